From an optimization exercise on the open Yosys and OpenROAD flow, aimed at small area and a short achievable clock period; shortcuts taken in it are not production practice.
Function was checked by simulation only, so behaviour that the tests miss may differ from the original.
Runs are listed by start time; runs that overlapped did not see each other's results, and the first one shown may already differ from the original design.
Not every run is shown, and edits may drop behaviour that the tests do not exercise.

### design/flow/config.mk
export PLATFORM = sky130hd
export DESIGN_NAME = bus_responder
export DESIGN_NICKNAME = bus_responder
export VERILOG_FILES = /design/flow/design.v
export SDC_FILE = /design/flow/constraint.sdc
export NUM_CORES = 4
export LEC_CHECK = 0
export CAP_MARGIN = 20
export CORE_MARGIN = 2
export CORE_UTILIZATION = 40
export SLEW_MARGIN = 20
### design/flow/constraint.sdc
create_clock -name core_clock -period 4.0 [get_ports {clk}]
set_input_delay 0.8000 -clock core_clock [delete_from_list [all_inputs] [get_ports {clk}]]
set_output_delay 0.8000 -clock core_clock [all_outputs]
set_load 0.01 [all_outputs]
### design/flow/design.v
package bus_pkg;
  localparam int AW_DEF = 8;
  localparam int DW_DEF = 8;
  localparam logic BUS_RD = 1'b1;
  localparam logic BUS_WR = 1'b0;
  typedef enum logic [1:0] {
    ST_IDLE  = 2'd0,
    ST_GRANT = 2'd1,
    ST_WAIT  = 2'd2,
    ST_ACK   = 2'd3
  } bus_state_e;
endpackage
module bus_ram #(
  parameter int AW    = 8,
  parameter int DW    = 8,
  parameter int DEPTH = 200
) (
  input  logic          clk,
  input  logic          rst,
  input  logic          we,
  input  logic          re,
  input  logic [AW-1:0] addr,
  input  logic [DW-1:0] wdata,
  output logic [DW-1:0] rdata
);
  logic [DW-1:0] mem_r [DEPTH];
  logic [DW-1:0] rdata_r;
  always_ff @(posedge clk) begin
    if (we) begin
      mem_r[addr] <= wdata;
    end
  end
  always_ff @(posedge clk) begin
    if (rst) begin
      rdata_r <= {DW{1'b0}};
    end else if (re) begin
      rdata_r <= mem_r[addr];
    end
  end
  assign rdata = rdata_r;
endmodule
module bus_responder #(
  parameter int AW    = bus_pkg::AW_DEF,
  parameter int DW    = bus_pkg::DW_DEF,
  parameter int DEPTH = 200,
  parameter int WAIT  = 2
) (
  input  logic          clk,
  input  logic          rst,
  input  logic          mreq,
  output logic          mgrnt,
  input  logic          mas,
  input  logic          mrw,
  input  logic [AW-1:0] maddr,
  input  logic [DW-1:0] mwdata,
  output logic [DW-1:0] mrdata,
  output logic          mrdy,
  output logic          merr
);
  localparam logic [AW:0] DEPTH_LIM = (AW+1)'(DEPTH);
  localparam logic [3:0]  WAIT_LD   = 4'(WAIT);
  bus_pkg::bus_state_e    state_r;
  bus_pkg::bus_state_e    state_s;
  logic [3:0]    cnt_r;
  logic          rw_r;
  logic [AW-1:0] addr_r;
  logic [DW-1:0] wdata_r;
  logic          oor_r;
  logic          mgrnt_r;
  logic          mrdy_r;
  logic          merr_r;
  logic [DW-1:0] mrdata_r;
  logic          acc_rw_s;
  logic [AW-1:0] acc_addr_s;
  logic [DW-1:0] acc_wdata_s;
  logic          inrange_s;
  logic          commit_s;
  logic          ram_we_s;
  logic          ram_re_s;
  logic [DW-1:0] ram_rdata_s;
  always_comb begin
    state_s = state_r;
    case (state_r)
      bus_pkg::ST_IDLE: begin
        if (mreq) state_s = bus_pkg::ST_GRANT;
        else      state_s = bus_pkg::ST_IDLE;
      end
      bus_pkg::ST_GRANT: begin
        if (mas) begin
          if (WAIT_LD == 4'd0) state_s = bus_pkg::ST_ACK;
          else                 state_s = bus_pkg::ST_WAIT;
        end else if (!mreq) begin
          state_s = bus_pkg::ST_IDLE;
        end else begin
          state_s = bus_pkg::ST_GRANT;
        end
      end
      bus_pkg::ST_WAIT: begin
        if (cnt_r <= 4'd1) state_s = bus_pkg::ST_ACK;
        else               state_s = bus_pkg::ST_WAIT;
      end
      bus_pkg::ST_ACK: begin
        if (mreq) state_s = bus_pkg::ST_GRANT;
        else      state_s = bus_pkg::ST_IDLE;
      end
      default: state_s = bus_pkg::ST_IDLE;
    endcase
  end
  always_comb begin
    if (state_r == bus_pkg::ST_GRANT) begin
      acc_rw_s    = mrw;
      acc_addr_s  = maddr;
      acc_wdata_s = mwdata;
    end else begin
      acc_rw_s    = rw_r;
      acc_addr_s  = addr_r;
      acc_wdata_s = wdata_r;
    end
    inrange_s = ({1'b0, acc_addr_s} < DEPTH_LIM);
    commit_s  = (state_s == bus_pkg::ST_ACK) && (state_r != bus_pkg::ST_ACK) && !rst;
    ram_we_s  = commit_s && inrange_s && (acc_rw_s == bus_pkg::BUS_WR);
    ram_re_s  = commit_s && inrange_s && (acc_rw_s == bus_pkg::BUS_RD);
  end
  bus_ram #(
    .AW    (AW),
    .DW    (DW),
    .DEPTH (DEPTH)
  ) u_ram (
    .clk   (clk),
    .rst   (rst),
    .we    (ram_we_s),
    .re    (ram_re_s),
    .addr  (acc_addr_s),
    .wdata (acc_wdata_s),
    .rdata (ram_rdata_s)
  );
  always_ff @(posedge clk) begin
    if (rst) begin
      state_r <= bus_pkg::ST_IDLE;
      cnt_r   <= 4'd0;
      rw_r    <= bus_pkg::BUS_WR;
      addr_r  <= {AW{1'b0}};
      wdata_r <= {DW{1'b0}};
      oor_r   <= 1'b0;
    end else begin
      state_r <= state_s;
      if (state_r == bus_pkg::ST_GRANT && mas) begin
        cnt_r   <= WAIT_LD;
        rw_r    <= mrw;
        addr_r  <= maddr;
        wdata_r <= mwdata;
      end else if (state_r == bus_pkg::ST_WAIT && cnt_r != 4'd0) begin
        cnt_r <= cnt_r - 4'd1;
      end
      if (commit_s) begin
        oor_r <= !inrange_s;
      end
    end
  end
  always_ff @(posedge clk) begin
    if (rst) begin
      mgrnt_r  <= 1'b0;
      mrdy_r   <= 1'b0;
      merr_r   <= 1'b0;
      mrdata_r <= {DW{1'b0}};
    end else begin
      mgrnt_r <= (state_r != bus_pkg::ST_IDLE);
      mrdy_r  <= (state_r == bus_pkg::ST_ACK);
      merr_r  <= (state_r == bus_pkg::ST_ACK) && oor_r;
      if (state_r == bus_pkg::ST_ACK && rw_r == bus_pkg::BUS_RD) begin
        mrdata_r <= oor_r ? {DW{1'b0}} : ram_rdata_s;
      end
    end
  end
  assign mgrnt  = mgrnt_r;
  assign mrdy   = mrdy_r;
  assign merr   = merr_r;
  assign mrdata = mrdata_r;
endmodule
### design/flow/run.sh
#!/bin/bash
# synth_recipe.tcl (not shown) runs the flow's synth.tcl, then flattens the netlist and writes it again
# the make line also repeats each setting of config.mk as NAME=value (left out here)
make -C /OpenROAD-flow-scripts/flow DESIGN_CONFIG=/design/flow/config.mk WORK_HOME=/design/flow/orfs CLKGATE_MAP_FILE= SYNTH_SCRIPT=/design/flow/synth_recipe.tcl finish
==> results of run 1 <==
-- area by class of cell --
cell class | instances | area [µm²] | share of cell area (%)
antenna | 2 | 5.00 | 0.00655
clock buffer | 198 | 4360 | 5.71
multi-input combinational | 1636 | 14500 | 19.0
tap | 2160 | 2700 | 3.54
clock inverter | 112 | 1200 | 1.57
sequential | 1643 | 48900 | 64.1
inverter | 5 | 18.8 | 0.0246
timing repair buffer | 505 | 4630 | 6.06
-- critical path: stages (launching register included) --
cell     delay, ns
dfxtp_1       0.33
inv_1         0.12
ha_4          0.33
mux2i_4       0.36
buf_12        0.22
buf_12        0.22
buf_12        0.21
buf_4         0.20
mux4_2        0.54
a32o_1        0.30
a31oi_1       0.15
and4_1        0.39
o21a_1        0.18
a31oi_1       0.08
-- per-stage QoR --
stage,worst slack (ns),TNS [ns]
floorplan,0.569,0
finish,0.200,0
global route,0.128,0
detailed placement,-0.165,-0.710
CTS,0.0847,0
global placement,-0.232,-0.758
-- kinds of logic after synthesis --
logic type	count (synthesis)
AOI/OAI and AO/OA	293
xor gates and xnor gates	3
adders and majority gates	7
buffers and inverters	214
DFF	1643
muxes	474
and+or+nand+nor	859
-- worst paths after layout --
kind / to / cells past startpoint
max reg2reg: u_ram.rdata_r[3]$_SDFFE_PP0P_ / 13
min: wdata_r[5]$_SDFFE_PP0P_ / 2
min reg2reg: wdata_r[5]$_SDFFE_PP0P_ / 2
max: u_ram.rdata_r[3]$_SDFFE_PP0P_ / 13
-- layer usage --
layer / global-route usage, % / vias to the layer above / wire, µm
li1: - / 14910 / -
met1: 29.5 / 18368 / 71300
met2: 32.3 / 1442 / 80100
met3: 4.12 / 272 / 13500
met4: 6.21 / 4 / 4730
met5: 0 / - / 24
-- cells in the final DEF, fill, tap and decap left out, drive strengths merged, types with 9 or more instances in the layout --
master | synthesis | final
o21ai | 14 | 14
a21oi | 60 | 60
nand4 | 33 | 33
clkinv | 0 | 86
and2 | 10 | 10
a211oi | 12 | 12
nor3b | 9 | 9
a22oi | 104 | 104
mux2 | 13 | 13
o21bai | 9 | 9
buf | 146 | 475
clkbuf | 63 | 198
a31oi | 19 | 19
nor3 | 14 | 14
nor2 | 231 | 231
clkdlybuf4s50 | 0 | 30
dfxtp | 43 | 43
mux2i | 180 | 180
edfxtp | 1600 | 1600
nand3 | 158 | 158
nand2 | 369 | 369
a32oi | 21 | 21
inv | 5 | 11
bufinv | 0 | 15
mux4 | 281 | 281
-- flip-flops by register name, indices dropped and copies added (netlist names) --
signal,count
mrdy_r,1
state_r,2
addr_r,8
cnt_r,4
mrdata_r,8
mgrnt_r,1
rw_r,1
merr_r,1
u_ram.rdata_r,8
u_ram.mem_r,1600
oor_r,1
wdata_r,8
-- repair_timing --
action                     4_1_cts  5_1_grt
setup endpoints to repair        0        3
setup buffers                    0        0
gates resized for setup          0        1
==> qor.yml, run 1 <==
floorplan:
  die_y_um: 405
  num_rows: 147
  pin_count: 32
  chipWidth_um: 405
  start_util_pct: 40.2
  core_region_area_mm2: 0.160
  die-area_mm2: 0.164
synth:
  yosysTopAreaCell: "edfxtp_1"
  synth_comb_area_leader: "multiplexers"
  yosysWarnings: 2
  synth-xor-area-share_pct: 0.0408
  synth.area.mux_share_pct: 12.9
  synth-adder-area-share_pct: 0.136
  async_flop_share_pct: 0
  synth_area_mm2: 0.0644
  ys_ff_latch: 1643
  ys_seq_area_share_pct: 75.9
  synth-simple-area-share_pct: 5.77
  ys.flop_type: "edfxtp_1"
  synth_area_leaders: "edfxtp_1 (75%), mux4_2 (9.8%), mux2i_1 (2.8%), nand2_1 (2.1%), dfxtp_1 (1.3%)"
  synth_compound_area_share_pct: 3.37
  syn-mean-instance-area_um2: 18.4
  netlist_instances: 3493
  synth_edf_count: 1600
  syn_nets: 3521
  yosysTopAreaCellShare_pct: 74.6
  synth.distinct_cells: 66
  synthMostInstantiatedCell: "edfxtp_1"
  synth_commonest_cells: "edfxtp_1 (1600), nand2_1 (369), mux4_2 (281), nor2_1 (228), mux2i_1 (178)"
detailed_routing:
  wl_per_cell_um: 27.1
  vias: 34996
  via_per_inst: 5.59
  ant_nets: 0
  drt_iter0_drc: 4091
  drt_first_pass_iters: 6
  route.detailed.drc: 0
  wl_mm: 170
clock_network:
  ctsRootBufferMaster: "clkbuf_16"
  clock_latency_ns: 0.81
  clkSlewWorstSetupHoldPaths_ns: 0.06
  cts_hold_buf: 0
  clock_path_buffers: 3
  clock-sinks: 1643
  tritoncts: "done"
  cts-htree-levels: 4
  cts_made_buffers: 170
worst_setup_path:
  end_kind: "flop"
  reg2reg_setup_slack_ns: 0.20
  reg2reg_from: "state_r[1]$_SDFF_PP0_"
  worstPathRequired_ns: 4.70
  cp.arrival_ns: 4.50
  path_class: "reg -> reg"
  worstSetupStartpoint: "state_r[1]$_SDFF_PP0_"
  critPathMaxFanout: 17
  crit_path_start_kind: "flop"
finish:
  final_cells: 6261
  fin_area_mm2: 0.0764
  final_nets: 3989
  nFillCells: 13287
  area_growth_pct: 18.5
  final_util_pct: 47.7
  drive_above_1_share_pct: 25.3
sta:
  setup_violations: 0
  relSlewSlack_pct: 28.3
  rsz0062_at_grt: "no"
  tightest_slew_ns: 1.07
  layout_min_cycle_time_ns: 3.80
  holdWs_ns: 0.470
  fin_crit_sh_pct: 95.0
  finalHoldViolations: 0
  clock_skew_ns: 0.0598
  fmax_ghz: 0.263
  drv_slew: 0
grt:
  grt_util_all_layers_pct: 20.7
  antenna_found_initial: 7
  grt_pass1_wl_mm: 245
  grt_pass1_vias: 34588
  grt_start_max_net_pins: 121
  grt_overflow: 0
hold_path:
  hold_path_class: "reg -> reg"
  worstHoldStart: "wdata_r[5]$_SDFFE_PP0P_"
placement:
  placedCellCount: 5949
  place_congestion: 0.899
  port_buffers: 31
  placed_area_mm2: 0.0708
  dp_hpwl_mm: 110
status:
  outcome: "complete, no violations"
flow_run:
  cap_violations: 0
Power of run 1 is not shown: the default activity estimate is doubtful for this run.
==> run 2, diff against run 1 <==
==> design/flow/design.v (replaced) <==
package bus_pkg;
  localparam int AW_DEF = 8;
  localparam int DW_DEF = 8;
  localparam logic BUS_RD = 1'b1;
  localparam logic BUS_WR = 1'b0;
  typedef enum logic [1:0] {
    ST_IDLE  = 2'd0,
    ST_GRANT = 2'd1,
    ST_WAIT  = 2'd2,
    ST_ACK   = 2'd3
  } bus_state_e;
endpackage
module bus_ram #(
  parameter int DW    = 8,
  parameter int NRING = 50,
  parameter int RW    = 6
) (
  input  logic                     clk,
  input  logic                     ins,
  input  logic [RW-1:0]            ins_ring,
  input  logic [DW-1:0]            ins_data,
  input  logic [RW-1:0]            rd_ring,
  input  logic                     rd_pos2,
  output logic [DW-1:0]            rd_data
);
  logic [DW-1:0] pos0 [NRING];
  logic [DW-1:0] pos2 [NRING];
  for (genvar r = 0; r < NRING; r++) begin : g_ring
    logic [4*DW-1:0] ring_q;
    logic            ins_here;
    assign ins_here = ins && (ins_ring == r);
    always_ff @(posedge clk) begin
      ring_q <= {ring_q[3*DW-1:0], ins_here ? ins_data : ring_q[4*DW-1:3*DW]};
    end
    assign pos0[r] = ring_q[DW-1:0];
    assign pos2[r] = ring_q[3*DW-1:2*DW];
  end
  always_comb begin
    rd_data = {DW{1'b0}};
    for (int r = 0; r < NRING; r++) begin
      if (rd_ring == r) begin
        rd_data = rd_data | (rd_pos2 ? pos2[r] : pos0[r]);
      end
    end
  end
endmodule
module bus_responder #(
  parameter int AW    = bus_pkg::AW_DEF,
  parameter int DW    = bus_pkg::DW_DEF,
  parameter int DEPTH = 200,
  parameter int WAIT  = 2
) (
  input  logic          clk,
  input  logic          rst,
  input  logic          mreq,
  output logic          mgrnt,
  input  logic          mas,
  input  logic          mrw,
  input  logic [AW-1:0] maddr,
  input  logic [DW-1:0] mwdata,
  output logic [DW-1:0] mrdata,
  output logic          mrdy,
  output logic          merr
);
  localparam int NRING = DEPTH / 4;
  localparam int RW    = AW - 2;
  logic s_grant, s_w1, s_w2, s_ack;
  logic s_idle;
  logic          rw_r;
  logic [AW-1:0] addr_r;
  logic [DW-1:0] wdata_r;
  logic [1:0]    phase_r;
  logic          wb_valid_r;
  logic [AW-1:0] wb_addr_r;
  logic [DW-1:0] wb_data_r;
  logic [DW-1:0] rd_hold_r;
  logic          mgrnt_r;
  logic          mrdy_r;
  logic          merr_r;
  logic [DW-1:0] mrdata_r;
  logic          strobe_s;
  logic          oor_s;
  logic          wcommit_s;
  logic          drain_s;
  logic [1:0]    rpos_s;
  logic          cap_s;
  logic          fwd_s;
  logic [DW-1:0] ram_rdata_s;
  assign s_idle   = !(s_grant || s_w1 || s_w2 || s_ack);
  assign strobe_s = s_grant && mas;
  assign oor_s    = ({1'b0, addr_r} >= (AW+1)'(DEPTH));
  always_ff @(posedge clk) begin
    if (rst) begin
      s_grant <= 1'b0;
      s_w1    <= 1'b0;
      s_w2    <= 1'b0;
      s_ack   <= 1'b0;
    end else begin
      s_grant <= ((s_idle || s_ack) && mreq) || (s_grant && !mas && mreq);
      s_w1    <= strobe_s;
      s_w2    <= s_w1;
      s_ack   <= s_w2;
    end
  end
  always_ff @(posedge clk) begin
    if (strobe_s) begin
      rw_r    <= mrw;
      addr_r  <= maddr;
      wdata_r <= mwdata;
    end
  end
  always_ff @(posedge clk) begin
    phase_r <= phase_r + 2'd1;
  end
  assign wcommit_s = s_w2 && !rst && (rw_r == bus_pkg::BUS_WR) && !oor_s;
  assign drain_s   = wb_valid_r && ((wb_addr_r[1:0] + phase_r) == 2'd3);
  always_ff @(posedge clk) begin
    wb_valid_r <= wcommit_s || (wb_valid_r && !drain_s);
    if (wcommit_s) begin
      wb_addr_r <= addr_r;
      wb_data_r <= wdata_r;
    end
  end
  assign rpos_s = addr_r[1:0] + phase_r;
  assign cap_s  = (s_w1 || s_w2) && !rpos_s[0];
  assign fwd_s  = wb_valid_r && (wb_addr_r == addr_r);
  bus_ram #(
    .DW    (DW),
    .NRING (NRING),
    .RW    (RW)
  ) u_ram (
    .clk      (clk),
    .ins      (drain_s),
    .ins_ring (wb_addr_r[AW-1:2]),
    .ins_data (wb_data_r),
    .rd_ring  (addr_r[AW-1:2]),
    .rd_pos2  (rpos_s[1]),
    .rd_data  (ram_rdata_s)
  );
  always_ff @(posedge clk) begin
    if (cap_s) begin
      rd_hold_r <= fwd_s ? wb_data_r : ram_rdata_s;
    end
  end
  always_ff @(posedge clk) begin
    if (rst) begin
      mgrnt_r  <= 1'b0;
      mrdy_r   <= 1'b0;
      merr_r   <= 1'b0;
      mrdata_r <= {DW{1'b0}};
    end else begin
      mgrnt_r <= !s_idle;
      mrdy_r  <= s_ack;
      merr_r  <= s_ack && oor_s;
      if (s_ack && rw_r == bus_pkg::BUS_RD) begin
        mrdata_r <= oor_s ? {DW{1'b0}} : rd_hold_r;
      end
    end
  end
  assign mgrnt  = mgrnt_r;
  assign mrdy   = mrdy_r;
  assign merr   = merr_r;
  assign mrdata = mrdata_r;
endmodule
==> run 2 against run 1 <==
  * Now fails the layout checks on negative setup slack
  * Non-clock buffer count fell by 289
  * Register-to-register slack got worse by 0.28 ns
  * Synthesized cell count shrank 8.8%
  * Clock-buffer cell count is 32 higher
  * First-iteration DRC count down 41%
  * Flip-flop and latch count up 16
  * Final area is 29% lower
  * Largest cell class unchanged
==> qor.yml, run 2 <==
grt:
  grt_pass1_wl_mm: 188
  grt_overflow: 0
  grt_util_all_layers_pct: 22.5
  grt_pass1_vias: 25598
  antenna_found_initial: 5
  grt_start_max_net_pins: 52
finish:
  drive_above_1_share_pct: 25.0
  fin_area_mm2: 0.0544
  final_util_pct: 48.2
  top_register: "u_ram.g_ring.ring_q"
  largest_reg_flops: 1600
  final_cells: 5058
  area_growth_pct: 19.2
  final_cell_mix: "dfxtp_1 (1618), mux2_2 (401), mux2i_1 (281)"
  mostFrequentLayoutCell: "dfxtp_1"
  final_nets: 3450
synth:
  synth_area_leaders: "dfxtp_1 (71%), mux2_2 (9.9%), mux2i_1 (6.2%), edfxtp_1 (2.7%), o22ai_1 (1.9%)"
  async_flop_share_pct: 0
  yosysWarnings: 4
  synth-simple-area-share_pct: 4.44
  ys_ff_latch: 1659
  synthMostInstantiatedCell: "dfxtp_1"
  synth_area_mm2: 0.0457
  syn-mean-instance-area_um2: 14.3
  ys.flop_type: "dfxtp_1"
  yosysTopAreaCell: "dfxtp_1"
  synth.distinct_cells: 64
  synth_commonest_cells: "dfxtp_1 (1618), mux2_2 (401), mux2i_1 (281), nand2_1 (192), o22ai_1 (140)"
  syn_nets: 3210
  synth_edf_count: 41
  yosysTopAreaCellShare_pct: 70.9
  synth_compound_area_share_pct: 4.14
  synth.area.mux_share_pct: 16.0
  synth-adder-area-share_pct: 0.0548
  synth-xor-area-share_pct: 0.312
  synth_comb_area_leader: "multiplexers"
  ys_seq_area_share_pct: 73.6
  netlist_instances: 3187
detailed_routing:
  via_per_inst: 5.10
  drt_iter0_drc: 2427
  drt_first_pass_iters: 6
  vias: 25789
  wl_per_cell_um: 26.2
  ant_nets: 0
  route.detailed.drc: 0
  wl_mm: 133
placement:
  dp_hpwl_mm: 88.0
  place_congestion: 0.939
  port_buffers: 31
  placed_area_mm2: 0.0488
  placedCellCount: 4766
worst_setup_path:
  cp.arrival_ns: 4.61
  path_delay_family: "simple AND/OR/NAND/NOR gates"
  crit_path_start_kind: "flop"
  crit_chain: "ha_1 -> xnor3_4 -> buf_12 -> buf_4 -> mux2i_1 -> o22ai_1 -> nor4_1 -> nand4_1 -> o22a_1"
  critPathMaxStageDelay_ns: 0.89
  end_kind: "flop"
  critPathMaxFanout: 25
  reg2reg_from: "addr_r[0]$_DFFE_PP_"
  regToRegEndpoint: "rd_hold_r[3]$_DFFE_PP_"
  reg2reg_depth: 9
  reg2reg_setup_slack_ns: -0.08
  crit_path_top_delay_cell: "nor4_1"
  path_class: "reg -> reg"
  cp_num_buf_inv: 2
  worstPathRequired_ns: 4.52
sta:
  fmax_ghz: 0.245
  rsz0062_at_grt: "no"
  setup_violations: 2
  fin_crit_sh_pct: 102
  clock_skew_ns: 0.0439
  relSlewSlack_pct: 25.2
  drv_slew: 0
  finalHoldViolations: 0
  setup_slack_ns: -0.0841
  holdWs_ns: 0.299
  layout_min_cycle_time_ns: 4.08
  tightest_slew_ns: 1.11
status:
  so_faults: "negative setup slack"
  outcome: "finished with violations"
flow_run:
  cap_violations: 0
floorplan:
  start_util_pct: 40.5
  core_region_area_mm2: 0.113
  num_rows: 123
  die-area_mm2: 0.117
  die_y_um: 342
  pin_count: 32
  chipWidth_um: 342
clock_network:
  clock_path_buffers: 3
  cts-htree-levels: 4
  tritoncts: "done"
  clock_latency_ns: 0.77
  clock-sinks: 1659
  cts_made_buffers: 159
  ctsRootBufferMaster: "clkbuf_16"
  cts_hold_buf: 0
  clkSlewWorstSetupHoldPaths_ns: 0.06
hold_path:
  whs_endpoint: "u_ram.g_ring[9].ring_q[16]$_DFF_P_"
  worstHoldStart: "u_ram.g_ring[9].ring_q[8]$_DFF_P_"
  worstHoldPathCells: 0
  hold_path_class: "reg -> reg"
## run 2: cell types whose count changed after synthesis, moves of 177 or more
cell      previous run  this run
edfxtp_1          1600        41
nand2_1            369       192
nor2_1             228        21
mux2_2              11       401
dfxtp_1             43      1618
mux4_2             281         0
## run 2: worst register-to-register path: stages (launching register included)
cell and delay, ns:
edfxtp_1 0.43, ha_1 0.25, xnor3_4 0.45, buf_12 0.28, buf_4 0.37, mux2i_1 0.29
o22ai_1 0.19, nor4_1 0.89, nand4_1 0.41, o22a_1 0.27
## run 2: timing repair
item / 4_1_cts / 5_1_grt
setup endpoints to repair: 2 / 0
setup buffers: 0 / 0
hold endpoints to repair: 0 / 0
resized for setup: 2 / 0
## run 2: logic make-up (layout without fill, tap and decap cells)
| logic type | Yosys count | after routing |
|---|---|---|
| AO/OA/AOI/OAI | 285 | 285 |
| XOR/XNOR | 13 | 13 |
| adder cells (fa/ha/maj) | 2 | 2 |
| buffers and inverters | 145 | 515 |
| flip-flops | 1659 | 1659 |
| multiplexers | 682 | 682 |
| other | 0 | 1 |
| AND/OR/NAND/NOR | 401 | 401 |
## run 2: layout make-up
cell class              count  area, µm²
diodes                      1       2.50
fillers                  9699      58400
repair buffers            216       1840
clock inverters            61        724
clock buffers             230       4820
flip-flops and latches   1659      33600
well taps                1500       1880
inverters                   8       30.0
multi-input cells        1383      11500
## run 2: routing by layer
layer	vias up	track usage, %	wire length, µm	part of all wire, %
li1	11716	-	-	-
met1	12845	31.9	61300	46
met2	989	33.0	56300	42
met3	239	5.14	9750	7.4
met4	0	9.13	5270	4.0
met5	-	0	0	0
## run 2: worst max-delay path by stage
| stage | start | endpoint | slack, ns | depth (start not counted) |
|---|---|---|---|---|
| 2_1_floorplan | addr_r[0]$_DFFE_PP_ | rd_hold_r[5]$_DFFE_PP_ | 1.42 | 11 |
| 3_3_place_gp | addr_r[0]$_DFFE_PP_ | rd_hold_r[5]$_DFFE_PP_ | -0.02 | 10 |
| 3_5_place_dp | addr_r[0]$_DFFE_PP_ | rd_hold_r[5]$_DFFE_PP_ | -0.06 | 10 |
| 4_1_cts | addr_r[0]$_DFFE_PP_ | rd_hold_r[3]$_DFFE_PP_ | 0.08 | 9 |
| 5_1_grt | addr_r[0]$_DFFE_PP_ | rd_hold_r[3]$_DFFE_PP_ | 0.05 | 9 |
| 6_report | addr_r[0]$_DFFE_PP_ | rd_hold_r[3]$_DFFE_PP_ | -0.08 | 9 |
## run 2: metrics by stage
step | worst slack [ns] | setup TNS, ns
floorplan | 1.42 | 0
global placement | -0.0199 | -0.0199
detailed placement | -0.0563 | -0.0563
CTS | 0.0788 | 0
global route | 0.0473 | 0
finish | -0.0841 | -0.103
Power of run 2 is not shown: the default activity estimate is doubtful for this run.
==> run 3, diff against run 2 <==
--- a/design/flow/design.v
+++ b/design/flow/design.v
@@ -15,32 +15,34 @@
   parameter int NRING = 50,
   parameter int RW    = 6
 ) (
-  input  logic                     clk,
-  input  logic                     ins,
-  input  logic [RW-1:0]            ins_ring,
-  input  logic [DW-1:0]            ins_data,
-  input  logic [RW-1:0]            rd_ring,
-  input  logic                     rd_pos2,
-  output logic [DW-1:0]            rd_data
+  input  logic          clk,
+  input  logic          ins,
+  input  logic [RW-1:0] ins_ring,
+  input  logic [DW-1:0] ins_data,
+  input  logic [RW-1:0] rd_ring,
+  input  logic          rd_pos2,
+  output logic [DW-1:0] rd_data
 );
   logic [DW-1:0] pos0 [NRING];
   logic [DW-1:0] pos2 [NRING];
+  logic          sel0 [NRING];
+  logic          sel2 [NRING];
   for (genvar r = 0; r < NRING; r++) begin : g_ring
     logic [4*DW-1:0] ring_q;
     logic            ins_here;
-    assign ins_here = ins && (ins_ring == r);
+    assign ins_here = ins && (ins_ring == RW'(r));
     always_ff @(posedge clk) begin
       ring_q <= {ring_q[3*DW-1:0], ins_here ? ins_data : ring_q[4*DW-1:3*DW]};
     end
     assign pos0[r] = ring_q[DW-1:0];
     assign pos2[r] = ring_q[3*DW-1:2*DW];
+    assign sel0[r] = (rd_ring == RW'(r)) && !rd_pos2;
+    assign sel2[r] = (rd_ring == RW'(r)) && rd_pos2;
   end
   always_comb begin
     rd_data = {DW{1'b0}};
     for (int r = 0; r < NRING; r++) begin
-      if (rd_ring == r) begin
-        rd_data = rd_data | (rd_pos2 ? pos2[r] : pos0[r]);
-      end
+      rd_data = rd_data | ({DW{sel0[r]}} & pos0[r]) | ({DW{sel2[r]}} & pos2[r]);
     end
   end
 endmodule
@@ -74,6 +76,9 @@
   logic [AW-1:0] wb_addr_r;
   logic [DW-1:0] wb_data_r;
   logic [DW-1:0] rd_hold_r;
+  logic          drain_r;
+  logic          cap_r;
+  logic          rpos2_r;
   logic          mgrnt_r;
   logic          mrdy_r;
   logic          merr_r;
@@ -81,9 +86,10 @@
   logic          strobe_s;
   logic          oor_s;
   logic          wcommit_s;
-  logic          drain_s;
+  logic          wb_valid_s;
+  logic [1:0]    wb_slot_s;
   logic [1:0]    rpos_s;
-  logic          cap_s;
+  logic [AW-1:0] addr_s;
   logic          fwd_s;
   logic [DW-1:0] ram_rdata_s;
   assign s_idle   = !(s_grant || s_w1 || s_w2 || s_ack);
@@ -112,33 +118,39 @@
   always_ff @(posedge clk) begin
     phase_r <= phase_r + 2'd1;
   end
-  assign wcommit_s = s_w2 && !rst && (rw_r == bus_pkg::BUS_WR) && !oor_s;
-  assign drain_s   = wb_valid_r && ((wb_addr_r[1:0] + phase_r) == 2'd3);
+  assign wcommit_s  = s_w2 && !rst && (rw_r == bus_pkg::BUS_WR) && !oor_s;
+  assign wb_valid_s = wcommit_s || (wb_valid_r && !drain_r);
+  assign wb_slot_s  = wcommit_s ? addr_r[1:0] : wb_addr_r[1:0];
   always_ff @(posedge clk) begin
-    wb_valid_r <= wcommit_s || (wb_valid_r && !drain_s);
+    wb_valid_r <= wb_valid_s;
+    drain_r    <= wb_valid_s && ((wb_slot_s + phase_r) == 2'd2);
     if (wcommit_s) begin
       wb_addr_r <= addr_r;
       wb_data_r <= wdata_r;
     end
   end
-  assign rpos_s = addr_r[1:0] + phase_r;
-  assign cap_s  = (s_w1 || s_w2) && !rpos_s[0];
+  assign addr_s = strobe_s ? maddr : addr_r;
+  assign rpos_s = addr_s[1:0] + phase_r + 2'd1;
   assign fwd_s  = wb_valid_r && (wb_addr_r == addr_r);
+  always_ff @(posedge clk) begin
+    cap_r   <= (strobe_s || s_w1) && !rpos_s[0];
+    rpos2_r <= rpos_s[1];
+  end
   bus_ram #(
     .DW    (DW),
     .NRING (NRING),
     .RW    (RW)
   ) u_ram (
     .clk      (clk),
-    .ins      (drain_s),
+    .ins      (drain_r),
     .ins_ring (wb_addr_r[AW-1:2]),
     .ins_data (wb_data_r),
     .rd_ring  (addr_r[AW-1:2]),
-    .rd_pos2  (rpos_s[1]),
+    .rd_pos2  (rpos2_r),
     .rd_data  (ram_rdata_s)
   );
   always_ff @(posedge clk) begin
-    if (cap_s) begin
+    if (cap_r) begin
       rd_hold_r <= fwd_s ? wb_data_r : ram_rdata_s;
     end
   end
--- a/design/flow/config.mk
+++ b/design/flow/config.mk
@@ -7,5 +7,5 @@
 export LEC_CHECK = 0
 export CAP_MARGIN = 20
 export CORE_MARGIN = 2
-export CORE_UTILIZATION = 40
+export CORE_UTILIZATION = 65
 export SLEW_MARGIN = 20
==> run 3 against run 2 <==
  * Clock skew is 0.0058 ns lower
  * Global-route usage is 22 points higher
  * Sequential share of layout area is 2.2 points higher
  * Critical path depth is 1 lower
  * Register-to-register slack better by 0.38 ns
  * Area after synthesis is 0.45% lower
  * The run now finishes clean
  * Final area is 3.3% lower
  * Clock-buffer cell count is 23 lower
  * Worst hold slack better by 0.011 ns
  * Utilization is 28 points higher
  * Die area is 38% lower
  * Routed wire length is 20% higher
==> qor.yml, run 3 <==
detailed_routing:
  vias: 29300
  route.detailed.drc: 0
  drt_iter0_drc: 4564
  drt_first_pass_iters: 9
  wl_mm: 160
  ant_nets: 0
  via_per_inst: 6.65
  wl_per_cell_um: 36.2
synth:
  synthMostInstantiatedCell: "dfxtp_1"
  synth_area_leaders: "dfxtp_1 (71%), mux2_2 (10%), a22oi_1 (2.7%), edfxtp_1 (2.6%), nand3_1 (1.7%)"
  synth_commonest_cells: "dfxtp_1 (1623), mux2_2 (420), a22oi_1 (166), nand3_1 (152), clkbuf_1 (98)"
  yosysTopAreaCellShare_pct: 71.5
  synth.distinct_cells: 70
  syn_nets: 3247
  synth_edf_count: 39
  ys_seq_area_share_pct: 74.1
  yosysWarnings: 6
  synth_area_mm2: 0.0455
  syn-mean-instance-area_um2: 14.1
  yosysTopAreaCell: "dfxtp_1"
  async_flop_share_pct: 0
  ys.flop_type: "dfxtp_1"
  netlist_instances: 3224
  ys_ff_latch: 1662
sta:
  rsz0062_at_grt: "no"
  fmax_ghz: 0.270
  setup_tns_ns: 0
  fin_crit_sh_pct: 92.5
  layout_min_cycle_time_ns: 3.70
  clock_skew_ns: 0.0381
  relSlewSlack_pct: 12.5
  drv_slew: 0
  holdWs_ns: 0.310
  setup_violations: 0
  tightest_slew_ns: 1.31
  finalHoldViolations: 0
placement:
  port_buffers: 31
  place_congestion: 1.10
  dp_hpwl_mm: 106
floorplan:
  num_rows: 96
  chipWidth_um: 268
  pin_count: 32
  die-area_mm2: 0.0721
  die_y_um: 268
  core_region_area_mm2: 0.0689
  start_util_pct: 65.9
finish:
  drive_above_1_share_pct: 24.7
  largest_reg_flops: 1600
  final_nets: 3375
  mostFrequentLayoutCell: "dfxtp_1"
  top_register: "u_ram.g_ring.ring_q"
  area_growth_pct: 15.8
  final_cell_mix: "dfxtp_1 (1622), mux2_2 (420), a22oi_1 (166)"
worst_setup_path:
  path_class: "reg -> reg"
  cp.arrival_ns: 4.17
  crit_path_frequent_cell: "nor4_1"
  crit_path_top_delay_cell: "edfxtp_1"
  crit_path_start_kind: "flop"
  cp_num_buf_inv: 1
  critPathMaxStageDelay_ns: 0.90
  path_delay_family: "simple AND/OR/NAND/NOR gates"
  end_kind: "flop"
  worstPathRequired_ns: 4.47
  critPathMaxFanout: 21
  crit_chain: "and4b_2 -> buf_4 -> a22oi_1 -> o22ai_1 -> nor4_1 -> nand4_1 -> nor4_1 -> a21oi_1"
grt:
  grt_start_max_net_pins: 52
  grt_pass1_vias: 28713
  antenna_found_initial: 10
  grt_pass1_wl_mm: 219
  grt_util_all_layers_pct: 44.3
  grt_overflow: 0
clock_network:
  clkSlewWorstSetupHoldPaths_ns: 0.06
  clock_latency_ns: 0.77
  clock_path_buffers: 3
  ctsRootBufferMaster: "clkbuf_16"
  cts-htree-levels: 4
  cts_hold_buf: 0
  tritoncts: "done"
  postCtsSetupRepairBufs: 0
  cts-resized-gates: 0
  clock-sinks: 1662
  cts_made_buffers: 151
flow_run:
  cap_violations: 0
status:
  outcome: "complete, no violations"
hold_path:
  hold_path_class: "reg -> reg"
-- run 3: cell types whose count changed in the layout (fill, tap and decap cells not counted), sizes merged, moves of 47 or more --
cell / delta
mux2i: -268
a22oi: +153
nand2: -119
nand3: +113
o22ai: -90
buf: -47
-- run 3: kinds of logic (layout without fill, tap and decap cells) --
| family | count (synthesis) | count (layout) | synth area share (%) |
|---|---|---|---|
| xor gates and xnor gates | 13 | 13 | 0.250 |
| AOI/OAI and AO/OA | 440 | 440 | 7.22 |
| other | 0 | 2 | 0 |
| DFF | 1662 | 1662 | 74.1 |
| adders and majority gates | 2 | 2 | 0.0550 |
| muxes | 433 | 433 | 10.7 |
| buffers and inverters | 202 | 454 | 2.02 |
| and+or+nand+nor | 472 | 472 | 5.71 |
-- run 3: layout make-up --
cell class / count / area [µm²]
clock buffers: 207 / 4290
fillers: 4266 / 16300
well taps: 931 / 1160
repair buffers: 169 / 1530
multi-input cells: 1360 / 11100
clock inverters: 70 / 886
flip-flops and latches: 1662 / 33700
inverters: 8 / 30.0
diodes: 2 / 5.00
-- run 3: final timing paths --
path                                        from                                   to  slack, ns  depth (start not counted)
max                          addr_r[4]$_DFFE_PP_               rd_hold_r[7]$_DFFE_PP_       0.30                          8
min reg2reg  u_ram.g_ring[24].ring_q[10]$_DFF_P_  u_ram.g_ring[24].ring_q[18]$_DFF_P_       0.31                          0
max reg2reg                  addr_r[4]$_DFFE_PP_               rd_hold_r[7]$_DFFE_PP_       0.30                          8
min          u_ram.g_ring[24].ring_q[10]$_DFF_P_  u_ram.g_ring[24].ring_q[18]$_DFF_P_       0.31                          0
-- run 3: worst reg2reg max path: cells and delay by family, from the launching register on --
family                 cells  cell delay (ns)
AO/OA/AOI/OAI              3             0.50
AND/OR/NAND/NOR            4             1.74
buffers and inverters      1             0.29
flip-flops                 1             0.90
-- run 3: stage by stage --
| step | util, % | std cells | setup WS [ns] | cell area, µm² |
|---|---|---|---|---|
| floorplan | - | 3224 | 1.24 | 45500 |
| global placement | 68.7 | 4124 | 0.587 | 47300 |
| detailed placement | 68.7 | 4125 | 0.533 | 47400 |
| CTS | 76.2 | 4402 | 0.488 | 52500 |
| global route | 76.3 | 4407 | 0.347 | 52600 |
| finish | 76.3 | 4409 | 0.300 | 52600 |
-- run 3: layer usage --
| metal | part of all wire, % | GRT usage (%) |
|---|---|---|
| met3 | 13 | 15.1 |
| met1 | 37 | 55.7 |
| met2 | 41 | 63.2 |
| met4 | 9.1 | 32.8 |
| met5 | 0.17 | 1.96 |
Power of run 3 is not shown: the default activity estimate is doubtful for this run.
==> run 4, diff against run 3 <==
--- a/design/flow/config.mk
+++ b/design/flow/config.mk
@@ -7,5 +7,5 @@
 export LEC_CHECK = 0
 export CAP_MARGIN = 20
 export CORE_MARGIN = 2
-export CORE_UTILIZATION = 65
+export CORE_UTILIZATION = 40
 export SLEW_MARGIN = 20
==> run 4 against run 3 <==
  * Still clean on timing, DRC and antenna
  * Utilization shrank 29 points
  * Synthesized cell count is the same
  * Clock-buffer cell count grew 26
  * Maximum frequency shrank 4.1%
  * Register-to-register slack lost 0.16 ns
  * Sequential share of layout area shrank 1.1 points
  * Setup slack lost 0.16 ns
  * Critical path depth grew 1
  * Clock skew shrank 0.0063 ns
  * Die area grew 61%
  * Global-route usage shrank 18 points
  * Largest cell class unchanged
==> qor.yml, run 4 <==
sta:
  layout_min_cycle_time_ns: 3.86
  fmax_ghz: 0.259
  clock_skew_ns: 0.0318
  setup_tns_ns: 0
  relSlewSlack_pct: 19.4
  finalHoldViolations: 0
  drv_slew: 0
  setup_violations: 0
  tightest_slew_ns: 1.21
  rsz0062_at_grt: "no"
  fin_crit_sh_pct: 96.5
  holdWs_ns: 0.303
worst_setup_path:
  crit_chain: "buf_4 -> buf_4 -> or4b_2 -> nor2_1 -> a32o_1 -> a2111oi_1 -> nand3_1 -> nor3_1 -> a21oi_1"
  path_class: "reg -> reg"
  critPathMaxFanout: 14
  critPathMaxStageDelay_ns: 0.87
  reg2reg_setup_slack_ns: 0.14
  crit_path_start_kind: "flop"
  cp.arrival_ns: 4.36
  path_delay_family: "compound AO/OA/AOI/OAI gates"
  end_kind: "flop"
  crit_path_frequent_cell: "buf_4"
  worstPathRequired_ns: 4.50
  cp_num_buf_inv: 2
  crit_path_top_delay_cell: "a2111oi_1"
clock_network:
  cts-resized-gates: 0
  clock_latency_ns: 0.78
  clock_path_buffers: 3
  cts-htree-levels: 4
  postCtsSetupRepairBufs: 0
  cts_made_buffers: 155
  clkSlewWorstSetupHoldPaths_ns: 0.07
  cts_hold_buf: 0
  ctsRootBufferMaster: "clkbuf_16"
  tritoncts: "done"
  clock-sinks: 1662
placement:
  dp_hpwl_mm: 105
  port_buffers: 31
  placed_area_mm2: 0.0481
  place_congestion: 0.967
synth:
  yosysWarnings: 6
  synth_area_mm2: 0.0455
  syn_nets: 3247
  ys_ff_latch: 1662
  synth_commonest_cells: "dfxtp_1 (1623), mux2_2 (420), a22oi_1 (166), nand3_1 (152), clkbuf_1 (98)"
  synth_area_leaders: "dfxtp_1 (71%), mux2_2 (10%), a22oi_1 (2.7%), edfxtp_1 (2.6%), nand3_1 (1.7%)"
  netlist_instances: 3224
  syn-mean-instance-area_um2: 14.1
  yosysTopAreaCellShare_pct: 71.5
  ys_seq_area_share_pct: 74.1
  yosysTopAreaCell: "dfxtp_1"
  ys.flop_type: "dfxtp_1"
  async_flop_share_pct: 0
  synth_edf_count: 39
  synthMostInstantiatedCell: "dfxtp_1"
  synth.distinct_cells: 70
floorplan:
  die-area_mm2: 0.116
  die_y_um: 341
  pin_count: 32
  num_rows: 123
  core_region_area_mm2: 0.113
  start_util_pct: 40.4
  chipWidth_um: 341
detailed_routing:
  vias: 27894
  wl_mm: 158
  via_per_inst: 5.59
  drt_iter0_drc: 3716
  ant_nets: 0
  route.detailed.drc: 0
  wl_per_cell_um: 31.6
  drt_first_pass_iters: 9
flow_run:
  cap_violations: 0
finish:
  largest_reg_flops: 1600
  area_growth_pct: 17.9
  insertedDiodeCount: 0
  drive_above_1_share_pct: 24.7
  final_cell_mix: "dfxtp_1 (1622), mux2_2 (420), a22oi_1 (166)"
  top_register: "u_ram.g_ring.ring_q"
  mostFrequentLayoutCell: "dfxtp_1"
  final_nets: 3383
  fin_area_mm2: 0.0536
grt:
  grt_pass1_vias: 26800
  grt_util_all_layers_pct: 26.5
  grt_start_max_net_pins: 52
  antenna_found_initial: 2
  grt_overflow: 0
  grt_pass1_wl_mm: 215
hold_path:
  hold_path_class: "reg -> reg"
status:
  outcome: "complete, no violations"
[run 4: cell counts after synthesis]
No cell type changed its count.
[run 4: layer usage]
metal  track usage (%)  wire [µm]  up-vias  part of all wire (%)
li1                  -          -    11878                     -
met1              35.6      65400    13920                    42
met2              39.1      67000     1707                    42
met3              5.92      14500      389                   9.2
met4              16.2      10700        0                   6.8
met5                 0          0        -                     0
[run 4: through the flow]
stage / cells / worst slack (ns) / util, %
after floorplan: 3224 / 1.24 / -
after global placement: 4703 / 0.159 / 42.7
after CTS: 4988 / 0.377 / 47.6
after detailed placement: 4703 / 0.406 / 42.7
after global routing: 4988 / 0.111 / 47.6
final: 4988 / 0.142 / 47.6
[run 4: worst register-to-register path, cell delays in order (launching register included)]
cell and delay [ns]:
edfxtp_1 0.74, buf_4 0.33, buf_4 0.18, or4b_2 0.35, nor2_1 0.34, a32o_1 0.31
a2111oi_1 0.87, nand3_1 0.16, nor3_1 0.22, a21oi_1 0.09
[run 4: final timing paths]
path	depth (start not counted)	to	start
worst min-delay path	0	u_ram.g_ring[16].ring_q[18]$_DFF_P_	u_ram.g_ring[16].ring_q[10]$_DFF_P_
worst max register to register	9	rd_hold_r[1]$_DFFE_PP_	addr_r[2]$_DFFE_PP_
worst max-delay path	9	rd_hold_r[1]$_DFFE_PP_	addr_r[2]$_DFFE_PP_
worst min register to register	0	u_ram.g_ring[16].ring_q[18]$_DFF_P_	u_ram.g_ring[16].ring_q[10]$_DFF_P_
[run 4: cell families (layout without fill, tap and decap cells)]
family	after synthesis	after routing	share of synthesized area, %
AO/OA/AOI/OAI	440	440	7.22
flip-flops	1662	1662	74.1
multiplexers	433	433	10.7
adder cells (fa/ha/maj)	2	2	0.0550
XOR/XNOR	13	13	0.250
AND/OR/NAND/NOR	472	472	5.71
buffers and inverters	202	466	2.02
[run 4: cell type report]
class                           instances  area (µm²)
Clock inverter                         52         703
Clock buffer                          233        4730
Inverter                                8        30.0
Tap cell                             1500        1880
Sequential cell                      1662       33700
Multi-Input combinational cell       1360       11000
Timing Repair Buffer                  173        1540
Fill cell                            9881       59100
Power of run 4 is not shown: the default activity estimate is doubtful for this run.
==> run 5, diff against run 4 <==
--- a/design/flow/config.mk
+++ b/design/flow/config.mk
@@ -5,7 +5,9 @@
 export SDC_FILE = /design/flow/constraint.sdc
 export NUM_CORES = 4
 export LEC_CHECK = 0
+export ABC_CLOCK_PERIOD_IN_PS = 2500
 export CAP_MARGIN = 20
 export CORE_MARGIN = 2
-export CORE_UTILIZATION = 40
+export CORE_UTILIZATION = 60
+export SETUP_SLACK_MARGIN = 1.5
 export SLEW_MARGIN = 20
==> run 5 against run 4 <==
  * Worst hold slack better by 0.0091 ns
  * Via count rose by 5.7%
  * Global-route usage rose by 15 points
  * Still clean
  * Critical path type unchanged
  * Final cell count shrank 8.8%
  * First-iteration DRC count grew 12%
  * Sequential share of layout area decreased by 0.95 points
  * Non-clock buffer count grew 92
  * Routed wire length increased by 3.8%
==> qor.yml, run 5 <==
grt:
  grt_start_max_net_pins: 52
  grt_pass1_wl_mm: 224
  grt_overflow: 0
  grt_util_met3_pct: 12.1
  grt_util_all_layers_pct: 41.5
  antenna_found_initial: 5
  grt_pass1_vias: 28924
  met2_usage_pct: 60.3
  met1_usage_pct: 54.3
  grt-busiest-layer: "met2"
synth:
  synth_edf_count: 39
  yosysTopAreaCell: "dfxtp_1"
  synth.distinct_cells: 70
  ys_ff_latch: 1662
  yosysWarnings: 6
  syn_nets: 3247
  async_flop_share_pct: 0
  yosysTopAreaCellShare_pct: 71.5
  ys.flop_type: "dfxtp_1"
  synth_commonest_cells: "dfxtp_1 (1623), mux2_2 (420), a22oi_1 (166), nand3_1 (152), clkbuf_1 (98)"
  synth_area_leaders: "dfxtp_1 (71%), mux2_2 (10%), a22oi_1 (2.7%), edfxtp_1 (2.6%), nand3_1 (1.7%)"
  ys_seq_area_share_pct: 74.1
  synth_area_mm2: 0.0455
  syn-mean-instance-area_um2: 14.1
  netlist_instances: 3224
  synthMostInstantiatedCell: "dfxtp_1"
detailed_routing:
  vias: 29489
  ant_nets: 0
  drt_iter0_drc: 4157
  wl_per_cell_um: 36.0
  drt_first_pass_iters: 8
  wl_mm: 164
  route.detailed.drc: 0
  via_per_inst: 6.49
sta:
  holdWs_ns: 0.313
  finalHoldViolations: 0
  setup_tns_ns: 0
  drv_slew: 0
  relSlewSlack_pct: 18.2
  tightest_slew_ns: 1.22
  setup_violations: 0
  rsz0062_at_grt: "yes"
  layout_min_cycle_time_ns: 2.98
  fmax_ghz: 0.335
  fin_crit_sh_pct: 74.5
  clock_skew_ns: 0.0363
finish:
  drive_above_1_share_pct: 29.2
  top_register: "u_ram.g_ring.ring_q"
  area_growth_pct: 19.7
  final_cells: 4547
  fin_area_mm2: 0.0544
  mostFrequentLayoutCell: "dfxtp_1"
  final_nets: 3478
  final_cell_mix: "dfxtp_1 (1622), mux2_2 (419), buf_4 (184)"
  largest_reg_flops: 1600
floorplan:
  die-area_mm2: 0.0780
  pin_count: 32
  die_y_um: 279
  core_region_area_mm2: 0.0747
  chipWidth_um: 279
  start_util_pct: 60.9
  num_rows: 100
worst_setup_path:
  reg2reg_setup_slack_ns: 1.02
  regToRegEndpoint: "rd_hold_r[1]$_DFFE_PP_"
  critPathMaxStageDelay_ns: 0.62
  reg2reg_depth: 9
  crit_path_top_delay_cell: "or4_4"
  path_class: "reg -> reg"
  end_kind: "flop"
  crit_chain: "buf_4 -> buf_4 -> or3b_4 -> nor2_1 -> a32oi_1 -> o211ai_1 -> or4_4 -> nor3_2 -> a21oi_1"
  crit_path_frequent_cell: "buf_4"
  cp.arrival_ns: 3.47
  worstPathRequired_ns: 4.49
  reg2reg_from: "addr_r[7]$_DFFE_PP_"
  cp_num_buf_inv: 2
  endpoint: "rd_hold_r[1]$_DFFE_PP_"
  crit_path_start_kind: "flop"
  worstSetupStartpoint: "addr_r[7]$_DFFE_PP_"
  path_delay_family: "simple AND/OR/NAND/NOR gates"
  crit_cells: 9
  critPathMaxFanout: 12
placement:
  port_buffers: 31
  dp_hpwl_mm: 103
  placed_area_mm2: 0.0475
  placedCellCount: 4178
  place_congestion: 0.989
clock_network:
  ctsRootBufferMaster: "clkbuf_16"
  clock-sinks: 1662
  clock_path_buffers: 3
  cts_made_buffers: 155
  cts_hold_buf: 0
  clkSlewWorstSetupHoldPaths_ns: 0.07
  cts-htree-levels: 4
  clock_latency_ns: 0.78
  tritoncts: "done"
flow_run:
  cap_violations: 0
status:
  outcome: "complete, no violations"
hold_path:
  hold_path_class: "reg -> reg"
-- run 5: changes by cell type in the layout (fill, tap and decap cells not counted), moves of 7 or more --
cell	before	now
a22oi_1	166	150
a22oi_2	0	16
buf_4	129	184
buf_6	0	23
nand2_1	70	53
nand2_2	3	20
nor2_1	47	40
nor4_1	21	13
nor4_2	1	8
-- run 5: worst min-delay path by stage --
| stage | startpoint | to | slack (ns) | depth (start not counted) |
|---|---|---|---|---|
| floorplan | u_ram.g_ring[0].ring_q[8]$_DFF_P_ | u_ram.g_ring[0].ring_q[16]$_DFF_P_ | 0.31 | 0 |
| global placement | u_ram.g_ring[40].ring_q[10]$_DFF_P_ | u_ram.g_ring[40].ring_q[18]$_DFF_P_ | 0.31 | 0 |
| detailed placement | u_ram.g_ring[49].ring_q[13]$_DFF_P_ | u_ram.g_ring[49].ring_q[21]$_DFF_P_ | 0.31 | 0 |
| CTS | u_ram.g_ring[23].ring_q[8]$_DFF_P_ | u_ram.g_ring[23].ring_q[16]$_DFF_P_ | 0.31 | 0 |
| global route | u_ram.g_ring[31].ring_q[9]$_DFF_P_ | u_ram.g_ring[31].ring_q[17]$_DFF_P_ | 0.32 | 0 |
| finish | u_ram.g_ring[31].ring_q[9]$_DFF_P_ | u_ram.g_ring[31].ring_q[17]$_DFF_P_ | 0.31 | 0 |
-- run 5: cells by family (layout without fill, tap and decap cells) --
logic type / after synthesis / after routing / synth area share, %
buffers and inverters: 202 / 551 / 2.02
AOI/OAI and AO/OA: 440 / 440 / 7.22
and+or+nand+nor: 472 / 475 / 5.71
muxes: 433 / 433 / 10.7
other: 0 / 2 / 0
DFF: 1662 / 1662 / 74.1
adders and majority gates: 2 / 2 / 0.0550
xor gates and xnor gates: 13 / 13 / 0.250
-- run 5: per-layer routing --
| layer | wire [µm] | share of wire, % |
|---|---|---|
| met1 | 64500 | 39 |
| met3 | 18000 | 11 |
| met5 | 56 | 0.034 |
| met2 | 68500 | 42 |
| met4 | 12500 | 7.7 |
-- run 5: final cells by class --
class	count	area, µm²
Sequential cell	1662	33700
Tap cell	969	1210
Fill cell	4935	20300
Clock inverter	54	701
Inverter	8	33.8
Antenna cell	2	5.00
Multi-Input combinational cell	1363	11600
Clock buffer	224	4650
Timing Repair Buffer	265	2520
-- run 5: worst register-to-register path, cell delays in order (launching register included) --
cell	delay [ns]
edfxtp_1	0.38
buf_4	0.15
buf_4	0.28
or3b_4	0.32
nor2_1	0.18
a32oi_1	0.23
o211ai_1	0.35
or4_4	0.62
nor3_2	0.14
a21oi_1	0.09
-- run 5: metrics by stage --
| stage | setup slack [ns] | utilization (%) |
|---|---|---|
| 6_report | 1.02 | 72.8 |
| 5_1_grt | 1.04 | 72.8 |
| 4_1_cts | 1.16 | 72.3 |
| 3_5_place_dp | 0.506 | 63.6 |
| 3_3_place_gp | 0.474 | 63.6 |
| 2_1_floorplan | 1.49 | - |
-- run 5: timing repair --
item | in CTS | in global routing
setup buffers | 65 | 15
endpoints found under the setup margin | 89 | 82
hold endpoints to repair | 0 | 0
pin swaps | 24 | 21
gates resized for setup | 109 | 55
gates cloned | 8 | 1
Power of run 5 is not shown: the default activity estimate is doubtful for this run.
==> run 6, diff against run 5 <==
==> design/flow/design.v (replaced) <==
package bus_pkg;
  localparam int AW_DEF = 8;
  localparam int DW_DEF = 8;
  localparam logic BUS_RD = 1'b1;
  localparam logic BUS_WR = 1'b0;
  typedef enum logic [1:0] {
    ST_IDLE  = 2'd0,
    ST_GRANT = 2'd1,
    ST_WAIT  = 2'd2,
    ST_ACK   = 2'd3
  } bus_state_e;
endpackage
module bus_ram #(
  parameter int DW    = 8,
  parameter int NRING = 50
) (
  input  logic          clk,
  input  logic [7:0]    ins_hi,
  input  logic [7:0]    ins_lo,
  input  logic [DW-1:0] ins_data,
  input  logic [7:0]    rd_hi,
  input  logic [7:0]    rd_lo0,
  input  logic [7:0]    rd_lo2,
  output logic [DW-1:0] rd_data
);
  localparam int NGRP = (NRING + 7) / 8;
  logic [DW-1:0] pos0 [NGRP*8];
  logic [DW-1:0] pos2 [NGRP*8];
  for (genvar r = 0; r < NGRP*8; r++) begin : g_ring
    if (r < NRING) begin : g_on
      logic [4*DW-1:0] ring_q;
      logic            ins_here;
      assign ins_here = ins_hi[r/8] && ins_lo[r%8];
      always_ff @(posedge clk) begin
        ring_q <= {ring_q[3*DW-1:0],
                   ~(({DW{!ins_here}} & ring_q[4*DW-1:3*DW]) | ({DW{ins_here}} & ins_data))};
      end
      assign pos0[r] = ring_q[DW-1:0];
      assign pos2[r] = ring_q[3*DW-1:2*DW];
    end else begin : g_off
      assign pos0[r] = {DW{1'b0}};
      assign pos2[r] = {DW{1'b0}};
    end
  end
  always_comb begin
    logic [DW-1:0] grp;
    rd_data = {DW{1'b0}};
    for (int k = 0; k < NGRP; k++) begin
      grp = {DW{1'b0}};
      for (int j = 0; j < 8; j++) begin
        grp = grp | ({DW{rd_lo0[j]}} & pos0[8*k+j]) | ({DW{rd_lo2[j]}} & pos2[8*k+j]);
      end
      rd_data = rd_data | ({DW{rd_hi[k]}} & grp);
    end
  end
endmodule
module bus_responder #(
  parameter int AW    = bus_pkg::AW_DEF,
  parameter int DW    = bus_pkg::DW_DEF,
  parameter int DEPTH = 200,
  parameter int WAIT  = 2
) (
  input  logic          clk,
  input  logic          rst,
  input  logic          mreq,
  output logic          mgrnt,
  input  logic          mas,
  input  logic          mrw,
  input  logic [AW-1:0] maddr,
  input  logic [DW-1:0] mwdata,
  output logic [DW-1:0] mrdata,
  output logic          mrdy,
  output logic          merr
);
  localparam int NRING = DEPTH / 4;
  logic s_grant, s_w1, s_w2, s_ack;
  logic s_idle;
  logic          rw_r;
  logic [AW-1:0] addr_r;
  logic [DW-1:0] wdata_r;
  logic [2:0]    phase_r;
  logic          wb_valid_r;
  logic [AW-1:0] wb_addr_r;
  logic [DW-1:0] wb_data_r;
  logic [DW-1:0] rd_hold_r;
  logic          drain_r;
  logic          cap_r;
  logic [7:0]    rd_hi_r;
  logic [7:0]    rd_lo0_r;
  logic [7:0]    rd_lo2_r;
  logic          fwd_r;
  logic          ins_pol_r;
  logic [7:0]    ins_hi_r;
  logic [7:0]    ins_lo_r;
  logic          drain_s;
  logic          rd_pol_r;
  logic          rd_hpol_r;
  logic          mgrnt_r;
  logic          mrdy_r;
  logic          merr_r;
  logic [DW-1:0] mrdata_r;
  logic          strobe_s;
  logic          oor_s;
  logic          wcommit_s;
  logic          wb_valid_s;
  logic [1:0]    wb_slot_s;
  logic [1:0]    rpos_s;
  logic [AW-1:0] addr_s;
  logic [AW-1:0] wb_addr_s;
  logic [DW-1:0] ram_rdata_s;
  assign s_idle   = !(s_grant || s_w1 || s_w2 || s_ack);
  assign strobe_s = s_grant && mas;
  assign oor_s    = ({1'b0, addr_r} >= (AW+1)'(DEPTH));
  always_ff @(posedge clk) begin
    if (rst) begin
      s_grant <= 1'b0;
      s_w1    <= 1'b0;
      s_w2    <= 1'b0;
      s_ack   <= 1'b0;
    end else begin
      s_grant <= ((s_idle || s_ack) && mreq) || (s_grant && !mas && mreq);
      s_w1    <= strobe_s;
      s_w2    <= s_w1;
      s_ack   <= s_w2;
    end
  end
  always_ff @(posedge clk) begin
    if (strobe_s) begin
      rw_r    <= mrw;
      addr_r  <= maddr;
      wdata_r <= mwdata;
    end
  end
  always_ff @(posedge clk) begin
    phase_r <= phase_r + 3'd1;
  end
  assign wcommit_s  = s_w2 && !rst && (rw_r == bus_pkg::BUS_WR) && !oor_s;
  assign wb_valid_s = wcommit_s || (wb_valid_r && !drain_r);
  assign wb_addr_s  = wcommit_s ? addr_r : wb_addr_r;
  assign wb_slot_s  = wb_addr_s[1:0];
  assign drain_s    = wb_valid_s && ((wb_slot_s + phase_r[1:0]) == 2'd2);
  always_ff @(posedge clk) begin
    wb_valid_r <= wb_valid_s;
    drain_r    <= drain_s;
    ins_pol_r  <= 1'(({1'b0, wb_slot_s} + phase_r + 3'd2) >> 2);
    for (int k = 0; k < 8; k++) begin
      ins_hi_r[k] <= drain_s && (wb_addr_s[7:5] == 3'(k));
      ins_lo_r[k] <= (wb_addr_s[4:2] == 3'(k));
    end
    if (wcommit_s) begin
      wb_addr_r <= addr_r;
      wb_data_r <= wdata_r;
    end
  end
  assign addr_s = strobe_s ? maddr : addr_r;
  assign rpos_s = addr_s[1:0] + phase_r[1:0] + 2'd1;
  always_ff @(posedge clk) begin
    cap_r <= (strobe_s || s_w1) && !rpos_s[0];
    fwd_r <= wb_valid_s && (wb_addr_s == addr_s);
    rd_pol_r <= 1'(({1'b0, addr_s[1:0]} + phase_r + 3'd1) >> 2);
    for (int k = 0; k < 8; k++) begin
      rd_hi_r[k]  <= (addr_s[7:5] == 3'(k));
      rd_lo0_r[k] <= (addr_s[4:2] == 3'(k)) && !rpos_s[1];
      rd_lo2_r[k] <= (addr_s[4:2] == 3'(k)) && rpos_s[1];
    end
  end
  bus_ram #(
    .DW    (DW),
    .NRING (NRING)
  ) u_ram (
    .clk      (clk),
    .ins_hi   (ins_hi_r),
    .ins_lo   (ins_lo_r),
    .ins_data (wb_data_r ^ {DW{!ins_pol_r}}),
    .rd_hi    (rd_hi_r),
    .rd_lo0   (rd_lo0_r),
    .rd_lo2   (rd_lo2_r),
    .rd_data  (ram_rdata_s)
  );
  always_ff @(posedge clk) begin
    if (cap_r) begin
      rd_hold_r <= fwd_r ? wb_data_r : ram_rdata_s;
      rd_hpol_r <= !fwd_r && rd_pol_r;
    end
  end
  always_ff @(posedge clk) begin
    if (rst) begin
      mgrnt_r  <= 1'b0;
      mrdy_r   <= 1'b0;
      merr_r   <= 1'b0;
      mrdata_r <= {DW{1'b0}};
    end else begin
      mgrnt_r <= !s_idle;
      mrdy_r  <= s_ack;
      merr_r  <= s_ack && oor_s;
      if (s_ack && rw_r == bus_pkg::BUS_RD) begin
        mrdata_r <= oor_s ? {DW{1'b0}} : (rd_hold_r ^ {DW{rd_hpol_r}});
      end
    end
  end
  assign mgrnt  = mgrnt_r;
  assign mrdy   = mrdy_r;
  assign merr   = merr_r;
  assign mrdata = mrdata_r;
endmodule
--- a/design/flow/config.mk
+++ b/design/flow/config.mk
@@ -9,5 +9,7 @@
 export CAP_MARGIN = 20
 export CORE_MARGIN = 2
 export CORE_UTILIZATION = 60
+export CTS_CLUSTER_DIAMETER = 80
+export CTS_CLUSTER_SIZE = 28
 export SETUP_SLACK_MARGIN = 1.5
 export SLEW_MARGIN = 20
==> run 6 against run 5 <==
  * Still clean
  * Non-clock buffer count fell by 113
  * Die area is 3.1% lower
  * First-iteration DRC count is 43% lower
  * Global-route usage shrank 10 points
  * Final area down 11%
  * Critical path depth shrank 3
  * Final cell count fell by 2.7%
  * Utilization decreased by 6.1 points
  * Clock skew down 0.011 ns
  * Flip-flop and latch count grew 42
  * Synthesized cell count up 6.2%
  * Critical endpoint unchanged
  * Highest routed layer unchanged
==> qor.yml, run 6 <==
synth:
  synth_edf_count: 26
  synth.distinct_cells: 43
  netlist_instances: 3423
  ys.flop_type: "dfxtp_1"
  syn-mean-instance-area_um2: 12.9
  async_flop_share_pct: 0
  synth_area_leaders: "dfxtp_1 (76%), a21oi_1 (4.7%), a221oi_1 (4.0%), a22o_1 (3.8%), nor2_1 (3.7%)"
  ys_ff_latch: 1704
  synth_commonest_cells: "dfxtp_1 (1678), nor2_1 (429), a21oi_1 (410), a221oi_1 (201), a22o_1 (192)"
  syn_nets: 3449
  yosysTopAreaCell: "dfxtp_1"
  yosysWarnings: 4
  synthMostInstantiatedCell: "dfxtp_1"
  synth_area_mm2: 0.0440
  yosysTopAreaCellShare_pct: 76.3
  ys_seq_area_share_pct: 78.0
hold_path:
  worstHoldPathCells: 0
  hold_path_class: "reg -> reg"
grt:
  antenna_found_initial: 2
  grt_util_all_layers_pct: 31.4
  grt_pass1_vias: 25801
  grt_pass1_wl_mm: 173
  grt_start_max_net_pins: 51
  grt_overflow: 0
finish:
  top_register: "u_ram.g_ring.g_on.ring_q"
  largest_reg_flops: 1600
  final_nets: 3477
  drive_above_1_share_pct: 8.08
  area_growth_pct: 10.4
  mostFrequentLayoutCell: "dfxtp_1"
  final_cell_mix: "dfxtp_1 (1661), nor2_1 (429), a21oi_1 (410)"
  nFillCells: 5278
sta:
  setup_violations: 0
  layout_min_cycle_time_ns: 2.62
  drv_slew: 0
  finalHoldViolations: 0
  tightest_slew_ns: 0.907
  fmax_ghz: 0.382
  setup_tns_ns: 0
  relSlewSlack_pct: 39.4
  rsz0062_at_grt: "yes"
  fin_crit_sh_pct: 65.5
  clock_skew_ns: 0.0255
detailed_routing:
  route.detailed.drc: 0
  via_per_inst: 5.89
  wl_mm: 121
  drt_first_pass_iters: 6
  drt_iter0_drc: 2364
  vias: 26086
  ant_nets: 0
  wl_per_cell_um: 27.2
placement:
  place_congestion: 0.842
  port_buffers: 31
  dp_hpwl_mm: 68.2
worst_setup_path:
  crit_path_start_kind: "flop"
  worstPathRequired_ns: 4.38
  cp.arrival_ns: 3.00
  critPathMaxFanout: 7
  end_kind: "flop"
  path_class: "reg -> reg"
  reg2reg_setup_slack_ns: 1.38
  reg2reg_depth: 6
clock_network:
  cts-htree-levels: 3
  clock_path_buffers: 3
  clock-sinks: 1704
  tritoncts: "done"
  cts_made_buffers: 70
  clkSlewWorstSetupHoldPaths_ns: 0.11
  ctsRootBufferMaster: "clkbuf_16"
  clock_latency_ns: 0.67
  cts_hold_buf: 0
floorplan:
  start_util_pct: 60.5
  pin_count: 32
  die-area_mm2: 0.0756
  num_rows: 99
  chipWidth_um: 275
  die_y_um: 275
  core_region_area_mm2: 0.0728
status:
  outcome: "complete, no violations"
flow_run:
  cap_violations: 0
## run 6: cell types whose count changed after synthesis, moves of 141 or more
cell / delta
a21oi_1: +363
a221oi_1: +180
a22o_1: +167
a22oi_1: -141
mux2_2: -420
nand3_1: -151
nor2_1: +379
## run 6: path summary, 6_finish.rpt
kind | start | to
setup / recovery | rd_lo2_r[2]$_DFF_P_ | rd_hold_r[1]$_DFFE_PP_
hold / removal | u_ram.g_ring[46].g_on.ring_q[12]$_DFF_P_ | u_ram.g_ring[46].g_on.ring_q[20]$_DFF_P_
setup reg to reg | rd_lo2_r[2]$_DFF_P_ | rd_hold_r[1]$_DFFE_PP_
hold reg to reg | u_ram.g_ring[46].g_on.ring_q[12]$_DFF_P_ | u_ram.g_ring[46].g_on.ring_q[20]$_DFF_P_
## run 6: worst max-delay path, stage by stage (launching register included)
cell and delay (ns):
dfxtp_4 0.46, buf_4 0.18, a22o_1 0.21, a221oi_2 0.17, nand4_1 0.36, a222oi_1 0.76, a32oi_1 0.21
## run 6: logic make-up (layout without fill, tap and decap cells)
group                    count (synthesis)  count (layout)  share of synthesized area (%)
AND/OR/NAND/NOR                        594             595                           5.53
AO/OA/AOI/OAI                          856             856                           13.5
other                                    0               1                              0
XOR/XNOR                                29              29                          0.577
buffers and inverters                  225             267                           1.96
multiplexers                            10              10                          0.256
flip-flops                            1704            1704                           78.0
adder cells (fa/ha/maj)                  5               5                          0.159
## run 6: per-stage QoR
step	util (%)	cells	instance area [µm²]	setup WS, ns	hold slack [ns]
2_1_floorplan	-	3423	44100	1.36	0.310
6_report	66.8	4426	48600	1.38	0.318
3_5_place_dp	62.5	4267	45500	0.676	0.312
3_3_place_gp	62.5	4267	45500	0.721	0.310
4_1_cts	66.2	4409	48200	1.44	0.326
5_1_grt	66.8	4425	48600	1.39	0.333
## run 6: cell type report
| cell class | instances | area [µm²] | share of cell area (%) |
|---|---|---|---|
| Clock inverter | 3 | 58.8 | 0.121 |
| Inverter | 28 | 109 | 0.224 |
| Tap cell | 959 | 1200 | 2.47 |
| Sequential cell | 1704 | 34400 | 70.8 |
| Antenna cell | 1 | 2.50 | 0.00515 |
| Multi-Input combinational cell | 1495 | 9230 | 19.0 |
| Timing Repair Buffer | 152 | 1690 | 3.47 |
| Clock buffer | 84 | 1910 | 3.93 |
## run 6: per-layer routing
layer | global-route usage [%] | up-vias | routed length, µm
li1 | - | 11906 | -
met1 | 43.2 | 13014 | 52500
met2 | 50.2 | 928 | 55200
met3 | 5.88 | 236 | 8180
met4 | 11.2 | 2 | 4660
met5 | 0 | - | 13
## run 6: repair_timing
action | in CTS | in global routing
gates cloned | 2 | 0
pin swaps | 21 | 36
resized for setup | 21 | 52
setup endpoints to repair | 103 | 27
setup buffers | 53 | 16
Power of run 6 is not shown: the default activity estimate is doubtful for this run.
==> run 7, diff against run 6 <==
==> design/flow/config.mk (replaced) <==
export PLATFORM = sky130hd
export DESIGN_NAME = bus_responder
export DESIGN_NICKNAME = bus_responder
export VERILOG_FILES = /design/flow/design.v
export SDC_FILE = /design/flow/constraint.sdc
export NUM_CORES = 4
export LEC_CHECK = 0
export ABC_CLOCK_PERIOD_IN_PS = 2000
export CAP_MARGIN = 20
export CORE_MARGIN = 2
export CORE_UTILIZATION = 60
export CTS_CLUSTER_DIAMETER = 60
export CTS_CLUSTER_SIZE = 30
export SETUP_SLACK_MARGIN = 2.0
export SLEW_MARGIN = 20
==> run 7 against run 6 <==
  * Flip-flop and latch count unchanged
  * Critical path depth unchanged
  * Still clean
  * Setup slack lost 0.11 ns
  * Sequential share of layout area shrank 1.9 points
  * Critical endpoint is now rd_hold_r[3]$_DFFE_PP_
  * Final area grew 2.8%
  * Die area did not move
  * Routed wire length grew 0.74%
  * First-iteration DRC count fell by 0.97%
  * Highest routed layer unchanged
  * Worst hold slack worse by 0.0053 ns
  * Clock skew grew 0.010 ns
  * Synthesized cell count unchanged
  * Maximum frequency down 4.1%
==> qor.yml, run 7 <==
floorplan:
  die-area_mm2: 0.0756
  pin_count: 32
  core_region_area_mm2: 0.0728
  die_y_um: 275
  num_rows: 99
  chipWidth_um: 275
  start_util_pct: 60.5
worst_setup_path:
  critPathMaxStageDelay_ns: 0.90
  cp.arrival_ns: 3.10
  critPathMaxFanout: 5
  end_kind: "flop"
  crit_path_top_delay_cell: "a222oi_1"
  crit_path_start_kind: "flop"
  reg2reg_from: "rd_lo2_r[5]$_DFF_P_"
  worstSetupStartpoint: "rd_lo2_r[5]$_DFF_P_"
  path_class: "reg -> reg"
  crit_chain: "buf_6 -> a22o_1 -> a221oi_2 -> nand4_1 -> a222oi_1 -> a32oi_1"
  worstPathRequired_ns: 4.37
hold_path:
  hold_path_class: "reg -> reg"
  worstHoldStart: "u_ram.g_ring[16].g_on.ring_q[15]$_DFF_P_"
detailed_routing:
  wl_mm: 121
  route.detailed.drc: 0
  wl_per_cell_um: 27.0
  via_per_inst: 5.84
  drt_first_pass_iters: 6
  ant_nets: 0
  vias: 26293
  drt_iter0_drc: 2341
finish:
  fin_area_mm2: 0.0500
  largest_reg_flops: 1600
  final_cell_mix: "dfxtp_1 (1649), nor2_1 (422), a21oi_1 (410)"
  mostFrequentLayoutCell: "dfxtp_1"
  final_nets: 3528
  multi_input_area_mm2: 0.00956
  top_register: "u_ram.g_ring.g_on.ring_q"
  regArea_mm2: 0.0345
  final_cells: 4506
  drive_above_1_share_pct: 13.0
  nFillCells: 5177
  area_growth_pct: 13.5
  insertedDiodeCount: 0
sta:
  tightest_slew_ns: 0.980
  clock_skew_ns: 0.0357
  fin_crit_sh_pct: 68.3
  rsz0062_at_grt: "yes"
  setup_tns_ns: 0
  layout_min_cycle_time_ns: 2.73
  relSlewSlack_pct: 34.7
  finalHoldViolations: 0
  setup_violations: 0
  fmax_ghz: 0.366
  drv_slew: 0
placement:
  placed_area_mm2: 0.0456
  port_buffers: 31
  placedCellCount: 4275
  dp_hpwl_mm: 69.6
  place_congestion: 0.847
synth:
  synth_area_leaders: "dfxtp_1 (76%), a21oi_1 (4.7%), a221oi_1 (4.0%), a22o_1 (3.8%), nor2_1 (3.7%)"
  async_flop_share_pct: 0
  synthMostInstantiatedCell: "dfxtp_1"
  syn_nets: 3449
  syn-mean-instance-area_um2: 12.9
  ys_ff_latch: 1704
  ys_seq_area_share_pct: 78.0
  ys.flop_type: "dfxtp_1"
  netlist_instances: 3423
  yosysTopAreaCell: "dfxtp_1"
  synth.distinct_cells: 43
  synth_edf_count: 26
  synth_area_mm2: 0.0440
  yosysWarnings: 4
  yosysTopAreaCellShare_pct: 76.3
  synth_commonest_cells: "dfxtp_1 (1678), nor2_1 (429), a21oi_1 (410), a221oi_1 (201), a22o_1 (192)"
clock_network:
  clkSlewWorstSetupHoldPaths_ns: 0.10
  tritoncts: "done"
  cts_hold_buf: 0
  cts-htree-levels: 3
  cts_made_buffers: 76
  clock-sinks: 1704
  clock_latency_ns: 0.68
  ctsRootBufferMaster: "clkbuf_16"
  clock_path_buffers: 3
grt:
  antenna_found_initial: 1
  grt_overflow: 0
  grt_start_max_net_pins: 51
  grt_pass1_wl_mm: 175
  grt_pass1_vias: 26101
  grt_util_all_layers_pct: 31.9
status:
  outcome: "complete, no violations"
flow_run:
  cap_violations: 0
==> run 7: cell type report <==
cell class / count / share of cell area [%]
multi-input cells: 1494 / 19.1
well taps: 959 / 2.40
clock buffers: 86 / 3.94
inverters: 28 / 0.260
flip-flops and latches: 1704 / 68.9
repair buffers: 198 / 4.32
clock inverters: 37 / 1.02
==> run 7: repair_timing <==
| item | CTS | global route |
|---|---|---|
| pin swaps | 48 | 43 |
| setup buffers | 81 | 26 |
| cloned | 0 | 1 |
| gates resized for setup | 166 | 76 |
| endpoints found under the setup margin | 406 | 153 |
==> run 7: logic make-up (layout without fill, tap and decap cells) <==
family	after synthesis	in the layout	synth area share, %
AO/OA/AOI/OAI	856	856	13.5
XOR/XNOR	29	29	0.577
adder cells (fa/ha/maj)	5	5	0.159
buffers and inverters	225	349	1.96
flip-flops	1704	1704	78.0
multiplexers	10	10	0.256
AND/OR/NAND/NOR	594	594	5.53
==> run 7: worst max-delay path, delay by kind of cell, from the launching register on <==
family	cells	cell delay [ns]
AND/OR/NAND/NOR	1	0.31
AO/OA/AOI/OAI	4	1.51
buffers and inverters	1	0.17
flip-flops	1	0.43
==> run 7: final timing paths <==
path	end	slack, ns	depth (start not counted)
hold reg to reg	u_ram.g_ring[16].g_on.ring_q[23]$_DFF_P_	0.31	0
setup / recovery	rd_hold_r[3]$_DFFE_PP_	1.27	6
hold / removal	u_ram.g_ring[16].g_on.ring_q[23]$_DFF_P_	0.31	0
setup reg to reg	rd_hold_r[3]$_DFFE_PP_	1.27	6
==> run 7: per-layer routing <==
metal / global-route usage (%) / share of wire (%) / vias to the layer above
li1: - / - / 12063
met4: 12.7 / 4.1 / 2
met2: 51.5 / 47 / 864
met1: 43.3 / 43 / 13139
met3: 4.94 / 6.1 / 225
met5: 0 / 0.011 / -
==> run 7: metrics by stage <==
stage               hold slack (ns)  utilization [%]  setup WS (ns)
floorplan                     0.310                -           1.36
global placement              0.310             62.7          0.714
detailed placement            0.312             62.7          0.652
CTS                           0.314             67.7           1.45
global route                  0.315             68.6           1.28
finish                        0.313             68.6           1.27
Power of run 7 is not shown: the default activity estimate is doubtful for this run.
==> run 8, diff against run 7 <==
==> design/flow/design.v (replaced) <==
package bus_pkg;
  localparam int AW_DEF = 8;
  localparam int DW_DEF = 8;
  localparam logic BUS_RD = 1'b1;
  localparam logic BUS_WR = 1'b0;
  typedef enum logic [1:0] {
    ST_IDLE  = 2'd0,
    ST_GRANT = 2'd1,
    ST_WAIT  = 2'd2,
    ST_ACK   = 2'd3
  } bus_state_e;
endpackage
module bus_ram #(
  parameter int DW    = 8,
  parameter int NRING = 50
) (
  input  logic            clk,
  input  logic [7:0]      ins_hi,
  input  logic [7:0]      ins_lo,
  input  logic [DW-1:0]   ins_data,
  input  logic [7:0]      rd_hi,
  input  logic [7:0]      rd_lo0,
  input  logic [7:0]      rd_lo2,
  output logic [4*DW-1:0] rd_part
);
  localparam int NGRP = (NRING + 7) / 8;
  logic [DW-1:0] pos0 [64];
  logic [DW-1:0] pos2 [64];
  for (genvar r = 0; r < 64; r++) begin : g_ring
    if (r < NRING) begin : g_on
      logic [4*DW-1:0] ring_q;
      logic            ins_here;
      assign ins_here = ins_hi[r/8] && ins_lo[r%8];
      always_ff @(posedge clk) begin
        ring_q <= {ring_q[3*DW-1:0],
                   ~(({DW{!ins_here}} & ring_q[4*DW-1:3*DW]) | ({DW{ins_here}} & ins_data))};
      end
      assign pos0[r] = ring_q[DW-1:0];
      assign pos2[r] = ring_q[3*DW-1:2*DW];
    end else begin : g_off
      assign pos0[r] = {DW{1'b0}};
      assign pos2[r] = {DW{1'b0}};
    end
  end
  always_comb begin
    logic [DW-1:0] grp;
    rd_part = {4*DW{1'b0}};
    for (int k = 0; k < NGRP; k++) begin
      grp = {DW{1'b0}};
      for (int j = 0; j < 8; j++) begin
        grp = grp | ({DW{rd_lo0[j]}} & pos0[8*k+j]) | ({DW{rd_lo2[j]}} & pos2[8*k+j]);
      end
      rd_part[(k/2)*DW +: DW] = rd_part[(k/2)*DW +: DW] | ({DW{rd_hi[k]}} & grp);
    end
  end
endmodule
module bus_responder #(
  parameter int AW    = bus_pkg::AW_DEF,
  parameter int DW    = bus_pkg::DW_DEF,
  parameter int DEPTH = 200,
  parameter int WAIT  = 2
) (
  input  logic          clk,
  input  logic          rst,
  input  logic          mreq,
  output logic          mgrnt,
  input  logic          mas,
  input  logic          mrw,
  input  logic [AW-1:0] maddr,
  input  logic [DW-1:0] mwdata,
  output logic [DW-1:0] mrdata,
  output logic          mrdy,
  output logic          merr
);
  localparam int NRING = DEPTH / 4;
  typedef struct packed {
    logic          valid;
    logic [AW-1:0] addr;
    logic [DW-1:0] data;
    logic          drain;
    logic [DW-1:0] ins_data;
    logic [7:0]    ins_hi;
    logic [7:0]    ins_lo;
  } wb_next_t;
  typedef struct packed {
    logic       pol;
    logic [7:0] hi;
    logic [7:0] lo0;
    logic [7:0] lo2;
    logic       even;
  } rd_next_t;
  logic s_grant, s_w1, s_w2, s_ack;
  logic s_idle;
  logic          rw_r;
  logic [AW-1:0] addr_r;
  logic [DW-1:0] wdata_r;
  logic [2:0]    phase_r;
  logic          wb_valid_r;
  logic [AW-1:0] wb_addr_r;
  logic [DW-1:0] wb_data_r;
  logic          drain_r;
  logic [DW-1:0] ins_data_r;
  logic [7:0]    ins_hi_r;
  logic [7:0]    ins_lo_r;
  logic          cap_r;
  logic          fwd_r;
  logic          rd_pol_r;
  logic [7:0]    rd_hi_r;
  logic [7:0]    rd_lo0_r;
  logic [7:0]    rd_lo2_r;
  logic [4*DW-1:0] part_r;
  logic            hfwd_r;
  logic            hpol_r;
  logic          mgrnt_r;
  logic          mrdy_r;
  logic          merr_r;
  logic [DW-1:0] mrdata_r;
  logic            strobe_s;
  logic            oor_s;
  logic            wcommit_s;
  wb_next_t        wb_c_s;
  wb_next_t        wb_n_s;
  wb_next_t        wb_s;
  rd_next_t        rd_m_s;
  rd_next_t        rd_a_s;
  logic [4*DW-1:0] ram_part_s;
  logic [DW-1:0]   rd_word_s;
  assign s_idle   = !(s_grant || s_w1 || s_w2 || s_ack);
  assign strobe_s = s_grant && mas;
  assign oor_s    = ({1'b0, addr_r} >= (AW+1)'(DEPTH));
  always_ff @(posedge clk) begin
    if (rst) begin
      s_grant <= 1'b0;
      s_w1    <= 1'b0;
      s_w2    <= 1'b0;
      s_ack   <= 1'b0;
    end else begin
      s_grant <= ((s_idle || s_ack) && mreq) || (s_grant && !mas && mreq);
      s_w1    <= strobe_s;
      s_w2    <= s_w1;
      s_ack   <= s_w2;
    end
  end
  always_ff @(posedge clk) begin
    if (strobe_s) begin
      rw_r    <= mrw;
      addr_r  <= maddr;
      wdata_r <= mwdata;
    end
  end
  always_ff @(posedge clk) begin
    phase_r <= phase_r + 3'd1;
  end
  function automatic wb_next_t wb_next(input logic          commit,
                                       input logic          valid,
                                       input logic          drain,
                                       input logic [AW-1:0] wb_addr,
                                       input logic [DW-1:0] wb_data,
                                       input logic [AW-1:0] addr,
                                       input logic [DW-1:0] data,
                                       input logic [2:0]    phase);
    wb_next_t n;
    n.valid    = commit || (valid && !drain);
    n.addr     = commit ? addr : wb_addr;
    n.data     = commit ? data : wb_data;
    n.drain    = n.valid && ((n.addr[1:0] + phase[1:0]) == 2'd2);
    n.ins_data = n.data ^ {DW{!(1'(({1'b0, n.addr[1:0]} + phase + 3'd2) >> 2))}};
    for (int k = 0; k < 8; k++) begin
      n.ins_hi[k] = n.drain && (n.addr[7:5] == 3'(k));
      n.ins_lo[k] = (n.addr[4:2] == 3'(k));
    end
    wb_next = n;
  endfunction
  assign wcommit_s = s_w2 && (rw_r == bus_pkg::BUS_WR) && !oor_s;
  assign wb_c_s = wb_next(wcommit_s, wb_valid_r, drain_r, wb_addr_r, wb_data_r,
                          addr_r, wdata_r, phase_r);
  assign wb_n_s = wb_next(1'b0, wb_valid_r, drain_r, wb_addr_r, wb_data_r,
                          addr_r, wdata_r, phase_r);
  assign wb_s   = rst ? wb_n_s : wb_c_s;
  always_ff @(posedge clk) begin
    wb_valid_r <= wb_s.valid;
    wb_addr_r  <= wb_s.addr;
    wb_data_r  <= wb_s.data;
    drain_r    <= wb_s.drain;
    ins_data_r <= wb_s.ins_data;
    ins_hi_r   <= wb_s.ins_hi;
    ins_lo_r   <= wb_s.ins_lo;
  end
  function automatic rd_next_t rd_next(input logic [AW-1:0] addr,
                                       input logic [2:0]    phase);
    rd_next_t   n;
    logic [1:0] rpos;
    rpos  = addr[1:0] + phase[1:0] + 2'd1;
    n.pol = 1'(({1'b0, addr[1:0]} + phase + 3'd1) >> 2);
    for (int k = 0; k < 8; k++) begin
      n.hi[k]  = (addr[7:5] == 3'(k));
      n.lo0[k] = (addr[4:2] == 3'(k)) && !rpos[1];
      n.lo2[k] = (addr[4:2] == 3'(k)) && rpos[1];
    end
    n.even = !rpos[0];
    rd_next = n;
  endfunction
  assign rd_m_s = rd_next(maddr, phase_r);
  assign rd_a_s = rd_next(addr_r, phase_r);
  always_ff @(posedge clk) begin
    if (strobe_s) begin
      cap_r    <= rd_m_s.even;
      fwd_r    <= wb_n_s.valid && (wb_n_s.addr == maddr);
      rd_pol_r <= rd_m_s.pol;
      rd_hi_r  <= rd_m_s.hi;
      rd_lo0_r <= rd_m_s.lo0;
      rd_lo2_r <= rd_m_s.lo2;
    end else begin
      cap_r    <= s_w1 && rd_a_s.even;
      fwd_r    <= wb_n_s.valid && (wb_n_s.addr == addr_r);
      rd_pol_r <= rd_a_s.pol;
      rd_hi_r  <= rd_a_s.hi;
      rd_lo0_r <= rd_a_s.lo0;
      rd_lo2_r <= rd_a_s.lo2;
    end
  end
  bus_ram #(
    .DW    (DW),
    .NRING (NRING)
  ) u_ram (
    .clk      (clk),
    .ins_hi   (ins_hi_r),
    .ins_lo   (ins_lo_r),
    .ins_data (ins_data_r),
    .rd_hi    (rd_hi_r),
    .rd_lo0   (rd_lo0_r),
    .rd_lo2   (rd_lo2_r),
    .rd_part  (ram_part_s)
  );
  always_ff @(posedge clk) begin
    if (cap_r) begin
      part_r <= ram_part_s;
      hfwd_r <= fwd_r;
      hpol_r <= rd_pol_r;
    end
  end
  assign rd_word_s = hfwd_r ? wb_data_r
                   : ((part_r[0 +: DW] | part_r[DW +: DW] | part_r[2*DW +: DW]
                       | part_r[3*DW +: DW]) ^ {DW{hpol_r}});
  always_ff @(posedge clk) begin
    if (rst) begin
      mgrnt_r  <= 1'b0;
      mrdy_r   <= 1'b0;
      merr_r   <= 1'b0;
      mrdata_r <= {DW{1'b0}};
    end else begin
      mgrnt_r <= !s_idle;
      mrdy_r  <= s_ack;
      merr_r  <= s_ack && oor_s;
      if (s_ack && rw_r == bus_pkg::BUS_RD) begin
        mrdata_r <= oor_s ? {DW{1'b0}} : rd_word_s;
      end
    end
  end
  assign mgrnt  = mgrnt_r;
  assign mrdy   = mrdy_r;
  assign merr   = merr_r;
  assign mrdata = mrdata_r;
endmodule
==> design/flow/config.mk (replaced) <==
export PLATFORM = sky130hd
export DESIGN_NAME = bus_responder
export DESIGN_NICKNAME = bus_responder
export VERILOG_FILES = /design/flow/design.v
export SDC_FILE = /design/flow/constraint.sdc
export NUM_CORES = 4
export LEC_CHECK = 0
export ABC_CLOCK_PERIOD_IN_PS = 2500
export CAP_MARGIN = 20
export CORE_MARGIN = 2
export CORE_UTILIZATION = 60
export CTS_CLUSTER_DIAMETER = 80
export CTS_CLUSTER_SIZE = 28
export SETUP_SLACK_MARGIN = 1.5
export SLEW_MARGIN = 20
==> run 8 against run 7 <==
  * Area after synthesis is 5.0% higher
  * Setup slack better by 0.18 ns
  * Utilization is 3.0 points lower
  * Routed wire length is 4.4% lower
  * Register-to-register slack better by 0.18 ns
  * Global-route usage is 2.6 points lower
  * Highest routed layer unchanged
  * Non-clock buffer count is 112 lower
==> qor.yml, run 8 <==
status:
  outcome: "complete, no violations"
worst_setup_path:
  path_class: "reg -> reg"
  end_kind: "flop"
  critPathMaxFanout: 10
  worstPathRequired_ns: 4.52
  crit_chain: "o311a_4 -> nand2b_4 -> nor2_4 -> a21o_1 -> inv_2 -> ha_4 -> nand2b_4 -> xnor2_4 -> buf_12 -> o31ai_4 -> a211oi_1"
  crit_path_top_delay_cell: "edfxtp_1"
  crit_path_start_kind: "flop"
  cp.arrival_ns: 3.07
  critPathMaxStageDelay_ns: 0.43
  crit_path_frequent_cell: "nand2b_4"
sta:
  drv_slew: 0
  clock_skew_ns: 0.0269
  fmax_ghz: 0.392
  setup_tns_ns: 0
  setup_violations: 0
  fin_crit_sh_pct: 63.8
  finalHoldViolations: 0
  relSlewSlack_pct: 23.1
  rsz0062_at_grt: "yes"
  layout_min_cycle_time_ns: 2.55
  tightest_slew_ns: 1.15
clock_network:
  ctsRootBufferMaster: "clkbuf_16"
  clock_path_buffers: 3
  clock_latency_ns: 0.66
  clkSlewWorstSetupHoldPaths_ns: 0.11
  clock-sinks: 1736
  cts_made_buffers: 72
  cts-htree-levels: 3
  tritoncts: "done"
finish:
  insertedDiodeCount: 0
  largest_reg_flops: 1600
  reg.largest.list: "u_ram.g_ring.g_on.ring_q (1600), part_r (32)"
  mostFrequentLayoutCell: "dfxtp_1"
  final_cell_mix: "dfxtp_1 (1644), mux2i_1 (405), a22o_1 (216)"
  top_register: "u_ram.g_ring.g_on.ring_q"
  drive_above_1_share_pct: 6.14
  fin_area_mm2: 0.0499
  area_growth_pct: 7.94
  final_nets: 3164
detailed_routing:
  route.detailed.drc: 0
  drt_iter0_drc: 2047
  via_per_inst: 5.92
  ant_nets: 0
  wl_per_cell_um: 27.7
  wl_mm: 116
  drt_first_pass_iters: 5
  vias: 24796
hold_path:
  hold_path_class: "reg -> reg"
floorplan:
  core_region_area_mm2: 0.0761
  start_util_pct: 60.8
  die-area_mm2: 0.0793
  chipWidth_um: 282
  die_y_um: 282
  pin_count: 32
  num_rows: 101
placement:
  dp_hpwl_mm: 67.8
  place_congestion: 0.823
  port_buffers: 31
  placed_area_mm2: 0.0477
synth:
  yosysTopAreaCellShare_pct: 72.3
  netlist_instances: 3143
  ys.flop_type: "dfxtp_1"
  synth_area_leaders: "dfxtp_1 (72%), mux2i_1 (8.8%), edfxtp_1 (4.4%), a22o_1 (4.1%), a221oi_1 (3.6%)"
  syn-mean-instance-area_um2: 14.7
  synth.distinct_cells: 54
  yosysWarnings: 4
  async_flop_share_pct: 0
  synthMostInstantiatedCell: "dfxtp_1"
  syn_nets: 3173
  synth_edf_count: 67
  yosysTopAreaCell: "dfxtp_1"
  synth_commonest_cells: "dfxtp_1 (1669), mux2i_1 (405), a22o_1 (216), a221oi_1 (192), clkbuf_1 (119)"
  synth_area_mm2: 0.0462
  ys_seq_area_share_pct: 76.6
  ys_ff_latch: 1736
grt:
  grt_pass1_wl_mm: 170
  grt_start_max_net_pins: 49
  grt_overflow: 0
  antenna_found_initial: 1
  grt_pass1_vias: 25382
  grt_util_all_layers_pct: 29.3
flow_run:
  cap_violations: 0
==> run 8: cell count changes after synthesis, sizes merged, moves of 13 or more <==
| cell | before | now |
|---|---|---|
| a21oi | 410 | 15 |
| a22o | 192 | 216 |
| buf | 24 | 49 |
| clkbuf | 173 | 120 |
| edfxtp | 26 | 67 |
| inv | 28 | 13 |
| mux2i | 10 | 405 |
| nand2 | 74 | 113 |
| nand2b | 1 | 14 |
| nor2 | 429 | 40 |
| nor3 | 28 | 1 |
| o22ai | 1 | 19 |
==> run 8: repair_timing <==
action	4_1_cts	5_1_grt
setup buffers	11	2
pin swaps	5	4
resized for setup	7	5
setup endpoints to repair	16	15
hold buffers	0	0
==> run 8: path summary, 6_finish.rpt <==
kind	start	to	slack, ns	cells past startpoint
hold / removal	u_ram.g_ring[36].g_on.ring_q[11]$_DFF_P_	u_ram.g_ring[36].g_on.ring_q[19]$_DFF_P_	0.32	0
setup / recovery	addr_r[3]$_DFFE_PP_	ins_data_r[4]$_DFF_P_	1.45	11
setup reg to reg	addr_r[3]$_DFFE_PP_	ins_data_r[4]$_DFF_P_	1.45	11
hold reg to reg	u_ram.g_ring[36].g_on.ring_q[11]$_DFF_P_	u_ram.g_ring[36].g_on.ring_q[19]$_DFF_P_	0.32	0
==> run 8: critical path: cells and delay by family (launching register included) <==
kind	cells	cell delay [ns]
flip-flops	1	0.43
adder cells (fa/ha/maj)	1	0.21
AND/OR/NAND/NOR	3	0.43
XOR/XNOR	1	0.15
buffers and inverters	2	0.20
AO/OA/AOI/OAI	4	1.00
==> run 8: cells by family (layout without fill, tap and decap cells) <==
kind of cell / after synthesis / in the layout / share of synthesized area, %
buffers and inverters: 183 / 202 / 1.50
and+or+nand+nor: 263 / 263 / 2.79
adders and majority gates: 9 / 9 / 0.276
muxes: 410 / 410 / 8.90
DFF: 1736 / 1736 / 76.6
AOI/OAI and AO/OA: 511 / 511 / 9.29
xor gates and xnor gates: 31 / 31 / 0.644
==> run 8: per-layer routing <==
| layer | track usage, % | wire length, µm |
|---|---|---|
| met5 | 0 | 27 |
| met3 | 4.14 | 5990 |
| met2 | 46.2 | 52500 |
| met1 | 42.2 | 54100 |
| met4 | 8.72 | 3540 |
==> run 8: area by class of cell <==
class / count / area, µm²
multi-input combinational: 1224 / 10200
tap: 1030 / 1290
fill: 5537 / 26200
sequential: 1736 / 35500
timing repair buffer: 86 / 811
clock inverter: 5 / 51.3
clock buffer: 97 / 2000
inverter: 14 / 52.6
==> run 8: stage by stage <==
step                setup WS (ns)  hold WS [ns]  cells  utilization (%)
finish                       1.45         0.324   4192             65.6
global route                 1.36         0.332   4192             65.6
CTS                          1.39         0.330   4190             65.6
detailed placement          0.854         0.312   4077             62.7
global placement            0.846         0.310   4077             62.7
floorplan                    1.39         0.310   3143                -
Power of run 8 is not shown: the default activity estimate is doubtful for this run.
==> run 9, diff against run 8 <==
==> design/flow/design.v: back to that of run 6 <==
==> design/flow/flow/run.sh (new file) <==
#!/bin/bash
# The standard layout, with two changes: the port buffers are buf_4 cells
# instead of the slow delay-buffer cell buffer_ports picks by itself, and
# timing repair may resize a cell to any drive strength of the same function,
# not only to cells of the same footprint.
set -euo pipefail
bash standard.sh MATCH_CELL_FOOTPRINT=0 \
  "BUFFER_PORTS_ARGS=-buffer_cell sky130_fd_sc_hd__buf_4" \
  finish > standard_flow.log 2>&1
==> design/flow/standard.sh (new file) <==
#!/bin/bash
# synth_recipe.tcl (not shown) runs the flow's synth.tcl, then flattens the netlist and writes it again
# the make line also repeats each setting of config.mk as NAME=value (left out here)
make -C /OpenROAD-flow-scripts/flow DESIGN_CONFIG=/design/flow/config.mk WORK_HOME=/design/flow/orfs CLKGATE_MAP_FILE= SYNTH_SCRIPT=/design/flow/synth_recipe.tcl "${@:-finish}"
removed: design/flow/run.sh
==> run 9 against run 8 <==
  * Routed wire length is 3.3% higher
  * Worst hold slack improved by 0.0014 ns
  * Setup slack got worse by 0.15 ns
  * First-iteration DRC count up 24%
  * Final area decreased by 2.6%
  * Clock-buffer cell count decreased by 14
  * Non-clock buffer count up 79
  * Critical endpoint is now rd_hold_r[2]$_DFFE_PP_
  * Largest cell class unchanged
==> qor.yml, run 9 <==
synth:
  synth.distinct_cells: 43
  ys.flop_type: "dfxtp_1"
  yosysWarnings: 4
  synth_commonest_cells: "dfxtp_1 (1678), nor2_1 (429), a21oi_1 (410), a221oi_1 (201), a22o_1 (192)"
  yosysTopAreaCell: "dfxtp_1"
  yosysTopAreaCellShare_pct: 76.3
  syn_nets: 3449
  synth_edf_count: 26
  synth_area_leaders: "dfxtp_1 (76%), a21oi_1 (4.7%), a221oi_1 (4.0%), a22o_1 (3.8%), nor2_1 (3.7%)"
  async_flop_share_pct: 0
  synth_area_mm2: 0.0440
  synthMostInstantiatedCell: "dfxtp_1"
  ys_ff_latch: 1704
  syn-mean-instance-area_um2: 12.9
  ys_seq_area_share_pct: 78.0
  netlist_instances: 3423
finish:
  regArea_mm2: 0.0344
  drive_above_1_share_pct: 9.24
  nFillCells: 5281
  area_growth_pct: 10.4
  mostFrequentLayoutCell: "dfxtp_1"
  top_register: "u_ram.g_ring.g_on.ring_q"
  multi_input_area_mm2: 0.00926
  insertedDiodeCount: 0
  final_cells: 4433
  final_nets: 3489
  final_cell_mix: "dfxtp_1 (1661), nor2_1 (429), a21oi_1 (410)"
  largest_reg_flops: 1600
sta:
  finalHoldViolations: 0
  setup_tns_ns: 0
  setup_slack_ns: 1.30
  layout_min_cycle_time_ns: 2.70
  clock_skew_ns: 0.0212
  fin_crit_sh_pct: 67.6
  tightest_slew_ns: 0.911
  drv_slew: 0
  rsz0062_at_grt: "yes"
  relSlewSlack_pct: 39.3
  fmax_ghz: 0.370
  setup_violations: 0
worst_setup_path:
  crit_path_start_kind: "flop"
  worstPathRequired_ns: 4.34
  end_kind: "flop"
  reg2reg_depth: 6
  endpoint: "rd_hold_r[2]$_DFFE_PP_"
  worstSetupStartpoint: "rd_lo2_r[5]$_DFF_P_"
  reg2reg_setup_slack_ns: 1.30
  reg2reg_from: "rd_lo2_r[5]$_DFF_P_"
  critPathMaxFanout: 8
  path_class: "reg -> reg"
  regToRegEndpoint: "rd_hold_r[2]$_DFFE_PP_"
  cp.arrival_ns: 3.04
clock_network:
  clock_latency_ns: 0.65
  ctsRootBufferMaster: "clkbuf_16"
  clkSlewWorstSetupHoldPaths_ns: 0.11
  tritoncts: "done"
  cts_made_buffers: 70
  clock_path_buffers: 3
  cts-htree-levels: 3
  clock-sinks: 1704
  cts_hold_buf: 0
detailed_routing:
  drt_first_pass_iters: 5
  route.detailed.drc: 0
  drt_iter0_drc: 2548
  ant_nets: 0
  vias: 26217
  via_per_inst: 5.91
  wl_per_cell_um: 27.1
  wl_mm: 120
grt:
  grt_start_max_net_pins: 51
  antenna_found_initial: 3
  grt_util_all_layers_pct: 31.6
  grt_overflow: 0
  grt_pass1_vias: 26050
  grt_pass1_wl_mm: 174
floorplan:
  start_util_pct: 60.5
  die-area_mm2: 0.0756
  num_rows: 99
  die_y_um: 275
  pin_count: 32
  chipWidth_um: 275
  core_region_area_mm2: 0.0728
hold_path:
  worstHoldStart: "u_ram.g_ring[47].g_on.ring_q[12]$_DFF_P_"
  hold_path_class: "reg -> reg"
  worstHoldPathCells: 0
flow_run:
  cap_violations: 0
placement:
  port_buffers: 31
  place_congestion: 0.857
  placedCellCount: 4265
  dp_slack_ns: 0.840
  dp_hpwl_mm: 69.9
status:
  outcome: "complete, no violations"
==> run 9: cell types whose count changed after synthesis, moves of 12 or more <==
cell	before	now
mux2i_1	405	9
nand2b_1	13	1
nor2_1	39	429
edfxtp_1	67	26
buf_1	44	21
nand2_1	112	74
clkbuf_1	119	171
a21oi_1	15	410
a22o_1	216	192
o22ai_1	19	1
nor3_1	1	28
inv_1	13	28
==> run 9: how the worst min path moves through the flow <==
stage	to	slack [ns]
final	u_ram.g_ring[47].g_on.ring_q[20]$_DFF_P_	0.33
after global routing	wdata_r[0]$_DFFE_PP_	0.30
after CTS	wdata_r[0]$_DFFE_PP_	0.30
after detailed placement	u_ram.g_ring[17].g_on.ring_q[22]$_DFF_P_	0.31
after global placement	u_ram.g_ring[14].g_on.ring_q[16]$_DFF_P_	0.31
after floorplan	u_ram.g_ring[0].g_on.ring_q[16]$_DFF_P_	0.31
==> run 9: layer usage <==
layer	share of wire, %	routed length, µm	GRT usage, %
met2	47	56000	51.6
met4	4.0	4780	11.4
met5	0.033	40	0
met3	6.4	7630	5.10
met1	43	51500	42.8
==> run 9: critical path, cell delays in order, from the launching register on <==
cell and delay, ns:
dfxtp_4 0.45, buf_12 0.16, a22o_1 0.18, a221oi_2 0.18
nand4_1 0.55, a222oi_1 0.63, a32oi_1 0.23
==> run 9: timing repair <==
| item | 4_1_cts | 5_1_grt |
|---|---|---|
| setup endpoints to repair | 20 | 76 |
| gates resized for setup | 39 | 43 |
| pin swaps | 23 | 29 |
| endpoints found under the hold margin | 0 | 0 |
| setup buffers | 62 | 23 |
| gates cloned | 0 | 0 |
==> run 9: area by class of cell <==
type | instances | area share (%)
repair buffers | 165 | 3.53
inverters | 28 | 0.234
multi-input cells | 1494 | 19.1
clock buffers | 83 | 3.88
flip-flops and latches | 1704 | 70.8
well taps | 959 | 2.47
==> run 9: cell families (layout without fill, tap and decap cells) <==
kind of cell,after synthesis,in the layout,synth area share (%)
DFF,1704,1704,78.0
AOI/OAI and AO/OA,856,856,13.5
and+or+nand+nor,594,594,5.53
buffers and inverters,225,276,1.96
xor gates and xnor gates,29,29,0.577
muxes,10,10,0.256
adders and majority gates,5,5,0.159
==> run 9: through the flow <==
step / hold slack (ns) / util (%) / cell area [µm²]
2_1_floorplan: 0.310 / - / 44100
3_3_place_gp: 0.310 / 62.3 / 45400
3_5_place_dp: 0.312 / 62.3 / 45400
4_1_cts: 0.301 / 66.1 / 48200
5_1_grt: 0.300 / 66.7 / 48600
6_report: 0.326 / 66.7 / 48600
Power of run 9 is not shown: the default activity estimate is doubtful for this run.
==> run 10, diff against run 9 <==
==> design/flow/design.v (replaced) <==
package bus_pkg;
  localparam int AW_DEF = 8;
  localparam int DW_DEF = 8;
  localparam logic BUS_RD = 1'b1;
  localparam logic BUS_WR = 1'b0;
  typedef enum logic [1:0] {
    ST_IDLE  = 2'd0,
    ST_GRANT = 2'd1,
    ST_WAIT  = 2'd2,
    ST_ACK   = 2'd3
  } bus_state_e;
endpackage
module bus_ram #(
  parameter int DW    = 8,
  parameter int NRING = 50
) (
  input  logic            clk,
  input  logic [7:0]      ins_hi,
  input  logic [7:0]      ins_lo,
  input  logic [DW-1:0]   ins_data,
  input  logic [7:0]      rd_hi,
  input  logic [7:0]      rd_lo0,
  input  logic [7:0]      rd_lo2,
  output logic [4*DW-1:0] rd_part
);
  localparam int NGRP = (NRING + 7) / 8;
  logic [DW-1:0] pos0 [64];
  logic [DW-1:0] pos2 [64];
  for (genvar r = 0; r < 64; r++) begin : g_ring
    if (r < NRING) begin : g_on
      logic [4*DW-1:0] ring_q;
      logic            ins_here;
      assign ins_here = ins_hi[r/8] && ins_lo[r%8];
      always_ff @(posedge clk) begin
        ring_q <= {ring_q[3*DW-1:0],
                   ~(({DW{!ins_here}} & ring_q[4*DW-1:3*DW]) | ({DW{ins_here}} & ins_data))};
      end
      assign pos0[r] = ring_q[DW-1:0];
      assign pos2[r] = ring_q[3*DW-1:2*DW];
    end else begin : g_off
      assign pos0[r] = {DW{1'b0}};
      assign pos2[r] = {DW{1'b0}};
    end
  end
  always_comb begin
    logic [DW-1:0] grp;
    rd_part = {4*DW{1'b0}};
    for (int k = 0; k < NGRP; k++) begin
      grp = {DW{1'b0}};
      for (int j = 0; j < 8; j++) begin
        grp = grp | ({DW{rd_lo0[j]}} & pos0[8*k+j]) | ({DW{rd_lo2[j]}} & pos2[8*k+j]);
      end
      rd_part[(k/2)*DW +: DW] = rd_part[(k/2)*DW +: DW] | ({DW{rd_hi[k]}} & grp);
    end
  end
endmodule
module bus_responder #(
  parameter int AW    = bus_pkg::AW_DEF,
  parameter int DW    = bus_pkg::DW_DEF,
  parameter int DEPTH = 200,
  parameter int WAIT  = 2
) (
  input  logic          clk,
  input  logic          rst,
  input  logic          mreq,
  output logic          mgrnt,
  input  logic          mas,
  input  logic          mrw,
  input  logic [AW-1:0] maddr,
  input  logic [DW-1:0] mwdata,
  output logic [DW-1:0] mrdata,
  output logic          mrdy,
  output logic          merr
);
  localparam int NRING = DEPTH / 4;
  typedef struct packed {
    logic          valid;
    logic [AW-1:0] addr;
    logic [DW-1:0] data;
    logic          drain;
    logic [DW-1:0] ins_data;
    logic [7:0]    ins_hi;
    logic [7:0]    ins_lo;
  } wb_next_t;
  typedef struct packed {
    logic       pol;
    logic [7:0] hi;
    logic [7:0] lo0;
    logic [7:0] lo2;
    logic       even;
  } rd_next_t;
  logic s_grant, s_w1, s_w2, s_ack;
  logic s_idle;
  logic          rw_r;
  logic          oor_r;
  logic          wr_ok_r;
  logic [AW-1:0] addr_r;
  logic [DW-1:0] wdata_r;
  logic [2:0]    phase_r;
  logic          wb_valid_r;
  logic [AW-1:0] wb_addr_r;
  logic [DW-1:0] wb_data_r;
  logic          drain_r;
  logic [DW-1:0] ins_data_r;
  logic [7:0]    ins_hi_r;
  logic [7:0]    ins_lo_r;
  logic          cap_r;
  logic          fwd_r;
  logic          rd_pol_r;
  logic [7:0]    rd_hi_r;
  logic [7:0]    rd_lo0_r;
  logic [7:0]    rd_lo2_r;
  logic [4*DW-1:0] part_r;
  logic            hfwd_r;
  logic            hpol_r;
  logic          mgrnt_r;
  logic          mrdy_r;
  logic          merr_r;
  logic [DW-1:0] mrdata_r;
  logic            strobe_s;
  logic            oor_s;
  logic            wcommit_s;
  wb_next_t        wb_c_s;
  wb_next_t        wb_n_s;
  wb_next_t        wb_s;
  rd_next_t        rd_m_s;
  rd_next_t        rd_a_s;
  logic [4*DW-1:0] ram_part_s;
  logic [DW-1:0]   rd_word_s;
  assign s_idle   = !(s_grant || s_w1 || s_w2 || s_ack);
  assign strobe_s = s_grant && mas;
  assign oor_s    = oor_r;
  always_ff @(posedge clk) begin
    if (rst) begin
      s_grant <= 1'b0;
      s_w1    <= 1'b0;
      s_w2    <= 1'b0;
      s_ack   <= 1'b0;
    end else begin
      s_grant <= ((s_idle || s_ack) && mreq) || (s_grant && !mas && mreq);
      s_w1    <= strobe_s;
      s_w2    <= s_w1;
      s_ack   <= s_w2;
    end
  end
  always_ff @(posedge clk) begin
    if (strobe_s) begin
      rw_r    <= mrw;
      addr_r  <= maddr;
      wdata_r <= mwdata;
      oor_r   <= ({1'b0, maddr} >= (AW+1)'(DEPTH));
      wr_ok_r <= (mrw == bus_pkg::BUS_WR) && ({1'b0, maddr} < (AW+1)'(DEPTH));
    end
  end
  always_ff @(posedge clk) begin
    phase_r <= phase_r + 3'd1;
  end
  function automatic wb_next_t wb_next(input logic          commit,
                                       input logic          valid,
                                       input logic          drain,
                                       input logic [AW-1:0] wb_addr,
                                       input logic [DW-1:0] wb_data,
                                       input logic [AW-1:0] addr,
                                       input logic [DW-1:0] data,
                                       input logic [2:0]    phase);
    wb_next_t n;
    n.valid    = commit || (valid && !drain);
    n.addr     = commit ? addr : wb_addr;
    n.data     = commit ? data : wb_data;
    n.drain    = n.valid && ((n.addr[1:0] + phase[1:0]) == 2'd2);
    n.ins_data = n.data ^ {DW{!(1'(({1'b0, n.addr[1:0]} + phase + 3'd2) >> 2))}};
    for (int k = 0; k < 8; k++) begin
      n.ins_hi[k] = n.drain && (n.addr[7:5] == 3'(k));
      n.ins_lo[k] = (n.addr[4:2] == 3'(k));
    end
    wb_next = n;
  endfunction
  assign wcommit_s = s_w2 && wr_ok_r && !rst;
  assign wb_c_s = wb_next(1'b1, wb_valid_r, drain_r, wb_addr_r, wb_data_r,
                          addr_r, wdata_r, phase_r);
  assign wb_n_s = wb_next(1'b0, wb_valid_r, drain_r, wb_addr_r, wb_data_r,
                          addr_r, wdata_r, phase_r);
  assign wb_s   = wcommit_s ? wb_c_s : wb_n_s;
  always_ff @(posedge clk) begin
    wb_valid_r <= wb_s.valid;
    wb_addr_r  <= wb_s.addr;
    wb_data_r  <= wb_s.data;
    drain_r    <= wb_s.drain;
    ins_data_r <= wb_s.ins_data;
    ins_hi_r   <= wb_s.ins_hi;
    ins_lo_r   <= wb_s.ins_lo;
  end
  function automatic rd_next_t rd_next(input logic [AW-1:0] addr,
                                       input logic [2:0]    phase);
    rd_next_t   n;
    logic [1:0] rpos;
    rpos  = addr[1:0] + phase[1:0] + 2'd1;
    n.pol = 1'(({1'b0, addr[1:0]} + phase + 3'd1) >> 2);
    for (int k = 0; k < 8; k++) begin
      n.hi[k]  = (addr[7:5] == 3'(k));
      n.lo0[k] = (addr[4:2] == 3'(k)) && !rpos[1];
      n.lo2[k] = (addr[4:2] == 3'(k)) && rpos[1];
    end
    n.even = !rpos[0];
    rd_next = n;
  endfunction
  assign rd_m_s = rd_next(maddr, phase_r);
  assign rd_a_s = rd_next(addr_r, phase_r);
  always_ff @(posedge clk) begin
    if (strobe_s) begin
      cap_r    <= rd_m_s.even;
      fwd_r    <= wb_n_s.valid && (wb_n_s.addr == maddr);
      rd_pol_r <= rd_m_s.pol;
      rd_hi_r  <= rd_m_s.hi;
      rd_lo0_r <= rd_m_s.lo0;
      rd_lo2_r <= rd_m_s.lo2;
    end else begin
      cap_r    <= s_w1 && rd_a_s.even;
      fwd_r    <= wb_n_s.valid && (wb_n_s.addr == addr_r);
      rd_pol_r <= rd_a_s.pol;
      rd_hi_r  <= rd_a_s.hi;
      rd_lo0_r <= rd_a_s.lo0;
      rd_lo2_r <= rd_a_s.lo2;
    end
  end
  bus_ram #(
    .DW    (DW),
    .NRING (NRING)
  ) u_ram (
    .clk      (clk),
    .ins_hi   (ins_hi_r),
    .ins_lo   (ins_lo_r),
    .ins_data (ins_data_r),
    .rd_hi    (rd_hi_r),
    .rd_lo0   (rd_lo0_r),
    .rd_lo2   (rd_lo2_r),
    .rd_part  (ram_part_s)
  );
  always_ff @(posedge clk) begin
    if (cap_r) begin
      part_r <= ram_part_s;
      hfwd_r <= fwd_r;
      hpol_r <= rd_pol_r;
    end
  end
  assign rd_word_s = hfwd_r ? wb_data_r
                   : ((part_r[0 +: DW] | part_r[DW +: DW] | part_r[2*DW +: DW]
                       | part_r[3*DW +: DW]) ^ {DW{hpol_r}});
  always_ff @(posedge clk) begin
    if (rst) begin
      mgrnt_r  <= 1'b0;
      mrdy_r   <= 1'b0;
      merr_r   <= 1'b0;
      mrdata_r <= {DW{1'b0}};
    end else begin
      mgrnt_r <= !s_idle;
      mrdy_r  <= s_ack;
      merr_r  <= s_ack && oor_s;
      if (s_ack && rw_r == bus_pkg::BUS_RD) begin
        mrdata_r <= oor_s ? {DW{1'b0}} : rd_word_s;
      end
    end
  end
  assign mgrnt  = mgrnt_r;
  assign mrdy   = mrdy_r;
  assign merr   = merr_r;
  assign mrdata = mrdata_r;
endmodule
==> design/flow/run.sh (new file) <==
#!/bin/bash
# synth_recipe.tcl (not shown) runs the flow's synth.tcl, then flattens the netlist and writes it again
# the make line also repeats each setting of config.mk as NAME=value (left out here)
make -C /OpenROAD-flow-scripts/flow DESIGN_CONFIG=/design/flow/config.mk WORK_HOME=/design/flow/orfs CLKGATE_MAP_FILE= SYNTH_SCRIPT=/design/flow/synth_recipe.tcl finish
removed: design/flow/flow/run.sh
removed: design/flow/standard.sh
==> run 10 against run 9 <==
  * Critical path depth grew 1
  * Via count shrank 7.3%
  * Flip-flop and latch count grew 34
  * Sequential share of layout area grew 1.2 points
  * Highest routed layer is now met4
  * Area after synthesis grew 4.6%
  * Die area grew 4.5%
==> qor.yml, run 10 <==
status:
  outcome: "complete, no violations"
clock_network:
  clock_latency_ns: 0.65
  ctsRootBufferMaster: "clkbuf_16"
  clkSlewWorstSetupHoldPaths_ns: 0.10
  cts_made_buffers: 72
  clock_path_buffers: 3
  tritoncts: "done"
  cts-htree-levels: 3
  cts_hold_buf: 0
  postCtsSetupRepairBufs: 0
  clock-sinks: 1738
sta:
  clock_skew_ns: 0.0183
  finalHoldViolations: 0
  fin_crit_sh_pct: 61.2
  layout_min_cycle_time_ns: 2.45
  rsz0062_at_grt: "no"
  setup_violations: 0
  relSlewSlack_pct: 32.4
  tightest_slew_ns: 1.00
  fmax_ghz: 0.409
  setup_tns_ns: 0
  drv_slew: 0
placement:
  place_congestion: 0.803
  port_buffers: 31
  placedCellCount: 4006
  dp_hpwl_mm: 66.0
detailed_routing:
  wl_mm: 115
  vias: 24301
  wl_per_cell_um: 28.0
  route.detailed.drc: 0
  ant_nets: 0
  via_per_inst: 5.92
  drt_first_pass_iters: 5
  drt_iter0_drc: 1962
finish:
  reg.largest.list: "u_ram.g_ring.g_on.ring_q (1600), part_r (32)"
  insertedDiodeCount: 0
  final_cells: 4102
  nFillCells: 5513
  final_nets: 3080
  drive_above_1_share_pct: 4.95
  area_growth_pct: 7.17
  mostFrequentLayoutCell: "dfxtp_1"
  top_register: "u_ram.g_ring.g_on.ring_q"
  final_cell_mix: "dfxtp_1 (1644), mux2i_1 (412), a22o_1 (217)"
  largest_reg_flops: 1600
hold_path:
  hold_path_class: "reg -> reg"
worst_setup_path:
  reg2reg_depth: 7
  reg2reg_setup_slack_ns: 1.55
  endpoint: "ins_hi_r[0]$_DFF_P_"
  regToRegEndpoint: "ins_hi_r[0]$_DFF_P_"
  cp.arrival_ns: 3.01
  path_class: "reg -> reg"
  worstSetupStartpoint: "addr_r[0]$_DFFE_PP_"
  worstPathRequired_ns: 4.56
  crit_path_start_kind: "flop"
  end_kind: "flop"
  reg2reg_from: "addr_r[0]$_DFFE_PP_"
  critPathMaxFanout: 4
synth:
  syn_nets: 3116
  syn-mean-instance-area_um2: 14.9
  synth_area_mm2: 0.0461
  ys.flop_type: "dfxtp_1"
  async_flop_share_pct: 0
  ys_ff_latch: 1738
  ys_seq_area_share_pct: 77.1
  synth_area_leaders: "dfxtp_1 (73%), mux2i_1 (9.0%), edfxtp_1 (4.5%), a22o_1 (4.1%), a221oi_1 (3.7%)"
  synth_commonest_cells: "dfxtp_1 (1669), mux2i_1 (412), a22o_1 (217), a221oi_1 (192), clkbuf_1 (124)"
  synthMostInstantiatedCell: "dfxtp_1"
  synth.distinct_cells: 55
  synth_edf_count: 69
  yosysTopAreaCellShare_pct: 72.6
  yosysWarnings: 4
  yosysTopAreaCell: "dfxtp_1"
  netlist_instances: 3086
grt:
  grt_pass1_wl_mm: 168
  grt_pass1_vias: 25006
  antenna_found_initial: 2
  grt_util_all_layers_pct: 29.1
  grt_start_max_net_pins: 51
  grt_overflow: 0
floorplan:
  chipWidth_um: 281
  start_util_pct: 60.6
  num_rows: 101
  die_y_um: 281
  pin_count: 32
  core_region_area_mm2: 0.0759
  die-area_mm2: 0.0790
flow_run:
  cap_violations: 0
==> run 10: what timing repair did <==
item,in CTS,in global routing
hold endpoints to repair,0,0
gates cloned,0,0
pin swaps,0,0
setup endpoints to repair,2,3
resized for setup,2,1
==> run 10: critical path: stages (launching register included) <==
cell,delay (ns)
edfxtp_1,0.46
ha_1,0.22
fa_1,0.57
ha_1,0.29
nand2_1,0.10
or2_2,0.32
or3_1,0.34
o31ai_2,0.07
==> run 10: stage by stage <==
stage / util (%) / hold WS (ns) / setup WS, ns / instance area, µm²
2_1_floorplan: - / 0.310 / 1.55 / 46100
3_3_place_gp: 62.3 / 0.310 / 0.863 / 47400
3_5_place_dp: 62.3 / 0.312 / 0.757 / 47400
4_1_cts: 65.0 / 0.321 / 1.57 / 49300
5_1_grt: 65.0 / 0.323 / 1.51 / 49400
6_report: 65.0 / 0.325 / 1.55 / 49400
==> run 10: area by class of cell <==
cell class	count	area [µm²]	area share (%)
timing repair buffer	63	613	1.24
clock buffer	89	1910	3.87
multi-input combinational	1164	9880	20.0
tap	1030	1290	2.61
inverter	11	45.0	0.0913
sequential	1738	35500	72.0
clock inverter	7	75.1	0.152
==> run 10: worst min-delay path by stage <==
stage | startpoint | end | depth (start not counted)
after detailed placement | u_ram.g_ring[2].g_on.ring_q[8]$_DFF_P_ | u_ram.g_ring[2].g_on.ring_q[16]$_DFF_P_ | 0
after global placement | u_ram.g_ring[8].g_on.ring_q[15]$_DFF_P_ | u_ram.g_ring[8].g_on.ring_q[23]$_DFF_P_ | 0
after CTS | u_ram.g_ring[7].g_on.ring_q[14]$_DFF_P_ | u_ram.g_ring[7].g_on.ring_q[22]$_DFF_P_ | 0
final | u_ram.g_ring[34].g_on.ring_q[10]$_DFF_P_ | u_ram.g_ring[34].g_on.ring_q[18]$_DFF_P_ | 0
after floorplan | u_ram.g_ring[0].g_on.ring_q[8]$_DFF_P_ | u_ram.g_ring[0].g_on.ring_q[16]$_DFF_P_ | 0
after global routing | u_ram.g_ring[7].g_on.ring_q[14]$_DFF_P_ | u_ram.g_ring[7].g_on.ring_q[22]$_DFF_P_ | 0
==> run 10: kinds of logic after synthesis <==
kind of cell / after synthesis / share of synthesized area, %
fa+ha+maj: 9 / 0.277
xor+xnor: 31 / 0.622
buf+inv: 184 / 1.50
simple gates: 216 / 2.46
flops: 1738 / 77.1
compound gates: 496 / 9.13
mux: 412 / 8.96
==> run 10: layer usage <==
layer  wire length, µm  global-route usage, %  vias up  share of wire (%)
li1                  -                      -    10949                  -
met2             52700                   46.4      742                 46
met3              6910                   4.69      144                6.0
met4              2620                   7.86        0                2.3
met1             52500                   41.6    12466                 46
met5                 0                      0        -                  0
Power of run 10 is not shown: the default activity estimate is doubtful for this run.
==> run 11, diff against run 10 <==
==> design/flow/flow/run.sh (new file) <==
#!/bin/bash
# The standard layout, with two changes: the port buffers are buf_4 cells
# instead of the slow delay-buffer cell buffer_ports picks by itself, and
# timing repair may resize a cell to any drive strength of the same function,
# not only to cells of the same footprint.
set -euo pipefail
bash standard.sh MATCH_CELL_FOOTPRINT=0 \
  "BUFFER_PORTS_ARGS=-buffer_cell sky130_fd_sc_hd__buf_4" \
  finish > standard_flow.log 2>&1
==> design/flow/standard.sh (new file) <==
#!/bin/bash
# synth_recipe.tcl (not shown) runs the flow's synth.tcl, then flattens the netlist and writes it again
# the make line also repeats each setting of config.mk as NAME=value (left out here)
make -C /OpenROAD-flow-scripts/flow DESIGN_CONFIG=/design/flow/config.mk WORK_HOME=/design/flow/orfs CLKGATE_MAP_FILE= SYNTH_SCRIPT=/design/flow/synth_recipe.tcl "${@:-finish}"
removed: design/flow/run.sh
==> run 11 against run 10 <==
  * Flip-flop and latch count unchanged
  * Clock skew up 0.0080 ns
  * Non-clock buffer count up 5
  * Synthesized cell count unchanged
  * Maximum frequency down 2.0%
  * Register-to-register slack worse by 0.05 ns
  * Critical path depth down 2
  * Via count up 0.23%
  * Routed wire length down 0.23%
  * Highest routed layer unchanged
==> qor.yml, run 11 <==
worst_setup_path:
  crit_chain: "buf_4 -> a22o_1 -> a221oi_1 -> nand4_1 -> a22o_1"
  end_kind: "flop"
  crit_path_frequent_cell: "a22o_1"
  critPathMaxStageDelay_ns: 0.83
  crit_path_top_delay_cell: "dfxtp_2"
  cp.arrival_ns: 3.00
  reg2reg_from: "rd_lo0_r[3]$_DFF_P_"
  reg2reg_depth: 5
  crit_path_start_kind: "flop"
  worstPathRequired_ns: 4.51
  worstSetupStartpoint: "rd_lo0_r[3]$_DFF_P_"
  regToRegEndpoint: "part_r[1]$_DFFE_PP_"
  reg2reg_setup_slack_ns: 1.50
  critPathMaxFanout: 31
  path_class: "reg -> reg"
finish:
  area_growth_pct: 7.12
  nFillCells: 5526
  largest_reg_flops: 1600
  drive_above_1_share_pct: 6.23
  fin_area_mm2: 0.0493
  mostFrequentLayoutCell: "dfxtp_1"
  reg.largest.list: "u_ram.g_ring.g_on.ring_q (1600), part_r (32)"
  top_register: "u_ram.g_ring.g_on.ring_q"
  final_nets: 3086
  final_cell_mix: "dfxtp_1 (1644), mux2i_1 (412), a22o_1 (217)"
  insertedDiodeCount: 0
sta:
  setup_tns_ns: 0
  rsz0062_at_grt: "no"
  layout_min_cycle_time_ns: 2.50
  relSlewSlack_pct: 24.7
  fmax_ghz: 0.400
  setup_violations: 0
  clock_skew_ns: 0.0264
  fin_crit_sh_pct: 62.4
  finalHoldViolations: 0
  tightest_slew_ns: 1.13
  setup_slack_ns: 1.50
  drv_slew: 0
synth:
  syn-mean-instance-area_um2: 14.9
  yosysTopAreaCell: "dfxtp_1"
  synth_edf_count: 69
  yosysWarnings: 4
  synthMostInstantiatedCell: "dfxtp_1"
  synth_area_mm2: 0.0461
  synth_area_leaders: "dfxtp_1 (73%), mux2i_1 (9.0%), edfxtp_1 (4.5%), a22o_1 (4.1%), a221oi_1 (3.7%)"
  synth.distinct_cells: 55
  netlist_instances: 3086
  syn_nets: 3116
  ys_seq_area_share_pct: 77.1
  ys_ff_latch: 1738
  synth_commonest_cells: "dfxtp_1 (1669), mux2i_1 (412), a22o_1 (217), a221oi_1 (192), clkbuf_1 (124)"
  yosysTopAreaCellShare_pct: 72.6
  ys.flop_type: "dfxtp_1"
  async_flop_share_pct: 0
grt:
  grt_pass1_wl_mm: 166
  antenna_found_initial: 1
  grt_overflow: 0
  grt_start_max_net_pins: 51
  grt_pass1_vias: 24673
  grt_util_all_layers_pct: 28.8
hold_path:
  worstHoldStart: "u_ram.g_ring[49].g_on.ring_q[13]$_DFF_P_"
  hold_path_class: "reg -> reg"
  worstHoldPathCells: 0
  whs_endpoint: "u_ram.g_ring[49].g_on.ring_q[21]$_DFF_P_"
detailed_routing:
  ant_nets: 0
  via_per_inst: 5.92
  drt_first_pass_iters: 6
  vias: 24357
  wl_per_cell_um: 27.8
  wl_mm: 114
  drt_iter0_drc: 1926
  route.detailed.drc: 0
placement:
  place_congestion: 0.796
  placed_area_mm2: 0.0472
  port_buffers: 31
  dp_slack_ns: 0.666
  dp_hpwl_mm: 66.1
status:
  outcome: "complete, no violations"
clock_network:
  tritoncts: "done"
  clock-sinks: 1738
  cts_made_buffers: 72
  clkSlewWorstSetupHoldPaths_ns: 0.10
  clock_path_buffers: 3
  cts_hold_buf: 0
  ctsRootBufferMaster: "clkbuf_16"
  cts-htree-levels: 3
  clock_latency_ns: 0.66
floorplan:
  num_rows: 101
  die_y_um: 281
  start_util_pct: 60.6
  die-area_mm2: 0.0790
  core_region_area_mm2: 0.0759
  chipWidth_um: 281
  pin_count: 32
flow_run:
  cap_violations: 0
run 11: cell count changes in the layout (fill, tap and decap cells not counted), sizes merged:
cell / delta
buf: +36
clkdlybuf4s50: -31
clkbuf: +5
inv: -5
clkinv: +3
clkinvlp: +2
bufinv: -1
run 11: through the flow:
| step | hold WS, ns | utilization, % | std cells |
|---|---|---|---|
| 2_1_floorplan | 0.310 | - | 3086 |
| 3_3_place_gp | 0.310 | 62.2 | 4008 |
| 3_5_place_dp | 0.312 | 62.2 | 4008 |
| 4_1_cts | 0.300 | 64.9 | 4107 |
| 5_1_grt | 0.306 | 64.9 | 4111 |
| 6_report | 0.316 | 64.9 | 4111 |
run 11: worst max path at each step:
| stage | slack, ns | end |
|---|---|---|
| 2_1_floorplan | 1.55 | addr_r[0]$_DFFE_PP_ |
| 3_3_place_gp | 0.73 | fwd_r$_DFF_P_ |
| 3_5_place_dp | 0.67 | fwd_r$_DFF_P_ |
| 4_1_cts | 1.51 | fwd_r$_DFF_P_ |
| 5_1_grt | 1.51 | ins_hi_r[0]$_DFF_P_ |
| 6_report | 1.50 | part_r[1]$_DFFE_PP_ |
run 11: layout make-up:
type	instances	area, µm²	area share [%]
multi-input cells	1164	9880	20.0
well taps	1030	1290	2.61
clock buffers	94	2010	4.08
clock inverters	5	52.6	0.107
flip-flops and latches	1738	35500	72.0
repair inverters	1	5.00	0.0101
repair buffers	68	510	1.03
inverters	11	45.0	0.0913
run 11: what timing repair did:
item,4_1_cts,5_1_grt
resized for setup,1,1
cloned,0,1
setup endpoints to repair,10,2
setup buffers,0,3
run 11: logic make-up (layout without fill, tap and decap cells):
family / Yosys count / count (layout) / share of synthesized area [%]
xor+xnor: 31 / 31 / 0.622
flops: 1738 / 1738 / 77.1
compound gates: 496 / 496 / 9.13
fa+ha+maj: 9 / 9 / 0.277
buf+inv: 184 / 179 / 1.50
mux: 412 / 412 / 8.96
simple gates: 216 / 216 / 2.46
run 11: metal layers:
layer,wire (µm),vias up,share of wire [%],GRT usage [%]
met5,0,-,0,0
met4,2680,0,2.3,8.06
met3,6520,143,5.7,4.05
met2,52200,727,46,45.4
met1,53000,12524,46,41.6
li1,-,10963,-,-
run 11: worst max-delay path, delay by kind of cell (launching register included):
kind / cells / cell delay, ns
flops: 1 / 0.83
buf+inv: 1 / 0.69
compound gates: 3 / 0.53
simple gates: 1 / 0.26
Power of run 11 is not shown: the default activity estimate is doubtful for this run.
==> run 12, diff against run 11 <==
--- a/design/flow/design.v
+++ b/design/flow/design.v
@@ -15,8 +15,10 @@
   parameter int NRING = 50
 ) (
   input  logic            clk,
-  input  logic [7:0]      ins_hi,
-  input  logic [7:0]      ins_lo,
+  input  logic [7:0]      ins_hi_n,
+  input  logic [7:0]      ins_lo_n,
+  input  logic [7:0]      keep_hi,
+  input  logic [7:0]      keep_lo,
   input  logic [DW-1:0]   ins_data,
   input  logic [7:0]      rd_hi,
   input  logic [7:0]      rd_lo0,
@@ -30,10 +32,12 @@
     if (r < NRING) begin : g_on
       logic [4*DW-1:0] ring_q;
       logic            ins_here;
-      assign ins_here = ins_hi[r/8] && ins_lo[r%8];
+      logic            keep;
+      assign ins_here = !(ins_hi_n[r/8] || ins_lo_n[r%8]);
+      assign keep     = !(keep_hi[r/8] && keep_lo[r%8]);
       always_ff @(posedge clk) begin
         ring_q <= {ring_q[3*DW-1:0],
-                   ~(({DW{!ins_here}} & ring_q[4*DW-1:3*DW]) | ({DW{ins_here}} & ins_data))};
+                   ~(({DW{keep}} & ring_q[4*DW-1:3*DW]) | ({DW{ins_here}} & ins_data))};
       end
       assign pos0[r] = ring_q[DW-1:0];
       assign pos2[r] = ring_q[3*DW-1:2*DW];
@@ -102,8 +106,10 @@
   logic [DW-1:0] wb_data_r;
   logic          drain_r;
   logic [DW-1:0] ins_data_r;
-  logic [7:0]    ins_hi_r;
-  logic [7:0]    ins_lo_r;
+  logic [7:0]    ins_hi_n_r;
+  logic [7:0]    ins_lo_n_r;
+  logic [7:0]    keep_hi_r;
+  logic [7:0]    keep_lo_r;
   logic          cap_r;
   logic          fwd_r;
   logic          rd_pol_r;
@@ -155,6 +161,17 @@
   always_ff @(posedge clk) begin
     phase_r <= phase_r + 3'd1;
   end
+  function automatic logic sum_bit(input logic [1:0] slot,
+                                   input logic [2:0] phase,
+                                   input int         off,
+                                   input int         b);
+    logic r;
+    r = 1'b0;
+    for (int i = 0; i < 32; i++) begin
+      if ({slot, phase} == 5'(i)) r = 1'((((i >> 3) + (i & 7) + off) >> b) & 1);
+    end
+    sum_bit = r;
+  endfunction
   function automatic wb_next_t wb_next(input logic          commit,
                                        input logic          valid,
                                        input logic          drain,
@@ -167,8 +184,8 @@
     n.valid    = commit || (valid && !drain);
     n.addr     = commit ? addr : wb_addr;
     n.data     = commit ? data : wb_data;
-    n.drain    = n.valid && ((n.addr[1:0] + phase[1:0]) == 2'd2);
-    n.ins_data = n.data ^ {DW{!(1'(({1'b0, n.addr[1:0]} + phase + 3'd2) >> 2))}};
+    n.drain    = n.valid && sum_bit(n.addr[1:0], phase, 0, 1) && !sum_bit(n.addr[1:0], phase, 0, 0);
+    n.ins_data = n.data ^ {DW{!sum_bit(n.addr[1:0], phase, 2, 2)}};
     for (int k = 0; k < 8; k++) begin
       n.ins_hi[k] = n.drain && (n.addr[7:5] == 3'(k));
       n.ins_lo[k] = (n.addr[4:2] == 3'(k));
@@ -187,15 +204,17 @@
     wb_data_r  <= wb_s.data;
     drain_r    <= wb_s.drain;
     ins_data_r <= wb_s.ins_data;
-    ins_hi_r   <= wb_s.ins_hi;
-    ins_lo_r   <= wb_s.ins_lo;
+    ins_hi_n_r <= ~wb_s.ins_hi;
+    ins_lo_n_r <= ~wb_s.ins_lo;
+    keep_hi_r  <= wb_s.ins_hi;
+    keep_lo_r  <= wb_s.ins_lo;
   end
   function automatic rd_next_t rd_next(input logic [AW-1:0] addr,
                                        input logic [2:0]    phase);
     rd_next_t   n;
     logic [1:0] rpos;
-    rpos  = addr[1:0] + phase[1:0] + 2'd1;
-    n.pol = 1'(({1'b0, addr[1:0]} + phase + 3'd1) >> 2);
+    rpos  = {sum_bit(addr[1:0], phase, 1, 1), sum_bit(addr[1:0], phase, 1, 0)};
+    n.pol = sum_bit(addr[1:0], phase, 1, 2);
     for (int k = 0; k < 8; k++) begin
       n.hi[k]  = (addr[7:5] == 3'(k));
       n.lo0[k] = (addr[4:2] == 3'(k)) && !rpos[1];
@@ -228,8 +247,10 @@
     .NRING (NRING)
   ) u_ram (
     .clk      (clk),
-    .ins_hi   (ins_hi_r),
-    .ins_lo   (ins_lo_r),
+    .ins_hi_n (ins_hi_n_r),
+    .ins_lo_n (ins_lo_n_r),
+    .keep_hi  (keep_hi_r),
+    .keep_lo  (keep_lo_r),
     .ins_data (ins_data_r),
     .rd_hi    (rd_hi_r),
     .rd_lo0   (rd_lo0_r),
==> design/flow/run.sh (new file) <==
#!/bin/bash
# synth_recipe.tcl (not shown) runs the flow's synth.tcl, then flattens the netlist and writes it again
# the make line also repeats each setting of config.mk as NAME=value (left out here)
make -C /OpenROAD-flow-scripts/flow DESIGN_CONFIG=/design/flow/config.mk WORK_HOME=/design/flow/orfs CLKGATE_MAP_FILE= SYNTH_SCRIPT=/design/flow/synth_recipe.tcl finish
removed: design/flow/flow/run.sh
removed: design/flow/standard.sh
==> run 12 against run 11 <==
  * Routed wire length rose by 16%
  * Worst hold slack got worse by 0.0067 ns
  * Die area increased by 0.72%
  * Clock-buffer cell count down 7
  * Sequential share of layout area is 0.17 points lower
  * Final cell count rose by 4.8%
  * Synthesized cell count increased by 6.5%
  * Flip-flop and latch count rose by 15
  * Largest cell class unchanged
==> qor.yml, run 12 <==
status:
  outcome: "complete, no violations"
sta:
  tightest_slew_ns: 1.30
  drv_slew: 0
  rsz0062_at_grt: "no"
  setup_violations: 0
  fin_crit_sh_pct: 63.0
  setup_slack_ns: 1.48
  fmax_ghz: 0.397
  setup_tns_ns: 0
  relSlewSlack_pct: 13.2
  layout_min_cycle_time_ns: 2.52
  finalHoldViolations: 0
  clock_skew_ns: 0.0324
synth:
  synth_area_leaders: "dfxtp_1 (73%), a22oi_1 (6.9%), edfxtp_1 (4.5%), a22o_1 (4.2%), a221oi_1 (3.6%)"
  syn_nets: 3312
  yosysWarnings: 4
  ys_ff_latch: 1753
  synthMostInstantiatedCell: "dfxtp_1"
  synth_area_mm2: 0.0464
  ys.flop_type: "dfxtp_1"
  synth-simple-area-share_pct: 3.56
  yosysTopAreaCellShare_pct: 72.7
  synth.distinct_cells: 70
  synth-xor-area-share_pct: 0.453
  netlist_instances: 3287
  synth_comb_area_leader: "compound AO/OA/AOI/OAI gates"
  synth.area.mux_share_pct: 0.413
  ys_seq_area_share_pct: 77.1
  syn-mean-instance-area_um2: 14.1
  synth-adder-area-share_pct: 0.108
  yosysTopAreaCell: "dfxtp_1"
  synth_compound_area_share_pct: 16.6
  synth_commonest_cells: "dfxtp_1 (1684), a22oi_1 (428), a22o_1 (220), a221oi_1 (192), clkbuf_1 (138)"
  synth_edf_count: 69
  async_flop_share_pct: 0
worst_setup_path:
  crit_cells: 5
  path_class: "reg -> reg"
  regToRegEndpoint: "part_r[20]$_DFFE_PP_"
  reg2reg_depth: 5
  endpoint: "part_r[20]$_DFFE_PP_"
  path_delay_family: "flip-flops"
  worstPathRequired_ns: 4.50
  reg2reg_setup_slack_ns: 1.48
  worstSetupStartpoint: "rd_lo0_r[2]$_DFF_P_"
  reg2reg_from: "rd_lo0_r[2]$_DFF_P_"
  crit_chain: "buf_4 -> a22o_1 -> a221oi_1 -> nand4_1 -> a22o_1"
  critPathMaxStageDelay_ns: 1.17
  end_kind: "flop"
  cp_num_buf_inv: 1
  critPathMaxFanout: 25
  crit_path_frequent_cell: "a22o_1"
  cp.arrival_ns: 3.02
  crit_path_start_kind: "flop"
  crit_path_top_delay_cell: "dfxtp_2"
detailed_routing:
  ant_nets: 0
  wl_mm: 133
  via_per_inst: 6.47
  route.detailed.drc: 0
  vias: 27886
  drt_iter0_drc: 3074
  drt_first_pass_iters: 6
  wl_per_cell_um: 30.9
grt:
  grt_start_max_net_pins: 49
  grt_pass1_vias: 27792
  met2_usage_pct: 51.5
  grt_util_all_layers_pct: 33.1
  grt_overflow: 0
  met1_usage_pct: 46.7
  grt-busiest-layer: "met2"
  antenna_found_initial: 2
  grt_pass1_wl_mm: 190
  grt_util_met3_pct: 5.83
floorplan:
  num_rows: 101
  chipWidth_um: 282
  pin_count: 32
  die_y_um: 282
  core_region_area_mm2: 0.0762
  start_util_pct: 60.9
  die-area_mm2: 0.0796
placement:
  place_congestion: 0.845
  dp_hpwl_mm: 77.8
  port_buffers: 31
  dp_slack_ns: 0.946
clock_network:
  tritoncts: "done"
  ctsRootBufferMaster: "clkbuf_16"
  clock_latency_ns: 0.66
  clock-sinks: 1753
  cts_made_buffers: 72
  clkSlewWorstSetupHoldPaths_ns: 0.11
  cts-htree-levels: 3
  clock_path_buffers: 3
  cts_hold_buf: 0
finish:
  nFillCells: 5581
  final_nets: 3286
  drive_above_1_share_pct: 5.67
  reg.largest.list: "u_ram.g_ring.g_on.ring_q (1600), part_r (32)"
  final_cell_mix: "dfxtp_1 (1659), a22oi_1 (427), a22o_1 (220)"
  mostFrequentLayoutCell: "dfxtp_1"
  regArea_mm2: 0.0358
  multi_input_area_mm2: 0.00985
  area_growth_pct: 7.46
  top_register: "u_ram.g_ring.g_on.ring_q"
  largest_reg_flops: 1600
flow_run:
  cap_violations: 0
hold_path:
  hold_path_class: "reg -> reg"
-- run 12: routing by layer --
metal / share of wire [%] / wire (µm)
met3: 7.6 / 10100
met5: 0.0098 / 13
met1: 44 / 58100
met4: 3.8 / 5100
met2: 45 / 59700
-- run 12: layout make-up --
cell class / count / share of cell area [%]
well taps: 1030 / 2.59
inverters: 18 / 0.136
diodes: 1 / 0.00502
clock inverters: 4 / 0.0778
multi-input cells: 1332 / 19.8
flip-flops and latches: 1753 / 71.9
clock buffers: 87 / 3.90
repair buffers: 84 / 1.65
-- run 12: worst min-delay path by stage --
| stage | startpoint | endpoint | slack (ns) | cells past startpoint |
|---|---|---|---|---|
| after floorplan | u_ram.g_ring[0].g_on.ring_q[8]$_DFF_P_ | u_ram.g_ring[0].g_on.ring_q[16]$_DFF_P_ | 0.31 | 0 |
| after global placement | u_ram.g_ring[3].g_on.ring_q[13]$_DFF_P_ | u_ram.g_ring[3].g_on.ring_q[21]$_DFF_P_ | 0.31 | 0 |
| after detailed placement | u_ram.g_ring[48].g_on.ring_q[11]$_DFF_P_ | u_ram.g_ring[48].g_on.ring_q[19]$_DFF_P_ | 0.31 | 0 |
| after CTS | u_ram.g_ring[48].g_on.ring_q[14]$_DFF_P_ | u_ram.g_ring[48].g_on.ring_q[22]$_DFF_P_ | 0.30 | 0 |
| after global routing | u_ram.g_ring[48].g_on.ring_q[14]$_DFF_P_ | u_ram.g_ring[48].g_on.ring_q[22]$_DFF_P_ | 0.31 | 0 |
| final | u_ram.g_ring[48].g_on.ring_q[14]$_DFF_P_ | u_ram.g_ring[48].g_on.ring_q[22]$_DFF_P_ | 0.31 | 0 |
-- run 12: repair_timing --
action                                  in CTS  in global routing
pin swaps                                    1                  1
endpoints found under the setup margin      25                 28
gates cloned                                 0                  0
gates resized for setup                      3                  7
setup buffers                                1                  2
-- run 12: cells by family (layout without fill, tap and decap cells) --
group	count (synthesis)	count (layout)
buffers and inverters	202	193
other	0	1
xor gates and xnor gates	24	24
AOI/OAI and AO/OA	962	962
muxes	19	19
DFF	1753	1753
and+or+nand+nor	323	323
adders and majority gates	4	4
-- run 12: stage by stage --
stage / hold slack [ns] / cell area [µm²] / cells / util [%]
after floorplan: 0.310 / 46400 / 3287 / -
after global placement: 0.310 / 47700 / 4213 / 62.7
after detailed placement: 0.312 / 47700 / 4213 / 62.7
after CTS: 0.301 / 49800 / 4305 / 65.3
after global routing: 0.315 / 49800 / 4308 / 65.4
final: 0.309 / 49800 / 4309 / 65.4
Power of run 12 is not shown: the default activity estimate is doubtful for this run.
==> run 13, diff against run 12 <==
--- a/design/flow/design.v
+++ b/design/flow/design.v
@@ -161,17 +161,6 @@
   always_ff @(posedge clk) begin
     phase_r <= phase_r + 3'd1;
   end
-  function automatic logic sum_bit(input logic [1:0] slot,
-                                   input logic [2:0] phase,
-                                   input int         off,
-                                   input int         b);
-    logic r;
-    r = 1'b0;
-    for (int i = 0; i < 32; i++) begin
-      if ({slot, phase} == 5'(i)) r = 1'((((i >> 3) + (i & 7) + off) >> b) & 1);
-    end
-    sum_bit = r;
-  endfunction
   function automatic wb_next_t wb_next(input logic          commit,
                                        input logic          valid,
                                        input logic          drain,
@@ -184,8 +173,8 @@
     n.valid    = commit || (valid && !drain);
     n.addr     = commit ? addr : wb_addr;
     n.data     = commit ? data : wb_data;
-    n.drain    = n.valid && sum_bit(n.addr[1:0], phase, 0, 1) && !sum_bit(n.addr[1:0], phase, 0, 0);
-    n.ins_data = n.data ^ {DW{!sum_bit(n.addr[1:0], phase, 2, 2)}};
+    n.drain    = n.valid && ((n.addr[1:0] + phase[1:0]) == 2'd2);
+    n.ins_data = n.data ^ {DW{!(1'(({1'b0, n.addr[1:0]} + phase + 3'd2) >> 2))}};
     for (int k = 0; k < 8; k++) begin
       n.ins_hi[k] = n.drain && (n.addr[7:5] == 3'(k));
       n.ins_lo[k] = (n.addr[4:2] == 3'(k));
@@ -213,8 +202,8 @@
                                        input logic [2:0]    phase);
     rd_next_t   n;
     logic [1:0] rpos;
-    rpos  = {sum_bit(addr[1:0], phase, 1, 1), sum_bit(addr[1:0], phase, 1, 0)};
-    n.pol = sum_bit(addr[1:0], phase, 1, 2);
+    rpos  = addr[1:0] + phase[1:0] + 2'd1;
+    n.pol = 1'(({1'b0, addr[1:0]} + phase + 3'd1) >> 2);
     for (int k = 0; k < 8; k++) begin
       n.hi[k]  = (addr[7:5] == 3'(k));
       n.lo0[k] = (addr[4:2] == 3'(k)) && !rpos[1];
==> run 13 against run 12 <==
  * Still clean
  * First-iteration DRC count is 2.9% lower
  * Via count is 3.8% lower
  * Final area is 1.7% lower
  * Synthesized cell count is 3.6% lower
  * Utilization is 0.59 points lower
  * Clock-buffer cell count is 6 higher
  * Die area is 1.6% lower
  * Area after synthesis is 1.6% lower
  * Setup slack better by 0.030 ns
  * Critical endpoint is now part_r[22]$_DFFE_PP_
  * Largest cell class unchanged
  * Highest routed layer unchanged
==> qor.yml, run 13 <==
finish:
  final_nets: 3176
  top_register: "u_ram.g_ring.g_on.ring_q"
  mostFrequentLayoutCell: "dfxtp_1"
  final_util_pct: 64.8
  largest_reg_flops: 1600
  reg.largest.list: "u_ram.g_ring.g_on.ring_q (1600), part_r (32)"
  final_cell_mix: "dfxtp_1 (1660), a22oi_1 (417), a22o_1 (216)"
  area_growth_pct: 7.31
  drive_above_1_share_pct: 5.27
worst_setup_path:
  worstPathRequired_ns: 4.53
  endpoint: "part_r[22]$_DFFE_PP_"
  critPathMaxFanout: 28
  path_class: "reg -> reg"
  cp.arrival_ns: 3.01
  crit_path_start_kind: "flop"
  worstSetupStartpoint: "rd_lo0_r[4]$_DFF_P_"
  crit_chain: "buf_4 -> buf_4 -> a221oi_1 -> nand4_1 -> a22o_1"
  reg2reg_from: "rd_lo0_r[4]$_DFF_P_"
  end_kind: "flop"
  reg2reg_depth: 5
  critPathMaxStageDelay_ns: 1.09
  crit_path_top_delay_cell: "dfxtp_2"
  reg2reg_setup_slack_ns: 1.51
  regToRegEndpoint: "part_r[22]$_DFFE_PP_"
  crit_path_frequent_cell: "buf_4"
detailed_routing:
  route.detailed.drc: 0
  via_per_inst: 6.46
  drt_iter0_drc: 2984
  wl_mm: 129
  vias: 26819
  ant_nets: 0
  wl_per_cell_um: 31.2
  drt_first_pass_iters: 6
synth:
  synth_area_mm2: 0.0456
  async_flop_share_pct: 0
  yosysTopAreaCellShare_pct: 73.9
  ys_seq_area_share_pct: 78.4
  netlist_instances: 3169
  syn-mean-instance-area_um2: 14.4
  synth_commonest_cells: "dfxtp_1 (1684), a22oi_1 (417), a22o_1 (216), a221oi_1 (192), clkbuf_1 (138)"
  yosysTopAreaCell: "dfxtp_1"
  ys.flop_type: "dfxtp_1"
  synth_edf_count: 69
  synth_area_leaders: "dfxtp_1 (74%), a22oi_1 (6.9%), edfxtp_1 (4.5%), a22o_1 (4.1%), a221oi_1 (3.7%)"
  synthMostInstantiatedCell: "dfxtp_1"
  syn_nets: 3199
  ys_ff_latch: 1753
  yosysWarnings: 4
  synth.distinct_cells: 54
placement:
  place_congestion: 0.862
  port_buffers: 31
  dp_slack_ns: 0.678
  dp_hpwl_mm: 76.6
sta:
  rsz0062_at_grt: "no"
  tightest_slew_ns: 1.30
  clock_skew_ns: 0.0322
  setup_violations: 0
  fmax_ghz: 0.402
  relSlewSlack_pct: 12.8
  holdWs_ns: 0.325
  setup_tns_ns: 0
  layout_min_cycle_time_ns: 2.49
  setup_slack_ns: 1.51
  finalHoldViolations: 0
  drv_slew: 0
  fin_crit_sh_pct: 62.2
clock_network:
  cts_made_buffers: 72
  postCtsSetupRepairBufs: 0
  clock-sinks: 1753
  clock_path_buffers: 3
  cts-htree-levels: 3
  ctsRootBufferMaster: "clkbuf_16"
  clock_latency_ns: 0.67
  clkSlewWorstSetupHoldPaths_ns: 0.10
  cts_hold_buf: 0
  tritoncts: "done"
hold_path:
  hold_path_class: "reg -> reg"
grt:
  grt_overflow: 0
  grt_pass1_vias: 27059
  antenna_found_initial: 3
  grt_pass1_wl_mm: 185
  grt_util_all_layers_pct: 32.7
  grt_start_max_net_pins: 51
floorplan:
  num_rows: 101
  core_region_area_mm2: 0.0756
  die-area_mm2: 0.0783
  die_y_um: 280
  chipWidth_um: 280
  pin_count: 32
  start_util_pct: 60.4
flow_run:
  cap_violations: 0
status:
  outcome: "complete, no violations"
-- run 13: cell count changes after synthesis, sizes merged, moves of 10 or more --
cell | previous run | this run
nor2b | 17 | 7
a22oi | 428 | 417
buf | 45 | 32
xnor2 | 3 | 23
o211ai | 13 | 1
xor2 | 21 | 10
nor3 | 17 | 0
o21ai | 29 | 10
nand2b | 7 | 20
-- run 13: cell families after synthesis --
family                     after synthesis  synth area share [%]
DFF                                   1753                  78.4
adders and majority gates                9                 0.280
buffers and inverters                  192                  1.58
xor gates and xnor gates                33                 0.666
AOI/OAI and AO/OA                      901                  15.9
and+or+nand+nor                        270                  2.90
muxes                                   11                 0.241
-- run 13: worst min path at each step --
| stage | from | end | slack (ns) | cells after the start |
|---|---|---|---|---|
| floorplan | u_ram.g_ring[0].g_on.ring_q[8]$_DFF_P_ | u_ram.g_ring[0].g_on.ring_q[16]$_DFF_P_ | 0.31 | 0 |
| global placement | u_ram.g_ring[37].g_on.ring_q[15]$_DFF_P_ | u_ram.g_ring[37].g_on.ring_q[23]$_DFF_P_ | 0.31 | 0 |
| detailed placement | u_ram.g_ring[30].g_on.ring_q[14]$_DFF_P_ | u_ram.g_ring[30].g_on.ring_q[22]$_DFF_P_ | 0.31 | 0 |
| CTS | u_ram.g_ring[5].g_on.ring_q[15]$_DFF_P_ | u_ram.g_ring[5].g_on.ring_q[23]$_DFF_P_ | 0.33 | 0 |
| global route | u_ram.g_ring[8].g_on.ring_q[9]$_DFF_P_ | u_ram.g_ring[8].g_on.ring_q[17]$_DFF_P_ | 0.33 | 0 |
| finish | u_ram.g_ring[38].g_on.ring_q[12]$_DFF_P_ | u_ram.g_ring[38].g_on.ring_q[20]$_DFF_P_ | 0.32 | 0 |
-- run 13: repair_timing --
| action | in CTS | in global routing |
|---|---|---|
| endpoints found under the setup margin | 1 | 1 |
| hold endpoints to repair | 0 | 0 |
| pin swaps | 0 | 0 |
| gates resized for setup | 1 | 1 |
-- run 13: layout make-up --
type                    count  area [µm²]
clock buffers              93        2030
clock inverters             3        28.8
well taps                 978        1220
repair buffers             73         642
flip-flops and latches   1753       35800
diodes                      3        7.51
fillers                  5505       26600
multi-input cells        1224        9150
inverters                  22        83.8
-- run 13: worst max-delay path: cells and delay by family, from the launching register on --
family,cells,cell delay (ns)
flops,1,1.09
simple gates,1,0.21
compound gates,2,0.31
buf+inv,2,0.70
-- run 13: layer usage --
metal	vias to the layer above	wire, µm	track usage (%)	share of wire [%]
li1	11625	-	-	-
met1	13636	55900	45.8	43
met2	1267	57600	50.5	45
met3	289	10000	5.80	7.8
met4	2	5870	13.5	4.5
met5	-	11	0	0.0085
-- run 13: through the flow --
stage	std cells	instance area [µm²]
2_1_floorplan	3169	45600
3_3_place_gp	4049	46900
3_5_place_dp	4049	46900
4_1_cts	4145	49000
5_1_grt	4146	49000
6_report	4149	49000
Power of run 13 is not shown: the default activity estimate is doubtful for this run.
==> run 14, diff against run 13 <==
--- a/design/flow/design.v
+++ b/design/flow/design.v
@@ -20,10 +20,9 @@
   input  logic [7:0]      keep_hi,
   input  logic [7:0]      keep_lo,
   input  logic [DW-1:0]   ins_data,
-  input  logic [7:0]      rd_hi,
   input  logic [7:0]      rd_lo0,
   input  logic [7:0]      rd_lo2,
-  output logic [4*DW-1:0] rd_part
+  output logic [7*DW-1:0] rd_grp
 );
   localparam int NGRP = (NRING + 7) / 8;
   logic [DW-1:0] pos0 [64];
@@ -48,13 +47,13 @@
   end
   always_comb begin
     logic [DW-1:0] grp;
-    rd_part = {4*DW{1'b0}};
+    rd_grp = {7*DW{1'b0}};
     for (int k = 0; k < NGRP; k++) begin
       grp = {DW{1'b0}};
       for (int j = 0; j < 8; j++) begin
         grp = grp | ({DW{rd_lo0[j]}} & pos0[8*k+j]) | ({DW{rd_lo2[j]}} & pos2[8*k+j]);
       end
-      rd_part[(k/2)*DW +: DW] = rd_part[(k/2)*DW +: DW] | ({DW{rd_hi[k]}} & grp);
+      rd_grp[k*DW +: DW] = grp;
     end
   end
 endmodule
@@ -116,7 +115,7 @@
   logic [7:0]    rd_hi_r;
   logic [7:0]    rd_lo0_r;
   logic [7:0]    rd_lo2_r;
-  logic [4*DW-1:0] part_r;
+  logic [7*DW-1:0] grp_r;
   logic            hfwd_r;
   logic            hpol_r;
   logic          mgrnt_r;
@@ -131,7 +130,7 @@
   wb_next_t        wb_s;
   rd_next_t        rd_m_s;
   rd_next_t        rd_a_s;
-  logic [4*DW-1:0] ram_part_s;
+  logic [7*DW-1:0] ram_grp_s;
   logic [DW-1:0]   rd_word_s;
   assign s_idle   = !(s_grant || s_w1 || s_w2 || s_ack);
   assign strobe_s = s_grant && mas;
@@ -241,21 +240,25 @@
     .keep_hi  (keep_hi_r),
     .keep_lo  (keep_lo_r),
     .ins_data (ins_data_r),
-    .rd_hi    (rd_hi_r),
     .rd_lo0   (rd_lo0_r),
     .rd_lo2   (rd_lo2_r),
-    .rd_part  (ram_part_s)
+    .rd_grp   (ram_grp_s)
   );
   always_ff @(posedge clk) begin
     if (cap_r) begin
-      part_r <= ram_part_s;
+      grp_r  <= ram_grp_s;
       hfwd_r <= fwd_r;
       hpol_r <= rd_pol_r;
     end
   end
-  assign rd_word_s = hfwd_r ? wb_data_r
-                   : ((part_r[0 +: DW] | part_r[DW +: DW] | part_r[2*DW +: DW]
-                       | part_r[3*DW +: DW]) ^ {DW{hpol_r}});
+  always_comb begin
+    logic [DW-1:0] w;
+    w = {DW{1'b0}};
+    for (int k = 0; k < 7; k++) begin
+      w = w | ({DW{rd_hi_r[k]}} & grp_r[k*DW +: DW]);
+    end
+    rd_word_s = hfwd_r ? wb_data_r : (w ^ {DW{hpol_r}});
+  end
   always_ff @(posedge clk) begin
     if (rst) begin
       mgrnt_r  <= 1'b0;
--- a/design/flow/config.mk
+++ b/design/flow/config.mk
@@ -8,7 +8,7 @@
 export ABC_CLOCK_PERIOD_IN_PS = 2500
 export CAP_MARGIN = 20
 export CORE_MARGIN = 2
-export CORE_UTILIZATION = 60
+export CORE_UTILIZATION = 70
 export CTS_CLUSTER_DIAMETER = 80
 export CTS_CLUSTER_SIZE = 28
 export SETUP_SLACK_MARGIN = 1.5
==> run 14 against run 13 <==
  * Still clean on timing, DRC and antenna
  * Die area down 13%
  * Sequential share of layout area up 0.50 points
  * Final area up 1.3%
  * Routed wire length down 1.3%
  * Global-route usage up 4.4 points
  * Utilization up 11 points
  * Worst hold slack better by 0.0024 ns
  * Via count up 3.5%
  * Flip-flop and latch count up 24
  * Final cell count down 1.4%
  * Highest routed layer unchanged
==> qor.yml, run 14 <==
synth:
  synth_area_leaders: "dfxtp_1 (73%), a22oi_1 (7.0%), edfxtp_1 (6.0%), a221oi_1 (3.8%), a22o_1 (3.6%)"
  syn-mean-instance-area_um2: 14.4
  ys.flop_type: "dfxtp_1"
  synth.distinct_cells: 57
  ys_ff_latch: 1777
  synth_commonest_cells: "dfxtp_1 (1684), a22oi_1 (433), a221oi_1 (200), a22o_1 (192), clkbuf_1 (136)"
  synthMostInstantiatedCell: "dfxtp_1"
  synth_edf_count: 93
  yosysTopAreaCell: "dfxtp_1"
  yosysWarnings: 4
  yosysTopAreaCellShare_pct: 72.7
  async_flop_share_pct: 0
  syn_nets: 3244
  synth_area_mm2: 0.0464
  ys_seq_area_share_pct: 78.7
  netlist_instances: 3214
sta:
  fmax_ghz: 0.417
  tightest_slew_ns: 1.25
  setup_violations: 0
  layout_min_cycle_time_ns: 2.40
  rsz0062_at_grt: "no"
  setup_tns_ns: 0
  setup_slack_ns: 1.60
  relSlewSlack_pct: 16.1
  finalHoldViolations: 0
  clock_skew_ns: 0.0323
  fin_crit_sh_pct: 59.9
  drv_slew: 0
detailed_routing:
  wl_per_cell_um: 31.2
  via_per_inst: 6.79
  vias: 27766
  ant_nets: 0
  route.detailed.drc: 0
  drt_first_pass_iters: 6
  wl_mm: 128
  drt_iter0_drc: 3897
hold_path:
  whs_endpoint: "u_ram.g_ring[13].g_on.ring_q[21]$_DFF_P_"
  worstHoldPathCells: 0
  hold_path_class: "reg -> reg"
  worstHoldStart: "u_ram.g_ring[13].g_on.ring_q[13]$_DFF_P_"
clock_network:
  clkSlewWorstSetupHoldPaths_ns: 0.10
  cts_made_buffers: 73
  tritoncts: "done"
  postCtsSetupRepairBufs: 0
  clock-sinks: 1777
  cts_hold_buf: 0
  clock_path_buffers: 3
  clock_latency_ns: 0.67
  ctsRootBufferMaster: "clkbuf_16"
  cts-htree-levels: 3
worst_setup_path:
  regToRegEndpoint: "grp_r[26]$_DFFE_PP_"
  crit_path_start_kind: "input port"
  critPathMaxFanout: 26
  critPathMaxStageDelay_ns: 0.57
  path_class: "in -> reg"
  reg2reg_from: "rd_lo2_r[1]$_DFF_P_"
  worstPathRequired_ns: 4.54
  crit_chain: "clkdlybuf4s50_1 -> buf_4 -> nor2b_2 -> nand2_4 -> inv_4 -> or4_4 -> clkinv_1 -> nand2_2 -> o32a_1"
  end_kind: "flop"
  crit_path_top_delay_cell: "or4_4"
  reg2reg_setup_slack_ns: 1.70
  reg2reg_depth: 3
  cp.arrival_ns: 2.94
floorplan:
  die_y_um: 261
  start_util_pct: 70.6
  chipWidth_um: 261
  die-area_mm2: 0.0683
  num_rows: 94
  core_region_area_mm2: 0.0656
  pin_count: 32
grt:
  grt_pass1_wl_mm: 183
  grt_pass1_vias: 27307
  antenna_found_initial: 4
  grt_util_all_layers_pct: 37.1
  grt_start_max_net_pins: 51
  grt_overflow: 0
finish:
  top_register: "u_ram.g_ring.g_on.ring_q"
  final_cells: 4091
  area_growth_pct: 7.04
  mostFrequentLayoutCell: "dfxtp_1"
  final_cell_mix: "dfxtp_1 (1659), a22oi_1 (433), a221oi_1 (200)"
  drive_above_1_share_pct: 4.99
  final_nets: 3217
  reg.largest.list: "u_ram.g_ring.g_on.ring_q (1600), grp_r (56)"
  largest_reg_flops: 1600
placement:
  placedCellCount: 3975
  port_buffers: 31
  dp_slack_ns: 0.776
  place_congestion: 0.915
  dp_hpwl_mm: 73.7
flow_run:
  cap_violations: 0
status:
  outcome: "complete, no violations"
==> run 14: metrics by stage <==
| step | instance area (µm²) | utilization, % | hold WS, ns |
|---|---|---|---|
| final | 49600 | 75.6 | 0.327 |
| after floorplan | 46400 | - | 0.310 |
| after detailed placement | 47600 | 72.5 | 0.312 |
| after CTS | 49600 | 75.6 | 0.317 |
| after global routing | 49600 | 75.6 | 0.329 |
| after global placement | 47600 | 72.5 | 0.310 |
==> run 14: layout make-up <==
cell class | count | area [µm²]
sequential | 1777 | 36500
fill | 4002 | 16000
multi-input combinational | 1238 | 9120
clock buffer | 107 | 2000
tap | 864 | 1080
timing repair buffer | 70 | 728
inverter | 27 | 108
clock inverter | 5 | 46.3
antenna | 3 | 7.51
==> run 14: worst max-delay path, delay by kind of cell <==
kind,cells,cell delay (ns)
AND/OR/NAND/NOR,4,0.93
buffers and inverters,4,0.88
AO/OA/AOI/OAI,1,0.31
==> run 14: how the worst max path moves through the flow <==
stage               start                    end  slack [ns]  cells past startpoint
floorplan             rst  ins_hi_n_r[2]$_DFF_P_        1.84                      7
global placement      rst  ins_hi_n_r[1]$_DFF_P_        0.80                      9
detailed placement    rst  ins_hi_n_r[1]$_DFF_P_        0.78                      9
CTS                   rst  ins_hi_n_r[1]$_DFF_P_        1.56                      9
global route          rst  ins_hi_n_r[1]$_DFF_P_        1.54                      9
finish                rst  ins_hi_n_r[1]$_DFF_P_        1.60                      9
==> run 14: timing repair <==
item,in CTS,in global routing
setup endpoints to repair,1,3
pin swaps,0,1
gates cloned,0,1
gates resized for setup,1,1
==> run 14: kinds of logic after synthesis <==
| logic type | after synthesis | share of synthesized area [%] |
|---|---|---|
| AOI/OAI and AO/OA | 915 | 15.8 |
| xor gates and xnor gates | 39 | 0.769 |
| adders and majority gates | 9 | 0.275 |
| buffers and inverters | 200 | 1.62 |
| DFF | 1777 | 78.7 |
| and+or+nand+nor | 274 | 2.81 |
==> run 14: per-layer routing <==
layer | vias to the layer above | track usage [%] | share of wire [%]
li1 | 11792 | - | -
met1 | 14012 | 51.7 | 41
met2 | 1609 | 56.2 | 44
met3 | 347 | 8.75 | 10
met4 | 6 | 15.4 | 4.4
met5 | - | 0.694 | 0.072
Power of run 14 is not shown: the default activity estimate is doubtful for this run.
==> run 15, diff against run 14 <==
--- a/design/flow/config.mk
+++ b/design/flow/config.mk
@@ -8,7 +8,7 @@
 export ABC_CLOCK_PERIOD_IN_PS = 2500
 export CAP_MARGIN = 20
 export CORE_MARGIN = 2
-export CORE_UTILIZATION = 70
+export CORE_UTILIZATION = 60
 export CTS_CLUSTER_DIAMETER = 80
 export CTS_CLUSTER_SIZE = 28
 export SETUP_SLACK_MARGIN = 1.5
==> run 15 against run 14 <==
  * Non-clock buffer count grew 1
  * Clock-buffer cell count is 8 lower
  * First-iteration DRC count shrank 25%
  * Routed wire length increased by 3.0%
  * Highest routed layer is now met4
  * Synthesized cell count unchanged
  * Flip-flop and latch count stayed put
  * Via count is 1.7% lower
  * Sequential share of layout area fell by 0.26 points
  * Area after synthesis is the same
  * Maximum frequency grew 0.36%
  * Register-to-register slack about the same
==> qor.yml, run 15 <==
worst_setup_path:
  cp.arrival_ns: 1.59
  end_kind: "output port"
  reg2reg_setup_slack_ns: 1.70
  cp_num_buf_inv: 1
  crit_path_start_kind: "flop"
  path_delay_family: "buffers and inverters"
  critPathMaxStageDelay_ns: 0.56
  crit_path_top_delay_cell: "clkdlybuf4s50_1"
  path_class: "reg -> out"
  crit_chain: "clkdlybuf4s50_1"
  critPathMaxFanout: 3
  worstPathRequired_ns: 3.20
floorplan:
  num_rows: 101
  chipWidth_um: 282
  start_util_pct: 60.8
  die_y_um: 282
  pin_count: 32
  core_region_area_mm2: 0.0762
  die-area_mm2: 0.0795
synth:
  synthMostInstantiatedCell: "dfxtp_1"
  ys_seq_area_share_pct: 78.7
  syn-mean-instance-area_um2: 14.4
  synth_area_mm2: 0.0464
  yosysTopAreaCell: "dfxtp_1"
  ys_ff_latch: 1777
  syn_nets: 3244
  synth_area_leaders: "dfxtp_1 (73%), a22oi_1 (7.0%), edfxtp_1 (6.0%), a221oi_1 (3.8%), a22o_1 (3.6%)"
  ys.flop_type: "dfxtp_1"
  synth_commonest_cells: "dfxtp_1 (1684), a22oi_1 (433), a221oi_1 (200), a22o_1 (192), clkbuf_1 (136)"
  async_flop_share_pct: 0
  synth.distinct_cells: 57
  synth_edf_count: 93
  netlist_instances: 3214
  yosysWarnings: 4
  yosysTopAreaCellShare_pct: 72.7
detailed_routing:
  vias: 27305
  drt_iter0_drc: 2925
  drt_first_pass_iters: 6
  ant_nets: 0
  route.detailed.drc: 0
  via_per_inst: 6.43
  wl_mm: 132
  wl_per_cell_um: 31.0
sta:
  fin_crit_sh_pct: 59.7
  finalHoldViolations: 0
  relSlewSlack_pct: 17.9
  rsz0062_at_grt: "no"
  setup_violations: 0
  fmax_ghz: 0.419
  setup_slack_ns: 1.61
  tightest_slew_ns: 1.23
  drv_slew: 0
  setup_tns_ns: 0
  clock_skew_ns: 0.0275
  holdWs_ns: 0.323
  layout_min_cycle_time_ns: 2.39
clock_network:
  ctsRootBufferMaster: "clkbuf_16"
  cts_made_buffers: 73
  clock_latency_ns: 0.66
  clock_path_buffers: 3
  cts_hold_buf: 0
  clock-sinks: 1777
  clkSlewWorstSetupHoldPaths_ns: 0.11
  cts-htree-levels: 3
  tritoncts: "done"
finish:
  mostFrequentLayoutCell: "dfxtp_1"
  drive_above_1_share_pct: 5.07
  largest_reg_flops: 1600
  area_growth_pct: 7.44
  final_cell_mix: "dfxtp_1 (1659), a22oi_1 (433), a221oi_1 (200)"
  final_nets: 3217
  multi_input_area_mm2: 0.00912
  top_register: "u_ram.g_ring.g_on.ring_q"
  nFillCells: 5572
  regArea_mm2: 0.0366
  reg.largest.list: "u_ram.g_ring.g_on.ring_q (1600), grp_r (56)"
status:
  outcome: "complete, no violations"
placement:
  dp_hpwl_mm: 75.9
  dp_slack_ns: 0.795
  port_buffers: 31
  place_congestion: 0.835
grt:
  grt_util_all_layers_pct: 33.0
  antenna_found_initial: 0
  grt_pass1_vias: 27219
  grt_overflow: 0
  grt_start_max_net_pins: 59
  grt_pass1_wl_mm: 189
flow_run:
  cap_violations: 0
hold_path:
  hold_path_class: "reg -> reg"
[run 15: cell counts after synthesis]
Identical to the previous run, type by type.
[run 15: area by class of cell]
cell class              instances  share of cell area (%)
diodes                          1                 0.00502
clock buffers                  99                    3.95
clock inverters                 4                  0.0854
inverters                      27                   0.211
multi-input cells            1237                    18.3
flip-flops and latches       1777                    73.4
well taps                    1030                    2.59
repair buffers                 71                    1.48
[run 15: worst paths after layout]
kind / from / to / cells after the start
hold / removal: u_ram.g_ring[17].g_on.ring_q[11]$_DFF_P_ / u_ram.g_ring[17].g_on.ring_q[19]$_DFF_P_ / 0
setup reg to reg: rd_hi_r[3]$_DFF_P_ / mrdata_r[3]$_SDFFE_PP0P_ / 4
setup / recovery: mrdata_r[4]$_SDFFE_PP0P_ / mrdata[4] / 1
hold reg to reg: u_ram.g_ring[17].g_on.ring_q[11]$_DFF_P_ / u_ram.g_ring[17].g_on.ring_q[19]$_DFF_P_ / 0
[run 15: per-stage QoR]
stage	utilization, %	area [µm²]	cells
after global routing	65.4	49800	4245
after detailed placement	62.7	47800	4142
final	65.4	49800	4246
after global placement	62.7	47800	4142
after CTS	65.3	49800	4245
after floorplan	-	46400	3214
[run 15: logic make-up after synthesis]
family | share of synthesized area, %
compound gates | 15.8
simple gates | 2.81
buf+inv | 1.62
fa+ha+maj | 0.275
flops | 78.7
xor+xnor | 0.769
[run 15: worst register-to-register path: stages (launching register included)]
cell	delay [ns]
dfxtp_1	0.49
a222oi_1	0.98
nand3_1	0.26
xnor2_1	0.24
a221oi_1	0.25
[run 15: per-layer routing]
metal / vias up / global-route usage (%) / routed length, µm
met5: - / 0 / 0
met4: 0 / 11.7 / 5010
met3: 270 / 7.63 / 10800
met2: 1226 / 50.3 / 58600
met1: 14039 / 46.3 / 57200
li1: 11770 / - / -
[run 15: timing repair]
item / CTS / global route
setup buffers: 0 / 0
resized for setup: 0 / 2
setup endpoints to repair: 0 / 13
Power of run 15 is not shown: the default activity estimate is doubtful for this run.
==> run 16, diff against run 15 <==
--- a/design/flow/design.v
+++ b/design/flow/design.v
@@ -160,6 +160,17 @@
   always_ff @(posedge clk) begin
     phase_r <= phase_r + 3'd1;
   end
+  function automatic logic sum_bit(input logic [1:0] slot,
+                                   input logic [2:0] phase,
+                                   input int         off,
+                                   input int         b);
+    logic r;
+    r = 1'b0;
+    for (int i = 0; i < 32; i++) begin
+      if ({slot, phase} == 5'(i)) r = 1'((((i >> 3) + (i & 7) + off) >> b) & 1);
+    end
+    sum_bit = r;
+  endfunction
   function automatic wb_next_t wb_next(input logic          commit,
                                        input logic          valid,
                                        input logic          drain,
@@ -172,8 +183,8 @@
     n.valid    = commit || (valid && !drain);
     n.addr     = commit ? addr : wb_addr;
     n.data     = commit ? data : wb_data;
-    n.drain    = n.valid && ((n.addr[1:0] + phase[1:0]) == 2'd2);
-    n.ins_data = n.data ^ {DW{!(1'(({1'b0, n.addr[1:0]} + phase + 3'd2) >> 2))}};
+    n.drain    = n.valid && sum_bit(n.addr[1:0], phase, 0, 1) && !sum_bit(n.addr[1:0], phase, 0, 0);
+    n.ins_data = n.data ^ {DW{!sum_bit(n.addr[1:0], phase, 2, 2)}};
     for (int k = 0; k < 8; k++) begin
       n.ins_hi[k] = n.drain && (n.addr[7:5] == 3'(k));
       n.ins_lo[k] = (n.addr[4:2] == 3'(k));
@@ -201,8 +212,8 @@
                                        input logic [2:0]    phase);
     rd_next_t   n;
     logic [1:0] rpos;
-    rpos  = addr[1:0] + phase[1:0] + 2'd1;
-    n.pol = 1'(({1'b0, addr[1:0]} + phase + 3'd1) >> 2);
+    rpos  = {sum_bit(addr[1:0], phase, 1, 1), sum_bit(addr[1:0], phase, 1, 0)};
+    n.pol = sum_bit(addr[1:0], phase, 1, 2);
     for (int k = 0; k < 8; k++) begin
       n.hi[k]  = (addr[7:5] == 3'(k));
       n.lo0[k] = (addr[4:2] == 3'(k)) && !rpos[1];
@@ -246,7 +257,9 @@
   );
   always_ff @(posedge clk) begin
     if (cap_r) begin
-      grp_r  <= ram_grp_s;
+      for (int k = 0; k < 7; k++) begin
+        grp_r[k*DW +: DW] <= ram_grp_s[k*DW +: DW] & {DW{rd_hi_r[k]}};
+      end
       hfwd_r <= fwd_r;
       hpol_r <= rd_pol_r;
     end
@@ -255,7 +268,7 @@
     logic [DW-1:0] w;
     w = {DW{1'b0}};
     for (int k = 0; k < 7; k++) begin
-      w = w | ({DW{rd_hi_r[k]}} & grp_r[k*DW +: DW]);
+      w = w | grp_r[k*DW +: DW];
     end
     rd_word_s = hfwd_r ? wb_data_r : (w ^ {DW{hpol_r}});
   end
==> run 16 against run 15 <==
  * Final area is 1.9% higher
  * First-iteration DRC count is 4.1% higher
  * Die area is 1.9% higher
==> qor.yml, run 16 <==
synth:
  netlist_instances: 3404
  synth_area_mm2: 0.0473
  async_flop_share_pct: 0
  ys.flop_type: "dfxtp_1"
  synth_commonest_cells: "dfxtp_1 (1684), a22oi_1 (666), clkbuf_1 (125), edfxtp_1 (93), nand3_1 (91)"
  synth_area_leaders: "dfxtp_1 (71%), a22oi_1 (11%), edfxtp_1 (5.9%), a22o_1 (1.4%), a221oi_1 (1.3%)"
  ys_seq_area_share_pct: 77.2
  yosysTopAreaCellShare_pct: 71.3
  synthMostInstantiatedCell: "dfxtp_1"
  ys_ff_latch: 1777
  synth.distinct_cells: 70
  syn_nets: 3429
  syn-mean-instance-area_um2: 13.9
  yosysTopAreaCell: "dfxtp_1"
  yosysWarnings: 4
  synth_edf_count: 93
worst_setup_path:
  crit_path_top_delay_cell: "clkdlybuf4s50_1"
  reg2reg_setup_slack_ns: 1.61
  reg2reg_from: "rd_lo0_r[2]$_DFF_P_"
  path_class: "reg -> out"
  cp.arrival_ns: 1.60
  worstPathRequired_ns: 3.20
  path_delay_family: "buffers and inverters"
  regToRegEndpoint: "grp_r[42]$_DFFE_PP_"
  end_kind: "output port"
  crit_path_start_kind: "flop"
  worstSetupStartpoint: "mrdata_r[5]$_SDFFE_PP0P_"
  critPathMaxStageDelay_ns: 0.56
  crit_chain: "clkdlybuf4s50_1"
  cp_num_buf_inv: 1
  reg2reg_depth: 5
  critPathMaxFanout: 2
clock_network:
  postCtsSetupRepairBufs: 0
  clkSlewWorstSetupHoldPaths_ns: 0.11
  tritoncts: "done"
  cts_made_buffers: 74
  ctsRootBufferMaster: "clkbuf_16"
  clock-sinks: 1777
  clock_path_buffers: 3
  cts_hold_buf: 0
  clock_latency_ns: 0.66
  cts-htree-levels: 3
placement:
  place_congestion: 0.864
  port_buffers: 31
  placedCellCount: 4332
  dp_hpwl_mm: 79.8
hold_path:
  whs_endpoint: "u_ram.g_ring[19].g_on.ring_q[19]$_DFF_P_"
  worstHoldStart: "u_ram.g_ring[19].g_on.ring_q[11]$_DFF_P_"
  worstHoldPathCells: 0
  hold_path_class: "reg -> reg"
detailed_routing:
  drt_first_pass_iters: 5
  vias: 28737
  wl_per_cell_um: 30.7
  wl_mm: 136
  ant_nets: 0
  route.detailed.drc: 0
  via_per_inst: 6.47
  drt_iter0_drc: 3044
floorplan:
  chipWidth_um: 285
  die-area_mm2: 0.0810
  pin_count: 32
  start_util_pct: 60.8
  num_rows: 102
  core_region_area_mm2: 0.0777
  die_y_um: 285
grt:
  grt_overflow: 0
  grt_pass1_wl_mm: 197
  antenna_found_initial: 6
  grt_util_all_layers_pct: 33.1
  grt_pass1_vias: 28770
  grt_start_max_net_pins: 51
sta:
  clock_skew_ns: 0.0311
  layout_min_cycle_time_ns: 2.40
  tightest_slew_ns: 1.28
  holdWs_ns: 0.325
  fin_crit_sh_pct: 60.1
  setup_tns_ns: 0
  relSlewSlack_pct: 14.5
  rsz0062_at_grt: "no"
  drv_slew: 0
  finalHoldViolations: 0
  fmax_ghz: 0.416
  setup_violations: 0
finish:
  mostFrequentLayoutCell: "dfxtp_1"
  final_cell_mix: "dfxtp_1 (1658), a22oi_1 (665), edfxtp_1 (93)"
  final_nets: 3393
  top_register: "u_ram.g_ring.g_on.ring_q"
  area_growth_pct: 7.36
  largest_reg_flops: 1600
  reg.largest.list: "u_ram.g_ring.g_on.ring_q (1600), grp_r (56)"
  final_cells: 4443
  drive_above_1_share_pct: 5.24
flow_run:
  cap_violations: 0
status:
  outcome: "complete, no violations"
run 16: cell count changes after synthesis, sizes merged, moves of 13 or more:
cell    before  now
a22o       192   75
xnor2       34    2
nor2b        5   25
mux2i        0   24
nand4       49   31
buf         37   59
a221oi     200   71
nand2      102   86
a31oi        0   17
nor2        66   82
o21a         6   50
nand2b      11   24
nand3       21   91
a22oi      433  666
run 16: final cells by class:
| class | count | area (µm²) |
|---|---|---|
| Tap cell | 1040 | 1300 |
| Fill cell | 5658 | 27000 |
| Clock buffer | 103 | 2010 |
| Multi-Input combinational cell | 1423 | 9990 |
| Clock inverter | 5 | 72.6 |
| Inverter | 19 | 71.3 |
| Sequential cell | 1777 | 36500 |
| Antenna cell | 3 | 7.51 |
| Timing Repair Buffer | 73 | 749 |
run 16: logic make-up (layout without fill, tap and decap cells):
group / after synthesis / in the layout / synth area share [%]
multiplexers: 24 / 24 / 0.508
adder cells (fa/ha/maj): 4 / 4 / 0.106
XOR/XNOR: 10 / 10 / 0.185
other: 0 / 3 / 0
buffers and inverters: 204 / 200 / 1.72
AO/OA/AOI/OAI: 991 / 991 / 16.1
flip-flops: 1777 / 1777 / 77.2
AND/OR/NAND/NOR: 394 / 394 / 4.20
run 16: per-layer routing:
layer	routed length (µm)	GRT usage (%)	up-vias	part of all wire [%]
met5	48	0	-	0.035
met4	4880	11.8	8	3.6
met3	10100	6.16	277	7.4
met2	62100	51.8	1303	46
met1	59200	46.4	14736	43
li1	-	-	12413	-
run 16: per-stage QoR:
step / setup WS (ns) / instance area, µm² / util, %
5_1_grt: 1.51 / 50700 / 65.3
3_3_place_gp: 0.890 / 48600 / 62.6
6_report: 1.60 / 50700 / 65.3
3_5_place_dp: 0.784 / 48600 / 62.6
2_1_floorplan: 1.63 / 47300 / -
4_1_cts: 1.56 / 50700 / 65.3
run 16: worst max-delay path by stage:
stage	to	slack [ns]	cells after the start
3_3_place_gp	rd_lo2_r[6]$_DFF_P_	0.89	6
2_1_floorplan	wb_addr_r[0]$_DFFE_PP_	1.63	4
6_report	mrdata[5]	1.60	1
4_1_cts	mrdata[5]	1.56	1
3_5_place_dp	rd_lo2_r[1]$_DFF_P_	0.78	6
5_1_grt	ins_data_r[3]$_DFF_P_	1.51	7
run 16: what timing repair did:
| action | in CTS | in global routing |
|---|---|---|
| setup endpoints to repair | 17 | 32 |
| resized for setup | 6 | 6 |
| cloned | 0 | 0 |
Power of run 16 is not shown: the default activity estimate is doubtful for this run.
==> run 17, diff against run 16 <==
==> design/flow/flow/run.sh (new file) <==
#!/bin/bash
# The standard layout, with two changes: the port buffers are buf_4 cells
# instead of the slow delay-buffer cell buffer_ports picks by itself, and
# timing repair may resize a cell to any drive strength of the same function,
# not only to cells of the same footprint.
set -euo pipefail
bash standard.sh MATCH_CELL_FOOTPRINT=0 \
  "BUFFER_PORTS_ARGS=-buffer_cell sky130_fd_sc_hd__buf_4" \
  finish > standard_flow.log 2>&1
==> design/flow/standard.sh (new file) <==
#!/bin/bash
# synth_recipe.tcl (not shown) runs the flow's synth.tcl, then flattens the netlist and writes it again
# the make line also repeats each setting of config.mk as NAME=value (left out here)
make -C /OpenROAD-flow-scripts/flow DESIGN_CONFIG=/design/flow/config.mk WORK_HOME=/design/flow/orfs CLKGATE_MAP_FILE= SYNTH_SCRIPT=/design/flow/synth_recipe.tcl "${@:-finish}"
removed: design/flow/run.sh
==> run 17 against run 16 <==
  * Non-clock buffer count rose by 5
  * First-iteration DRC count rose by 12%
  * Via count fell by 0.70%
  * Critical path type is now reg -> reg
==> qor.yml, run 17 <==
status:
  outcome: "complete, no violations"
clock_network:
  tritoncts: "done"
  clock-sinks: 1777
  cts_made_buffers: 74
  ctsRootBufferMaster: "clkbuf_16"
  postCtsSetupRepairBufs: 0
  clkSlewWorstSetupHoldPaths_ns: 0.10
  clock_latency_ns: 0.67
  clock_path_buffers: 3
  cts-htree-levels: 3
  cts_hold_buf: 0
placement:
  place_congestion: 0.861
  dp_slack_ns: 1.28
  port_buffers: 31
  dp_hpwl_mm: 80.4
sta:
  fin_crit_sh_pct: 63.2
  finalHoldViolations: 0
  holdWs_ns: 0.314
  fmax_ghz: 0.395
  tightest_slew_ns: 1.24
  rsz0062_at_grt: "no"
  drv_slew: 0
  setup_slack_ns: 1.47
  layout_min_cycle_time_ns: 2.53
  clock_skew_ns: 0.0279
  relSlewSlack_pct: 16.9
  setup_tns_ns: 0
  setup_violations: 0
grt:
  grt_util_all_layers_pct: 32.8
  grt_start_max_net_pins: 51
  grt_pass1_wl_mm: 196
  grt_overflow: 0
  antenna_found_initial: 1
  grt_pass1_vias: 28714
synth:
  synth.distinct_cells: 70
  synthMostInstantiatedCell: "dfxtp_1"
  synth_area_leaders: "dfxtp_1 (71%), a22oi_1 (11%), edfxtp_1 (5.9%), a22o_1 (1.4%), a221oi_1 (1.3%)"
  ys_ff_latch: 1777
  synth_area_mm2: 0.0473
  netlist_instances: 3404
  ys.flop_type: "dfxtp_1"
  yosysTopAreaCellShare_pct: 71.3
  yosysWarnings: 4
  yosysTopAreaCell: "dfxtp_1"
  syn-mean-instance-area_um2: 13.9
  synth_edf_count: 93
  synth_commonest_cells: "dfxtp_1 (1684), a22oi_1 (666), clkbuf_1 (125), edfxtp_1 (93), nand3_1 (91)"
  ys_seq_area_share_pct: 77.2
  async_flop_share_pct: 0
  syn_nets: 3429
worst_setup_path:
  regToRegEndpoint: "mrdata_r[2]$_SDFFE_PP0P_"
  endpoint: "mrdata_r[2]$_SDFFE_PP0P_"
  end_kind: "flop"
  path_class: "reg -> reg"
  worstSetupStartpoint: "grp_r[34]$_DFFE_PP_"
  reg2reg_setup_slack_ns: 1.47
  worstPathRequired_ns: 4.60
  reg2reg_depth: 5
  crit_path_start_kind: "flop"
  cp.arrival_ns: 3.13
  reg2reg_from: "grp_r[34]$_DFFE_PP_"
  critPathMaxFanout: 1
finish:
  drive_above_1_share_pct: 6.43
  reg.largest.list: "u_ram.g_ring.g_on.ring_q (1600), grp_r (56)"
  multi_input_area_mm2: 0.0100
  top_register: "u_ram.g_ring.g_on.ring_q"
  final_nets: 3398
  nFillCells: 5666
  final_cell_mix: "dfxtp_1 (1658), a22oi_1 (665), edfxtp_1 (93)"
  mostFrequentLayoutCell: "dfxtp_1"
  area_growth_pct: 7.26
  regArea_mm2: 0.0366
  largest_reg_flops: 1600
  insertedDiodeCount: 0
floorplan:
  die-area_mm2: 0.0810
  num_rows: 102
  core_region_area_mm2: 0.0777
  die_y_um: 285
  chipWidth_um: 285
  start_util_pct: 60.8
  pin_count: 32
hold_path:
  hold_path_class: "in -> reg"
flow_run:
  cap_violations: 0
detailed_routing:
  drt_iter0_drc: 3403
  route.detailed.drc: 0
  drt_first_pass_iters: 6
  ant_nets: 0
  vias: 28535
  via_per_inst: 6.42
  wl_per_cell_um: 30.4
  wl_mm: 135
## run 17: cell count changes in the layout (fill, tap and decap cells not counted), sizes merged
| cell | change |
|---|---|
| diode | -3 |
| buf | +36 |
| inv | +2 |
| dlygate4sd2 | -1 |
| clkinv | +1 |
| clkdlybuf4s50 | -30 |
## run 17: timing repair
action	4_1_cts	5_1_grt
setup endpoints to repair	30	31
pin swaps	0	0
resized for setup	4	9
## run 17: logic make-up after synthesis
group / after synthesis / share of synthesized area (%)
flops: 1777 / 77.2
compound gates: 991 / 16.1
simple gates: 394 / 4.20
buf+inv: 204 / 1.72
mux: 24 / 0.508
xor+xnor: 10 / 0.185
fa+ha+maj: 4 / 0.106
## run 17: final cells by class
cell class | instances | area share [%]
clock buffers | 103 | 3.97
clock inverters | 8 | 0.220
inverters | 19 | 0.141
multi-input cells | 1423 | 19.8
flip-flops and latches | 1777 | 72.1
well taps | 1040 | 2.57
repair buffers | 78 | 1.25
## run 17: worst min path at each step
stage                                             start                                       end  slack [ns]  depth (start not counted)
6_report                                      mwdata[4]                      wdata_r[4]$_DFFE_PP_        0.31                          1
5_1_grt                                       mwdata[4]                      wdata_r[4]$_DFFE_PP_        0.30                          1
4_1_cts                                       mwdata[4]                      wdata_r[4]$_DFFE_PP_        0.29                          1
3_5_place_dp   u_ram.g_ring[15].g_on.ring_q[13]$_DFF_P_  u_ram.g_ring[15].g_on.ring_q[21]$_DFF_P_        0.31                          0
3_3_place_gp   u_ram.g_ring[39].g_on.ring_q[14]$_DFF_P_  u_ram.g_ring[39].g_on.ring_q[22]$_DFF_P_        0.31                          0
2_1_floorplan    u_ram.g_ring[0].g_on.ring_q[8]$_DFF_P_   u_ram.g_ring[0].g_on.ring_q[16]$_DFF_P_        0.31                          0
## run 17: routing by layer
layer  share of wire, %  GRT usage [%]  vias to the layer above
met3                8.2           6.52                      278
met4                3.5           11.1                        2
met5             0.0096              0                        -
met1                 43           45.5                    14451
met2                 46           51.8                     1390
li1                   -              -                    12414
## run 17: worst max-delay path, cell delays in order, from the launching register on
cell	delay (ns)
edfxtp_1	0.52
or4_1	0.56
nor4_1	0.75
mux2i_1	0.37
a32oi_1	0.15
nor2_1	0.11
## run 17: per-stage QoR
| stage | instances | util, % | cell area (µm²) |
|---|---|---|---|
| floorplan | 3404 | - | 47300 |
| global placement | 4335 | 62.4 | 48500 |
| detailed placement | 4336 | 62.4 | 48500 |
| CTS | 4447 | 65.2 | 50700 |
| global route | 4448 | 65.2 | 50700 |
| finish | 4448 | 65.2 | 50700 |
Power of run 17 is not shown: the default activity estimate is doubtful for this run.
==> run 18, diff against run 17 <==
--- a/design/flow/design.v
+++ b/design/flow/design.v
@@ -160,17 +160,6 @@
   always_ff @(posedge clk) begin
     phase_r <= phase_r + 3'd1;
   end
-  function automatic logic sum_bit(input logic [1:0] slot,
-                                   input logic [2:0] phase,
-                                   input int         off,
-                                   input int         b);
-    logic r;
-    r = 1'b0;
-    for (int i = 0; i < 32; i++) begin
-      if ({slot, phase} == 5'(i)) r = 1'((((i >> 3) + (i & 7) + off) >> b) & 1);
-    end
-    sum_bit = r;
-  endfunction
   function automatic wb_next_t wb_next(input logic          commit,
                                        input logic          valid,
                                        input logic          drain,
@@ -183,8 +172,8 @@
     n.valid    = commit || (valid && !drain);
     n.addr     = commit ? addr : wb_addr;
     n.data     = commit ? data : wb_data;
-    n.drain    = n.valid && sum_bit(n.addr[1:0], phase, 0, 1) && !sum_bit(n.addr[1:0], phase, 0, 0);
-    n.ins_data = n.data ^ {DW{!sum_bit(n.addr[1:0], phase, 2, 2)}};
+    n.drain    = n.valid && ((n.addr[1:0] + phase[1:0]) == 2'd2);
+    n.ins_data = n.data ^ {DW{!(1'(({1'b0, n.addr[1:0]} + phase + 3'd2) >> 2))}};
     for (int k = 0; k < 8; k++) begin
       n.ins_hi[k] = n.drain && (n.addr[7:5] == 3'(k));
       n.ins_lo[k] = (n.addr[4:2] == 3'(k));
@@ -212,8 +201,8 @@
                                        input logic [2:0]    phase);
     rd_next_t   n;
     logic [1:0] rpos;
-    rpos  = {sum_bit(addr[1:0], phase, 1, 1), sum_bit(addr[1:0], phase, 1, 0)};
-    n.pol = sum_bit(addr[1:0], phase, 1, 2);
+    rpos  = addr[1:0] + phase[1:0] + 2'd1;
+    n.pol = 1'(({1'b0, addr[1:0]} + phase + 3'd1) >> 2);
     for (int k = 0; k < 8; k++) begin
       n.hi[k]  = (addr[7:5] == 3'(k));
       n.lo0[k] = (addr[4:2] == 3'(k)) && !rpos[1];
@@ -257,9 +246,7 @@
   );
   always_ff @(posedge clk) begin
     if (cap_r) begin
-      for (int k = 0; k < 7; k++) begin
-        grp_r[k*DW +: DW] <= ram_grp_s[k*DW +: DW] & {DW{rd_hi_r[k]}};
-      end
+      grp_r  <= ram_grp_s;
       hfwd_r <= fwd_r;
       hpol_r <= rd_pol_r;
     end
@@ -268,7 +255,7 @@
     logic [DW-1:0] w;
     w = {DW{1'b0}};
     for (int k = 0; k < 7; k++) begin
-      w = w | grp_r[k*DW +: DW];
+      w = w | ({DW{rd_hi_r[k]}} & grp_r[k*DW +: DW]);
     end
     rd_word_s = hfwd_r ? wb_data_r : (w ^ {DW{hpol_r}});
   end
==> design/flow/run.sh (new file) <==
#!/bin/bash
# synth_recipe.tcl (not shown) runs the flow's synth.tcl, then flattens the netlist and writes it again
# the make line also repeats each setting of config.mk as NAME=value (left out here)
make -C /OpenROAD-flow-scripts/flow DESIGN_CONFIG=/design/flow/config.mk WORK_HOME=/design/flow/orfs CLKGATE_MAP_FILE= SYNTH_SCRIPT=/design/flow/synth_recipe.tcl finish
--- a/design/flow/config.mk
+++ b/design/flow/config.mk
@@ -11,5 +11,5 @@
 export CORE_UTILIZATION = 60
 export CTS_CLUSTER_DIAMETER = 80
 export CTS_CLUSTER_SIZE = 28
-export SETUP_SLACK_MARGIN = 1.5
+export SETUP_SLACK_MARGIN = 1.9
 export SLEW_MARGIN = 20
removed: design/flow/flow/run.sh
removed: design/flow/standard.sh
==> run 18 against run 17 <==
  * Routed wire length fell by 1.1%
  * Setup slack improved by 0.34 ns
  * Synthesized cell count decreased by 5.6%
  * Maximum frequency rose by 15%
  * Global-route usage increased by 0.45 points
  * Final area is 1.1% lower
  * Worst hold slack improved by 0.0063 ns
  * Die area decreased by 1.9%
  * Register-to-register slack improved by 0.34 ns
  * Critical path depth is 3 lower
  * First-iteration DRC count fell by 5.7%
  * Critical path type unchanged
  * Critical endpoint is now u_ram.g_ring[33].g_on.ring_q[3]$_DFF_P_
==> qor.yml, run 18 <==
finish:
  area_growth_pct: 8.14
  mostFrequentLayoutCell: "dfxtp_1"
  reg.largest.list: "u_ram.g_ring.g_on.ring_q (1600), grp_r (56)"
  drive_above_1_share_pct: 6.58
  final_nets: 3235
  top_register: "u_ram.g_ring.g_on.ring_q"
  largest_reg_flops: 1600
  final_cell_mix: "dfxtp_1 (1649), a22oi_1 (433), a221oi_1 (199)"
synth:
  ys.flop_type: "dfxtp_1"
  synth_edf_count: 93
  yosysTopAreaCell: "dfxtp_1"
  syn_nets: 3244
  synth_commonest_cells: "dfxtp_1 (1684), a22oi_1 (433), a221oi_1 (200), a22o_1 (192), clkbuf_1 (136)"
  yosysTopAreaCellShare_pct: 72.7
  ys_ff_latch: 1777
  synthMostInstantiatedCell: "dfxtp_1"
  syn-mean-instance-area_um2: 14.4
  netlist_instances: 3214
  synth.distinct_cells: 57
  yosysWarnings: 4
  async_flop_share_pct: 0
  synth_area_mm2: 0.0464
  synth_area_leaders: "dfxtp_1 (73%), a22oi_1 (7.0%), edfxtp_1 (6.0%), a221oi_1 (3.8%), a22o_1 (3.6%)"
  ys_seq_area_share_pct: 78.7
sta:
  relSlewSlack_pct: 19.3
  rsz0062_at_grt: "yes"
  drv_slew: 0
  fin_crit_sh_pct: 54.8
  clock_skew_ns: 0.0239
  finalHoldViolations: 0
  holdWs_ns: 0.321
  setup_violations: 0
  setup_tns_ns: 0
  fmax_ghz: 0.456
  tightest_slew_ns: 1.21
  layout_min_cycle_time_ns: 2.19
grt:
  grt_pass1_wl_mm: 190
  grt_util_all_layers_pct: 33.3
  grt_start_max_net_pins: 59
  antenna_found_initial: 2
  grt_pass1_vias: 27209
  grt_overflow: 0
worst_setup_path:
  reg2reg_depth: 2
  end_kind: "flop"
  critPathMaxStageDelay_ns: 0.99
  crit_path_start_kind: "flop"
  regToRegEndpoint: "u_ram.g_ring[33].g_on.ring_q[3]$_DFF_P_"
  cp.arrival_ns: 2.76
  path_delay_family: "flip-flops"
  cp_num_buf_inv: 0
  crit_path_top_delay_cell: "dfxtp_1"
  critPathMaxFanout: 8
  reg2reg_setup_slack_ns: 1.81
  reg2reg_from: "keep_lo_r[1]$_DFF_P_"
  path_class: "reg -> reg"
  crit_chain: "nand2_1 -> a22oi_1"
  worstPathRequired_ns: 4.56
detailed_routing:
  drt_first_pass_iters: 6
  drt_iter0_drc: 3209
  route.detailed.drc: 0
  ant_nets: 0
  vias: 27426
  wl_per_cell_um: 31.3
  wl_mm: 134
  via_per_inst: 6.42
clock_network:
  ctsRootBufferMaster: "clkbuf_16"
  tritoncts: "done"
  cts-htree-levels: 3
  clock_path_buffers: 3
  clock_latency_ns: 0.66
  clock-sinks: 1777
  cts_made_buffers: 73
  clkSlewWorstSetupHoldPaths_ns: 0.11
  cts_hold_buf: 0
hold_path:
  whs_endpoint: "u_ram.g_ring[10].g_on.ring_q[21]$_DFF_P_"
  worstHoldPathCells: 0
  hold_path_class: "reg -> reg"
  worstHoldStart: "u_ram.g_ring[10].g_on.ring_q[13]$_DFF_P_"
placement:
  place_congestion: 0.853
  dp_hpwl_mm: 77.8
  port_buffers: 31
floorplan:
  chipWidth_um: 282
  core_region_area_mm2: 0.0762
  start_util_pct: 60.8
  num_rows: 101
  die-area_mm2: 0.0795
  pin_count: 32
  die_y_um: 282
status:
  outcome: "complete, no violations"
flow_run:
  cap_violations: 0
## run 18: cell types whose count changed after synthesis, moves of 11 or more
cell	change
nor2_1	-16
nor2b_1	-21
xnor2_1	+30
clkbuf_1	+11
mux2i_1	-24
nand2b_1	-13
a22o_1	+117
a22oi_1	-233
nand2_1	+14
o21a_1	-44
nand4_1	+18
a221oi_1	+130
a31oi_1	-15
nand3_1	-70
## run 18: cell families after synthesis
kind of cell    count (synthesis)  share of synthesized area, %
simple gates                  274                          2.81
buf+inv                       200                          1.62
fa+ha+maj                       9                         0.275
xor+xnor                       39                         0.769
compound gates                915                          15.8
flops                        1777                          78.7
## run 18: worst register-to-register path: cells and delay by family (launching register included)
| family | cells | cell delay, ns |
|---|---|---|
| flip-flops | 1 | 0.99 |
| AND/OR/NAND/NOR | 1 | 0.69 |
| AO/OA/AOI/OAI | 1 | 0.42 |
## run 18: how the worst max path moves through the flow
stage | end | startpoint | slack (ns) | cells past startpoint
2_1_floorplan | addr_r[0]$_DFFE_PP_ | mas | 1.91 | 4
3_3_place_gp | ins_hi_n_r[1]$_DFF_P_ | rst | 0.87 | 8
3_5_place_dp | ins_hi_n_r[1]$_DFF_P_ | rst | 0.81 | 8
4_1_cts | mrdata_r[2]$_SDFFE_PP0P_ | rd_hi_r[3]$_DFF_P_ | 1.89 | 4
5_1_grt | mrdata_r[2]$_SDFFE_PP0P_ | rd_hi_r[3]$_DFF_P_ | 1.85 | 4
6_report | u_ram.g_ring[33].g_on.ring_q[3]$_DFF_P_ | keep_lo_r[1]$_DFF_P_ | 1.81 | 2
## run 18: timing repair
| item | in CTS | in global routing |
|---|---|---|
| resized for setup | 40 | 30 |
| setup buffers | 1 | 9 |
| pin swaps | 2 | 9 |
| endpoints found under the setup margin | 59 | 43 |
| cloned | 0 | 1 |
## run 18: cell type report
type	instances	area, µm²
inverters	27	105
multi-input cells	1238	9230
flip-flops and latches	1777	36600
clock buffers	103	2020
diodes	4	10.0
well taps	1030	1290
clock inverters	3	33.8
repair buffers	88	865
fillers	5589	26100
## run 18: metal layers
metal	vias up	wire length, µm	global-route usage, %
li1	11831	-	-
met1	13997	56600	46.7
met2	1352	60200	51.5
met3	246	12300	7.65
met4	0	4770	10.4
met5	-	0	0
## run 18: per-stage QoR
| stage | instance area (µm²) | util, % | setup WS (ns) | instances |
|---|---|---|---|---|
| floorplan | 46400 | - | 1.91 | 3214 |
| global placement | 47800 | 62.7 | 0.873 | 4148 |
| detailed placement | 47800 | 62.8 | 0.807 | 4149 |
| CTS | 49900 | 65.5 | 1.89 | 4256 |
| global route | 50100 | 65.8 | 1.85 | 4266 |
| finish | 50100 | 65.8 | 1.81 | 4270 |
Power of run 18 is not shown: the default activity estimate is doubtful for this run.
==> run 19, diff against run 18 <==
==> design/flow/flow/run.sh (new file) <==
#!/bin/bash
# The standard layout, with two changes: the port buffers are buf_4 cells
# instead of the slow delay-buffer cell buffer_ports picks by itself, and
# timing repair may resize a cell to any drive strength of the same function,
# not only to cells of the same footprint.
set -euo pipefail
bash standard.sh MATCH_CELL_FOOTPRINT=0 \
  "BUFFER_PORTS_ARGS=-buffer_cell sky130_fd_sc_hd__buf_4" \
  finish > standard_flow.log 2>&1
==> design/flow/standard.sh (new file) <==
#!/bin/bash
# synth_recipe.tcl (not shown) runs the flow's synth.tcl, then flattens the netlist and writes it again
# the make line also repeats each setting of config.mk as NAME=value (left out here)
make -C /OpenROAD-flow-scripts/flow DESIGN_CONFIG=/design/flow/config.mk WORK_HOME=/design/flow/orfs CLKGATE_MAP_FILE= SYNTH_SCRIPT=/design/flow/synth_recipe.tcl "${@:-finish}"
--- a/design/flow/config.mk
+++ b/design/flow/config.mk
@@ -11,5 +11,5 @@
 export CORE_UTILIZATION = 60
 export CTS_CLUSTER_DIAMETER = 80
 export CTS_CLUSTER_SIZE = 28
-export SETUP_SLACK_MARGIN = 1.9
+export SETUP_SLACK_MARGIN = 2.0
 export SLEW_MARGIN = 20
removed: design/flow/run.sh
==> run 19 against run 18 <==
  * Worst hold slack about the same
  * Synthesized cell count unchanged
  * First-iteration DRC count up 11%
  * Routed wire length up 0.69%
  * Clock skew up 0.0013 ns
  * Via count up 1.4%
  * Flip-flop and latch count unchanged
  * Final cell count about the same
==> qor.yml, run 19 <==
synth:
  synthMostInstantiatedCell: "dfxtp_1"
  yosysTopAreaCellShare_pct: 72.7
  synth.distinct_cells: 57
  yosysWarnings: 4
  yosysTopAreaCell: "dfxtp_1"
  synth-xor-area-share_pct: 0.769
  synth_area_mm2: 0.0464
  synth_edf_count: 93
  ys_ff_latch: 1777
  ys_seq_area_share_pct: 78.7
  synth_comb_area_leader: "compound AO/OA/AOI/OAI gates"
  synth.area.mux_share_pct: 0
  syn_nets: 3244
  synth-adder-area-share_pct: 0.275
  synth_compound_area_share_pct: 15.8
  synth_area_leaders: "dfxtp_1 (73%), a22oi_1 (7.0%), edfxtp_1 (6.0%), a221oi_1 (3.8%), a22o_1 (3.6%)"
  synth-simple-area-share_pct: 2.81
  ys.flop_type: "dfxtp_1"
  syn-mean-instance-area_um2: 14.4
  netlist_instances: 3214
  synth_commonest_cells: "dfxtp_1 (1684), a22oi_1 (433), a221oi_1 (200), a22o_1 (192), clkbuf_1 (136)"
  async_flop_share_pct: 0
clock_network:
  cts_hold_buf: 0
  cts-htree-levels: 3
  clkSlewWorstSetupHoldPaths_ns: 0.11
  clock_latency_ns: 0.66
  cts_made_buffers: 73
  clock-sinks: 1777
  ctsRootBufferMaster: "clkbuf_16"
  clock_path_buffers: 3
  tritoncts: "done"
worst_setup_path:
  worstPathRequired_ns: 4.56
  crit_path_top_delay_cell: "a222oi_1"
  path_delay_family: "compound AO/OA/AOI/OAI gates"
  critPathMaxFanout: 1
  crit_chain: "a222oi_1 -> nand3_1 -> xnor2_1 -> a221oi_2"
  cp.arrival_ns: 2.71
  end_kind: "flop"
  path_class: "reg -> reg"
  crit_path_start_kind: "flop"
  critPathMaxStageDelay_ns: 0.82
  worstSetupStartpoint: "grp_r[26]$_DFFE_PP_"
  reg2reg_from: "grp_r[26]$_DFFE_PP_"
  cp_num_buf_inv: 0
grt:
  grt_overflow: 0
  grt_start_max_net_pins: 59
  grt_pass1_wl_mm: 191
  grt_util_all_layers_pct: 33.6
  antenna_found_initial: 2
  grt_pass1_vias: 27505
finish:
  nFillCells: 5499
  mostFrequentLayoutCell: "dfxtp_1"
  final_cell_mix: "dfxtp_1 (1652), a22oi_1 (431), a221oi_1 (197)"
  area_growth_pct: 8.35
  largest_reg_flops: 1600
  fin_area_mm2: 0.0502
  drive_above_1_share_pct: 7.94
  final_util_pct: 65.9
  final_nets: 3236
  reg.largest.list: "u_ram.g_ring.g_on.ring_q (1600), grp_r (56)"
  final_cells: 4267
  insertedDiodeCount: 0
  top_register: "u_ram.g_ring.g_on.ring_q"
floorplan:
  die_y_um: 282
  chipWidth_um: 282
  start_util_pct: 60.8
  pin_count: 32
  num_rows: 101
  core_region_area_mm2: 0.0762
  die-area_mm2: 0.0795
placement:
  placed_area_mm2: 0.0477
  place_congestion: 0.856
  port_buffers: 31
  dp_hpwl_mm: 76.8
  placedCellCount: 4147
detailed_routing:
  drt_iter0_drc: 3558
  wl_mm: 135
  wl_per_cell_um: 31.6
  drt_first_pass_iters: 9
  via_per_inst: 6.52
  vias: 27815
  ant_nets: 0
  route.detailed.drc: 0
sta:
  layout_min_cycle_time_ns: 2.14
  clock_skew_ns: 0.0252
  rsz0062_at_grt: "yes"
  finalHoldViolations: 0
  fin_crit_sh_pct: 53.6
  relSlewSlack_pct: 17.2
  drv_slew: 0
  setup_violations: 0
  fmax_ghz: 0.467
  tightest_slew_ns: 1.24
  setup_tns_ns: 0
flow_run:
  cap_violations: 0
hold_path:
  worstHoldStart: "mwdata[0]"
  hold_path_class: "in -> reg"
status:
  outcome: "complete, no violations"
## run 19: worst paths after layout
kind                                               to  slack, ns  depth (start not counted)
max                          mrdata_r[2]$_SDFFE_PP0P_       1.86                          4
min                              wdata_r[0]$_DFFE_PP_       0.32                          1
max reg2reg                  mrdata_r[2]$_SDFFE_PP0P_       1.86                          4
min reg2reg  u_ram.g_ring[19].g_on.ring_q[23]$_DFF_P_       0.32                          0
## run 19: what timing repair did
action / in CTS / in global routing
resized for setup: 22 / 57
cloned: 1 / 1
setup endpoints to repair: 63 / 55
setup buffers: 6 / 5
pin swaps: 9 / 17
## run 19: area by class of cell
class	count	area, µm²	area share, %
inverters	27	110	0.219
flip-flops and latches	1777	36600	72.8
multi-input cells	1238	9390	18.7
well taps	1030	1290	2.57
repair buffers	88	817	1.63
clock buffers	102	2000	3.98
repair inverters	1	5.00	0.00996
clock inverters	4	42.5	0.0847
## run 19: worst register-to-register path, stage by stage, from the launching register on
cell and delay, ns:
edfxtp_1 0.39, a222oi_1 0.82, nand3_1 0.36, xnor2_1 0.23, a221oi_2 0.24
## run 19: per-stage QoR
step                hold slack [ns]  setup slack [ns]
CTS                           0.295              1.96
detailed placement            0.312              1.26
global placement              0.309              1.28
global route                  0.294              1.87
finish                        0.321              1.86
floorplan                     0.310              1.97
## run 19: cells by family after synthesis
| logic type | count (synthesis) |
|---|---|
| AO/OA/AOI/OAI | 915 |
| XOR/XNOR | 39 |
| adder cells (fa/ha/maj) | 9 |
| flip-flops | 1777 |
| buffers and inverters | 200 |
| AND/OR/NAND/NOR | 274 |
## run 19: per-layer routing
metal	vias to the layer above	wire length [µm]	GRT usage (%)
met4	8	5870	12.9
met3	315	12500	7.34
met2	1501	58800	50.4
met1	14173	57400	47.7
li1	11818	-	-
met5	-	209	0.549
Power of run 19 is not shown: the default activity estimate is doubtful for this run.
==> run 20, diff against run 19 <==
==> design/flow/run.sh (new file) <==
#!/bin/bash
# synth_recipe.tcl (not shown) runs the flow's synth.tcl, then flattens the netlist and writes it again
# the make line also repeats each setting of config.mk as NAME=value (left out here)
make -C /OpenROAD-flow-scripts/flow DESIGN_CONFIG=/design/flow/config.mk WORK_HOME=/design/flow/orfs CLKGATE_MAP_FILE= SYNTH_SCRIPT=/design/flow/synth_recipe.tcl finish
--- a/design/flow/config.mk
+++ b/design/flow/config.mk
@@ -11,5 +11,5 @@
 export CORE_UTILIZATION = 60
 export CTS_CLUSTER_DIAMETER = 80
 export CTS_CLUSTER_SIZE = 28
-export SETUP_SLACK_MARGIN = 2.0
+export SETUP_SLACK_MARGIN = 2.2
 export SLEW_MARGIN = 20
removed: design/flow/flow/run.sh
removed: design/flow/standard.sh
==> run 20 against run 19 <==
  * Setup slack better by 0.11 ns
  * Clock skew down 0.0069 ns
  * Via count about the same
  * Die area unchanged
  * Register-to-register slack better by 0.11 ns
  * Critical path type unchanged
  * Largest cell class unchanged
==> qor.yml, run 20 <==
floorplan:
  die-area_mm2: 0.0795
  start_util_pct: 60.8
  num_rows: 101
  pin_count: 32
  core_region_area_mm2: 0.0762
  chipWidth_um: 282
  die_y_um: 282
grt:
  grt_overflow: 0
  grt_start_max_net_pins: 59
  grt_pass1_wl_mm: 193
  grt_util_all_layers_pct: 33.9
  antenna_found_initial: 4
  grt_pass1_vias: 27706
worst_setup_path:
  cp.arrival_ns: 2.57
  critPathMaxFanout: 4
  path_class: "reg -> reg"
  worstPathRequired_ns: 4.54
  end_kind: "flop"
  crit_path_start_kind: "flop"
sta:
  setup_tns_ns: 0
  rsz0062_at_grt: "yes"
  finalHoldViolations: 0
  relSlewSlack_pct: 26.7
  layout_min_cycle_time_ns: 2.03
  tightest_slew_ns: 1.10
  clock_skew_ns: 0.0183
  fin_crit_sh_pct: 50.7
  drv_slew: 0
  setup_violations: 0
  fmax_ghz: 0.493
detailed_routing:
  wl_mm: 137
  ant_nets: 0
  route.detailed.drc: 0
  wl_per_cell_um: 31.6
  drt_first_pass_iters: 9
  vias: 27826
  via_per_inst: 6.45
  drt_iter0_drc: 3126
synth:
  async_flop_share_pct: 0
  synth_commonest_cells: "dfxtp_1 (1684), a22oi_1 (433), a221oi_1 (200), a22o_1 (192), clkbuf_1 (136)"
  synthMostInstantiatedCell: "dfxtp_1"
  synth_area_leaders: "dfxtp_1 (73%), a22oi_1 (7.0%), edfxtp_1 (6.0%), a221oi_1 (3.8%), a22o_1 (3.6%)"
  yosysTopAreaCellShare_pct: 72.7
  yosysTopAreaCell: "dfxtp_1"
  ys_seq_area_share_pct: 78.7
  yosysWarnings: 4
  ys_ff_latch: 1777
  syn_nets: 3244
  synth_edf_count: 93
  synth.distinct_cells: 57
  syn-mean-instance-area_um2: 14.4
  netlist_instances: 3214
  synth_area_mm2: 0.0464
  ys.flop_type: "dfxtp_1"
flow_run:
  cap_violations: 0
finish:
  drive_above_1_share_pct: 11.7
  area_growth_pct: 11.3
  reg.largest.list: "u_ram.g_ring.g_on.ring_q (1600), grp_r (56)"
  top_register: "u_ram.g_ring.g_on.ring_q"
  final_cell_mix: "dfxtp_1 (1637), a22oi_1 (426), a22o_1 (192)"
  largest_reg_flops: 1600
  final_nets: 3284
  mostFrequentLayoutCell: "dfxtp_1"
clock_network:
  tritoncts: "done"
  cts_hold_buf: 0
  clkSlewWorstSetupHoldPaths_ns: 0.11
  clock_latency_ns: 0.66
  clock_path_buffers: 3
  ctsRootBufferMaster: "clkbuf_16"
  cts-htree-levels: 3
  cts_made_buffers: 73
  clock-sinks: 1777
placement:
  port_buffers: 31
  dp_hpwl_mm: 75.2
  place_congestion: 0.887
hold_path:
  hold_path_class: "reg -> reg"
status:
  outcome: "complete, no violations"
[run 20: per-stage QoR]
stage	cells	hold slack [ns]	worst slack [ns]	instance area (µm²)	utilization, %
floorplan	3214	0.310	1.99	46500	-
global placement	4138	0.310	0.894	47900	62.9
detailed placement	4138	0.312	0.818	47900	62.9
CTS	4297	0.321	2.02	51000	67.0
global route	4313	0.334	1.93	51600	67.7
finish	4316	0.325	1.97	51600	67.7
[run 20: per-layer routing]
layer / wire [µm] / vias to the layer above / track usage, %
li1: - / 11923 / -
met1: 57900 / 14101 / 47.9
met5: 14 / - / 0
met3: 12400 / 339 / 7.10
met4: 6730 / 2 / 14.6
met2: 59400 / 1461 / 50.9
[run 20: final timing paths]
check,start,end,slack (ns),cells past startpoint
max,addr_r[0]$_DFFE_PP_,ins_hi_n_r[2]$_DFF_P_,1.97,6
min,u_ram.g_ring[43].g_on.ring_q[8]$_DFF_P_,u_ram.g_ring[43].g_on.ring_q[16]$_DFF_P_,0.32,0
max reg2reg,addr_r[0]$_DFFE_PP_,ins_hi_n_r[2]$_DFF_P_,1.97,6
min reg2reg,u_ram.g_ring[43].g_on.ring_q[8]$_DFF_P_,u_ram.g_ring[43].g_on.ring_q[16]$_DFF_P_,0.32,0
[run 20: critical path, cell delays in order, from the launching register on]
cell and delay (ns):
edfxtp_1 0.41, ha_2 0.20, fa_2 0.61, ha_4 0.19, nand2_4 0.05, or2_4 0.25, o22a_1 0.21
[run 20: kinds of logic after synthesis]
family / count (synthesis) / share of synthesized area, %
flops: 1777 / 78.7
compound gates: 915 / 15.8
simple gates: 274 / 2.81
buf+inv: 200 / 1.62
xor+xnor: 39 / 0.769
fa+ha+maj: 9 / 0.275
[run 20: area by class of cell]
type,instances,area (µm²)
Tap cell,1030,1290
Multi-Input combinational cell,1238,9830
Antenna cell,3,7.51
Sequential cell,1777,36600
Fill cell,5398,24600
Clock buffer,100,2010
Inverter,27,126
Timing Repair inverter,1,3.75
Clock inverter,4,35.0
Timing Repair Buffer,136,1680
[run 20: what timing repair did]
action | 4_1_cts | 5_1_grt
cloned | 5 | 4
pin swaps | 17 | 30
gates resized for setup | 157 | 91
endpoints found under the setup margin | 286 | 204
setup buffers | 50 | 12
Power of run 20 is not shown: the default activity estimate is doubtful for this run.
==> run 21, diff against run 20 <==
--- a/design/flow/config.mk
+++ b/design/flow/config.mk
@@ -11,5 +11,5 @@
 export CORE_UTILIZATION = 60
 export CTS_CLUSTER_DIAMETER = 80
 export CTS_CLUSTER_SIZE = 28
-export SETUP_SLACK_MARGIN = 2.2
+export SETUP_SLACK_MARGIN = 2.5
 export SLEW_MARGIN = 20
==> run 21 against run 20 <==
  * Clock skew up 0.011 ns
  * Final area up 5.8%
  * Flip-flop and latch count unchanged
  * Register-to-register slack worse by 0.03 ns
  * Largest cell class unchanged
  * Via count up 4.6%
  * Utilization up 3.9 points
  * Area after synthesis unchanged
  * Synthesized cell count unchanged
  * Worst hold slack worse by 0.0045 ns
  * Routed wire length up 10%
  * Final cell count up 2.6%
  * Critical path depth unchanged
  * Highest routed layer unchanged
  * Still clean on timing, DRC and antenna
==> qor.yml, run 21 <==
status:
  outcome: "complete, no violations"
synth:
  yosysTopAreaCell: "dfxtp_1"
  synthMostInstantiatedCell: "dfxtp_1"
  synth_area_mm2: 0.0464
  synth_area_leaders: "dfxtp_1 (73%), a22oi_1 (7.0%), edfxtp_1 (6.0%), a221oi_1 (3.8%), a22o_1 (3.6%)"
  syn_nets: 3244
  syn-mean-instance-area_um2: 14.4
  async_flop_share_pct: 0
  synth_commonest_cells: "dfxtp_1 (1684), a22oi_1 (433), a221oi_1 (200), a22o_1 (192), clkbuf_1 (136)"
  ys_seq_area_share_pct: 78.7
  synth.distinct_cells: 57
  ys.flop_type: "dfxtp_1"
  yosysWarnings: 4
  yosysTopAreaCellShare_pct: 72.7
  netlist_instances: 3214
  ys_ff_latch: 1777
  synth_edf_count: 93
worst_setup_path:
  reg2reg_depth: 6
  critPathMaxFanout: 4
  path_class: "reg -> reg"
  worstPathRequired_ns: 4.57
  regToRegEndpoint: "ins_hi_n_r[2]$_DFF_P_"
  reg2reg_from: "addr_r[0]$_DFFE_PP_"
  cp.arrival_ns: 2.62
  crit_path_start_kind: "flop"
  worstSetupStartpoint: "addr_r[0]$_DFFE_PP_"
  endpoint: "ins_hi_n_r[2]$_DFF_P_"
  end_kind: "flop"
  reg2reg_setup_slack_ns: 1.94
clock_network:
  tritoncts: "done"
  clock-sinks: 1777
  clock_latency_ns: 0.69
  clkSlewWorstSetupHoldPaths_ns: 0.11
  cts_made_buffers: 73
  clock_path_buffers: 3
  ctsRootBufferMaster: "clkbuf_16"
  cts_hold_buf: 0
  cts-htree-levels: 3
finish:
  reg.largest.list: "u_ram.g_ring.g_on.ring_q (1600), grp_r (56)"
  nFillCells: 4948
  final_cells: 4429
  final_util_pct: 71.6
  mostFrequentLayoutCell: "dfxtp_1"
  top_register: "u_ram.g_ring.g_on.ring_q"
  final_cell_mix: "dfxtp_1 (1622), a22oi_1 (430), a22o_1 (191)"
  drive_above_1_share_pct: 20.4
  largest_reg_flops: 1600
  regArea_mm2: 0.0366
  multi_input_area_mm2: 0.0111
  area_growth_pct: 17.8
  final_nets: 3391
detailed_routing:
  wl_per_cell_um: 34.0
  route.detailed.drc: 0
  vias: 29097
  drt_first_pass_iters: 7
  via_per_inst: 6.57
  ant_nets: 0
  drt_iter0_drc: 3622
  wl_mm: 151
grt:
  grt_pass1_wl_mm: 210
  grt_pass1_vias: 28645
  grt_overflow: 0
  antenna_found_initial: 5
  grt_start_max_net_pins: 59
  grt_util_all_layers_pct: 37.5
sta:
  tightest_slew_ns: 1.03
  setup_violations: 0
  rsz0062_at_grt: "yes"
  holdWs_ns: 0.320
  setup_tns_ns: 0
  layout_min_cycle_time_ns: 2.06
  drv_slew: 0
  relSlewSlack_pct: 31.5
  finalHoldViolations: 0
  fmax_ghz: 0.486
  fin_crit_sh_pct: 51.5
  clock_skew_ns: 0.0295
hold_path:
  worstHoldPathCells: 0
  hold_path_class: "reg -> reg"
  worstHoldStart: "u_ram.g_ring[2].g_on.ring_q[15]$_DFF_P_"
floorplan:
  num_rows: 101
  pin_count: 32
  chipWidth_um: 282
  die-area_mm2: 0.0795
  start_util_pct: 60.8
  die_y_um: 282
  core_region_area_mm2: 0.0762
placement:
  port_buffers: 31
  place_congestion: 0.849
  placedCellCount: 4147
  dp_hpwl_mm: 76.4
flow_run:
  cap_violations: 0
-- run 21: cell counts after synthesis --
No cell type changed its count.
-- run 21: worst min-delay path by stage --
stage | end | slack (ns)
after floorplan | u_ram.g_ring[0].g_on.ring_q[16]$_DFF_P_ | 0.31
after global placement | u_ram.g_ring[0].g_on.ring_q[22]$_DFF_P_ | 0.31
after detailed placement | u_ram.g_ring[29].g_on.ring_q[23]$_DFF_P_ | 0.31
after CTS | u_ram.g_ring[41].g_on.ring_q[16]$_DFF_P_ | 0.32
after global routing | u_ram.g_ring[41].g_on.ring_q[16]$_DFF_P_ | 0.33
final | u_ram.g_ring[2].g_on.ring_q[23]$_DFF_P_ | 0.32
-- run 21: area by class of cell --
class	count	area share [%]
sequential	1777	67.1
multi-input combinational	1238	20.3
timing repair buffer	243	6.14
clock buffer	101	3.66
tap	1030	2.36
inverter	27	0.248
clock inverter	7	0.154
antenna	5	0.0229
timing repair inverter	1	0.0160
-- run 21: cells by family (layout without fill, tap and decap cells) --
group	after synthesis	in the layout	share of synthesized area, %
other	0	5	0
adder cells (fa/ha/maj)	9	9	0.275
buffers and inverters	200	379	1.62
AND/OR/NAND/NOR	274	275	2.81
flip-flops	1777	1777	78.7
XOR/XNOR	39	39	0.769
AO/OA/AOI/OAI	915	915	15.8
-- run 21: critical path: stages (launching register included) --
cell	delay [ns]
edfxtp_1	0.44
ha_2	0.21
fa_2	0.59
ha_4	0.19
nand2_4	0.05
or2_4	0.25
o22a_1	0.22
-- run 21: metrics by stage --
step / instance area [µm²] / setup WS [ns]
finish: 54600 / 1.94
global route: 54600 / 1.92
CTS: 53800 / 2.01
detailed placement: 48000 / 0.837
global placement: 48000 / 0.890
floorplan: 46600 / 1.99
-- run 21: what timing repair did --
item,in CTS,in global routing
pin swaps,96,71
endpoints found under the setup margin,551,291
gates resized for setup,473,101
hold endpoints to repair,0,0
cloned,25,2
setup buffers,123,19
-- run 21: metal layers --
metal | vias to the layer above | wire, µm | track usage (%)
li1 | 12189 | - | -
met1 | 14853 | 62100 | 52.7
met5 | - | 24 | 0
met4 | 4 | 6690 | 15.6
met2 | 1709 | 65200 | 55.5
met3 | 342 | 16500 | 9.31
Power of run 21 is not shown: the default activity estimate is doubtful for this run.
==> run 22, diff against run 21 <==
--- a/design/flow/design.v
+++ b/design/flow/design.v
@@ -160,6 +160,17 @@
   always_ff @(posedge clk) begin
     phase_r <= phase_r + 3'd1;
   end
+  function automatic logic sum_bit(input logic [1:0] slot,
+                                   input logic [2:0] phase,
+                                   input int         off,
+                                   input int         b);
+    logic r;
+    r = 1'b0;
+    for (int i = 0; i < 32; i++) begin
+      if ({slot, phase} == 5'(i)) r = 1'((((i >> 3) + (i & 7) + off) >> b) & 1);
+    end
+    sum_bit = r;
+  endfunction
   function automatic wb_next_t wb_next(input logic          commit,
                                        input logic          valid,
                                        input logic          drain,
@@ -172,8 +183,8 @@
     n.valid    = commit || (valid && !drain);
     n.addr     = commit ? addr : wb_addr;
     n.data     = commit ? data : wb_data;
-    n.drain    = n.valid && ((n.addr[1:0] + phase[1:0]) == 2'd2);
-    n.ins_data = n.data ^ {DW{!(1'(({1'b0, n.addr[1:0]} + phase + 3'd2) >> 2))}};
+    n.drain    = n.valid && sum_bit(n.addr[1:0], phase, 0, 1) && !sum_bit(n.addr[1:0], phase, 0, 0);
+    n.ins_data = n.data ^ {DW{!sum_bit(n.addr[1:0], phase, 2, 2)}};
     for (int k = 0; k < 8; k++) begin
       n.ins_hi[k] = n.drain && (n.addr[7:5] == 3'(k));
       n.ins_lo[k] = (n.addr[4:2] == 3'(k));
@@ -201,8 +212,8 @@
                                        input logic [2:0]    phase);
     rd_next_t   n;
     logic [1:0] rpos;
-    rpos  = addr[1:0] + phase[1:0] + 2'd1;
-    n.pol = 1'(({1'b0, addr[1:0]} + phase + 3'd1) >> 2);
+    rpos  = {sum_bit(addr[1:0], phase, 1, 1), sum_bit(addr[1:0], phase, 1, 0)};
+    n.pol = sum_bit(addr[1:0], phase, 1, 2);
     for (int k = 0; k < 8; k++) begin
       n.hi[k]  = (addr[7:5] == 3'(k));
       n.lo0[k] = (addr[4:2] == 3'(k)) && !rpos[1];
--- a/design/flow/config.mk
+++ b/design/flow/config.mk
@@ -11,5 +11,5 @@
 export CORE_UTILIZATION = 60
 export CTS_CLUSTER_DIAMETER = 80
 export CTS_CLUSTER_SIZE = 28
-export SETUP_SLACK_MARGIN = 2.5
+export SETUP_SLACK_MARGIN = 2.2
 export SLEW_MARGIN = 20
==> run 22 against run 21 <==
  * Die area grew 1.0%
  * Synthesized cell count increased by 1.8%
  * Maximum frequency is 3.4% lower
  * Setup slack worse by 0.073 ns
  * Register-to-register slack lost 0.07 ns
  * Final cell count up 0.81%
  * Global-route usage shrank 2.0 points
  * Highest routed layer unchanged
  * Critical path depth grew 4
  * First-iteration DRC count down 4.5%
  * Largest cell class unchanged
  * Clock-buffer cell count stayed put
==> qor.yml, run 22 <==
status:
  outcome: "complete, no violations"
sta:
  setup_violations: 0
  setup_slack_ns: 1.87
  layout_min_cycle_time_ns: 2.13
  relSlewSlack_pct: 29.0
  clock_skew_ns: 0.0274
  rsz0062_at_grt: "yes"
  tightest_slew_ns: 1.06
  drv_slew: 0
  fin_crit_sh_pct: 53.3
  holdWs_ns: 0.321
  setup_tns_ns: 0
  finalHoldViolations: 0
  fmax_ghz: 0.469
worst_setup_path:
  critPathMaxFanout: 6
  cp.arrival_ns: 2.67
  worstPathRequired_ns: 4.54
  reg2reg_depth: 10
  crit_path_start_kind: "flop"
  path_class: "reg -> reg"
  reg2reg_setup_slack_ns: 1.87
  end_kind: "flop"
synth:
  synth_commonest_cells: "dfxtp_1 (1684), a22oi_1 (432), a22o_1 (206), a221oi_1 (193), clkbuf_1 (141)"
  yosysWarnings: 4
  yosysTopAreaCell: "dfxtp_1"
  yosysTopAreaCellShare_pct: 72.0
  synth_area_leaders: "dfxtp_1 (72%), a22oi_1 (6.9%), edfxtp_1 (6.0%), a22o_1 (3.9%), a221oi_1 (3.6%)"
  ys_ff_latch: 1777
  syn-mean-instance-area_um2: 14.3
  synthMostInstantiatedCell: "dfxtp_1"
  syn_nets: 3297
  ys_seq_area_share_pct: 77.9
  netlist_instances: 3272
  synth_edf_count: 93
  async_flop_share_pct: 0
  synth.distinct_cells: 70
  synth_area_mm2: 0.0468
  ys.flop_type: "dfxtp_1"
finish:
  final_nets: 3416
  nFillCells: 5415
  final_util_pct: 69.2
  mostFrequentLayoutCell: "dfxtp_1"
  area_growth_pct: 14.2
  largest_reg_flops: 1600
  top_register: "u_ram.g_ring.g_on.ring_q"
  final_cell_mix: "dfxtp_1 (1635), a22oi_1 (431), a22o_1 (206)"
  drive_above_1_share_pct: 16.1
  reg.largest.list: "u_ram.g_ring.g_on.ring_q (1600), grp_r (56)"
grt:
  antenna_found_initial: 2
  grt_util_all_layers_pct: 35.5
  grt_pass1_wl_mm: 207
  grt_overflow: 0
  grt_pass1_vias: 28835
  grt_start_max_net_pins: 51
floorplan:
  start_util_pct: 60.6
  pin_count: 32
  num_rows: 102
  core_region_area_mm2: 0.0773
  chipWidth_um: 283
  die_y_um: 283
  die-area_mm2: 0.0803
placement:
  place_congestion: 0.867
  dp_slack_ns: 0.965
  dp_hpwl_mm: 80.2
  port_buffers: 31
detailed_routing:
  ant_nets: 0
  drt_first_pass_iters: 6
  m1WireLength_mm: 60.0
  wl_per_cell_um: 32.8
  vias: 29154
  drt_iter0_drc: 3458
  via_per_inst: 6.53
  wl_mm: 147
  top_layer_used: "met5"
  route.detailed.drc: 0
  met2_length_mm: 65.3
  wl_met3_mm: 14.4
clock_network:
  clock_latency_ns: 0.67
  ctsRootBufferMaster: "clkbuf_16"
  clock-sinks: 1777
  cts_made_buffers: 73
  tritoncts: "done"
  cts_hold_buf: 0
  cts-htree-levels: 3
  clock_path_buffers: 3
  clkSlewWorstSetupHoldPaths_ns: 0.11
hold_path:
  worstHoldPathCells: 0
  hold_path_class: "reg -> reg"
flow_run:
  cap_violations: 0
run 22: cell types whose count changed after synthesis, moves of 10 or more:
| cell | previous run | this run |
|---|---|---|
| nor2_1 | 65 | 77 |
| inv_1 | 24 | 14 |
| mux2i_1 | 0 | 17 |
| xnor2_1 | 32 | 9 |
| nand2_1 | 100 | 82 |
| a22o_1 | 192 | 206 |
| and2_1 | 2 | 13 |
run 22: stage by stage:
step,std cells,area [µm²]
6_report,4465,53500
5_1_grt,4464,53500
4_1_cts,4439,52600
3_5_place_dp,4212,48400
3_3_place_gp,4210,48400
2_1_floorplan,3272,47100
run 22: final timing paths:
kind / start / to
setup / recovery: phase_r[0]$_DFF_P_ / ins_hi_n_r[6]$_DFF_P_
hold reg to reg: u_ram.g_ring[41].g_on.ring_q[13]$_DFF_P_ / u_ram.g_ring[41].g_on.ring_q[21]$_DFF_P_
setup reg to reg: phase_r[0]$_DFF_P_ / ins_hi_n_r[6]$_DFF_P_
hold / removal: u_ram.g_ring[41].g_on.ring_q[13]$_DFF_P_ / u_ram.g_ring[41].g_on.ring_q[21]$_DFF_P_
run 22: area by class of cell:
cell class | count | area (µm²) | share of cell area, %
diodes | 1 | 2.50 | 0.00468
clock buffers | 101 | 1970 | 3.69
clock inverters | 7 | 87.6 | 0.164
inverters | 16 | 93.8 | 0.175
multi-input cells | 1299 | 10700 | 20.1
flip-flops and latches | 1777 | 36600 | 68.5
well taps | 1040 | 1300 | 2.43
repair buffers | 223 | 2660 | 4.97
repair inverters | 1 | 8.76 | 0.0164
run 22: cell families after synthesis:
logic type / count (synthesis) / synth area share [%]
AOI/OAI and AO/OA: 939 / 16.1
xor gates and xnor gates: 19 / 0.355
adders and majority gates: 4 / 0.107
buffers and inverters: 198 / 1.65
DFF: 1777 / 77.9
muxes: 17 / 0.363
and+or+nand+nor: 318 / 3.47
run 22: repair_timing:
action,in CTS,in global routing
gates resized for setup,254,150
setup buffers,107,24
pin swaps,67,71
endpoints found under the setup margin,336,216
cloned,12,1
run 22: metal layers:
metal,global-route usage [%],vias to the layer above
li1,-,12393
met1,48.4,14787
met2,54.7,1618
met3,8.60,354
met4,14.6,2
met5,0,-
run 22: critical path, stage by stage (launching register included):
cell and delay [ns]:
dfxtp_4 0.37, inv_4 0.07, ha_4 0.14, buf_6 0.13
buf_8 0.14, nand2b_4 0.05, a211o_1 0.32, a221oi_4 0.28
buf_12 0.16, o21ai_4 0.09, o22a_1 0.23
Power of run 22 is not shown: the default activity estimate is doubtful for this run.
==> run 23, diff against run 22 <==
--- a/design/flow/config.mk
+++ b/design/flow/config.mk
@@ -11,5 +11,5 @@
 export CORE_UTILIZATION = 60
 export CTS_CLUSTER_DIAMETER = 80
 export CTS_CLUSTER_SIZE = 28
-export SETUP_SLACK_MARGIN = 2.2
+export SETUP_SLACK_MARGIN = 2.0
 export SLEW_MARGIN = 20
==> run 23 against run 22 <==
  * Area after synthesis did not move
  * Global-route usage fell by 2.0 points
  * Worst hold slack improved by 0.0029 ns
  * Die area did not move
  * Highest routed layer unchanged
  * First-iteration DRC count barely moved
  * Sequential share of layout area rose by 2.7 points
  * Routed wire length fell by 4.6%
  * Final cell count fell by 2.0%
  * Non-clock buffer count fell by 89
  * Clock skew fell by 0.0033 ns
  * Synthesized cell count did not move
==> qor.yml, run 23 <==
worst_setup_path:
  path_class: "reg -> reg"
  cp_num_buf_inv: 0
  critPathMaxStageDelay_ns: 0.68
  crit_chain: "a222oi_1 -> nand3_1 -> xnor2_1 -> o21ai_0 -> a22o_1"
  crit_path_top_delay_cell: "a222oi_1"
  worstSetupStartpoint: "rd_hi_r[6]$_DFF_P_"
  end_kind: "flop"
  critPathMaxFanout: 8
  cp.arrival_ns: 2.75
  reg2reg_depth: 5
  reg2reg_setup_slack_ns: 1.80
  reg2reg_from: "rd_hi_r[6]$_DFF_P_"
  regToRegEndpoint: "mrdata_r[0]$_SDFFE_PP0P_"
  worstPathRequired_ns: 4.55
  crit_path_start_kind: "flop"
  path_delay_family: "compound AO/OA/AOI/OAI gates"
placement:
  dp_hpwl_mm: 80.5
  placedCellCount: 4211
  port_buffers: 31
  place_congestion: 0.853
clock_network:
  cts_hold_buf: 0
  ctsRootBufferMaster: "clkbuf_16"
  clock_path_buffers: 3
  clock_latency_ns: 0.67
  clkSlewWorstSetupHoldPaths_ns: 0.10
  cts_made_buffers: 73
  cts-htree-levels: 3
  clock-sinks: 1777
  tritoncts: "done"
flow_run:
  cap_violations: 0
detailed_routing:
  wl_mm: 140
  drt_iter0_drc: 3459
  wl_per_cell_um: 32.0
  drt_first_pass_iters: 6
  route.detailed.drc: 0
  ant_nets: 0
  via_per_inst: 6.53
  vias: 28592
synth:
  synthMostInstantiatedCell: "dfxtp_1"
  synth_area_mm2: 0.0468
  ys_ff_latch: 1777
  synth.distinct_cells: 70
  synth_area_leaders: "dfxtp_1 (72%), a22oi_1 (6.9%), edfxtp_1 (6.0%), a22o_1 (3.9%), a221oi_1 (3.6%)"
  netlist_instances: 3272
  async_flop_share_pct: 0
  syn-mean-instance-area_um2: 14.3
  yosysTopAreaCell: "dfxtp_1"
  yosysWarnings: 4
  yosysTopAreaCellShare_pct: 72.0
  ys_seq_area_share_pct: 77.9
  synth-simple-area-share_pct: 3.47
  synth_compound_area_share_pct: 16.1
  synth.area.mux_share_pct: 0.363
  synth-adder-area-share_pct: 0.107
  syn_nets: 3297
  synth_comb_area_leader: "compound AO/OA/AOI/OAI gates"
  synth_edf_count: 93
  ys.flop_type: "dfxtp_1"
  synth-xor-area-share_pct: 0.355
  synth_commonest_cells: "dfxtp_1 (1684), a22oi_1 (432), a22o_1 (206), a221oi_1 (193), clkbuf_1 (141)"
finish:
  final_nets: 3329
  reg.largest.list: "u_ram.g_ring.g_on.ring_q (1600), grp_r (56)"
  final_cell_mix: "dfxtp_1 (1643), a22oi_1 (432), a22o_1 (206)"
  drive_above_1_share_pct: 9.42
  final_cells: 4376
  top_register: "u_ram.g_ring.g_on.ring_q"
  mostFrequentLayoutCell: "dfxtp_1"
  final_util_pct: 66.5
  largest_reg_flops: 1600
  area_growth_pct: 9.82
sta:
  relSlewSlack_pct: 18.1
  fin_crit_sh_pct: 55.1
  layout_min_cycle_time_ns: 2.20
  clock_skew_ns: 0.0241
  finalHoldViolations: 0
  setup_violations: 0
  rsz0062_at_grt: "yes"
  setup_tns_ns: 0
  drv_slew: 0
  tightest_slew_ns: 1.22
  fmax_ghz: 0.454
floorplan:
  pin_count: 32
  num_rows: 102
  chipWidth_um: 283
  die_y_um: 283
  start_util_pct: 60.6
  die-area_mm2: 0.0803
  core_region_area_mm2: 0.0773
status:
  outcome: "complete, no violations"
grt:
  antenna_found_initial: 2
  grt_util_all_layers_pct: 33.5
  grt_pass1_vias: 28069
  grt_start_max_net_pins: 59
  grt_pass1_wl_mm: 197
  grt_overflow: 0
hold_path:
  hold_path_class: "reg -> reg"
  whs_endpoint: "u_ram.g_ring[5].g_on.ring_q[19]$_DFF_P_"
  worstHoldStart: "u_ram.g_ring[5].g_on.ring_q[11]$_DFF_P_"
  worstHoldPathCells: 0
[run 23: cell counts after synthesis]
No cell type changed its count.
[run 23: what timing repair did]
action,4_1_cts,5_1_grt
gates cloned,5,1
endpoints found under the setup margin,100,68
pin swaps,27,47
setup buffers,34,18
resized for setup,141,49
[run 23: routing by layer]
metal | GRT usage, % | up-vias | wire length, µm
li1 | - | 12209 | -
met1 | 47.6 | 14606 | 59300
met2 | 51.7 | 1497 | 62700
met3 | 5.98 | 278 | 12200
met4 | 12.2 | 2 | 5620
met5 | 0 | - | 13
[run 23: layout make-up]
class | count | area, µm²
clock inverters | 8 | 86.3
inverters | 16 | 87.6
fillers | 5524 | 25900
clock buffers | 98 | 1960
repair buffers | 134 | 1320
diodes | 1 | 2.50
well taps | 1040 | 1300
repair inverters | 1 | 8.76
multi-input cells | 1301 | 10100
flip-flops and latches | 1777 | 36600
[run 23: cells by family after synthesis]
group	Yosys count
adders and majority gates	4
xor gates and xnor gates	19
and+or+nand+nor	318
DFF	1777
buffers and inverters	198
muxes	17
AOI/OAI and AO/OA	939
[run 23: worst register-to-register path, cell delays in order, from the launching register on]
cell and delay (ns):
dfxtp_1 0.46, a222oi_1 0.69, nand3_1 0.33, xnor2_1 0.26, o21ai_0 0.13, a22o_1 0.22
[run 23: per-stage QoR]
step / setup WS [ns] / hold WS (ns) / instance area [µm²]
finish: 1.80 / 0.324 / 51400
global route: 1.82 / 0.337 / 51400
CTS: 1.78 / 0.321 / 51000
detailed placement: 0.839 / 0.312 / 48300
global placement: 0.913 / 0.310 / 48300
floorplan: 2.00 / 0.310 / 46900
[run 23: worst max path at each step]
stage,cells past startpoint,end,slack (ns)
6_report,5,mrdata_r[0]$_SDFFE_PP0P_,1.80
4_1_cts,5,mrdata_r[6]$_SDFFE_PP0P_,1.78
5_1_grt,10,rd_lo2_r[1]$_DFF_P_,1.82
3_3_place_gp,5,ins_lo_n_r[2]$_DFF_P_,0.91
3_5_place_dp,5,ins_lo_n_r[2]$_DFF_P_,0.84
2_1_floorplan,6,rd_lo2_r[7]$_DFF_P_,2.00
Power of run 23 is not shown: the default activity estimate is doubtful for this run.
==> run 24, diff against run 23 <==
--- a/design/flow/design.v
+++ b/design/flow/design.v
@@ -100,6 +100,11 @@
   logic [AW-1:0] addr_r;
   logic [DW-1:0] wdata_r;
   logic [2:0]    phase_r;
+  logic [3:0]    t_drain_r;    
+  logic [3:0]    t_ipol_r;     
+  logic [3:0]    t_rp0_r;      
+  logic [3:0]    t_rp1_r;      
+  logic [3:0]    t_rpol_r;     
   logic          wb_valid_r;
   logic [AW-1:0] wb_addr_r;
   logic [DW-1:0] wb_data_r;
@@ -160,17 +165,15 @@
   always_ff @(posedge clk) begin
     phase_r <= phase_r + 3'd1;
   end
-  function automatic logic sum_bit(input logic [1:0] slot,
-                                   input logic [2:0] phase,
-                                   input int         off,
-                                   input int         b);
-    logic r;
-    r = 1'b0;
-    for (int i = 0; i < 32; i++) begin
-      if ({slot, phase} == 5'(i)) r = 1'((((i >> 3) + (i & 7) + off) >> b) & 1);
-    end
-    sum_bit = r;
-  endfunction
+  always_ff @(posedge clk) begin
+    for (int k = 0; k < 4; k++) begin
+      t_drain_r[k] <= (2'(k) + phase_r[1:0] + 2'd1) == 2'd2;
+      t_ipol_r[k]  <= 1'((3'(k) + phase_r + 3'd3) >> 2);
+      t_rp0_r[k]   <= 1'(2'(k) + phase_r[1:0] + 2'd2);
+      t_rp1_r[k]   <= 1'((2'(k) + phase_r[1:0] + 2'd2) >> 1);
+      t_rpol_r[k]  <= 1'((3'(k) + phase_r + 3'd2) >> 2);
+    end
+  end
   function automatic wb_next_t wb_next(input logic          commit,
                                        input logic          valid,
                                        input logic          drain,
@@ -178,13 +181,14 @@
                                        input logic [DW-1:0] wb_data,
                                        input logic [AW-1:0] addr,
                                        input logic [DW-1:0] data,
-                                       input logic [2:0]    phase);
+                                       input logic [3:0]    t_drain,
+                                       input logic [3:0]    t_ipol);
     wb_next_t n;
     n.valid    = commit || (valid && !drain);
     n.addr     = commit ? addr : wb_addr;
     n.data     = commit ? data : wb_data;
-    n.drain    = n.valid && sum_bit(n.addr[1:0], phase, 0, 1) && !sum_bit(n.addr[1:0], phase, 0, 0);
-    n.ins_data = n.data ^ {DW{!sum_bit(n.addr[1:0], phase, 2, 2)}};
+    n.drain    = n.valid && t_drain[n.addr[1:0]];
+    n.ins_data = n.data ^ {DW{!t_ipol[n.addr[1:0]]}};
     for (int k = 0; k < 8; k++) begin
       n.ins_hi[k] = n.drain && (n.addr[7:5] == 3'(k));
       n.ins_lo[k] = (n.addr[4:2] == 3'(k));
@@ -193,9 +197,9 @@
   endfunction
   assign wcommit_s = s_w2 && wr_ok_r && !rst;
   assign wb_c_s = wb_next(1'b1, wb_valid_r, drain_r, wb_addr_r, wb_data_r,
-                          addr_r, wdata_r, phase_r);
+                          addr_r, wdata_r, t_drain_r, t_ipol_r);
   assign wb_n_s = wb_next(1'b0, wb_valid_r, drain_r, wb_addr_r, wb_data_r,
-                          addr_r, wdata_r, phase_r);
+                          addr_r, wdata_r, t_drain_r, t_ipol_r);
   assign wb_s   = wcommit_s ? wb_c_s : wb_n_s;
   always_ff @(posedge clk) begin
     wb_valid_r <= wb_s.valid;
@@ -209,11 +213,13 @@
     keep_lo_r  <= wb_s.ins_lo;
   end
   function automatic rd_next_t rd_next(input logic [AW-1:0] addr,
-                                       input logic [2:0]    phase);
+                                       input logic [3:0]    t_rp0,
+                                       input logic [3:0]    t_rp1,
+                                       input logic [3:0]    t_rpol);
     rd_next_t   n;
     logic [1:0] rpos;
-    rpos  = {sum_bit(addr[1:0], phase, 1, 1), sum_bit(addr[1:0], phase, 1, 0)};
-    n.pol = sum_bit(addr[1:0], phase, 1, 2);
+    rpos  = {t_rp1[addr[1:0]], t_rp0[addr[1:0]]};
+    n.pol = t_rpol[addr[1:0]];
     for (int k = 0; k < 8; k++) begin
       n.hi[k]  = (addr[7:5] == 3'(k));
       n.lo0[k] = (addr[4:2] == 3'(k)) && !rpos[1];
@@ -222,8 +228,8 @@
     n.even = !rpos[0];
     rd_next = n;
   endfunction
-  assign rd_m_s = rd_next(maddr, phase_r);
-  assign rd_a_s = rd_next(addr_r, phase_r);
+  assign rd_m_s = rd_next(maddr, t_rp0_r, t_rp1_r, t_rpol_r);
+  assign rd_a_s = rd_next(addr_r, t_rp0_r, t_rp1_r, t_rpol_r);
   always_ff @(posedge clk) begin
     if (strobe_s) begin
       cap_r    <= rd_m_s.even;
--- a/design/flow/config.mk
+++ b/design/flow/config.mk
@@ -11,5 +11,5 @@
 export CORE_UTILIZATION = 60
 export CTS_CLUSTER_DIAMETER = 80
 export CTS_CLUSTER_SIZE = 28
-export SETUP_SLACK_MARGIN = 2.0
+export SETUP_SLACK_MARGIN = 2.2
 export SLEW_MARGIN = 20
==> run 24 against run 23 <==
  * Highest routed layer unchanged
  * Clock skew up 0.0036 ns
  * Utilization barely moved
  * Sequential share of layout area is 0.65 points higher
  * Routed wire length fell by 2.0%
==> qor.yml, run 24 <==
worst_setup_path:
  crit_chain: "buf_6"
  crit_path_start_kind: "flop"
  end_kind: "output port"
  path_delay_family: "flip-flops"
  critPathMaxFanout: 3
  critPathMaxStageDelay_ns: 0.37
  cp.arrival_ns: 1.13
  worstPathRequired_ns: 3.20
  crit_path_top_delay_cell: "dfxtp_4"
  cp_num_buf_inv: 1
  path_class: "reg -> out"
clock_network:
  cts-htree-levels: 3
  clock-sinks: 1793
  tritoncts: "done"
  ctsRootBufferMaster: "clkbuf_16"
  cts_hold_buf: 0
  clock_path_buffers: 3
  cts_made_buffers: 74
  clkSlewWorstSetupHoldPaths_ns: 0.11
  clock_latency_ns: 0.66
synth:
  synth_area_mm2: 0.0469
  synthMostInstantiatedCell: "dfxtp_1"
  yosysWarnings: 4
  async_flop_share_pct: 0
  syn_nets: 3258
  syn-mean-instance-area_um2: 14.5
  netlist_instances: 3233
  yosysTopAreaCellShare_pct: 72.6
  synth.distinct_cells: 66
  ys_seq_area_share_pct: 78.6
  ys_ff_latch: 1793
  ys.flop_type: "dfxtp_1"
  synth_edf_count: 93
  yosysTopAreaCell: "dfxtp_1"
  synth_area_leaders: "dfxtp_1 (73%), a22oi_1 (6.9%), edfxtp_1 (6.0%), a221oi_1 (3.7%), a22o_1 (3.6%)"
  synth_commonest_cells: "dfxtp_1 (1700), a22oi_1 (433), a221oi_1 (200), a22o_1 (193), clkbuf_1 (142)"
floorplan:
  num_rows: 102
  start_util_pct: 60.6
  die_y_um: 283
  chipWidth_um: 283
  core_region_area_mm2: 0.0773
  die-area_mm2: 0.0803
  pin_count: 32
grt:
  grt_util_met3_pct: 6.00
  met2_usage_pct: 51.2
  grt-busiest-layer: "met2"
  met1_usage_pct: 47.6
  grt_util_all_layers_pct: 33.3
  grt_start_max_net_pins: 36
  antenna_found_initial: 2
  grt_overflow: 0
  grt_pass1_wl_mm: 194
  grt_pass1_vias: 27610
detailed_routing:
  via_per_inst: 6.44
  wl_per_cell_um: 31.6
  ant_nets: 0
  wl_mm: 137
  vias: 27916
  drt_first_pass_iters: 6
  drt_iter0_drc: 3355
  route.detailed.drc: 0
sta:
  tightest_slew_ns: 1.06
  finalHoldViolations: 0
  setup_tns_ns: 0
  rsz0062_at_grt: "yes"
  layout_min_cycle_time_ns: 1.93
  relSlewSlack_pct: 28.9
  drv_slew: 0
  fmax_ghz: 0.518
  setup_violations: 0
  fin_crit_sh_pct: 48.3
  clock_skew_ns: 0.0277
finish:
  insertedDiodeCount: 0
  drive_above_1_share_pct: 10.1
  nFillCells: 5639
  reg.largest.list: "u_ram.g_ring.g_on.ring_q (1600), grp_r (56)"
  mostFrequentLayoutCell: "dfxtp_1"
  final_cell_mix: "dfxtp_1 (1656), a22oi_1 (425), a22o_1 (193)"
  final_nets: 3286
  largest_reg_flops: 1600
  top_register: "u_ram.g_ring.g_on.ring_q"
  area_growth_pct: 9.72
flow_run:
  cap_violations: 0
placement:
  port_buffers: 31
  dp_hpwl_mm: 76.6
  place_congestion: 0.831
status:
  outcome: "complete, no violations"
hold_path:
  hold_path_class: "reg -> reg"
-- run 24: changes by cell type after synthesis, moves of 7 or more --
cell,before,now
a211o_1,9,0
dfxtp_1,1684,1700
nand4_1,58,48
a22o_1,206,193
xnor2_1,9,22
o21ai_0,21,11
and2_1,13,2
mux2i_1,17,2
a21oi_1,10,19
a221oi_1,193,200
-- run 24: timing repair --
action                                  in CTS  in global routing
pin swaps                                    6                  9
endpoints found under the setup margin     252                175
gates resized for setup                    119                 57
gates cloned                                 1                  0
setup buffers                               38                 17
-- run 24: final timing paths --
| path | start | end | slack [ns] | depth (start not counted) |
|---|---|---|---|---|
| worst max register to register | rd_hi_r[2]$_DFF_P_ | mrdata_r[5]$_SDFFE_PP0P_ | 2.11 | 4 |
| worst min register to register | u_ram.g_ring[15].g_on.ring_q[15]$_DFF_P_ | u_ram.g_ring[15].g_on.ring_q[23]$_DFF_P_ | 0.32 | 0 |
| worst max-delay path | mrdata_r[1]$_SDFFE_PP0P_ | mrdata[1] | 2.07 | 1 |
| worst min-delay path | u_ram.g_ring[15].g_on.ring_q[15]$_DFF_P_ | u_ram.g_ring[15].g_on.ring_q[23]$_DFF_P_ | 0.32 | 0 |
-- run 24: cell families after synthesis --
family | Yosys count | share of synthesized area, %
DFF | 1793 | 78.6
muxes | 9 | 0.355
xor gates and xnor gates | 35 | 0.654
AOI/OAI and AO/OA | 929 | 15.9
adders and majority gates | 4 | 0.107
and+or+nand+nor | 271 | 2.84
buffers and inverters | 192 | 1.57
-- run 24: metrics by stage --
| step | setup slack (ns) | util, % | area (µm²) | hold slack, ns | cells |
|---|---|---|---|---|---|
| after floorplan | 2.10 | - | 46900 | 0.310 | 3233 |
| after global placement | 0.820 | 62.4 | 48300 | 0.309 | 4169 |
| after detailed placement | 0.728 | 62.4 | 48300 | 0.312 | 4169 |
| after CTS | 2.05 | 66.0 | 51000 | 0.317 | 4318 |
| after global routing | 2.04 | 66.5 | 51400 | 0.330 | 4335 |
| final | 2.07 | 66.5 | 51400 | 0.321 | 4335 |
-- run 24: cell type report --
class,instances,area (µm²),share of cell area [%]
clock buffer,104,2040,3.96
clock inverter,6,48.8,0.0949
inverter,15,56.3,0.110
multi-input combinational,1248,9560,18.6
sequential,1793,36900,71.8
tap,1040,1300,2.53
timing repair buffer,129,1490,2.91
-- run 24: per-layer routing --
metal  vias to the layer above  wire [µm]
li1                      12008          -
met1                     14202      58200
met2                      1454      61200
met3                       250      13000
met4                         2       4560
met5                         -         13
Power of run 24 is not shown: the default activity estimate is doubtful for this run.
==> run 25, diff against run 24 <==
--- a/design/flow/config.mk
+++ b/design/flow/config.mk
@@ -11,5 +11,5 @@
 export CORE_UTILIZATION = 60
 export CTS_CLUSTER_DIAMETER = 80
 export CTS_CLUSTER_SIZE = 28
-export SETUP_SLACK_MARGIN = 2.2
+export SETUP_SLACK_MARGIN = 2.4
 export SLEW_MARGIN = 20
==> run 25 against run 24 <==
  * Clock skew is 0.0072 ns lower
  * Final cell count grew 2.1%
  * Sequential share of layout area down 2.9 points
  * Final area increased by 4.4%
  * Highest routed layer unchanged
==> qor.yml, run 25 <==
status:
  outcome: "complete, no violations"
synth:
  synth_area_mm2: 0.0469
  syn_nets: 3258
  synth_area_leaders: "dfxtp_1 (73%), a22oi_1 (6.9%), edfxtp_1 (6.0%), a221oi_1 (3.7%), a22o_1 (3.6%)"
  synth_commonest_cells: "dfxtp_1 (1700), a22oi_1 (433), a221oi_1 (200), a22o_1 (193), clkbuf_1 (142)"
  synth.distinct_cells: 66
  ys_seq_area_share_pct: 78.6
  synth_edf_count: 93
  ys_ff_latch: 1793
  syn-mean-instance-area_um2: 14.5
  synthMostInstantiatedCell: "dfxtp_1"
  netlist_instances: 3233
  yosysTopAreaCellShare_pct: 72.6
  async_flop_share_pct: 0
  ys.flop_type: "dfxtp_1"
  yosysTopAreaCell: "dfxtp_1"
  yosysWarnings: 4
clock_network:
  clock_latency_ns: 0.66
  cts-htree-levels: 3
  clkSlewWorstSetupHoldPaths_ns: 0.10
  ctsRootBufferMaster: "clkbuf_16"
  tritoncts: "done"
  cts_made_buffers: 74
  clock-sinks: 1793
  clock_path_buffers: 3
sta:
  tightest_slew_ns: 0.904
  clock_skew_ns: 0.0205
  rsz0062_at_grt: "yes"
  fmax_ghz: 0.478
  layout_min_cycle_time_ns: 2.09
  setup_tns_ns: 0
  drv_slew: 0
  relSlewSlack_pct: 39.7
  setup_violations: 0
  holdWs_ns: 0.318
  fin_crit_sh_pct: 52.3
  finalHoldViolations: 0
worst_setup_path:
  worstPathRequired_ns: 4.52
  crit_path_start_kind: "flop"
  regToRegEndpoint: "mrdata_r[5]$_SDFFE_PP0P_"
  reg2reg_setup_slack_ns: 1.91
  reg2reg_depth: 4
  critPathMaxFanout: 1
  worstSetupStartpoint: "grp_r[37]$_DFFE_PP_"
  cp.arrival_ns: 2.61
  reg2reg_from: "grp_r[37]$_DFFE_PP_"
  path_class: "reg -> reg"
  end_kind: "flop"
hold_path:
  hold_path_class: "reg -> reg"
  worstHoldPathCells: 0
  worstHoldStart: "u_ram.g_ring[42].g_on.ring_q[13]$_DFF_P_"
  whs_endpoint: "u_ram.g_ring[42].g_on.ring_q[21]$_DFF_P_"
floorplan:
  start_util_pct: 60.6
  die_y_um: 283
  chipWidth_um: 283
  num_rows: 102
  die-area_mm2: 0.0803
  core_region_area_mm2: 0.0773
  pin_count: 32
finish:
  final_util_pct: 69.4
  final_cell_mix: "dfxtp_1 (1650), a22oi_1 (424), a22o_1 (193)"
  largest_reg_flops: 1600
  mostFrequentLayoutCell: "dfxtp_1"
  top_register: "u_ram.g_ring.g_on.ring_q"
  area_growth_pct: 14.5
  final_nets: 3361
  drive_above_1_share_pct: 16.9
  reg.largest.list: "u_ram.g_ring.g_on.ring_q (1600), grp_r (56)"
grt:
  grt_overflow: 0
  grt_pass1_vias: 28440
  grt_pass1_wl_mm: 203
  grt_util_all_layers_pct: 34.9
  grt_start_max_net_pins: 36
  antenna_found_initial: 5
placement:
  port_buffers: 31
  dp_hpwl_mm: 77.2
  place_congestion: 0.859
detailed_routing:
  ant_nets: 0
  wl_per_cell_um: 32.5
  route.detailed.drc: 0
  drt_first_pass_iters: 8
  drt_iter0_drc: 3842
  via_per_inst: 6.54
  vias: 28953
  wl_mm: 144
flow_run:
  cap_violations: 0
-- run 25: cell counts after synthesis --
No cell type changed its count.
-- run 25: critical path: stages, from the launching register on --
cell,delay (ns)
edfxtp_1,0.45
a222oi_1,0.78
nand3_1,0.19
xnor2_1,0.40
a221oi_1,0.13
-- run 25: cell type report --
cell class	count	area, µm²
Clock inverter	4	53.8
Clock buffer	118	2080
Inverter	15	82.6
Tap cell	1040	1300
Sequential cell	1793	37000
Timing Repair Buffer	203	2630
Timing Repair inverter	1	8.76
Fill cell	5402	23700
Multi-Input combinational cell	1248	10600
Antenna cell	2	5.00
-- run 25: logic make-up (layout without fill, tap and decap cells) --
group,count (synthesis),in the layout,share of synthesized area (%)
mux,9,9,0.355
other cells,0,2,0
flops,1793,1793,78.6
buf+inv,192,341,1.57
simple gates,271,271,2.84
compound gates,929,929,15.9
xor+xnor,35,35,0.654
fa+ha+maj,4,4,0.107
-- run 25: worst max path at each step --
stage / to / depth (start not counted)
final: mrdata_r[5]$_SDFFE_PP0P_ / 4
after global placement: ins_hi_n_r[4]$_DFF_P_ / 5
after floorplan: rd_lo0_r[3]$_DFF_P_ / 3
after detailed placement: ins_hi_n_r[0]$_DFF_P_ / 5
after CTS: mrdata[4] / 1
after global routing: mrdata_r[5]$_SDFFE_PP0P_ / 4
-- run 25: metrics by stage --
stage	instances	cell area, µm²	setup slack (ns)
6_report	4424	53700	1.91
3_5_place_dp	4167	48300	0.635
3_3_place_gp	4167	48300	0.747
2_1_floorplan	3233	47000	2.10
4_1_cts	4398	52900	2.03
5_1_grt	4422	53700	1.97
-- run 25: timing repair --
| item | CTS | global route |
|---|---|---|
| setup buffers | 96 | 22 |
| hold buffers | 0 | 0 |
| pin swaps | 52 | 70 |
| setup endpoints to repair | 565 | 222 |
| gates resized for setup | 329 | 111 |
| gates cloned | 13 | 2 |
-- run 25: metal layers --
metal,GRT usage [%],wire (µm)
met2,51.6,62700
met1,50.4,61300
met3,8.03,14300
met5,0,20
met4,13.1,5540
Power of run 25 is not shown: the default activity estimate is doubtful for this run.
==> run 26, diff against run 25 <==
==> design/flow/config.mk (replaced) <==
export PLATFORM = sky130hd
export DESIGN_NAME = bus_responder
export DESIGN_NICKNAME = bus_responder
export VERILOG_FILES = /design/flow/design.v
export SDC_FILE = /design/flow/constraint.sdc
export NUM_CORES = 4
export LEC_CHECK = 0
export ABC_CLOCK_PERIOD_IN_PS = 2000
export CAP_MARGIN = 20
export CORE_MARGIN = 2
export CORE_UTILIZATION = 60
export CTS_CLUSTER_DIAMETER = 80
export CTS_CLUSTER_SIZE = 28
export SETUP_SLACK_MARGIN = 2.2
export SLEW_MARGIN = 20
==> run 26 against run 25 <==
  * Register-to-register slack improved by 0.20 ns
  * Still clean
  * Final cell count fell by 2.0%
  * Critical path type is now reg -> out
  * Worst hold slack improved by 0.0037 ns
==> qor.yml, run 26 <==
synth:
  synth_commonest_cells: "dfxtp_1 (1700), a22oi_1 (433), a221oi_1 (200), a22o_1 (193), clkbuf_1 (142)"
  synth_edf_count: 93
  syn-mean-instance-area_um2: 14.5
  synthMostInstantiatedCell: "dfxtp_1"
  synth.distinct_cells: 66
  ys.flop_type: "dfxtp_1"
  ys_seq_area_share_pct: 78.6
  synth_area_mm2: 0.0469
  netlist_instances: 3233
  synth_area_leaders: "dfxtp_1 (73%), a22oi_1 (6.9%), edfxtp_1 (6.0%), a221oi_1 (3.7%), a22o_1 (3.6%)"
  syn_nets: 3258
  ys_ff_latch: 1793
  yosysTopAreaCellShare_pct: 72.6
  yosysWarnings: 4
  yosysTopAreaCell: "dfxtp_1"
  async_flop_share_pct: 0
clock_network:
  clock_latency_ns: 0.66
  cts-htree-levels: 3
  clock_path_buffers: 3
  cts_hold_buf: 0
  clkSlewWorstSetupHoldPaths_ns: 0.11
  cts_made_buffers: 74
  clock-sinks: 1793
  tritoncts: "done"
  ctsRootBufferMaster: "clkbuf_16"
worst_setup_path:
  cp_num_buf_inv: 1
  end_kind: "output port"
  critPathMaxFanout: 3
  path_delay_family: "flip-flops"
  critPathMaxStageDelay_ns: 0.37
  path_class: "reg -> out"
  crit_path_start_kind: "flop"
  crit_chain: "buf_6"
  cp.arrival_ns: 1.13
  crit_path_top_delay_cell: "dfxtp_4"
  worstPathRequired_ns: 3.20
  reg2reg_setup_slack_ns: 2.11
finish:
  insertedDiodeCount: 0
  final_nets: 3286
  reg.largest.list: "u_ram.g_ring.g_on.ring_q (1600), grp_r (56)"
  mostFrequentLayoutCell: "dfxtp_1"
  drive_above_1_share_pct: 10.1
  final_cell_mix: "dfxtp_1 (1656), a22oi_1 (425), a22o_1 (193)"
  largest_reg_flops: 1600
  top_register: "u_ram.g_ring.g_on.ring_q"
  area_growth_pct: 9.72
floorplan:
  core_region_area_mm2: 0.0773
  chipWidth_um: 283
  die_y_um: 283
  start_util_pct: 60.6
  num_rows: 102
  die-area_mm2: 0.0803
  pin_count: 32
sta:
  relSlewSlack_pct: 28.9
  setup_violations: 0
  layout_min_cycle_time_ns: 1.93
  finalHoldViolations: 0
  fin_crit_sh_pct: 48.3
  drv_slew: 0
  setup_tns_ns: 0
  tightest_slew_ns: 1.06
  holdWs_ns: 0.321
  rsz0062_at_grt: "yes"
  fmax_ghz: 0.518
  clock_skew_ns: 0.0277
detailed_routing:
  via_per_inst: 6.44
  drt_iter0_drc: 3355
  vias: 27916
  wl_per_cell_um: 31.6
  wl_mm: 137
  drt_first_pass_iters: 6
  ant_nets: 0
  route.detailed.drc: 0
grt:
  grt_util_all_layers_pct: 33.3
  grt_start_max_net_pins: 36
  grt_pass1_vias: 27610
  grt_overflow: 0
  antenna_found_initial: 2
  grt_pass1_wl_mm: 194
placement:
  dp_hpwl_mm: 76.6
  place_congestion: 0.831
  port_buffers: 31
hold_path:
  hold_path_class: "reg -> reg"
flow_run:
  cap_violations: 0
status:
  outcome: "complete, no violations"
## run 26: repair_timing
| item | CTS | global route |
|---|---|---|
| gates cloned | 1 | 0 |
| setup endpoints to repair | 252 | 175 |
| gates resized for setup | 119 | 57 |
| setup buffers | 38 | 17 |
| pin swaps | 6 | 9 |
## run 26: logic make-up after synthesis
| logic type | after synthesis | share of synthesized area, % |
|---|---|---|
| AO/OA/AOI/OAI | 929 | 15.9 |
| XOR/XNOR | 35 | 0.654 |
| adder cells (fa/ha/maj) | 4 | 0.107 |
| buffers and inverters | 192 | 1.57 |
| flip-flops | 1793 | 78.6 |
| multiplexers | 9 | 0.355 |
| AND/OR/NAND/NOR | 271 | 2.84 |
## run 26: worst paths after layout
| check | start | end | depth (start not counted) |
|---|---|---|---|
| worst max-delay path | mrdata_r[1]$_SDFFE_PP0P_ | mrdata[1] | 1 |
| worst max register to register | rd_hi_r[2]$_DFF_P_ | mrdata_r[5]$_SDFFE_PP0P_ | 4 |
| worst min register to register | u_ram.g_ring[15].g_on.ring_q[15]$_DFF_P_ | u_ram.g_ring[15].g_on.ring_q[23]$_DFF_P_ | 0 |
| worst min-delay path | u_ram.g_ring[15].g_on.ring_q[15]$_DFF_P_ | u_ram.g_ring[15].g_on.ring_q[23]$_DFF_P_ | 0 |
## run 26: layout make-up
| type | instances | area, µm² |
|---|---|---|
| Clock buffer | 104 | 2040 |
| Clock inverter | 6 | 48.8 |
| Fill cell | 5639 | 25900 |
| Inverter | 15 | 56.3 |
| Multi-Input combinational cell | 1248 | 9560 |
| Sequential cell | 1793 | 36900 |
| Tap cell | 1040 | 1300 |
| Timing Repair Buffer | 129 | 1490 |
## run 26: metrics by stage
step | setup slack [ns] | std cells | cell area [µm²] | utilization (%)
2_1_floorplan | 2.10 | 3233 | 46900 | -
3_3_place_gp | 0.820 | 4169 | 48300 | 62.4
3_5_place_dp | 0.728 | 4169 | 48300 | 62.4
4_1_cts | 2.05 | 4318 | 51000 | 66.0
5_1_grt | 2.04 | 4335 | 51400 | 66.5
6_report | 2.07 | 4335 | 51400 | 66.5
## run 26: routing by layer
| layer | up-vias | track usage (%) | share of wire, % |
|---|---|---|---|
| met2 | 1454 | 51.2 | 45 |
| met3 | 250 | 6.00 | 9.5 |
| met1 | 14202 | 47.6 | 43 |
| met4 | 2 | 11.7 | 3.3 |
| met5 | - | 0 | 0.0095 |
| li1 | 12008 | - | - |
Power of run 26 is not shown: the default activity estimate is doubtful for this run.
==> run 27, diff against run 26 <==
==> design/flow/config.mk (replaced) <==
export PLATFORM = sky130hd
export DESIGN_NAME = bus_responder
export DESIGN_NICKNAME = bus_responder
export VERILOG_FILES = /design/flow/design.v
export SDC_FILE = /design/flow/constraint.sdc
export NUM_CORES = 4
export LEC_CHECK = 0
export ABC_CLOCK_PERIOD_IN_PS = 2500
export CAP_MARGIN = 20
export CORE_MARGIN = 2
export CORE_UTILIZATION = 60
export CTS_CLUSTER_DIAMETER = 80
export CTS_CLUSTER_SIZE = 28
export SETUP_SLACK_MARGIN = 2.0
export SLEW_MARGIN = 20
==> run 27 against run 26 <==
  * Register-to-register slack got worse by 0.21 ns
  * Clock-buffer cell count unchanged
  * Synthesized cell count unchanged
  * Worst hold slack improved by 0.0079 ns
  * Global-route usage decreased by 0.21 points
  * Area after synthesis unchanged
  * Setup slack got worse by 0.17 ns
  * Critical path depth increased by 1
  * Routed wire length decreased by 0.58%
  * Via count decreased by 0.15%
  * Die area unchanged
  * Maximum frequency decreased by 8.3%
  * Critical endpoint is now u_ram.g_ring[1].g_on.ring_q[3]$_DFF_P_
==> qor.yml, run 27 <==
status:
  outcome: "complete, no violations"
floorplan:
  num_rows: 102
  die_y_um: 283
  die-area_mm2: 0.0803
  core_region_area_mm2: 0.0773
  pin_count: 32
  chipWidth_um: 283
  start_util_pct: 60.6
detailed_routing:
  drt_iter0_drc: 3614
  met2_length_mm: 60.2
  route.detailed.drc: 0
  wl_met3_mm: 12.4
  vias: 27873
  ant_nets: 0
  wl_per_cell_um: 31.7
  top_layer_used: "met5"
  drt_first_pass_iters: 7
  via_per_inst: 6.48
  m1WireLength_mm: 58.9
  wl_mm: 136
placement:
  place_congestion: 0.864
  dp_hpwl_mm: 77.5
  port_buffers: 31
finish:
  final_nets: 3251
  final_cell_mix: "dfxtp_1 (1663), a22oi_1 (433), a221oi_1 (200)"
  reg.largest.list: "u_ram.g_ring.g_on.ring_q (1600), grp_r (56)"
  largest_reg_flops: 1600
  area_growth_pct: 8.02
  top_register: "u_ram.g_ring.g_on.ring_q"
  drive_above_1_share_pct: 7.06
  mostFrequentLayoutCell: "dfxtp_1"
worst_setup_path:
  path_class: "reg -> reg"
  end_kind: "flop"
  cp.arrival_ns: 2.66
  critPathMaxFanout: 8
  crit_path_start_kind: "flop"
  worstPathRequired_ns: 4.56
sta:
  layout_min_cycle_time_ns: 2.10
  fin_crit_sh_pct: 52.6
  drv_slew: 0
  setup_tns_ns: 0
  tightest_slew_ns: 1.25
  rsz0062_at_grt: "yes"
  clock_skew_ns: 0.0160
  finalHoldViolations: 0
  relSlewSlack_pct: 16.2
  fmax_ghz: 0.475
  setup_violations: 0
synth:
  ys.flop_type: "dfxtp_1"
  yosysTopAreaCell: "dfxtp_1"
  netlist_instances: 3233
  ys_ff_latch: 1793
  synth_area_leaders: "dfxtp_1 (73%), a22oi_1 (6.9%), edfxtp_1 (6.0%), a221oi_1 (3.7%), a22o_1 (3.6%)"
  async_flop_share_pct: 0
  yosysWarnings: 4
  synth_area_mm2: 0.0469
  synthMostInstantiatedCell: "dfxtp_1"
  syn-mean-instance-area_um2: 14.5
  ys_seq_area_share_pct: 78.6
  yosysTopAreaCellShare_pct: 72.6
  synth.distinct_cells: 66
  syn_nets: 3258
  synth_edf_count: 93
  synth_commonest_cells: "dfxtp_1 (1700), a22oi_1 (433), a221oi_1 (200), a22o_1 (193), clkbuf_1 (142)"
hold_path:
  hold_path_class: "reg -> reg"
clock_network:
  clock_latency_ns: 0.66
  clock_path_buffers: 3
  tritoncts: "done"
  clkSlewWorstSetupHoldPaths_ns: 0.10
  cts-htree-levels: 3
  ctsRootBufferMaster: "clkbuf_16"
  clock-sinks: 1793
  cts_made_buffers: 74
flow_run:
  cap_violations: 0
grt:
  grt_util_all_layers_pct: 33.1
  grt_pass1_vias: 27670
  grt_pass1_wl_mm: 194
  antenna_found_initial: 4
  grt_start_max_net_pins: 59
  grt_overflow: 0
run 27: cell count changes in the layout (fill, tap and decap cells not counted), moves of 9 or more:
cell and change:
nor2_1 +22, nor2_2 -22, buf_6 -14, nand2_1 +13, buf_4 -12, nand2_2 -12, buf_12 -11, a221oi_1 +9
a221oi_2 -9, buf_2 +9
run 27: cell type report:
type                    count  area [µm²]
flip-flops and latches   1793       36900
fillers                  5693       26700
multi-input cells        1248        9320
clock buffers             104        2070
well taps                1040        1300
repair buffers             94         913
inverters                  15        60.1
clock inverters             4        42.5
diodes                      2        5.00
run 27: cells by family after synthesis:
family / after synthesis / share of synthesized area [%]
AND/OR/NAND/NOR: 271 / 2.84
multiplexers: 9 / 0.355
buffers and inverters: 192 / 1.57
flip-flops: 1793 / 78.6
XOR/XNOR: 35 / 0.654
AO/OA/AOI/OAI: 929 / 15.9
adder cells (fa/ha/maj): 4 / 0.107
run 27: through the flow:
step	std cells	cell area [µm²]	utilization [%]	hold WS [ns]	worst slack, ns
after detailed placement	4172	48300	62.4	0.312	0.633
final	4300	50600	65.4	0.329	1.90
after CTS	4293	50500	65.3	0.328	2.00
after floorplan	3233	46900	-	0.310	2.04
after global placement	4172	48300	62.4	0.310	0.762
after global routing	4298	50600	65.4	0.332	1.93
run 27: layer usage:
| layer | GRT usage (%) | up-vias |
|---|---|---|
| li1 | - | 11929 |
| met1 | 47.8 | 14185 |
| met2 | 50.4 | 1482 |
| met3 | 6.21 | 273 |
| met4 | 11.1 | 4 |
| met5 | 0 | - |
run 27: final timing paths:
kind	endpoint	depth (start not counted)	from	slack (ns)
worst max register to register	u_ram.g_ring[1].g_on.ring_q[3]$_DFF_P_	2	keep_lo_r[1]$_DFF_P_	1.90
worst min-delay path	u_ram.g_ring[18].g_on.ring_q[22]$_DFF_P_	0	u_ram.g_ring[18].g_on.ring_q[14]$_DFF_P_	0.33
worst min register to register	u_ram.g_ring[18].g_on.ring_q[22]$_DFF_P_	0	u_ram.g_ring[18].g_on.ring_q[14]$_DFF_P_	0.33
worst max-delay path	u_ram.g_ring[1].g_on.ring_q[3]$_DFF_P_	2	keep_lo_r[1]$_DFF_P_	1.90
run 27: timing repair:
| item | CTS | global route |
|---|---|---|
| setup buffers | 13 | 2 |
| endpoints found under the setup margin | 56 | 16 |
| hold buffers | 0 | 0 |
| gates resized for setup | 65 | 9 |
| gates cloned | 0 | 0 |
| pin swaps | 2 | 1 |
| hold endpoints to repair | 0 | 0 |
run 27: critical path, stage by stage (launching register included):
cell and delay, ns:
dfxtp_1 0.95, nand2_1 0.65, a22oi_1 0.39
Power of run 27 is not shown: the default activity estimate is doubtful for this run.

==> re-timing with driven ports <==
Ports are ideal in the flow. The routed layouts listed here were re-timed in OpenROAD. Step 1 (the two cells are an assumption about what drives the block):
set clk [get_ports {clk}]
set_driving_cell -lib_cell sky130_fd_sc_hd__clkbuf_16 $clk
set_driving_cell -lib_cell sky130_fd_sc_hd__buf_2 [delete_from_list [all_inputs] $clk]
Step 2 times the ports against the registers' clock, not the clock port: input delays grow and output delays shrink by t, the midpoint of the rising clock arrivals with the driver on. Three values: ideal ports, drivers, drivers and shift; two values: the first two.
run | shift t [ns] | slack for setup (ns) | worst setup path after step 2 | worst slew at a driven data input, ns | cell pins on the clock port's net
run 1 | 0.861 | 0.200 / 0.200 / -0.203 | input to register | 0.19 | 1
run 2 | 0.827 | -0.084 / -0.084 / -0.084 | register to register | 0.06 | 1
run 3 | 0.829 | 0.300 / 0.300 / 0.300 | register to register | 0.04 | 1
run 4 | 0.830 | 0.142 / 0.142 / 0.142 | register to register | 0.05 | 1
run 5 | 0.829 | 1.019 / 1.019 / 1.019 | register to register | 0.05 | 1
run 6 | 0.724 | 1.381 / 1.381 / 0.903 | input to register | 0.04 | 1
run 7 | 0.734 | 1.269 / 1.269 / 1.082 | input to register | 0.07 | 1
run 8 | 0.716 | 1.448 / 1.448 / 1.040 | input to register | 0.04 | 1
run 9 | 0.706 | 1.296 / 1.296 / 1.069 | input to register | 0.07 | 1
run 10 | 0.712 | 1.554 / 1.554 / 0.976 | input to register | 0.04 | 1
run 11 | 0.716 | 1.503 / 1.503 / 1.211 | input to register | 0.04 | 1
run 12 | 0.720 | 1.481 / 1.481 / 0.944 | input to register | 0.06 | 1
run 13 | 0.719 | 1.512 / 1.512 / 0.890 | input to register | 0.05 | 1
run 14 | 0.720 | 1.604 / 1.556 / 0.927 | input to register | 0.04 | 1
run 15 | 0.720 | 1.613 / 1.543 / 1.162 | input to register | 0.04 | 1
run 16 | 0.716 | 1.596 / 1.524 / 0.980 | input to register | 0.07 | 1
run 17 | 0.725 | 1.471 / 1.471 / 1.356 | input to register | 0.07 | 1
run 18 | 0.715 | 1.807 / 1.807 / 1.275 | input to register | 0.04 | 1
run 19 | 0.715 | 1.857 / 1.857 / 1.494 | input to register | 0.06 | 1
run 20 | 0.722 | 1.970 / 1.970 / 1.402 | input to register | 0.04 | 1
run 21 | 0.749 | 1.942 / 1.942 / 1.433 | input to register | 0.03 | 1
run 22 | 0.732 | 1.869 / 1.869 / 1.254 | input to register | 0.04 | 1
run 23 | 0.725 | 1.797 / 1.797 / 1.230 | input to register | 0.06 | 1
run 24 | 0.722 | 2.069 / 1.996 / 1.569 | input to register | 0.04 | 1
run 25 | 0.722 | 1.907 / 1.907 / 1.651 | input to register | 0.07 | 1
run 26 | 0.722 | 2.069 / 1.996 / 1.569 | input to register | 0.04 | 1
run 27 | 0.724 | 1.895 / 1.895 / 1.398 | input to register | 0.04 | 1
Met with ideal ports but missed after step 2: setup timing in run 1. The setup slack of run 14, which loses most, moves by -0.048 ns with the drivers and by -0.677 ns with both steps.
